This design comes from an exercise in tuning for small area on the open sky130 flow, not from production work.
Where RTL was checked, it was by simulation tests only, not by an equivalence proof against the original.
Order is by start time. A run may have started before the one above it ended, and the first run may already hold edits.
Not every run is shown, and edits may drop behaviour that the tests do not exercise.
Function not checked in runs 1 and 3 to 6: the RTL went through the layout flow alone.
Power figures rest on the tool's default switching activity, not on a simulated workload.

==> flow/config.mk <==
export PLATFORM = sky130hd
export DESIGN_NAME = can_dma_top
export DESIGN_NICKNAME = can_dma_top
export VERILOG_FILES = /design/flow/design.v
export SDC_FILE = /design/flow/constraint.sdc
export NUM_CORES = 4
export LEC_CHECK = 0
export CAP_MARGIN = 20
export CORE_MARGIN = 2
export CORE_UTILIZATION = 30
export SLEW_MARGIN = 20
==> flow/run.sh <==
#!/bin/bash
# synth_recipe.tcl (not shown) runs the flow's synth.tcl, then flattens the netlist and writes it again
# the make line also repeats each setting of config.mk as NAME=value (left out here)
make -C /OpenROAD-flow-scripts/flow DESIGN_CONFIG=/design/flow/config.mk WORK_HOME=/design/flow/orfs CLKGATE_MAP_FILE= SYNTH_SCRIPT=/design/flow/synth_recipe.tcl finish
==> flow/design.v <==
`timescale 1ns/1ps
`default_nettype none
package can_dma_pkg;
    typedef struct packed {
        logic [31:0] dh;
        logic [31:0] dl;
        logic [31:0] cmd;
        logic [31:0] id;
    } frame_words_t;
    typedef struct packed {
        logic [63:0]          data;
        logic [29-1:0] id;
        logic [7:0]           quanta_div;
        logic [5:0]           prop_quanta;
        logic [5:0]           seg1_quanta;
        logic [3:0]           datalen;
        logic                 format;
        logic [1:0]           frame_type;
    } can_frame_t;
    typedef struct packed {
        logic        busreq;
        logic        write;
        logic [31:0] addr;
        logic [31:0] wdata;
    } bus_req_t;
endpackage
`default_nettype wire
`timescale 1ns/1ps
`default_nettype none
module can_reg_slave
(
    input  wire          bs,
    input  wire          rst_n,
    input  wire          reg_wr,
    input  wire          reg_rd,
    input  wire   [15:0] reg_addr,
    input  wire   [31:0] reg_wdata,
    input  wire          tx_active,
    input  wire          chain_active,
    output logic  [31:0] reg_rdata,
    output can_dma_pkg::frame_words_t reg_words,
    output logic         reg_launch,
    output logic         chain_start,
    output logic  [31:0] chain_base
);
    logic wr_launch;
    logic wr_chain;
    assign wr_launch = reg_wr && (reg_addr == 16'hFF10);
    assign wr_chain  = reg_wr && (reg_addr == 16'hFF14);
    always_ff @(posedge bs) begin
        if (reg_wr) begin
            case (reg_addr)
                16'hFF00:    reg_words.dh  <= reg_wdata;
                16'hFF04:    reg_words.dl  <= reg_wdata;
                16'hFF08:   reg_words.cmd <= reg_wdata;
                16'hFF0C:    reg_words.id  <= reg_wdata;
                16'hFF14: chain_base    <= reg_wdata;
                default: ;
            endcase
        end
    end
    always_ff @(posedge bs or negedge rst_n) begin
        if (!rst_n) begin
            reg_launch  <= 1'b0;
            chain_start <= 1'b0;
        end else begin
            reg_launch  <= wr_launch;
            chain_start <= wr_chain;
        end
    end
    always_comb begin
        reg_rdata = 32'd0;
        if (reg_rd) begin
            case (reg_addr)
                16'hFF00:     reg_rdata = reg_words.dh;
                16'hFF04:     reg_rdata = reg_words.dl;
                16'hFF08:    reg_rdata = reg_words.cmd;
                16'hFF0C:     reg_rdata = reg_words.id;
                16'hFF10: reg_rdata = {31'd0, tx_active};
                16'hFF14:  reg_rdata = chain_base;
                16'hFF18: reg_rdata = {31'd0, chain_active};
                default:         reg_rdata = 32'd0;
            endcase
        end
    end
endmodule
`default_nettype wire
`timescale 1ns/1ps
`default_nettype none
module can_desc_fetch
(
    input  wire          bs,
    input  wire          rst_n,
    input  wire          chain_start,
    input  wire   [31:0] chain_base,
    input  wire          bus_grant,
    input  wire   [31:0] bus_rdata,
    input  wire          tx_active,
    output can_dma_pkg::bus_req_t     bus_req,
    output can_dma_pkg::frame_words_t desc_words,
    output logic         desc_launch,
    output logic         chain_active
);
    typedef enum logic [2:0] {
        ST_IDLE,
        ST_RD_REQ,
        ST_RD_DATA,
        ST_LAUNCH,
        ST_WAIT_HI,
        ST_WAIT_LO,
        ST_WR_REQ,
        ST_LINK
    } state_t;
    state_t      state;
    logic [2:0]  word_idx;
    logic [2:0]  next_idx;
    logic [31:0] base;
    logic [31:0] cpl_addr;
    logic [31:0] cpl_data;
    logic [31:0] link;
    assign next_idx = word_idx + 3'd1;
    assign desc_launch = (state == ST_LAUNCH) && !tx_active;
    always_ff @(posedge bs or negedge rst_n) begin
        if (!rst_n) begin
            state        <= ST_IDLE;
            word_idx     <= 3'd0;
            bus_req      <= '0;
            chain_active <= 1'b0;
        end else begin
            case (state)
                ST_IDLE: begin
                    if (chain_start) begin
                        chain_active <= 1'b1;
                        word_idx     <= 3'd0;
                        bus_req      <= {1'b1, 1'b0, chain_base, 32'd0};
                        state        <= ST_RD_REQ;
                    end
                end
                ST_RD_REQ: begin
                    if (bus_grant) begin
                        bus_req.busreq <= 1'b0;
                        state          <= ST_RD_DATA;
                    end
                end
                ST_RD_DATA: begin
                    if (word_idx == 3'(7 - 1)) begin
                        state <= ST_LAUNCH;
                    end else begin
                        word_idx       <= next_idx;
                        bus_req.busreq <= 1'b1;
                        bus_req.addr   <= base + 32'(next_idx) * 4;
                        state          <= ST_RD_REQ;
                    end
                end
                ST_LAUNCH: begin
                    if (!tx_active) begin
                        state <= ST_WAIT_HI;
                    end
                end
                ST_WAIT_HI: begin
                    if (tx_active) begin
                        state <= ST_WAIT_LO;
                    end
                end
                ST_WAIT_LO: begin
                    if (!tx_active) begin
                        bus_req <= {1'b1, 1'b1, cpl_addr, cpl_data};
                        state   <= ST_WR_REQ;
                    end
                end
                ST_WR_REQ: begin
                    if (bus_grant) begin
                        bus_req.busreq <= 1'b0;
                        bus_req.write  <= 1'b0;
                        state          <= ST_LINK;
                    end
                end
                ST_LINK: begin
                    if (link == 32'd0) begin
                        chain_active <= 1'b0;
                        state        <= ST_IDLE;
                    end else begin
                        word_idx <= 3'd0;
                        bus_req  <= {1'b1, 1'b0, link, 32'd0};
                        state    <= ST_RD_REQ;
                    end
                end
                default: state <= ST_IDLE;
            endcase
        end
    end
    always_ff @(posedge bs) begin
        if (state == ST_IDLE && chain_start) begin
            base <= chain_base;
        end
        if (state == ST_LINK) begin
            base <= link;
        end
        if (state == ST_RD_DATA) begin
            case (word_idx)
                3'd0:    desc_words.dh  <= bus_rdata;
                3'd1:    desc_words.dl  <= bus_rdata;
                3'd2:   desc_words.cmd <= bus_rdata;
                3'd3:    desc_words.id  <= bus_rdata;
                3'd4: cpl_addr       <= bus_rdata;
                3'd5: cpl_data       <= bus_rdata;
                default:         link           <= bus_rdata;
            endcase
        end
    end
endmodule
`default_nettype wire
`timescale 1ns/1ps
`default_nettype none
module can_launch
(
    input  wire          bs,
    input  wire          rst_n,
    input  can_dma_pkg::frame_words_t reg_words,
    input  wire          reg_launch,
    input  can_dma_pkg::frame_words_t desc_words,
    input  wire          desc_launch,
    input  wire          can_busy,
    output logic         can_start,
    output can_dma_pkg::can_frame_t   can_frame,
    output logic         tx_active
);
    can_dma_pkg::frame_words_t pend_words;
    can_dma_pkg::frame_words_t launch_words;
    logic         pend_valid;
    logic         launch_now;
    logic         park_desc;
    can_dma_pkg::can_frame_t launch_frame;
    always_comb begin
        launch_frame.data        = {launch_words.dh, launch_words.dl};
        launch_frame.id          = launch_words.id[31 -: 29];
        launch_frame.quanta_div  = launch_words.cmd[31:24];
        launch_frame.prop_quanta = launch_words.cmd[23:18];
        launch_frame.seg1_quanta = launch_words.cmd[17:12];
        launch_frame.datalen     = launch_words.cmd[11:8];
        launch_frame.format      = launch_words.cmd[7];
        launch_frame.frame_type  = launch_words.cmd[6:5];
    end
    always_comb begin
        launch_now   = 1'b0;
        launch_words = reg_words;
        if (!tx_active) begin
            if (pend_valid) begin
                launch_now   = 1'b1;
                launch_words = pend_words;
            end else if (reg_launch) begin
                launch_now   = 1'b1;
            end else if (desc_launch) begin
                launch_now   = 1'b1;
                launch_words = desc_words;
            end
        end
    end
    assign park_desc = !tx_active && !pend_valid && reg_launch && desc_launch;
    always_ff @(posedge bs or negedge rst_n) begin
        if (!rst_n) begin
            can_start  <= 1'b0;
            tx_active  <= 1'b0;
            pend_valid <= 1'b0;
        end else begin
            can_start <= launch_now;
            if (launch_now) begin
                tx_active <= 1'b1;
            end else if (tx_active && !can_start && !can_busy) begin
                tx_active <= 1'b0;
            end
            if (park_desc) begin
                pend_valid <= 1'b1;
            end else if (!tx_active && pend_valid) begin
                pend_valid <= 1'b0;
            end
        end
    end
    always_ff @(posedge bs) begin
        if (park_desc) begin
            pend_words <= desc_words;
        end
        if (launch_now) begin
            can_frame <= launch_frame;
        end
    end
endmodule
`default_nettype wire
`timescale 1ns/1ps
`default_nettype none
module can_dma_top
(
    input  wire         bs,
    input  wire         rst_n,
    input  wire         reg_wr,
    input  wire         reg_rd,
    input  wire  [15:0] reg_addr,
    input  wire  [31:0] reg_wdata,
    output logic [31:0] reg_rdata,
    output logic        bus_busreq,
    output logic        bus_write,
    output logic [31:0] bus_addr,
    output logic [31:0] bus_wdata,
    input  wire         bus_grant,
    input  wire  [31:0] bus_rdata,
    output logic        can_start,
    output logic [63:0] can_data,
    output logic [28:0] can_id,
    output logic  [7:0] can_quanta_div,
    output logic  [5:0] can_prop_quanta,
    output logic  [5:0] can_seg1_quanta,
    output logic  [3:0] can_datalen,
    output logic        can_format,
    output logic  [1:0] can_frame_type,
    input  wire         can_busy
);
    can_dma_pkg::bus_req_t   bus_req;
    can_dma_pkg::can_frame_t can_frame;
    assign bus_busreq      = bus_req.busreq;
    assign bus_write       = bus_req.write;
    assign bus_addr        = bus_req.addr;
    assign bus_wdata       = bus_req.wdata;
    assign can_data        = can_frame.data;
    assign can_id          = can_frame.id;
    assign can_quanta_div  = can_frame.quanta_div;
    assign can_prop_quanta = can_frame.prop_quanta;
    assign can_seg1_quanta = can_frame.seg1_quanta;
    assign can_datalen     = can_frame.datalen;
    assign can_format      = can_frame.format;
    assign can_frame_type  = can_frame.frame_type;
    can_dma_pkg::frame_words_t reg_words;
    can_dma_pkg::frame_words_t desc_words;
    logic         reg_launch;
    logic         desc_launch;
    logic         chain_start;
    logic  [31:0] chain_base;
    logic         tx_active;
    logic         chain_active;
    can_reg_slave u_reg_slave (
        .bs           (bs),
        .rst_n        (rst_n),
        .reg_wr       (reg_wr),
        .reg_rd       (reg_rd),
        .reg_addr     (reg_addr),
        .reg_wdata    (reg_wdata),
        .tx_active    (tx_active),
        .chain_active (chain_active),
        .reg_rdata    (reg_rdata),
        .reg_words    (reg_words),
        .reg_launch   (reg_launch),
        .chain_start  (chain_start),
        .chain_base   (chain_base)
    );
    can_desc_fetch u_desc_fetch (
        .bs           (bs),
        .rst_n        (rst_n),
        .chain_start  (chain_start),
        .chain_base   (chain_base),
        .bus_grant    (bus_grant),
        .bus_rdata    (bus_rdata),
        .tx_active    (tx_active),
        .bus_req      (bus_req),
        .desc_words   (desc_words),
        .desc_launch  (desc_launch),
        .chain_active (chain_active)
    );
    can_launch u_launch (
        .bs          (bs),
        .rst_n       (rst_n),
        .reg_words   (reg_words),
        .reg_launch  (reg_launch),
        .desc_words  (desc_words),
        .desc_launch (desc_launch),
        .can_busy    (can_busy),
        .can_start   (can_start),
        .can_frame   (can_frame),
        .tx_active   (tx_active)
    );
endmodule
`default_nettype wire
==> flow/constraint.sdc <==
create_clock -name core_clock -period 7.0 [get_ports {bs}]
set_input_delay 1.4000 -clock core_clock [delete_from_list [all_inputs] [get_ports {bs}]]
set_output_delay 1.4000 -clock core_clock [all_outputs]
set_load 0.01 [all_outputs]
==> results by group, run 1 <==
Timing
  • Highest Clock Rate: 0.159 GHz
  • RSZ-0062 raised after global routing: no
  • Tmin final: 6300 ps
  • Slew @ Worst Pin: 1070 ps
  • Endpoints failing setup: 0
  • Max Slew Vio Count: 0
  • Final hold vios: 0
  • Slew HR: 0.287
  • Clk_skew: 18.8 ps
  • Final TNS setup: 0 ps
  • Final period util: 0.901
  • Final worst slack: 696 ps

Die
  • Die Area: 98,800 sq um
  • Die X: 314 um
  • Die H: 314 um
  • Site row count: 113
  • Ports: 305
  • Initial Utilization: 0.304
  • Core area: 95,200 sq um

Min path
  • Hold Startpoint: u_desc_fetch.desc_words[98]
  • Hold Crit Class: reg2reg
  • Hold EP: u_launch.pend_words[98]
  • Hold path cells: 0

Synthesis
  • Simple logic cell fraction of the synthesized area: 0.0909
  • Post-synth EDFFs: 648
  • #FFs+latches synth: 726
  • Mux contribution to synthesized area: 0.0385
  • Yosys warns: 3
  • Largest family of logic cells by synthesized area: compound AO/OA/AOI/OAI gates
  • Post-synthesis compound-gate area fraction: 0.0973
  • Mapped Cells: 2,012
  • Netlist cell types: 52
  • Post-synth ARST share: 0.107
  • Dominant cells by area after synthesis: edfxtp_1 67%, dfrtp_1 6.8%, o21ai_0 3.7%
  • Fraction of synthesized cell area in xor and xnor cells: 0.00788
  • Net Count, Synth: 2,107
  • Top-area cell type share of the netlist area: 0.674
  • Syn_area_per_cell: 14.4 sq um
  • Adder-cell share of the synthesized area: 0.00416
  • Synthesized area: 28,900 sq um
  • Seq/Total Area, Yosys: 0.741
  • Most common flop cell mapped by yosys: edfxtp_1
  • Largest area contributor in the netlist: edfxtp_1

Worst setup path
  • Startpoint Class: input port
  • Crit path DAT: 4900 ps
  • CP max stage cell: clkdlybuf4s50_1
  • Worst stage delay on the critical path: 650 ps
  • Terminus of the critical flop-to-flop path: u_launch.can_frame[118]
  • CP Max Fanout: 23
  • Kind of critical path: in2out
  • CP Capture Type: output port
  • R2R Setup Slk: 2710 ps
  • Worst r2r path cells: 7
  • Critical Path, Cell by Cell: clkdlybuf4s50_1, or4_4, or4_4, nor3_4, buf_4, a221oi_1, nor2_1, clkdlybuf4s50_1
  • R2R Path Start: u_launch.tx_active
  • CP required: 5600 ps

Layout
  • Nets@finish: 2,393
  • Fillers: 8,958
  • Max reg flops: 128
  • Final Non-Filler Cells: 3,625
  • Area Overhead vs Synth: 24.7%
  • Commonest non-fill, non-tap cell in the layout: edfxtp_1
  • Most frequent cells in the layout: 648 x edfxtp_1, 302 x clkdlybuf4s50_1, 241 x nand2_1, 213 x o21ai_0, 178 x a21oi_1
  • Reg with most FFs: u_reg_slave.reg_words
  • Share of cells above drive strength 1: 0.121

Detailed routing
  • Remaining antenna violation count: 0
  • # DRC: 0
  • Final WL: 92,400 um
  • WL/cell: 25.5 um
  • Drt via density: 5.18
  • Initial DRC Count: 2,254
  • DR pass1 iterations: 9
  • Via count: 18,800

Clock network
  • Hold Buf Count CTS: 0
  • CTS tree: done
  • Post-CTS Setup Repair Bufs: 0
  • CTS sink count: 726
  • Clock slew at reported path FFs: 60 ps
  • CTS root buffer: clkbuf_16
  • Maximum root-to-sink buffer count: 3
  • Htree depth: 3
  • Clock Latency Late Sink: 620 ps
  • Total CTS buffers: 78
  • PostCTS Resize Cnt: 0

Power
  • Leak: 11.8 nW
  • Peak VDD IR: 0.222 mV
  • Power, Total: 0.0128 W
  • Cell Pwr Density: 355 nW/um^2

GRT
  • GRT overflow: 0
  • Vias in the first global route: 18,600
  • Global-route wire length before repair: 132,000 um
  • Total GRT Usage: 0.183
  • Largest net degree at the start of global routing: 104
  • Initial antenna violation count: 7

Place
  • Pre-CTS setup slack: 788 ps
  • Placer's final routability congestion estimate: 0.876
  • Detail Placement HPWL: 62,000 um
  • IO buf count: 304
  • Post-Place Cells: 3,482

Status
  • Status: no timing/DRC/antenna violations

Job
  • Max cap viols: 0
Yosys cell counts (3+ instances only):
| cell | n |
|---|---|
| nand2b_1 | 5 |
| and2_1 | 6 |
| or2_2 | 3 |
| nor3_4 | 3 |
| nor4_1 | 15 |
| xnor2_1 | 16 |
| nand2_1 | 241 |
| a21oi_1 | 178 |
| buf_4 | 4 |
| nor3_1 | 7 |
| o22ai_1 | 24 |
| xor2_1 | 10 |
| inv_1 | 10 |
| ha_1 | 8 |
| buf_1 | 4 |
| nor3b_1 | 120 |
| clkbuf_1 | 117 |
| mux2i_1 | 3 |
| a21o_1 | 5 |
| and3_1 | 12 |
| and4_1 | 5 |
| edfxtp_1 | 648 |
| a222oi_1 | 31 |
| o31ai_1 | 5 |
| mux2_2 | 96 |
| a31oi_1 | 3 |
| or3_1 | 3 |
| a311oi_1 | 3 |
| nand3_1 | 11 |
| a221oi_1 | 6 |
| o2bb2ai_1 | 3 |
| nand4_1 | 13 |
| a211oi_1 | 8 |
| buf_2 | 9 |
| o21ai_0 | 216 |
| a22oi_1 | 7 |
| dfrtp_1 | 78 |
| nor2_1 | 59 |
final cells by class:
class	count	area, sq um	share of cell area
sequential	726	21400	0.595
multi-input combinational	1140	7010	0.195
timing repair buffer	341	3350	0.0930
clock buffer	95	2080	0.0577
tap	1265	1580	0.0439
clock inverter	46	537	0.0149
inverter	11	41.3	0.00115
antenna	1	2.50	0.0000695
worst max path at each step:
| stage | end | slack [ps] | startpoint | cells past startpoint |
|---|---|---|---|---|
| floorplan | u_launch.can_start | 110 | u_launch.pend_valid | 5 |
| global placement | reg_rdata[17] | 850 | reg_addr[1] | 8 |
| detailed placement | reg_rdata[30] | 790 | reg_addr[1] | 8 |
| CTS | reg_rdata[30] | 780 | reg_addr[1] | 8 |
| global route | reg_rdata[0] | 670 | reg_addr[1] | 8 |
| finish | reg_rdata[0] | 700 | reg_addr[1] | 8 |
layer usage:
layer / vias to the layer above / wire length [um] / share of wire / track usage
li1: 8263 / - / - / -
met1: 9469 / 38100 / 0.41 / 0.247
met2: 880 / 44700 / 0.48 / 0.300
met3: 141 / 7230 / 0.078 / 0.0381
met4: 8 / 2310 / 0.025 / 0.0515
met5: - / 53 / 0.00057 / 0
critical path, delay by kind of cell:
| family | cells | cell delay (ps) |
|---|---|---|
| buffers and inverters | 3 | 1450 |
| AOI/OAI and AO/OA | 1 | 160 |
| and+or+nand+nor | 4 | 1850 |
cell families after synthesis:
family,after synthesis
AO/OA/AOI/OAI,497
XOR/XNOR,26
adder cells (fa/ha/maj),9
buffers and inverters,146
flip-flops,726
multiplexers,99
AND/OR/NAND/NOR,509
report_power, final:
part	total [W]	leakage (nW)	internal [W]	switching, W
clock	0.00426	1.28	0.00252	0.00173
combinational	0.00294	3.63	0.00110	0.00184
sequential	0.00560	6.85	0.00528	0.000319
metrics by stage:
stage	cell area, sq um	util	hold slack, ps
3_3_place_gp	33400	0.350	420
3_5_place_dp	33400	0.351	424
6_report	36000	0.378	439
4_1_cts	36000	0.378	438
5_1_grt	36000	0.378	447
2_1_floorplan	28900	-	418
==> run 2, diff against run 1 <==
==> flow/design.v (replaced) <==
`timescale 1ns/1ps
`default_nettype none
package can_dma_pkg;
    typedef struct packed {
        logic [31:0] dh;
        logic [31:0] dl;
        logic [31:0] cmd;
        logic [31:0] id;
    } frame_words_t;
    typedef struct packed {
        logic [63:0]          data;
        logic [29-1:0] id;
        logic [7:0]           quanta_div;
        logic [5:0]           prop_quanta;
        logic [5:0]           seg1_quanta;
        logic [3:0]           datalen;
        logic                 format;
        logic [1:0]           frame_type;
    } can_frame_t;
    typedef struct packed {
        logic        busreq;
        logic        write;
        logic [31:0] addr;
        logic [31:0] wdata;
    } bus_req_t;
endpackage
`default_nettype wire
`timescale 1ns/1ps
`default_nettype none
module can_reg_slave
(
    input  wire          bs,
    input  wire          rst_n,
    input  wire          reg_wr,
    input  wire          reg_rd,
    input  wire   [15:0] reg_addr,
    input  wire   [31:0] reg_wdata,
    input  wire          tx_active,
    input  wire          chain_active,
    output logic  [31:0] reg_rdata,
    output can_dma_pkg::frame_words_t reg_words,
    output logic         reg_launch,
    output logic         chain_start,
    output logic  [31:0] chain_base,
    output logic   [3:0] wr_word_q,
    output logic  [31:0] old_word_q
);
    logic        hi;
    logic [3:0]  wr_word;
    logic        wr_launch;
    logic        wr_chain;
    logic [31:0] word_sel;
    assign hi = (reg_addr[15:5] == 11'h7F8) && (reg_addr[1:0] == 2'b00);
    assign wr_word[0] = reg_wr && hi && (reg_addr[4:2] == 3'd0);
    assign wr_word[1] = reg_wr && hi && (reg_addr[4:2] == 3'd1);
    assign wr_word[2] = reg_wr && hi && (reg_addr[4:2] == 3'd2);
    assign wr_word[3] = reg_wr && hi && (reg_addr[4:2] == 3'd3);
    assign wr_launch  = reg_wr && hi && (reg_addr[4:2] == 3'd4);
    assign wr_chain   = reg_wr && hi && (reg_addr[4:2] == 3'd5);
    always_ff @(posedge bs) begin
        if (wr_word[0]) reg_words.dh  <= reg_wdata;
        if (wr_word[1]) reg_words.dl  <= reg_wdata;
        if (wr_word[2]) reg_words.cmd <= reg_wdata;
        if (wr_word[3]) reg_words.id  <= reg_wdata;
        if (wr_chain)   chain_base    <= reg_wdata;
    end
    always_comb begin
        case (reg_addr[3:2])
            2'd0:    word_sel = reg_words.dh;
            2'd1:    word_sel = reg_words.dl;
            2'd2:    word_sel = reg_words.cmd;
            default: word_sel = reg_words.id;
        endcase
    end
    always_ff @(posedge bs) begin
        wr_word_q  <= wr_word;
        old_word_q <= word_sel;
    end
    always_ff @(posedge bs or negedge rst_n) begin
        if (!rst_n) begin
            reg_launch  <= 1'b0;
            chain_start <= 1'b0;
        end else begin
            reg_launch  <= wr_launch;
            chain_start <= wr_chain;
        end
    end
    always_comb begin
        reg_rdata = 32'd0;
        if (reg_rd && hi) begin
            case (reg_addr[4:2])
                3'd0, 3'd1, 3'd2, 3'd3: reg_rdata = word_sel;
                3'd4:    reg_rdata = {31'd0, tx_active};
                3'd5:    reg_rdata = chain_base;
                3'd6:    reg_rdata = {31'd0, chain_active};
                default: reg_rdata = 32'd0;
            endcase
        end
    end
endmodule
`default_nettype wire
`timescale 1ns/1ps
`default_nettype none
module can_desc_fetch
(
    input  wire          bs,
    input  wire          rst_n,
    input  wire          chain_start,
    input  wire   [31:0] chain_base,
    input  wire          bus_grant,
    input  wire   [31:0] bus_rdata,
    input  wire          tx_active,
    output can_dma_pkg::bus_req_t     bus_req,
    output can_dma_pkg::frame_words_t desc_words,
    output logic         desc_launch,
    output logic         chain_active
);
    typedef enum logic [2:0] {
        ST_IDLE,
        ST_RD_REQ,
        ST_RD_DATA,
        ST_LAUNCH,
        ST_WAIT_HI,
        ST_WAIT_LO,
        ST_WR_REQ,
        ST_LINK
    } state_t;
    state_t      state;
    logic [2:0]  word_idx;
    logic [31:0] addr;
    logic [31:0] wdata;
    logic [31:0] spare;
    assign bus_req      = {(state == ST_RD_REQ) || (state == ST_WR_REQ),
                           state == ST_WR_REQ, addr, wdata};
    assign chain_active = (state != ST_IDLE);
    assign desc_launch  = (state == ST_LAUNCH) && !tx_active;
    always_ff @(posedge bs or negedge rst_n) begin
        if (!rst_n) begin
            state <= ST_IDLE;
        end else begin
            case (state)
                ST_IDLE:    if (chain_start) state <= ST_RD_REQ;
                ST_RD_REQ:  if (bus_grant) state <= ST_RD_DATA;
                ST_RD_DATA: state <= (word_idx == 3'(7 - 1)) ? ST_LAUNCH : ST_RD_REQ;
                ST_LAUNCH:  if (!tx_active) state <= ST_WAIT_HI;
                ST_WAIT_HI: if (tx_active) state <= ST_WAIT_LO;
                ST_WAIT_LO: if (!tx_active) state <= ST_WR_REQ;
                ST_WR_REQ:  if (bus_grant) state <= ST_LINK;
                default:    state <= (spare == 32'd0) ? ST_IDLE : ST_RD_REQ;
            endcase
        end
    end
    always_ff @(posedge bs) begin
        if (state == ST_IDLE || state == ST_LINK) begin
            word_idx <= 3'd0;
        end else if (state == ST_RD_DATA) begin
            word_idx <= word_idx + 3'd1;
        end
        if (state == ST_IDLE) begin
            addr <= chain_base;
        end else if (state == ST_LINK || (state == ST_RD_DATA && word_idx == 3'd6)) begin
            addr <= spare;
        end else if (state == ST_RD_DATA) begin
            addr <= {addr[31:2] + 30'd1, addr[1:0]};
        end
        if (state == ST_RD_DATA) begin
            case (word_idx)
                3'd0:    desc_words.dh  <= bus_rdata;
                3'd1:    desc_words.dl  <= bus_rdata;
                3'd2:   desc_words.cmd <= bus_rdata;
                3'd3:    desc_words.id  <= bus_rdata;
                3'd5: wdata          <= bus_rdata;
                default:         spare          <= bus_rdata;
            endcase
        end
    end
endmodule
`default_nettype wire
`timescale 1ns/1ps
`default_nettype none
module can_launch
(
    input  wire          bs,
    input  wire          rst_n,
    input  can_dma_pkg::frame_words_t reg_words,
    input  wire          reg_launch,
    input  can_dma_pkg::frame_words_t desc_words,
    input  wire          desc_launch,
    input  wire    [3:0] wr_word_q,
    input  wire   [31:0] old_word_q,
    input  wire          can_busy,
    output logic         can_start,
    output can_dma_pkg::can_frame_t   can_frame,
    output logic         tx_active
);
    logic         pend_valid;
    logic         launch_now;
    logic         park_desc;
    logic         from_desc;
    can_dma_pkg::frame_words_t launch_words;
    assign launch_now = !tx_active && (pend_valid || reg_launch || desc_launch);
    assign park_desc = !tx_active && !pend_valid && reg_launch && desc_launch;
    always_ff @(posedge bs or negedge rst_n) begin
        if (!rst_n) begin
            can_start  <= 1'b0;
            tx_active  <= 1'b0;
            pend_valid <= 1'b0;
        end else begin
            can_start <= launch_now;
            if (launch_now) begin
                tx_active <= 1'b1;
            end else if (tx_active && !can_start && !can_busy) begin
                tx_active <= 1'b0;
            end
            if (park_desc) begin
                pend_valid <= 1'b1;
            end else if (!tx_active && pend_valid) begin
                pend_valid <= 1'b0;
            end
        end
    end
    always_ff @(posedge bs) begin
        from_desc <= pend_valid || !reg_launch;
    end
    always_comb begin
        if (from_desc) begin
            launch_words = desc_words;
        end else begin
            launch_words.dh  = wr_word_q[0] ? old_word_q : reg_words.dh;
            launch_words.dl  = wr_word_q[1] ? old_word_q : reg_words.dl;
            launch_words.cmd = wr_word_q[2] ? old_word_q : reg_words.cmd;
            launch_words.id  = wr_word_q[3] ? old_word_q : reg_words.id;
        end
    end
    always_comb begin
        can_frame.data        = {launch_words.dh, launch_words.dl};
        can_frame.id          = launch_words.id[31 -: 29];
        can_frame.quanta_div  = launch_words.cmd[31:24];
        can_frame.prop_quanta = launch_words.cmd[23:18];
        can_frame.seg1_quanta = launch_words.cmd[17:12];
        can_frame.datalen     = launch_words.cmd[11:8];
        can_frame.format      = launch_words.cmd[7];
        can_frame.frame_type  = launch_words.cmd[6:5];
    end
endmodule
`default_nettype wire
`timescale 1ns/1ps
`default_nettype none
module can_dma_top
(
    input  wire         bs,
    input  wire         rst_n,
    input  wire         reg_wr,
    input  wire         reg_rd,
    input  wire  [15:0] reg_addr,
    input  wire  [31:0] reg_wdata,
    output logic [31:0] reg_rdata,
    output logic        bus_busreq,
    output logic        bus_write,
    output logic [31:0] bus_addr,
    output logic [31:0] bus_wdata,
    input  wire         bus_grant,
    input  wire  [31:0] bus_rdata,
    output logic        can_start,
    output logic [63:0] can_data,
    output logic [28:0] can_id,
    output logic  [7:0] can_quanta_div,
    output logic  [5:0] can_prop_quanta,
    output logic  [5:0] can_seg1_quanta,
    output logic  [3:0] can_datalen,
    output logic        can_format,
    output logic  [1:0] can_frame_type,
    input  wire         can_busy
);
    can_dma_pkg::bus_req_t   bus_req;
    can_dma_pkg::can_frame_t can_frame;
    assign bus_busreq      = bus_req.busreq;
    assign bus_write       = bus_req.write;
    assign bus_addr        = bus_req.addr;
    assign bus_wdata       = bus_req.wdata;
    assign can_data        = can_frame.data;
    assign can_id          = can_frame.id;
    assign can_quanta_div  = can_frame.quanta_div;
    assign can_prop_quanta = can_frame.prop_quanta;
    assign can_seg1_quanta = can_frame.seg1_quanta;
    assign can_datalen     = can_frame.datalen;
    assign can_format      = can_frame.format;
    assign can_frame_type  = can_frame.frame_type;
    can_dma_pkg::frame_words_t reg_words;
    can_dma_pkg::frame_words_t desc_words;
    logic         reg_launch;
    logic         desc_launch;
    logic         chain_start;
    logic  [31:0] chain_base;
    logic         tx_active;
    logic         chain_active;
    logic   [3:0] wr_word_q;
    logic  [31:0] old_word_q;
    can_reg_slave u_reg_slave (
        .bs           (bs),
        .rst_n        (rst_n),
        .reg_wr       (reg_wr),
        .reg_rd       (reg_rd),
        .reg_addr     (reg_addr),
        .reg_wdata    (reg_wdata),
        .tx_active    (tx_active),
        .chain_active (chain_active),
        .reg_rdata    (reg_rdata),
        .reg_words    (reg_words),
        .reg_launch   (reg_launch),
        .chain_start  (chain_start),
        .chain_base   (chain_base),
        .wr_word_q    (wr_word_q),
        .old_word_q   (old_word_q)
    );
    can_desc_fetch u_desc_fetch (
        .bs           (bs),
        .rst_n        (rst_n),
        .chain_start  (chain_start),
        .chain_base   (chain_base),
        .bus_grant    (bus_grant),
        .bus_rdata    (bus_rdata),
        .tx_active    (tx_active),
        .bus_req      (bus_req),
        .desc_words   (desc_words),
        .desc_launch  (desc_launch),
        .chain_active (chain_active)
    );
    can_launch u_launch (
        .bs          (bs),
        .rst_n       (rst_n),
        .reg_words   (reg_words),
        .reg_launch  (reg_launch),
        .desc_words  (desc_words),
        .desc_launch (desc_launch),
        .wr_word_q   (wr_word_q),
        .old_word_q  (old_word_q),
        .can_busy    (can_busy),
        .can_start   (can_start),
        .can_frame   (can_frame),
        .tx_active   (tx_active)
    );
endmodule
`default_nettype wire
==> results by group, run 2 <==
Status
  • Status: no timing/DRC/antenna violations

Clock network
  • Clock Latency Late Sink: 570 ps
  • Maximum root-to-sink buffer count: 3
  • CTS sink count: 424
  • Hold Buf Count CTS: 0
  • CTS tree: done
  • Clock slew at reported path FFs: 50 ps
  • Post-CTS Setup Repair Bufs: 0
  • CTS root buffer: clkbuf_16
  • Total CTS buffers: 47
  • PostCTS Resize Cnt: 0
  • Htree depth: 2

Worst setup path
  • Worst stage delay on the critical path: 560 ps
  • Critical Path Source: reg_addr[4]
  • CP Max Fanout: 32
  • R2R Path Start: u_desc_fetch.state[2]
  • Startpoint Class: input port
  • Kind of critical path: in2out
  • Crit path DAT: 4200 ps
  • CP Capture Type: output port
  • CP dominant cell by count: clkdlybuf4s50_1
  • Critical Path, Cell by Cell: clkdlybuf4s50_1, clkinv_1, nor3b_2, buf_4, a22oi_1, nor2_1, clkdlybuf4s50_1
  • CP required: 5600 ps
  • CP max stage cell: clkdlybuf4s50_1

Power
  • Power, Total: 0.00731 W
  • Peak VDD IR: 0.168 mV
  • Leak: 7.68 nW
  • Cell Pwr Density: 313 nW/um^2

Layout
  • Final Non-Filler Cells: 2,358
  • Antenna Cells: 0
  • Share of cells above drive strength 1: 0.102
  • Fillers: 5,459
  • Max reg flops: 128
  • Nets@finish: 1,640
  • Reg with most FFs: u_reg_slave.reg_words
  • Largest regs: u_reg_slave.reg_words: 128 flops, u_desc_fetch.desc_words: 120 flops
  • Commonest non-fill, non-tap cell in the layout: edfxtp_1
  • Most frequent cells in the layout: 376 x edfxtp_1, 302 x clkdlybuf4s50_1, 153 x nand2_1, 153 x o21ai_0, 125 x mux2i_1
  • Area Overhead vs Synth: 31.9%

Place
  • Post-Place Cells: 2,272
  • IO buf count: 304
  • Detail Placement HPWL: 38,900 um
  • Placer's final routability congestion estimate: 0.811

Synthesis
  • Yosys warns: 3
  • Netlist cell types: 57
  • Largest area contributor in the netlist: edfxtp_1
  • #FFs+latches synth: 424
  • Syn_area_per_cell: 14.2 sq um
  • Synth cell count leaders: 376 x edfxtp_1, 154 x o21ai_0, 153 x nand2_1
  • Most common flop cell mapped by yosys: edfxtp_1
  • Post-synth ARST share: 0.0189
  • Synthesized area: 17,700 sq um
  • Seq/Total Area, Yosys: 0.695
  • Post-synth EDFFs: 376
  • Mapped Cells: 1,242
  • Top-count cell post-synth: edfxtp_1
  • Top-area cell type share of the netlist area: 0.638
  • Net Count, Synth: 1,334
  • Dominant cells by area after synthesis: edfxtp_1 64%, mux2i_1 7.1%, dfxtp_1 4.5%

Min path
  • Hold Crit Class: reg2reg
  • Hold Startpoint: u_reg_slave.reg_launch

Timing
  • RSZ-0062 raised after global routing: no
  • Clk_skew: 14.7 ps
  • Final hold vios: 0
  • Final period util: 0.800
  • Slew HR: 0.268
  • Max Slew Vio Count: 0
  • Endpoints failing setup: 0
  • Highest Clock Rate: 0.179 GHz
  • Final TNS setup: 0 ps
  • Slew @ Worst Pin: 1100 ps
  • Tmin final: 5600 ps

GRT
  • Total GRT Usage: 0.189
  • Global-route wire length before repair: 83,000 um
  • Vias in the first global route: 12,100
  • Largest net degree at the start of global routing: 137
  • GRT overflow: 0
  • Initial antenna violation count: 2

Die
  • Ports: 305
  • Site row count: 89
  • Die X: 247 um
  • Core area: 58,700 sq um
  • Die Area: 60,900 sq um
  • Die H: 247 um
  • Initial Utilization: 0.301

Job
  • Max cap viols: 0

Detailed routing
  • DR pass1 iterations: 5
  • Drt via density: 5.00
  • WL/cell: 24.8 um
  • # DRC: 0
  • Final WL: 58,400 um
  • Via count: 11,800
  • Initial DRC Count: 818
  • Remaining antenna violation count: 0
run 2: kinds of logic (layout without fill, tap and decap cells):
family | Yosys count | in the layout | share of synthesized area
adders and majority gates | 6 | 6 | 0.00424
and+or+nand+nor | 303 | 303 | 0.0788
DFF | 424 | 424 | 0.695
muxes | 159 | 159 | 0.113
AOI/OAI and AO/OA | 241 | 241 | 0.0784
buffers and inverters | 88 | 431 | 0.0201
xor gates and xnor gates | 21 | 21 | 0.0104
run 2: power breakdown:
part / internal, W / switching, W
sequential: 0.00306 / 0.000236
clock: 0.00158 / 0.00101
combinational: 0.000596 / 0.000820
run 2: cell type report:
type,instances,area [sq um],share of cell area
Clock buffer,62,1320,0.0564
Clock inverter,24,302,0.0129
Tap cell,773,967,0.0414
Multi-Input combinational cell,730,5130,0.220
Sequential cell,424,12300,0.527
Inverter,11,41.3,0.00177
Timing Repair Buffer,334,3280,0.141
run 2: metrics by stage:
step                hold slack (ps)  worst slack (ps)  utilization  area, sq um
detailed placement              449              1400        0.370        21700
global placement                451              1410        0.370        21700
global route                    462              1180        0.398        23300
floorplan                       439              1740            -        17700
CTS                             455              1370        0.398        23300
finish                          453              1400        0.398        23300
run 2: path summary, 6_finish.rpt:
| check | endpoint | slack (ps) | depth (start not counted) |
|---|---|---|---|
| max | reg_rdata[14] | 1400 | 7 |
| min | u_launch.from_desc | 450 | 1 |
| max reg2reg | u_desc_fetch.desc_words[95] | 3740 | 4 |
| min reg2reg | u_launch.from_desc | 450 | 1 |
| max in group asynchronous | u_launch.pend_valid | 5600 | 1 |
| min in group asynchronous | u_launch.tx_active | 1110 | 1 |
run 2: routing by layer:
layer  routed length, um  vias to the layer above  global-route usage
li1                    -                     5376                   -
met1               25800                     5941               0.257
met2               28100                      403               0.311
met3                3330                       80              0.0352
met4                1160                        0              0.0480
met5                   0                        -                   0
run 2: critical path, delay by kind of cell:
| family | cells | cell delay (ps) |
|---|---|---|
| buffers and inverters | 4 | 2140 |
| AO/OA/AOI/OAI | 1 | 160 |
| AND/OR/NAND/NOR | 2 | 490 |
==> run 3, diff against run 2 <==
--- a/flow/design.v
+++ b/flow/design.v
@@ -43,9 +43,8 @@
     output logic         chain_start,
     output logic  [31:0] chain_base,
-    output logic   [3:0] wr_word_q,
+    output logic   [3:0] wr_word,
     output logic  [31:0] old_word_q
 );
     logic        hi;
-    logic [3:0]  wr_word;
     logic        wr_launch;
     logic        wr_chain;
@@ -74,5 +73,4 @@
     end
     always_ff @(posedge bs) begin
-        wr_word_q  <= wr_word;
         old_word_q <= word_sel;
     end
@@ -187,5 +185,5 @@
     input  can_dma_pkg::frame_words_t desc_words,
     input  wire          desc_launch,
-    input  wire    [3:0] wr_word_q,
+    input  wire    [3:0] wr_word,
     input  wire   [31:0] old_word_q,
     input  wire          can_busy,
@@ -197,5 +195,4 @@
     logic         launch_now;
     logic         park_desc;
-    logic         from_desc;
     can_dma_pkg::frame_words_t launch_words;
     assign launch_now = !tx_active && (pend_valid || reg_launch || desc_launch);
@@ -220,16 +217,17 @@
         end
     end
+    logic       sel_desc;
+    logic [3:0] sel_reg;
+    logic [3:0] sel_old;
     always_ff @(posedge bs) begin
-        from_desc <= pend_valid || !reg_launch;
+        sel_desc <= pend_valid || !reg_launch;
+        sel_reg  <= {4{!pend_valid && reg_launch}} & ~wr_word;
+        sel_old  <= {4{!pend_valid && reg_launch}} & wr_word;
     end
     always_comb begin
-        if (from_desc) begin
-            launch_words = desc_words;
-        end else begin
-            launch_words.dh  = wr_word_q[0] ? old_word_q : reg_words.dh;
-            launch_words.dl  = wr_word_q[1] ? old_word_q : reg_words.dl;
-            launch_words.cmd = wr_word_q[2] ? old_word_q : reg_words.cmd;
-            launch_words.id  = wr_word_q[3] ? old_word_q : reg_words.id;
-        end
+        launch_words.dh  = ({32{sel_desc}} & desc_words.dh)  | ({32{sel_reg[0]}} & reg_words.dh)  | ({32{sel_old[0]}} & old_word_q);
+        launch_words.dl  = ({32{sel_desc}} & desc_words.dl)  | ({32{sel_reg[1]}} & reg_words.dl)  | ({32{sel_old[1]}} & old_word_q);
+        launch_words.cmd = ({32{sel_desc}} & desc_words.cmd) | ({32{sel_reg[2]}} & reg_words.cmd) | ({32{sel_old[2]}} & old_word_q);
+        launch_words.id  = ({32{sel_desc}} & desc_words.id)  | ({32{sel_reg[3]}} & reg_words.id)  | ({32{sel_old[3]}} & old_word_q);
     end
     always_comb begin
@@ -295,5 +293,5 @@
     logic         tx_active;
     logic         chain_active;
-    logic   [3:0] wr_word_q;
+    logic   [3:0] wr_word;
     logic  [31:0] old_word_q;
     can_reg_slave u_reg_slave (
@@ -311,5 +309,5 @@
         .chain_start  (chain_start),
         .chain_base   (chain_base),
-        .wr_word_q    (wr_word_q),
+        .wr_word    (wr_word),
         .old_word_q   (old_word_q)
     );
@@ -334,5 +332,5 @@
         .desc_words  (desc_words),
         .desc_launch (desc_launch),
-        .wr_word_q   (wr_word_q),
+        .wr_word   (wr_word),
         .old_word_q  (old_word_q),
         .can_busy    (can_busy),
--- a/flow/config.mk
+++ b/flow/config.mk
@@ -9,3 +9,4 @@
 export CORE_MARGIN = 2
 export CORE_UTILIZATION = 30
+export CTS_BUF_LIST = sky130_fd_sc_hd__clkbuf_4
 export SLEW_MARGIN = 20
==> results by group, run 3 <==
Worst setup path
  • CP dominant cell by count: clkdlybuf4s50_1
  • R2R Path Start: u_desc_fetch.state[0]
  • CP Max Fanout: 21
  • Startpoint Class: input port
  • Crit path DAT: 4370 ps
  • R2R Setup Slk: 4080 ps
  • Kind of critical path: in2out
  • CP Capture Type: output port
  • CP required: 5600 ps
  • Worst stage delay on the critical path: 560 ps
  • Critical Path Source: reg_addr[6]
  • Critical Path, Cell by Cell: clkdlybuf4s50_1, or4b_4, nor4_4, nand3_2, buf_4, nor2_1, clkdlybuf4s50_1
  • Terminus of the critical flop-to-flop path: u_desc_fetch.wdata[16]
  • Worst r2r path cells: 4
  • Worst Setup EP: reg_rdata[29]
  • CP max stage cell: clkdlybuf4s50_1

Timing
  • Max Slew Vio Count: 0
  • Tmin final: 5770 ps
  • Final hold vios: 0
  • Final period util: 0.824
  • Highest Clock Rate: 0.173 GHz
  • RSZ-0062 raised after global routing: no
  • Clk_skew: 72.8 ps
  • Slew @ Worst Pin: 1110 ps
  • Endpoints failing setup: 0
  • Final TNS setup: 0 ps
  • Slew HR: 0.258

Die
  • Site row count: 87
  • Die X: 244 um
  • Core area: 56,700 sq um
  • Initial Utilization: 0.305
  • Die H: 244 um
  • Ports: 305
  • Die Area: 59,600 sq um

Synthesis
  • Yosys warns: 3
  • Net Count, Synth: 1,266
  • Dominant cells by area after synthesis: edfxtp_1 65%, a222oi_1 6.9%, dfxtp_1 5.1%
  • Synth cell count leaders: 376 x edfxtp_1, 130 x inv_1, 120 x a222oi_1
  • Synthesized area: 17,300 sq um
  • Post-synth ARST share: 0.0187
  • Top-count cell post-synth: edfxtp_1
  • Syn_area_per_cell: 14.7 sq um
  • Netlist cell types: 49
  • Mapped Cells: 1,174
  • Top-area cell type share of the netlist area: 0.653
  • Seq/Total Area, Yosys: 0.716
  • #FFs+latches synth: 428
  • Post-synth EDFFs: 376
  • Most common flop cell mapped by yosys: edfxtp_1
  • Largest area contributor in the netlist: edfxtp_1

Clock network
  • CTS root buffer: clkbuf_4
  • Maximum root-to-sink buffer count: 3
  • Clock Latency Late Sink: 870 ps
  • CTS tree: done
  • Post-CTS Setup Repair Bufs: 0
  • Total CTS buffers: 110
  • CTS sink count: 428
  • Htree depth: 3
  • Hold Buf Count CTS: 0
  • PostCTS Resize Cnt: 0
  • Clock slew at reported path FFs: 60 ps

GRT
  • Total GRT Usage: 0.209
  • Vias in the first global route: 13,200
  • Met3 GRT Util: 0.0493
  • Met2 Use GR: 0.323
  • Routing usage on met1: 0.287
  • Initial antenna violation count: 5
  • Largest net degree at the start of global routing: 69
  • Most Crowded Layer GR: met2
  • GRT overflow: 0
  • Global-route wire length before repair: 90,300 um

Layout
  • Reg with most FFs: u_reg_slave.reg_words
  • Area of the multi-input gates: 4220 sq um
  • Commonest non-fill, non-tap cell in the layout: edfxtp_1
  • Largest regs: u_reg_slave.reg_words: 128 flops, u_desc_fetch.desc_words: 120 flops
  • Area Overhead vs Synth: 31.5%
  • Max reg flops: 128
  • Nets@finish: 1,645
  • Fillers: 5,294
  • Reg area: 12,400 sq um
  • Finished Core Util: 0.401
  • Share of cells above drive strength 1: 0.163
  • Most frequent cells in the layout: 376 x edfxtp_1, 301 x clkdlybuf4s50_1, 159 x clkbuf_4, 130 x inv_1, 120 x a222oi_1
  • Final Non-Filler Cells: 2,408

Power
  • Gate power share: 0.205
  • Clk pwr share: 0.309
  • Peak VDD IR: 0.195 mV
  • Net Sw Frac: 0.301
  • Part of the power in registers: 0.486
  • Internal power: 0.00474 W
  • Sw power: 0.00205 W
  • Leak: 8.23 nW
  • Cell Pwr Density: 299 nW/um^2
  • Power, Total: 0.00679 W

Detailed routing
  • Via count: 12,800
  • Drt via density: 5.32
  • WL/cell: 26.3 um
  • Remaining antenna violation count: 0
  • # DRC: 0
  • DR pass1 iterations: 6
  • Final WL: 63,300 um
  • Initial DRC Count: 1,971

Min path
  • Hold Crit Class: reg2reg

Place
  • Detail Placement HPWL: 42,200 um
  • Post-Place Cells: 2,197
  • IO buf count: 304
  • Placer's final routability congestion estimate: 0.869

Job
  • Max cap viols: 0

Status
  • Status: no timing/DRC/antenna violations
[run 3: changes by cell type after synthesis, sizes merged, moves of 32 or more]
cell and delta:
a21oi +35, nor2b +32, a222oi +120, inv +120
nand2 -111, a22oi -33, o21ai -114, mux2i -120
[run 3: cell families after synthesis]
kind of cell	Yosys count	share of synthesized area
flip-flops	428	0.716
AO/OA/AOI/OAI	238	0.107
AND/OR/NAND/NOR	235	0.0695
buffers and inverters	203	0.0444
multiplexers	38	0.0459
XOR/XNOR	26	0.0132
adder cells (fa/ha/maj)	6	0.00434
[run 3: worst min path at each step]
stage,slack (ps),depth (start not counted),end,startpoint
2_1_floorplan,460,2,u_launch.pend_valid,u_launch.pend_valid
3_3_place_gp,490,2,u_launch.pend_valid,u_launch.pend_valid
3_5_place_dp,510,2,u_launch.pend_valid,u_launch.pend_valid
4_1_cts,530,2,u_launch.pend_valid,u_launch.pend_valid
5_1_grt,560,2,u_launch.pend_valid,u_launch.pend_valid
6_report,520,2,u_launch.pend_valid,u_launch.pend_valid
[run 3: stage by stage]
stage / setup WS [ps] / hold slack [ps] / cell area, sq um
after floorplan: 1860 / 464 / 17300
after global placement: 1290 / 489 / 21300
after detailed placement: 1200 / 510 / 21300
after CTS: 1200 / 527 / 22700
after global routing: 1100 / 559 / 22700
final: 1230 / 519 / 22700
[run 3: per-layer routing]
metal | vias to the layer above | wire, um | part of all wire
met3 | 104 | 5840 | 0.092
met4 | 4 | 1760 | 0.028
met5 | - | 24 | 0.00038
met1 | 6410 | 26800 | 0.42
li1 | 5448 | - | -
met2 | 840 | 29000 | 0.46
[run 3: area by class of cell]
cell class | count | area share
Sequential cell | 428 | 0.544
Multi-Input combinational cell | 543 | 0.186
Timing Repair Buffer | 340 | 0.146
Clock buffer | 159 | 0.0525
Tap cell | 756 | 0.0416
Inverter | 130 | 0.0215
Clock inverter | 49 | 0.00864
Antenna cell | 3 | 0.000330
[run 3: critical path: cells and delay by family]
kind	cells	cell delay, ps
AND/OR/NAND/NOR	4	1570
buffers and inverters	3	1390
[run 3: power groups by stage]
stage	logic, W	clock network (W)	registers [W]
floorplan	0.000658	0	0.00333
global placement	0.00138	0	0.00334
detailed placement	0.00139	0	0.00335
CTS	0.00139	0.00216	0.00330
global route	0.00151	0.00229	0.00333
finish	0.00139	0.00210	0.00330
==> run 4, diff against run 3 <==
==> flow/flow/run.sh (new file) <==
#!/bin/bash
# Standard layout, with the smallest buffer on every port.
set -euo pipefail
export BUFFER_PORTS_ARGS="-buffer_cell sky130_fd_sc_hd__buf_1"
bash standard.sh > standard.log 2>&1
==> flow/standard.sh (new file) <==
#!/bin/bash
# synth_recipe.tcl (not shown) runs the flow's synth.tcl, then flattens the netlist and writes it again
# the make line also repeats each setting of config.mk as NAME=value (left out here)
make -C /OpenROAD-flow-scripts/flow DESIGN_CONFIG=/design/flow/config.mk WORK_HOME=/design/flow/orfs CLKGATE_MAP_FILE= SYNTH_SCRIPT=/design/flow/synth_recipe.tcl "${@:-finish}"
removed: flow/run.sh
==> results by group, run 4 <==
GRT
  • Initial antenna violation count: 8
  • Global-route wire length before repair: 88,700 um
  • GRT overflow: 0
  • Largest net degree at the start of global routing: 65
  • Total GRT Usage: 0.206
  • Vias in the first global route: 12,800

Synthesis
  • Synthesized area: 17,300 sq um
  • Syn_area_per_cell: 14.7 sq um
  • Post-synth EDFFs: 376
  • Seq/Total Area, Yosys: 0.716
  • Net Count, Synth: 1,266
  • Largest area contributor in the netlist: edfxtp_1
  • Top-area cell type share of the netlist area: 0.653
  • Netlist cell types: 49
  • Post-synth ARST share: 0.0187
  • Mapped Cells: 1,174
  • Top-count cell post-synth: edfxtp_1
  • Yosys warns: 3
  • Synth cell count leaders: 376 x edfxtp_1, 130 x inv_1, 120 x a222oi_1
  • #FFs+latches synth: 428
  • Dominant cells by area after synthesis: edfxtp_1 65%, a222oi_1 6.9%, dfxtp_1 5.1%
  • Most common flop cell mapped by yosys: edfxtp_1

Worst setup path
  • R2R Setup Slk: 3820 ps
  • CP Capture Type: output port
  • CP Max Fanout: 20
  • R2R Path Start: u_desc_fetch.state[2]
  • Kind of critical path: in2out
  • Largest delay share family, worst path: buffers and inverters
  • CP required: 5600 ps
  • WP buf/inv: 3
  • Worst r2r path cells: 4
  • Terminus of the critical flop-to-flop path: u_desc_fetch.desc_words[56]
  • Startpoint Class: input port
  • Critical Path, Cell by Cell: buf_2, buf_4, mux4_2, nor2b_1, a21oi_1, nor2_1, buf_1
  • Crit path depth: 7
  • Critical Path Source: reg_addr[2]
  • Worst stage delay on the critical path: 550 ps
  • Crit path DAT: 3720 ps
  • CP max stage cell: mux4_2

Place
  • IO buf count: 304
  • Detail Placement HPWL: 42,200 um
  • Post-Place Cells: 2,197
  • Placer's final routability congestion estimate: 0.883

Timing
  • Highest Clock Rate: 0.195 GHz
  • Endpoints failing setup: 0
  • Final hold vios: 0
  • RSZ-0062 raised after global routing: no
  • Tmin final: 5120 ps
  • Final period util: 0.732
  • Slew HR: 0.184
  • Max Slew Vio Count: 0
  • Final TNS setup: 0 ps
  • Clk_skew: 73.3 ps
  • Worst hold slack: 496 ps
  • Slew @ Worst Pin: 1220 ps

Detailed routing
  • Initial DRC Count: 2,217
  • Remaining antenna violation count: 0
  • WL/cell: 26.1 um
  • DR pass1 iterations: 7
  • Via count: 12,900
  • Drt via density: 5.37
  • # DRC: 0
  • Final WL: 62,900 um

Clock network
  • CTS root buffer: clkbuf_4
  • CTS sink count: 428
  • Post-CTS Setup Repair Bufs: 0
  • Clock slew at reported path FFs: 70 ps
  • Clock Latency Late Sink: 870 ps
  • CTS tree: done
  • Htree depth: 3
  • Hold Buf Count CTS: 0
  • Total CTS buffers: 111
  • PostCTS Resize Cnt: 0
  • Maximum root-to-sink buffer count: 3

Layout
  • Max reg flops: 128
  • Area Overhead vs Synth: 21.6%
  • Nets@finish: 1,646
  • Most frequent cells in the layout: 376 x edfxtp_1, 301 x buf_1, 176 x clkbuf_4, 130 x inv_1, 120 x a222oi_1
  • Commonest non-fill, non-tap cell in the layout: edfxtp_1
  • Reg with most FFs: u_reg_slave.reg_words
  • Fillers: 5,530
  • Share of cells above drive strength 1: 0.169
  • Largest regs: u_reg_slave.reg_words: 128 flops, u_desc_fetch.desc_words: 120 flops
  • Final Non-Filler Cells: 2,411

Die
  • Initial Utilization: 0.305
  • Die X: 244 um
  • Ports: 305
  • Die H: 244 um
  • Core area: 56,700 sq um
  • Die Area: 59,600 sq um
  • Site row count: 87

Power
  • Internal power: 0.00468 W
  • Cell Pwr Density: 321 nW/um^2
  • Clk pwr share: 0.334
  • Gate power share: 0.175
  • Power, Total: 0.00674 W
  • Part of the power in registers: 0.492
  • Peak VDD IR: 0.158 mV
  • Net Sw Frac: 0.306
  • Leak: 7.51 nW
  • Sw power: 0.00206 W

Status
  • Status: no timing/DRC/antenna violations

Job
  • Max cap viols: 0

Min path
  • Hold Crit Class: in2async
-- run 4: cell counts after synthesis --
Identical to the previous run, type by type.
-- run 4: power by group through the flow --
stage                     sequential (W)  clock (W)  combinational [W]
after floorplan                  0.00333          0           0.000658
after global placement           0.00335          0            0.00116
after detailed placement         0.00336          0            0.00117
after CTS                        0.00331    0.00231            0.00118
after global routing             0.00334    0.00245            0.00129
final                            0.00331    0.00225            0.00118
-- run 4: cell families (layout without fill, tap and decap cells) --
kind of cell | count (synthesis) | count (layout) | synth area share
xor+xnor | 26 | 26 | 0.0132
simple gates | 235 | 235 | 0.0695
mux | 38 | 38 | 0.0459
other cells | 0 | 4 | 0
flops | 428 | 428 | 0.716
fa+ha+maj | 6 | 6 | 0.00434
compound gates | 238 | 238 | 0.107
buf+inv | 203 | 680 | 0.0444
-- run 4: how the worst max path moves through the flow --
stage,slack (ps),end
2_1_floorplan,1860,u_reg_slave.reg_words[64]
3_3_place_gp,1750,reg_rdata[14]
3_5_place_dp,1880,reg_rdata[14]
4_1_cts,1880,reg_rdata[14]
5_1_grt,1680,reg_rdata[14]
6_report,1880,reg_rdata[14]
-- run 4: layer usage --
layer | vias up | share of wire | global-route usage
met2 | 937 | 0.44 | 0.304
met3 | 145 | 0.11 | 0.0567
met1 | 6404 | 0.42 | 0.283
met4 | 6 | 0.036 | 0.0931
met5 | - | 0.00057 | 0
li1 | 5449 | - | -
-- run 4: cell type report --
| cell class | instances | area, sq um | area share |
|---|---|---|---|
| clock inverter | 34 | 188 | 0.00893 |
| timing repair buffer | 340 | 1460 | 0.0692 |
| sequential | 428 | 12400 | 0.589 |
| clock buffer | 176 | 1320 | 0.0629 |
| antenna | 4 | 10.0 | 0.000476 |
| inverter | 130 | 488 | 0.0232 |
| multi-input combinational | 543 | 4230 | 0.201 |
| tap | 756 | 946 | 0.0450 |
-- run 4: through the flow --
| step | setup WS [ps] | cell area [sq um] | util |
|---|---|---|---|
| after floorplan | 1860 | 17300 | - |
| after global placement | 1750 | 19400 | 0.343 |
| after detailed placement | 1880 | 19500 | 0.344 |
| after CTS | 1880 | 21000 | 0.370 |
| after global routing | 1680 | 21000 | 0.371 |
| final | 1880 | 21000 | 0.371 |
-- run 4: worst register-to-register path: stages (launching register included) --
cell and delay (ps):
dfrtp_1 610, nor2_1 540, nand2_1 360, nor3b_2 760, buf_4 520
==> run 5, diff against run 4 <==
==> flow/flow/run.sh (replaced) <==
#!/bin/bash
# Standard layout, with the smallest buffer on every port and a clock tree
# without dummy loads.
set -euo pipefail
export BUFFER_PORTS_ARGS="-buffer_cell sky130_fd_sc_hd__buf_1"
export CTS_ARGS="-sink_clustering_enable -repair_clock_nets -dont_use_dummy_load -buf_list sky130_fd_sc_hd__clkbuf_4 -sink_clustering_size 12"
bash standard.sh > standard.log 2>&1
--- a/flow/config.mk
+++ b/flow/config.mk
@@ -8,5 +8,5 @@
 export CAP_MARGIN = 20
 export CORE_MARGIN = 2
-export CORE_UTILIZATION = 30
+export CORE_UTILIZATION = 50
 export CTS_BUF_LIST = sky130_fd_sc_hd__clkbuf_4
 export SLEW_MARGIN = 20
==> results by group, run 5 <==
Synthesis
  • Top-area cell type share of the netlist area: 0.653
  • #FFs+latches synth: 428
  • Post-synth EDFFs: 376
  • Seq/Total Area, Yosys: 0.716
  • Mapped Cells: 1,174
  • Dominant cells by area after synthesis: edfxtp_1 65%, a222oi_1 6.9%, dfxtp_1 5.1%
  • Synthesized area: 17,300 sq um
  • Netlist cell types: 49
  • Synth cell count leaders: 376 x edfxtp_1, 130 x inv_1, 120 x a222oi_1
  • Post-synth ARST share: 0.0187
  • Top-count cell post-synth: edfxtp_1
  • Largest area contributor in the netlist: edfxtp_1
  • Most common flop cell mapped by yosys: edfxtp_1
  • Syn_area_per_cell: 14.7 sq um
  • Net Count, Synth: 1,266
  • Yosys warns: 3

Clock network
  • Clock slew at reported path FFs: 60 ps
  • Maximum root-to-sink buffer count: 3
  • CTS root buffer: clkbuf_4
  • Post-CTS Setup Repair Bufs: 0
  • Htree depth: 3
  • Total CTS buffers: 107
  • CTS sink count: 428
  • Clock Latency Late Sink: 760 ps
  • Hold Buf Count CTS: 0
  • CTS tree: done
  • PostCTS Resize Cnt: 0

Detailed routing
  • Drt via density: 6.28
  • DR pass1 iterations: 9
  • # DRC: 0
  • WL/cell: 28.0 um
  • Via count: 12,600
  • Remaining antenna violation count: 0
  • Initial DRC Count: 2,162
  • Final WL: 56,100 um

Timing
  • Final TNS setup: 0 ps
  • Final period util: 0.733
  • Final hold vios: 0
  • RSZ-0062 raised after global routing: no
  • Endpoints failing setup: 0
  • Highest Clock Rate: 0.195 GHz
  • Clk_skew: 71.0 ps
  • Slew HR: 0.288
  • Max Slew Vio Count: 0
  • Tmin final: 5130 ps
  • Slew @ Worst Pin: 1070 ps

Layout
  • Reg with most FFs: u_reg_slave.reg_words
  • Nets@finish: 1,641
  • Final Non-Filler Cells: 2,003
  • Commonest non-fill, non-tap cell in the layout: edfxtp_1
  • Fillers: 2,838
  • Most frequent cells in the layout: 376 x edfxtp_1, 301 x buf_1, 130 x inv_1, 120 x a222oi_1, 107 x clkbuf_4
  • Max reg flops: 128
  • Area Overhead vs Synth: 15.0%
  • Share of cells above drive strength 1: 0.131
  • Largest regs: u_reg_slave.reg_words: 128 flops, u_desc_fetch.desc_words: 120 flops

Place
  • Post-Place Cells: 1,895
  • IO buf count: 304
  • Placer's final routability congestion estimate: 0.901
  • Detail Placement HPWL: 36,800 um

Power
  • Peak VDD IR: 0.145 mV
  • Cell Pwr Density: 302 nW/um^2
  • Gate power share: 0.186
  • Sw power: 0.00184 W
  • Net Sw Frac: 0.306
  • Part of the power in registers: 0.555
  • Leak: 7.07 nW
  • Internal power: 0.00416 W
  • Clk pwr share: 0.259

Worst setup path
  • Worst r2r path cells: 4
  • Startpoint Class: input port
  • CP Capture Type: output port
  • CP Max Fanout: 26
  • Critical Path, Cell by Cell: buf_2, buf_4, mux4_2, nor2b_1, a21oi_1, nor2_1, buf_1
  • Terminus of the critical flop-to-flop path: u_desc_fetch.desc_words[70]
  • Kind of critical path: in2out
  • R2R Setup Slk: 3920 ps
  • CP max stage cell: buf_2
  • WP buf/inv: 3
  • R2R Path Start: u_desc_fetch.state[2]
  • Worst stage delay on the critical path: 710 ps
  • Largest delay share family, worst path: buffers and inverters
  • Crit path DAT: 3730 ps
  • CP required: 5600 ps

GRT
  • Initial antenna violation count: 1
  • Largest net degree at the start of global routing: 63
  • Most Crowded Layer GR: met1
  • Global-route wire length before repair: 80,100 um
  • Routing usage on met1: 0.467
  • Met2 Use GR: 0.460
  • Total GRT Usage: 0.309
  • Vias in the first global route: 12,300
  • GRT overflow: 0
  • Met3 GRT Util: 0.0574

Min path
  • Hold path cells: 2
  • Hold Startpoint: u_launch.pend_valid
  • Hold Crit Class: reg2reg
  • Hold EP: u_launch.pend_valid

Die
  • Site row count: 68
  • Die Area: 36,100 sq um
  • Core area: 34,300 sq um
  • Die X: 190 um
  • Ports: 305
  • Initial Utilization: 0.504
  • Die H: 190 um

Job
  • Max cap viols: 0

Status
  • Status: no timing/DRC/antenna violations
## run 5: layer usage
| metal | share of wire | wire length [um] |
|---|---|---|
| met5 | 0 | 0 |
| met4 | 0.019 | 1080 |
| met3 | 0.12 | 6830 |
| met2 | 0.45 | 25300 |
| met1 | 0.41 | 22800 |
## run 5: power by group through the flow
stage	Combinational, W	Sequential (W)	Clock [W]
floorplan	0.000658	0.00333	0
global placement	0.00109	0.00336	0
detailed placement	0.00110	0.00337	0
CTS	0.00111	0.00332	0.00159
global route	0.00123	0.00335	0.00169
finish	0.00112	0.00333	0.00156
## run 5: kinds of logic after synthesis
logic type                 count (synthesis)  share of synthesized area
DFF                                      428                      0.716
AOI/OAI and AO/OA                        238                      0.107
and+or+nand+nor                          235                     0.0695
buffers and inverters                    203                     0.0444
muxes                                     38                     0.0459
xor gates and xnor gates                  26                     0.0132
adders and majority gates                  6                    0.00434
## run 5: tightest hold or removal path, stage by stage, from the launching register on
cell	delay, ps
dfrtp_1	360
nand2_1	50
o21ai_0	70
## run 5: final cells by class
cell class,instances,area [sq um],share of cell area
inverters,130,488,0.0245
multi-input cells,543,4230,0.213
diodes,1,2.50,0.000126
flip-flops and latches,428,12400,0.623
clock buffers,107,803,0.0404
repair buffers,339,1410,0.0708
well taps,455,569,0.0286
## run 5: worst max path at each step
stage / start / to / slack, ps / cells past startpoint
global placement: reg_addr[2] / reg_rdata[30] / 1800 / 7
detailed placement: reg_addr[2] / reg_rdata[12] / 1800 / 7
finish: reg_addr[2] / reg_rdata[12] / 1870 / 7
floorplan: reg_addr[6] / u_reg_slave.reg_words[64] / 1860 / 4
global route: reg_addr[2] / reg_rdata[14] / 1650 / 8
CTS: reg_addr[2] / reg_rdata[12] / 1790 / 7
## run 5: stage by stage
stage | instance area, sq um | hold WS (ps) | utilization | setup WS [ps] | power, W
finish | 19900 | 518 | 0.580 | 1870 | 0.00600
global route | 19900 | 549 | 0.580 | 1650 | 0.00628
CTS | 19900 | 522 | 0.580 | 1790 | 0.00601
detailed placement | 19100 | 510 | 0.556 | 1800 | 0.00447
global placement | 19100 | 484 | 0.556 | 1800 | 0.00446
floorplan | 17300 | 464 | - | 1860 | 0.00399
==> run 6, diff against run 5 <==
==> flow/flow/run.sh (replaced) <==
#!/bin/bash
# Standard layout, with the smallest buffer on every port and a clock tree
# without dummy loads.
set -euo pipefail
export BUFFER_PORTS_ARGS="-buffer_cell sky130_fd_sc_hd__buf_1"
export CTS_ARGS="-sink_clustering_enable -repair_clock_nets -dont_use_dummy_load -buf_list sky130_fd_sc_hd__clkbuf_4"
bash standard.sh > standard.log 2>&1
--- a/flow/config.mk
+++ b/flow/config.mk
@@ -8,5 +8,5 @@
 export CAP_MARGIN = 20
 export CORE_MARGIN = 2
-export CORE_UTILIZATION = 50
+export CORE_UTILIZATION = 30
 export CTS_BUF_LIST = sky130_fd_sc_hd__clkbuf_4
 export SLEW_MARGIN = 20
==> results by group, run 6 <==
Timing
  • Clk_skew: 88.2 ps
  • Final hold vios: 0
  • Final TNS setup: 0 ps
  • Final period util: 0.731
  • Highest Clock Rate: 0.195 GHz
  • Tmin final: 5120 ps
  • Final worst slack: 1880 ps
  • Worst hold slack: 509 ps
  • Slew HR: 0.184
  • Max Slew Vio Count: 0
  • Endpoints failing setup: 0
  • Slew @ Worst Pin: 1220 ps
  • RSZ-0062 raised after global routing: no

Synthesis
  • Largest area contributor in the netlist: edfxtp_1
  • Syn_area_per_cell: 14.7 sq um
  • Netlist cell types: 49
  • Largest family of logic cells by synthesized area: compound AO/OA/AOI/OAI gates
  • Net Count, Synth: 1,266
  • Most common flop cell mapped by yosys: edfxtp_1
  • Post-synth EDFFs: 376
  • Simple logic cell fraction of the synthesized area: 0.0695
  • Synth cell count leaders: 376 x edfxtp_1, 130 x inv_1, 120 x a222oi_1
  • Post-synth ARST share: 0.0187
  • Yosys warns: 3
  • Mapped Cells: 1,174
  • Mux contribution to synthesized area: 0.0459
  • Post-synthesis compound-gate area fraction: 0.107
  • Top-count cell post-synth: edfxtp_1
  • Adder-cell share of the synthesized area: 0.00434
  • Fraction of synthesized cell area in xor and xnor cells: 0.0132
  • Seq/Total Area, Yosys: 0.716
  • #FFs+latches synth: 428
  • Top-area cell type share of the netlist area: 0.653
  • Synthesized area: 17,300 sq um
  • Dominant cells by area after synthesis: edfxtp_1 65%, a222oi_1 6.9%, dfxtp_1 5.1%

Worst setup path
  • CP max stage cell: mux4_2
  • CP Max Fanout: 20
  • Kind of critical path: in2out
  • CP required: 5600 ps
  • R2R Setup Slk: 3850 ps
  • Worst stage delay on the critical path: 560 ps
  • WP buf/inv: 3
  • CP Capture Type: output port
  • Largest delay share family, worst path: buffers and inverters
  • Critical Path, Cell by Cell: buf_2, buf_4, mux4_2, nor2b_1, a21oi_1, nor2_1, buf_1
  • Crit path DAT: 3720 ps
  • Startpoint Class: input port

GRT
  • Initial antenna violation count: 8
  • Largest net degree at the start of global routing: 65
  • GRT overflow: 0
  • Global-route wire length before repair: 88,100 um
  • Total GRT Usage: 0.205
  • Vias in the first global route: 12,700

Clock network
  • Total CTS buffers: 111
  • Maximum root-to-sink buffer count: 3
  • CTS tree: done
  • Htree depth: 3
  • Clock Latency Late Sink: 840 ps
  • CTS sink count: 428
  • Clock slew at reported path FFs: 60 ps
  • Post-CTS Setup Repair Bufs: 0
  • PostCTS Resize Cnt: 0
  • CTS root buffer: clkbuf_4
  • Hold Buf Count CTS: 0

Place
  • Pre-CTS setup slack: 1880 ps
  • IO buf count: 304
  • Detail Placement HPWL: 42,200 um
  • Placer's final routability congestion estimate: 0.883

Detailed routing
  • Via count: 12,700
  • Initial DRC Count: 2,108
  • WL/cell: 27.0 um
  • Drt via density: 5.49
  • DR pass1 iterations: 9
  • Final WL: 62,400 um
  • # DRC: 0
  • Remaining antenna violation count: 0

Die
  • Initial Utilization: 0.305
  • Die Area: 59,600 sq um
  • Ports: 305
  • Core area: 56,700 sq um
  • Die X: 244 um
  • Die H: 244 um
  • Site row count: 87

Job
  • Max cap viols: 0

Layout
  • Reg with most FFs: u_reg_slave.reg_words
  • Nets@finish: 1,646
  • Area Overhead vs Synth: 17.7%
  • Commonest non-fill, non-tap cell in the layout: edfxtp_1
  • Largest regs: u_reg_slave.reg_words: 128 flops, u_desc_fetch.desc_words: 120 flops
  • Most frequent cells in the layout: 376 x edfxtp_1, 301 x buf_1, 130 x inv_1, 120 x a222oi_1, 111 x clkbuf_4
  • Max reg flops: 128
  • Share of cells above drive strength 1: 0.133

Status
  • Status: no timing/DRC/antenna violations

Power
  • Leak: 7.11 nW
  • Peak VDD IR: 0.123 mV
  • Cell Pwr Density: 300 nW/um^2

Min path
  • Hold Crit Class: in2async
[run 6: stage by stage]
| stage | util | instances | total power, W | area (sq um) |
|---|---|---|---|---|
| 6_report | 0.359 | 2314 | 0.00610 | 20300 |
| 5_1_grt | 0.359 | 2312 | 0.00641 | 20300 |
| 4_1_cts | 0.358 | 2308 | 0.00615 | 20300 |
| 3_5_place_dp | 0.344 | 2197 | 0.00453 | 19500 |
| 3_3_place_gp | 0.343 | 2195 | 0.00451 | 19400 |
| 2_1_floorplan | - | 1174 | 0.00399 | 17300 |
[run 6: power breakdown]
group | internal [W] | switching (W) | total, W
combinational | 0.000378 | 0.000799 | 0.00118
clock | 0.000712 | 0.000893 | 0.00161
sequential | 0.00309 | 0.000224 | 0.00332
total | 0.00418 | 0.00192 | 0.00610
[run 6: cell type report]
cell class | instances | area [sq um]
timing repair buffer | 340 | 1460
multi-input combinational | 543 | 4230
inverter | 130 | 488
antenna | 6 | 15.0
tap | 756 | 946
sequential | 428 | 12400
clock buffer | 111 | 833
fill | 5553 | 36400
[run 6: kinds of logic (layout without fill, tap and decap cells)]
kind of cell	after synthesis	count (layout)
AOI/OAI and AO/OA	238	238
xor gates and xnor gates	26	26
adders and majority gates	6	6
buffers and inverters	203	581
DFF	428	428
muxes	38	38
other	0	6
and+or+nand+nor	235	235
[run 6: metal layers]
layer | part of all wire | vias up | track usage
li1 | - | 5363 | -
met1 | 0.41 | 6266 | 0.281
met2 | 0.45 | 941 | 0.304
met3 | 0.11 | 132 | 0.0585
met4 | 0.032 | 6 | 0.0864
met5 | 0.00074 | - | 0
[run 6: worst paths after layout]
path	cells past startpoint	end	from
max	7	reg_rdata[14]	reg_addr[2]
min	1	u_desc_fetch.state[0]	rst_n
max reg2reg	4	u_desc_fetch.desc_words[52]	u_desc_fetch.state[2]
min reg2reg	2	u_launch.can_start	u_reg_slave.reg_launch
max in group asynchronous	1	u_launch.tx_active	rst_n
min in group core_clock	2	u_launch.can_start	u_reg_slave.reg_launch
==> run 7, diff against run 6 <==
--- a/flow/design.v
+++ b/flow/design.v
@@ -39,15 +39,15 @@
     input  wire          chain_active,
     output logic  [31:0] reg_rdata,
-    output can_dma_pkg::frame_words_t reg_words,
+    output can_dma_pkg::frame_words_t reg_words_n,
     output logic         reg_launch,
     output logic         chain_start,
     output logic  [31:0] chain_base,
     output logic   [3:0] wr_word,
-    output logic  [31:0] old_word_q
+    output logic  [31:0] old_word_n_q
 );
     logic        hi;
     logic        wr_launch;
     logic        wr_chain;
-    logic [31:0] word_sel;
+    logic [31:0] word_sel_n;
     assign hi = (reg_addr[15:5] == 11'h7F8) && (reg_addr[1:0] == 2'b00);
     assign wr_word[0] = reg_wr && hi && (reg_addr[4:2] == 3'd0);
@@ -58,20 +58,16 @@
     assign wr_chain   = reg_wr && hi && (reg_addr[4:2] == 3'd5);
     always_ff @(posedge bs) begin
-        if (wr_word[0]) reg_words.dh  <= reg_wdata;
-        if (wr_word[1]) reg_words.dl  <= reg_wdata;
-        if (wr_word[2]) reg_words.cmd <= reg_wdata;
-        if (wr_word[3]) reg_words.id  <= reg_wdata;
+        if (wr_word[0]) reg_words_n.dh  <= ~reg_wdata;
+        if (wr_word[1]) reg_words_n.dl  <= ~reg_wdata;
+        if (wr_word[2]) reg_words_n.cmd <= ~reg_wdata;
+        if (wr_word[3]) reg_words_n.id  <= ~reg_wdata;
         if (wr_chain)   chain_base    <= reg_wdata;
     end
-    always_comb begin
-        case (reg_addr[3:2])
-            2'd0:    word_sel = reg_words.dh;
-            2'd1:    word_sel = reg_words.dl;
-            2'd2:    word_sel = reg_words.cmd;
-            default: word_sel = reg_words.id;
-        endcase
-    end
+    logic [3:0] word_dec;
+    assign word_dec = 4'b0001 << reg_addr[3:2];
+    assign word_sel_n = ({32{word_dec[0]}} & reg_words_n.dh)  | ({32{word_dec[1]}} & reg_words_n.dl) |
+                        ({32{word_dec[2]}} & reg_words_n.cmd) | ({32{word_dec[3]}} & reg_words_n.id);
     always_ff @(posedge bs) begin
-        old_word_q <= word_sel;
+        old_word_n_q <= word_sel_n;
     end
     always_ff @(posedge bs or negedge rst_n) begin
@@ -84,16 +80,11 @@
         end
     end
-    always_comb begin
-        reg_rdata = 32'd0;
-        if (reg_rd && hi) begin
-            case (reg_addr[4:2])
-                3'd0, 3'd1, 3'd2, 3'd3: reg_rdata = word_sel;
-                3'd4:    reg_rdata = {31'd0, tx_active};
-                3'd5:    reg_rdata = chain_base;
-                3'd6:    reg_rdata = {31'd0, chain_active};
-                default: reg_rdata = 32'd0;
-            endcase
-        end
-    end
+    logic rd_word, rd_chain, rd_launch, rd_active;
+    assign rd_word   = reg_rd && hi && !reg_addr[4];
+    assign rd_launch = reg_rd && hi && (reg_addr[4:2] == 3'd4);
+    assign rd_chain  = reg_rd && hi && (reg_addr[4:2] == 3'd5);
+    assign rd_active = reg_rd && hi && (reg_addr[4:2] == 3'd6);
+    assign reg_rdata = ({32{rd_word}} & ~word_sel_n) | ({32{rd_chain}} & chain_base) |
+                       {31'd0, (rd_launch && tx_active) || (rd_active && chain_active)};
 endmodule
 `default_nettype wire
@@ -110,5 +101,5 @@
     input  wire          tx_active,
     output can_dma_pkg::bus_req_t     bus_req,
-    output can_dma_pkg::frame_words_t desc_words,
+    output can_dma_pkg::frame_words_t desc_words_n,
     output logic         desc_launch,
     output logic         chain_active
@@ -164,8 +155,8 @@
         if (state == ST_RD_DATA) begin
             case (word_idx)
-                3'd0:    desc_words.dh  <= bus_rdata;
-                3'd1:    desc_words.dl  <= bus_rdata;
-                3'd2:   desc_words.cmd <= bus_rdata;
-                3'd3:    desc_words.id  <= bus_rdata;
+                3'd0:    desc_words_n.dh  <= ~bus_rdata;
+                3'd1:    desc_words_n.dl  <= ~bus_rdata;
+                3'd2:   desc_words_n.cmd <= ~bus_rdata;
+                3'd3:    desc_words_n.id  <= ~bus_rdata;
                 3'd5: wdata          <= bus_rdata;
                 default:         spare          <= bus_rdata;
@@ -181,10 +172,10 @@
     input  wire          bs,
     input  wire          rst_n,
-    input  can_dma_pkg::frame_words_t reg_words,
+    input  can_dma_pkg::frame_words_t reg_words_n,
     input  wire          reg_launch,
-    input  can_dma_pkg::frame_words_t desc_words,
+    input  can_dma_pkg::frame_words_t desc_words_n,
     input  wire          desc_launch,
     input  wire    [3:0] wr_word,
-    input  wire   [31:0] old_word_q,
+    input  wire   [31:0] old_word_n_q,
     input  wire          can_busy,
     output logic         can_start,
@@ -226,8 +217,8 @@
     end
     always_comb begin
-        launch_words.dh  = ({32{sel_desc}} & desc_words.dh)  | ({32{sel_reg[0]}} & reg_words.dh)  | ({32{sel_old[0]}} & old_word_q);
-        launch_words.dl  = ({32{sel_desc}} & desc_words.dl)  | ({32{sel_reg[1]}} & reg_words.dl)  | ({32{sel_old[1]}} & old_word_q);
-        launch_words.cmd = ({32{sel_desc}} & desc_words.cmd) | ({32{sel_reg[2]}} & reg_words.cmd) | ({32{sel_old[2]}} & old_word_q);
-        launch_words.id  = ({32{sel_desc}} & desc_words.id)  | ({32{sel_reg[3]}} & reg_words.id)  | ({32{sel_old[3]}} & old_word_q);
+        launch_words.dh = ~(({32{sel_desc}} & desc_words_n.dh) | ({32{sel_reg[0]}} & reg_words_n.dh) | ({32{sel_old[0]}} & old_word_n_q));
+        launch_words.dl = ~(({32{sel_desc}} & desc_words_n.dl) | ({32{sel_reg[1]}} & reg_words_n.dl) | ({32{sel_old[1]}} & old_word_n_q));
+        launch_words.cmd = ~(({32{sel_desc}} & desc_words_n.cmd) | ({32{sel_reg[2]}} & reg_words_n.cmd) | ({32{sel_old[2]}} & old_word_n_q));
+        launch_words.id = ~(({32{sel_desc}} & desc_words_n.id) | ({32{sel_reg[3]}} & reg_words_n.id) | ({32{sel_old[3]}} & old_word_n_q));
     end
     always_comb begin
@@ -285,6 +276,6 @@
     assign can_format      = can_frame.format;
     assign can_frame_type  = can_frame.frame_type;
-    can_dma_pkg::frame_words_t reg_words;
-    can_dma_pkg::frame_words_t desc_words;
+    can_dma_pkg::frame_words_t reg_words_n;
+    can_dma_pkg::frame_words_t desc_words_n;
     logic         reg_launch;
     logic         desc_launch;
@@ -294,5 +285,5 @@
     logic         chain_active;
     logic   [3:0] wr_word;
-    logic  [31:0] old_word_q;
+    logic  [31:0] old_word_n_q;
     can_reg_slave u_reg_slave (
         .bs           (bs),
@@ -305,10 +296,10 @@
         .chain_active (chain_active),
         .reg_rdata    (reg_rdata),
-        .reg_words    (reg_words),
+        .reg_words_n  (reg_words_n),
         .reg_launch   (reg_launch),
         .chain_start  (chain_start),
         .chain_base   (chain_base),
         .wr_word    (wr_word),
-        .old_word_q   (old_word_q)
+        .old_word_n_q (old_word_n_q)
     );
     can_desc_fetch u_desc_fetch (
@@ -321,5 +312,5 @@
         .tx_active    (tx_active),
         .bus_req      (bus_req),
-        .desc_words   (desc_words),
+        .desc_words_n (desc_words_n),
         .desc_launch  (desc_launch),
         .chain_active (chain_active)
@@ -328,10 +319,10 @@
         .bs          (bs),
         .rst_n       (rst_n),
-        .reg_words   (reg_words),
+        .reg_words_n (reg_words_n),
         .reg_launch  (reg_launch),
-        .desc_words  (desc_words),
+        .desc_words_n (desc_words_n),
         .desc_launch (desc_launch),
         .wr_word   (wr_word),
-        .old_word_q  (old_word_q),
+        .old_word_n_q (old_word_n_q),
         .can_busy    (can_busy),
         .can_start   (can_start),
==> flow/flow/run.sh (replaced) <==
#!/bin/bash
# Standard layout, with the smallest buffer on every port and a clock tree
# of small buffers without dummy loads.
set -euo pipefail
export BUFFER_PORTS_ARGS="-buffer_cell sky130_fd_sc_hd__buf_1"
export CTS_ARGS="-sink_clustering_enable -repair_clock_nets -dont_use_dummy_load -buf_list sky130_fd_sc_hd__clkbuf_8 -sink_clustering_size 14 -sink_clustering_max_diameter 80"
bash standard.sh > standard.log 2>&1
--- a/flow/config.mk
+++ b/flow/config.mk
@@ -8,5 +8,4 @@
 export CAP_MARGIN = 20
 export CORE_MARGIN = 2
-export CORE_UTILIZATION = 30
-export CTS_BUF_LIST = sky130_fd_sc_hd__clkbuf_4
+export CORE_UTILIZATION = 50
 export SLEW_MARGIN = 20
==> results by group, run 7 <==
Power
  • Leak: 6.27 nW
  • Gate power share: 0.189
  • Sw power: 0.00171 W
  • Cell Pwr Density: 295 nW/um^2
  • Peak VDD IR: 0.150 mV
  • Internal power: 0.00391 W
  • Part of the power in registers: 0.590
  • Clk pwr share: 0.221
  • Net Sw Frac: 0.305

GRT
  • Vias in the first global route: 11,300
  • Initial antenna violation count: 0
  • Global-route wire length before repair: 74,300 um
  • Largest net degree at the start of global routing: 66
  • Total GRT Usage: 0.291
  • GRT overflow: 0

Synthesis
  • Post-synth EDFFs: 376
  • Synth cell count leaders: 376 x edfxtp_1, 120 x a222oi_1, 76 x inv_1
  • Syn_area_per_cell: 16.2 sq um
  • Net Count, Synth: 1,135
  • Seq/Total Area, Yosys: 0.733
  • #FFs+latches synth: 428
  • Top-count cell post-synth: edfxtp_1
  • Top-area cell type share of the netlist area: 0.669
  • Post-synth ARST share: 0.0187
  • Largest area contributor in the netlist: edfxtp_1
  • Netlist cell types: 52
  • Most common flop cell mapped by yosys: edfxtp_1
  • Mapped Cells: 1,043
  • Synthesized area: 16,900 sq um
  • Yosys warns: 3
  • Dominant cells by area after synthesis: edfxtp_1 67%, a222oi_1 7.1%, dfxtp_1 5.2%

Place
  • Detail Placement HPWL: 33,300 um
  • IO buf count: 304
  • Placer's final routability congestion estimate: 0.848
  • Placed inst area: 18,500 sq um
  • Pre-CTS setup slack: 1640 ps

Job
  • Max cap viols: 0

Clock network
  • PostCTS Resize Cnt: 0
  • CTS sink count: 428
  • Clock slew at reported path FFs: 90 ps
  • Hold Buf Count CTS: 0
  • Htree depth: 2
  • CTS root buffer: clkbuf_8
  • Total CTS buffers: 36
  • Maximum root-to-sink buffer count: 3
  • CTS tree: done
  • Clock Latency Late Sink: 560 ps
  • Post-CTS Setup Repair Bufs: 0

Layout
  • Finished Core Util: 0.571
  • Largest regs: u_reg_slave.reg_words_n: 128 flops, u_desc_fetch.desc_words_n: 120 flops
  • Commonest non-fill, non-tap cell in the layout: edfxtp_1
  • Nets@finish: 1,428
  • Reg with most FFs: u_reg_slave.reg_words_n
  • Area Overhead vs Synth: 12.8%
  • Most frequent cells in the layout: 376 x edfxtp_1, 302 x buf_1, 120 x a222oi_1, 76 x inv_1, 40 x dfxtp_1
  • Max reg flops: 128
  • Final Cell Area: 19,000 sq um
  • Share of cells above drive strength 1: 0.0907
  • Antenna Cells: 0

Timing
  • Slew HR: 0.240
  • Final TNS setup: 0 ps
  • Endpoints failing setup: 0
  • Final period util: 0.767
  • Highest Clock Rate: 0.186 GHz
  • RSZ-0062 raised after global routing: no
  • Clk_skew: 27.4 ps
  • Slew @ Worst Pin: 1140 ps
  • Tmin final: 5370 ps
  • Final worst slack: 1630 ps
  • Final hold vios: 0
  • Max Slew Vio Count: 0

Die
  • Core area: 33,400 sq um
  • Die H: 188 um
  • Die X: 188 um
  • Ports: 305
  • Site row count: 67
  • Die Area: 35,200 sq um
  • Initial Utilization: 0.506

Worst setup path
  • Critical Path, Cell by Cell: buf_2, inv_1, nor2_1, nand2_1, nor2_4, o2bb2ai_1, buf_1
  • Largest delay share family, worst path: simple AND/OR/NAND/NOR gates
  • CP Max Fanout: 31
  • Startpoint Class: input port
  • CP Capture Type: output port
  • CP required: 5600 ps
  • Worst stage delay on the critical path: 860 ps
  • WP buf/inv: 3
  • Kind of critical path: in2out
  • Crit path DAT: 3970 ps
  • CP max stage cell: nor2_4

Min path
  • Hold Crit Class: reg2reg

Detailed routing
  • WL/cell: 29.4 um
  • # DRC: 0
  • Drt via density: 6.46
  • Final WL: 52,300 um
  • Via count: 11,500
  • Initial DRC Count: 1,897
  • Remaining antenna violation count: 0
  • DR pass1 iterations: 9

Status
  • Status: no timing/DRC/antenna violations
[run 7: cell count changes after synthesis, moves of 4 or more]
cell,previous run,this run
inv_1,130,76
nand2_1,42,33
nor2_1,76,40
a21oi_1,48,17
xor2_1,15,8
nor3_1,11,15
o2bb2ai_1,0,31
clkbuf_1,65,57
xnor2_1,11,16
nor2b_1,34,1
o21ai_0,42,31
[run 7: layout make-up]
| type | count | area, sq um |
|---|---|---|
| fillers | 2766 | 14300 |
| flip-flops and latches | 428 | 12400 |
| multi-input cells | 466 | 3990 |
| repair buffers | 328 | 1320 |
| well taps | 448 | 561 |
| clock buffers | 36 | 495 |
| inverters | 76 | 285 |
[run 7: power by group through the flow]
stage | clock network, W | registers, W | logic (W)
floorplan | 0 | 0.00332 | 0.000630
global placement | 0 | 0.00336 | 0.00105
detailed placement | 0 | 0.00336 | 0.00106
CTS | 0.00125 | 0.00330 | 0.00106
global route | 0.00134 | 0.00334 | 0.00116
finish | 0.00124 | 0.00332 | 0.00106
[run 7: logic make-up (layout without fill, tap and decap cells)]
kind of cell | Yosys count | after routing | synth area share
flip-flops | 428 | 428 | 0.733
AO/OA/AOI/OAI | 235 | 235 | 0.117
AND/OR/NAND/NOR | 163 | 163 | 0.0508
buffers and inverters | 149 | 440 | 0.0350
multiplexers | 38 | 38 | 0.0472
XOR/XNOR | 24 | 24 | 0.0125
adder cells (fa/ha/maj) | 6 | 6 | 0.00445
[run 7: worst paths after layout]
check | depth (start not counted) | end | start | slack [ps]
min in group asynchronous | 1 | u_launch.tx_active | rst_n | 760
worst min register to register | 1 | u_launch.pend_valid | u_launch.pend_valid | 520
worst max-delay path | 7 | reg_rdata[20] | reg_addr[2] | 1630
worst max register to register | 4 | u_desc_fetch.desc_words_n[100] | u_desc_fetch.state[2] | 3930
max in group asynchronous | 1 | u_desc_fetch.state[2] | rst_n | 5940
worst min-delay path | 1 | u_launch.pend_valid | u_launch.pend_valid | 520
[run 7: metrics by stage]
stage          instances  power [W]  hold slack, ps
3_5_place_dp        1746    0.00442             501
6_report            1782    0.00562             521
4_1_cts             1782    0.00562             516
3_3_place_gp        1746    0.00440             488
2_1_floorplan       1043    0.00395             471
5_1_grt             1782    0.00584             545
[run 7: routing by layer]
metal	routed length, um	share of wire	track usage	vias up
met3	5490	0.10	0.0575	80
met5	0	0	0	-
li1	-	-	-	4849
met2	24800	0.47	0.464	790
met4	1200	0.023	0.0815	0
met1	20900	0.40	0.412	5796
==> run 8, diff against run 7 <==
==> flow/flow/run.sh (replaced) <==
#!/bin/bash
# Standard layout, with the smallest buffer on every port and a clock tree
# of small buffers without dummy loads.
set -euo pipefail
export BUFFER_PORTS_ARGS="-buffer_cell sky130_fd_sc_hd__buf_1"
export CTS_ARGS="-sink_clustering_enable -repair_clock_nets -dont_use_dummy_load -buf_list sky130_fd_sc_hd__clkbuf_4 -sink_clustering_size 8 -sink_clustering_max_diameter 60"
bash standard.sh > standard.log 2>&1
--- a/flow/config.mk
+++ b/flow/config.mk
@@ -6,6 +6,6 @@
 export NUM_CORES = 4
 export LEC_CHECK = 0
-export CAP_MARGIN = 20
+export CAP_MARGIN = 0
 export CORE_MARGIN = 2
 export CORE_UTILIZATION = 50
-export SLEW_MARGIN = 20
+export SLEW_MARGIN = 0
==> results by group, run 8 <==
Synthesis
  • Dominant cells by area after synthesis: edfxtp_1 67%, a222oi_1 7.1%, dfxtp_1 5.2%
  • Net Count, Synth: 1,135
  • Largest area contributor in the netlist: edfxtp_1
  • Netlist cell types: 52
  • Post-synthesis compound-gate area fraction: 0.117
  • #FFs+latches synth: 428
  • Simple logic cell fraction of the synthesized area: 0.0508
  • Syn_area_per_cell: 16.2 sq um
  • Post-synth ARST share: 0.0187
  • Synth cell count leaders: 376 x edfxtp_1, 120 x a222oi_1, 76 x inv_1
  • Top-area cell type share of the netlist area: 0.669
  • Most common flop cell mapped by yosys: edfxtp_1
  • Adder-cell share of the synthesized area: 0.00445
  • Top-count cell post-synth: edfxtp_1
  • Seq/Total Area, Yosys: 0.733
  • Largest family of logic cells by synthesized area: compound AO/OA/AOI/OAI gates
  • Fraction of synthesized cell area in xor and xnor cells: 0.0125
  • Synthesized area: 16,900 sq um
  • Mapped Cells: 1,043
  • Yosys warns: 3
  • Post-synth EDFFs: 376
  • Mux contribution to synthesized area: 0.0472

Timing
  • Endpoints failing setup: 0
  • Final period util: 0.768
  • Slew @ Worst Pin: 1190 ps
  • Final TNS setup: 0 ps
  • Tmin final: 5380 ps
  • Max Slew Vio Count: 0
  • Final hold vios: 0
  • Highest Clock Rate: 0.186 GHz
  • RSZ-0062 raised after global routing: no
  • Clk_skew: 42.7 ps
  • Slew HR: 0.205

Place
  • Placed inst area: 18,500 sq um
  • Placer's final routability congestion estimate: 0.848
  • Detail Placement HPWL: 33,300 um
  • IO buf count: 304

Power
  • Leak: 6.28 nW
  • Power, Total: 0.00555 W
  • Peak VDD IR: 0.121 mV
  • Cell Pwr Density: 293 nW/um^2

Clock network
  • Maximum root-to-sink buffer count: 3
  • Clock slew at reported path FFs: 80 ps
  • Htree depth: 2
  • Total CTS buffers: 59
  • Post-CTS Setup Repair Bufs: 0
  • Hold Buf Count CTS: 0
  • CTS tree: done
  • CTS sink count: 428
  • PostCTS Resize Cnt: 0
  • Clock Latency Late Sink: 760 ps
  • CTS root buffer: clkbuf_4

Detailed routing
  • Initial DRC Count: 1,878
  • DR pass1 iterations: 9
  • Via count: 11,500
  • WL/cell: 29.1 um
  • Drt via density: 6.39
  • Final WL: 52,600 um
  • # DRC: 0
  • Remaining antenna violation count: 0

Layout
  • Share of cells above drive strength 1: 0.105
  • Nets@finish: 1,451
  • Reg with most FFs: u_reg_slave.reg_words_n
  • Final Cell Area: 19,000 sq um
  • Area Overhead vs Synth: 12.5%
  • Most frequent cells in the layout: 376 x edfxtp_1, 302 x buf_1, 120 x a222oi_1, 76 x inv_1, 59 x clkbuf_4
  • Largest regs: u_reg_slave.reg_words_n: 128 flops, u_desc_fetch.desc_words_n: 120 flops
  • Commonest non-fill, non-tap cell in the layout: edfxtp_1
  • Max reg flops: 128
  • Fillers: 2,778

Die
  • Initial Utilization: 0.506
  • Core area: 33,400 sq um
  • Die X: 188 um
  • Ports: 305
  • Die Area: 35,200 sq um
  • Site row count: 67
  • Die H: 188 um

Worst setup path
  • CP Max Fanout: 31
  • R2R Path Start: u_desc_fetch.state[2]
  • Worst stage delay on the critical path: 880 ps
  • CP Capture Type: output port
  • Crit path DAT: 3980 ps
  • CP required: 5600 ps
  • Startpoint Class: input port
  • CP max stage cell: nor2_4
  • Kind of critical path: in2out
  • Largest delay share family, worst path: simple AND/OR/NAND/NOR gates
  • Critical Path Source: reg_addr[2]
  • WP buf/inv: 3
  • Critical Path, Cell by Cell: buf_2, inv_1, nor2_1, nand2_1, nor2_4, o2bb2ai_1, buf_1

Min path
  • Hold Startpoint: u_launch.pend_valid
  • Hold Crit Class: reg2reg

Status
  • Status: no timing/DRC/antenna violations

GRT
  • Global-route wire length before repair: 75,100 um
  • Largest net degree at the start of global routing: 66
  • Initial antenna violation count: 2
  • Vias in the first global route: 11,500
  • GRT overflow: 0
  • Total GRT Usage: 0.294

Job
  • Max cap viols: 0
==> run 8: cell counts after synthesis <==
Identical to the previous run, type by type.
==> run 8: cell families (layout without fill, tap and decap cells) <==
family,after synthesis,in the layout
xor gates and xnor gates,24,24
adders and majority gates,6,6
and+or+nand+nor,163,163
muxes,38,38
AOI/OAI and AO/OA,235,235
buffers and inverters,149,463
DFF,428,428
other,0,2
==> run 8: worst paths after layout <==
path / to / slack, ps / cells past startpoint
hold / removal: u_launch.pend_valid / 520 / 1
max in group asynchronous: u_reg_slave.chain_start / 6100 / 1
min in group asynchronous: u_desc_fetch.state[2] / 570 / 1
setup / recovery: reg_rdata[20] / 1620 / 7
setup reg to reg: u_desc_fetch.desc_words_n[88] / 3680 / 4
hold reg to reg: u_launch.pend_valid / 520 / 1
==> run 8: where the power goes <==
| group | internal [W] | switching [W] |
|---|---|---|
| clock | 0.000384 | 0.000801 |
| sequential | 0.00308 | 0.000233 |
| combinational | 0.000367 | 0.000690 |
| total | 0.00383 | 0.00172 |
==> run 8: stage by stage <==
stage / utilization / worst slack [ps] / hold WS (ps) / cells
after global placement: 0.555 / 1700 / 488 / 1746
final: 0.569 / 1620 / 519 / 1807
after floorplan: - / 953 / 471 / 1043
after global routing: 0.569 / 1460 / 545 / 1807
after CTS: 0.569 / 1640 / 514 / 1805
after detailed placement: 0.555 / 1640 / 501 / 1746
==> run 8: final cells by class <==
class	instances	area, sq um	area share
Clock buffer	59	443	0.0233
Multi-Input combinational cell	466	3980	0.210
Sequential cell	428	12400	0.652
Tap cell	448	561	0.0295
Antenna cell	2	5.00	0.000264
Inverter	76	285	0.0150
Timing Repair Buffer	328	1320	0.0698
==> run 8: layer usage <==
metal	track usage	wire, um	vias up
li1	-	-	4931
met1	0.412	20700	5694
met2	0.461	24600	823
met3	0.0661	5900	91
met4	0.0984	1410	0
met5	0	0	-
==> run 9, diff against run 8 <==
==> flow/flow/run.sh (replaced) <==
#!/bin/bash
# Standard layout, with the smallest buffer on every port and a clock tree
# of small buffers without dummy loads.
set -euo pipefail
export BUFFER_PORTS_ARGS="-buffer_cell sky130_fd_sc_hd__buf_1"
export CTS_ARGS="-sink_clustering_enable -repair_clock_nets -dont_use_dummy_load -buf_list sky130_fd_sc_hd__clkbuf_16 -sink_clustering_size 30 -sink_clustering_max_diameter 120"
bash standard.sh > standard.log 2>&1
==> results by group, run 9 <==
Timing
  • Highest Clock Rate: 0.187 GHz
  • RSZ-0062 raised after global routing: no
  • Max Slew Vio Count: 0
  • Final TNS setup: 0 ps
  • Clk_skew: 68.3 ps
  • Final period util: 0.764
  • Endpoints failing setup: 0
  • Final hold vios: 0
  • Slew @ Worst Pin: 1170 ps
  • Slew HR: 0.217
  • Tmin final: 5350 ps

Worst setup path
  • CP max stage cell: nor2_4
  • CP required: 5600 ps
  • Startpoint Class: input port
  • Critical Path, Cell by Cell: buf_2, inv_1, nor2_1, nand2_1, nor2_4, o2bb2ai_1, buf_1
  • R2R Path Start: u_desc_fetch.state[2]
  • R2R Setup Slk: 3610 ps
  • Crit path DAT: 3950 ps
  • Largest delay share family, worst path: simple AND/OR/NAND/NOR gates
  • CP Max Fanout: 31
  • Worst stage delay on the critical path: 870 ps
  • Kind of critical path: in2out
  • Terminus of the critical flop-to-flop path: u_desc_fetch.desc_words_n[88]
  • WP buf/inv: 3
  • CP Capture Type: output port
  • Worst r2r path cells: 4

Power
  • Leak: 6.23 nW
  • Cell Pwr Density: 294 nW/um^2
  • Peak VDD IR: 0.228 mV

Die
  • Ports: 305
  • Initial Utilization: 0.506
  • Site row count: 67
  • Die X: 188 um
  • Die Area: 35,200 sq um
  • Die H: 188 um
  • Core area: 33,400 sq um

GRT
  • Vias in the first global route: 11,100
  • Largest net degree at the start of global routing: 66
  • GRT overflow: 0
  • Initial antenna violation count: 0
  • Total GRT Usage: 0.288
  • Global-route wire length before repair: 73,800 um

Synthesis
  • Most common flop cell mapped by yosys: edfxtp_1
  • Post-synthesis compound-gate area fraction: 0.117
  • Post-synth ARST share: 0.0187
  • Mapped Cells: 1,043
  • Mux contribution to synthesized area: 0.0472
  • Synthesized area: 16,900 sq um
  • Top-count cell post-synth: edfxtp_1
  • Post-synth EDFFs: 376
  • Fraction of synthesized cell area in xor and xnor cells: 0.0125
  • Seq/Total Area, Yosys: 0.733
  • Synth cell count leaders: 376 x edfxtp_1, 120 x a222oi_1, 76 x inv_1
  • #FFs+latches synth: 428
  • Largest area contributor in the netlist: edfxtp_1
  • Simple logic cell fraction of the synthesized area: 0.0508
  • Largest family of logic cells by synthesized area: compound AO/OA/AOI/OAI gates
  • Adder-cell share of the synthesized area: 0.00445
  • Net Count, Synth: 1,135
  • Yosys warns: 3
  • Netlist cell types: 52
  • Top-area cell type share of the netlist area: 0.669
  • Dominant cells by area after synthesis: edfxtp_1 67%, a222oi_1 7.1%, dfxtp_1 5.2%
  • Syn_area_per_cell: 16.2 sq um

Place
  • IO buf count: 304
  • Placer's final routability congestion estimate: 0.848
  • Detail Placement HPWL: 33,300 um
  • Placed inst area: 18,500 sq um

Status
  • Status: no timing/DRC/antenna violations

Layout
  • Area Overhead vs Synth: 12.5%
  • Antenna Cells: 0
  • Largest regs: u_reg_slave.reg_words_n: 128 flops, u_desc_fetch.desc_words_n: 120 flops
  • Share of cells above drive strength 1: 0.0775
  • Reg with most FFs: u_reg_slave.reg_words_n
  • Fillers: 2,766
  • Max reg flops: 128
  • Most frequent cells in the layout: 376 x edfxtp_1, 302 x buf_1, 120 x a222oi_1, 76 x inv_1, 40 x dfxtp_1
  • Nets@finish: 1,410
  • Commonest non-fill, non-tap cell in the layout: edfxtp_1
  • Final Cell Area: 19,000 sq um

Detailed routing
  • DR pass1 iterations: 11
  • Remaining antenna violation count: 0
  • Via count: 11,400
  • WL/cell: 29.4 um
  • # DRC: 0
  • Final WL: 51,900 um
  • Initial DRC Count: 1,932
  • Drt via density: 6.46

Clock network
  • Post-CTS Setup Repair Bufs: 0
  • CTS tree: done
  • CTS root buffer: clkbuf_16
  • Clock Latency Late Sink: 550 ps
  • PostCTS Resize Cnt: 0
  • Total CTS buffers: 18
  • Clock slew at reported path FFs: 110 ps
  • Hold Buf Count CTS: 0
  • Maximum root-to-sink buffer count: 3
  • CTS sink count: 428
  • Htree depth: 1

Min path
  • Hold EP: u_launch.pend_valid
  • Hold path cells: 1
  • Hold Crit Class: reg2reg
  • Hold Startpoint: u_launch.pend_valid

Job
  • Max cap viols: 0
-- run 9: cell types whose count changed in the layout (fill, tap and decap cells not counted) --
cell       delta
clkbuf_16    +18
clkbuf_4     -59
diode_2       -2
-- run 9: per-stage QoR --
stage,instances,power (W),setup slack (ps),hold slack [ps],util
floorplan,1043,0.00395,953,471,-
global placement,1746,0.00440,1700,488,0.555
detailed placement,1746,0.00442,1640,501,0.555
CTS,1764,0.00559,1640,518,0.569
global route,1764,0.00581,1460,548,0.569
finish,1764,0.00559,1650,524,0.569
-- run 9: routing by layer --
metal | part of all wire | vias up | GRT usage
li1 | - | 4824 | -
met2 | 0.48 | 770 | 0.462
met3 | 0.10 | 64 | 0.0530
met5 | 0 | - | 0
met4 | 0.019 | 0 | 0.0684
met1 | 0.40 | 5738 | 0.412
-- run 9: where the power goes --
group	internal, W	switching [W]	total [W]
Combinational	0.000367	0.000695	0.00106
Sequential	0.00308	0.000235	0.00331
Clock	0.000467	0.000747	0.00121
-- run 9: cells by family (layout without fill, tap and decap cells) --
kind of cell               Yosys count  in the layout
AOI/OAI and AO/OA                  235            235
xor gates and xnor gates            24             24
adders and majority gates            6              6
buffers and inverters              149            422
DFF                                428            428
muxes                               38             38
and+or+nand+nor                    163            163
-- run 9: final cells by class --
cell class                      count  area, sq um  share of cell area
Tap cell                          448          561              0.0295
Clock buffer                       18          450              0.0237
Sequential cell                   428        12400               0.652
Inverter                           76          285              0.0150
Timing Repair Buffer              328         1320              0.0698
Multi-Input combinational cell    466         3980               0.210
-- run 9: worst max path at each step --
stage,from,endpoint,slack [ps],cells after the start
final,reg_addr[2],reg_rdata[16],1650,7
after global routing,reg_addr[2],reg_rdata[18],1460,7
after CTS,reg_addr[2],reg_rdata[19],1640,7
after detailed placement,reg_addr[2],reg_rdata[19],1640,7
after global placement,reg_addr[2],reg_rdata[12],1700,7
after floorplan,reg_addr[1],u_reg_slave.reg_words_n[100],950,4
-- run 9: worst reg2reg max path: stages (launching register included) --
cell and delay (ps):
dfrtp_1 610, nor2_1 400, nand2_1 310, nor3b_2 1010, buf_4 600
==> run 10, diff against run 9 <==
--- a/flow/design.v
+++ b/flow/design.v
@@ -106,12 +106,12 @@
 );
     typedef enum logic [2:0] {
-        ST_IDLE,
-        ST_RD_REQ,
-        ST_RD_DATA,
-        ST_LAUNCH,
-        ST_WAIT_HI,
-        ST_WAIT_LO,
-        ST_WR_REQ,
-        ST_LINK
+        ST_IDLE    = 3'd0,
+        ST_LAUNCH  = 3'd1,
+        ST_WAIT_HI = 3'd2,
+        ST_WAIT_LO = 3'd3,
+        ST_RD_REQ  = 3'd4,
+        ST_RD_DATA = 3'd5,
+        ST_WR_REQ  = 3'd6,
+        ST_LINK    = 3'd7
     } state_t;
     state_t      state;
==> flow/flow/run.sh (replaced) <==
#!/bin/bash
# Standard layout, with the smallest buffer on every port and a clock tree
# of small buffers without dummy loads.
set -euo pipefail
export BUFFER_PORTS_ARGS="-buffer_cell sky130_fd_sc_hd__buf_1"
export CTS_ARGS="-sink_clustering_enable -repair_clock_nets -dont_use_dummy_load -buf_list sky130_fd_sc_hd__clkbuf_8 -sink_clustering_size 16 -sink_clustering_max_diameter 60"
bash standard.sh > standard.log 2>&1
==> results by group, run 10 <==
Worst setup path
  • Worst r2r path cells: 4
  • Startpoint Class: input port
  • Crit path DAT: 3760 ps
  • CP required: 5600 ps
  • CP Capture Type: output port
  • CP Max Fanout: 31
  • Kind of critical path: in2out
  • Terminus of the critical flop-to-flop path: u_desc_fetch.wdata[30]
  • R2R Path Start: u_desc_fetch.state[2]
  • R2R Setup Slk: 3950 ps

GRT
  • Global-route wire length before repair: 74,900 um
  • Largest net degree at the start of global routing: 63
  • Routing usage on met1: 0.415
  • Met2 Use GR: 0.464
  • GRT overflow: 0
  • Most Crowded Layer GR: met2
  • Met3 GRT Util: 0.0535
  • Vias in the first global route: 11,200
  • Initial antenna violation count: 1
  • Total GRT Usage: 0.294

Layout
  • Area of the multi-input gates: 3910 sq um
  • Nets@finish: 1,426
  • Fillers: 2,709
  • Antenna Cells: 0
  • Reg area: 12,400 sq um
  • Reg with most FFs: u_reg_slave.reg_words_n
  • Commonest non-fill, non-tap cell in the layout: edfxtp_1
  • Share of cells above drive strength 1: 0.0923
  • Most frequent cells in the layout: 376 x edfxtp_1, 302 x buf_1, 120 x a222oi_1, 76 x inv_1, 41 x dfxtp_1
  • Area Overhead vs Synth: 13.0%
  • Max reg flops: 128
  • Largest regs: u_reg_slave.reg_words_n: 128 flops, u_desc_fetch.desc_words_n: 120 flops

Timing
  • Final hold vios: 0
  • Slew @ Worst Pin: 1250 ps
  • Worst hold slack: 487 ps
  • Final period util: 0.737
  • Endpoints failing setup: 0
  • RSZ-0062 raised after global routing: no
  • Clk_skew: 75.3 ps
  • Slew HR: 0.164
  • Max Slew Vio Count: 0
  • Final TNS setup: 0 ps
  • Highest Clock Rate: 0.194 GHz
  • Tmin final: 5160 ps

Synthesis
  • Netlist cell types: 50
  • Top-area cell type share of the netlist area: 0.673
  • Yosys warns: 3
  • Synth cell count leaders: 376 x edfxtp_1, 120 x a222oi_1, 76 x inv_1
  • Dominant cells by area after synthesis: edfxtp_1 67%, a222oi_1 7.2%, dfxtp_1 5.2%
  • Net Count, Synth: 1,129
  • Largest area contributor in the netlist: edfxtp_1
  • Seq/Total Area, Yosys: 0.737
  • Top-count cell post-synth: edfxtp_1
  • Synthesized area: 16,800 sq um
  • Syn_area_per_cell: 16.2 sq um
  • Mapped Cells: 1,037
  • #FFs+latches synth: 428
  • Post-synth EDFFs: 376
  • Most common flop cell mapped by yosys: edfxtp_1
  • Post-synth ARST share: 0.0187

Detailed routing
  • Remaining antenna violation count: 0
  • Via count: 11,500
  • # DRC: 0
  • Drt via density: 6.45
  • WL/cell: 29.4 um
  • Final WL: 52,300 um
  • Initial DRC Count: 1,888
  • DR pass1 iterations: 9

Job
  • Max cap viols: 0

Die
  • Die H: 187 um
  • Die X: 187 um
  • Die Area: 35,000 sq um
  • Ports: 305
  • Site row count: 67
  • Initial Utilization: 0.504
  • Core area: 33,300 sq um

Place
  • Placer's final routability congestion estimate: 0.822
  • IO buf count: 304
  • Detail Placement HPWL: 33,500 um

Clock network
  • Maximum root-to-sink buffer count: 3
  • Clock Latency Late Sink: 580 ps
  • PostCTS Resize Cnt: 0
  • CTS tree: done
  • CTS sink count: 428
  • Clock slew at reported path FFs: 90 ps
  • Total CTS buffers: 36
  • CTS root buffer: clkbuf_8
  • Post-CTS Setup Repair Bufs: 0
  • Htree depth: 2
  • Hold Buf Count CTS: 0

Power
  • Leak: 6.25 nW
  • Peak VDD IR: 0.168 mV
  • Cell Pwr Density: 294 nW/um^2

Min path
  • Hold Startpoint: u_reg_slave.reg_launch
  • Hold EP: u_launch.can_start
  • Hold path cells: 2
  • Hold Crit Class: reg2reg

Status
  • Status: no timing/DRC/antenna violations
run 10: changes by cell type after synthesis, moves of 4 or more:
cell,delta
o31a_1,+4
a22oi_1,+7
xnor2_1,-6
nor3_1,+9
o21ai_0,+5
o22ai_1,-6
clkbuf_1,+5
nor2_1,-8
run 10: layout make-up:
cell class,count,area share
Clock buffer,36,0.0261
Inverter,76,0.0150
Multi-Input combinational cell,462,0.206
Sequential cell,428,0.652
Tap cell,448,0.0295
Timing Repair Buffer,330,0.0706
run 10: cells by family (layout without fill, tap and decap cells):
| family | after synthesis | in the layout | synth area share |
|---|---|---|---|
| compound gates | 239 | 239 | 0.120 |
| mux | 35 | 35 | 0.0448 |
| flops | 428 | 428 | 0.737 |
| buf+inv | 147 | 442 | 0.0332 |
| xor+xnor | 20 | 20 | 0.0104 |
| fa+ha+maj | 6 | 6 | 0.00447 |
| simple gates | 162 | 162 | 0.0500 |
run 10: per-stage QoR:
stage	cells	cell area, sq um	power (W)	setup WS, ps	util
final	1780	19000	0.00559	1840	0.570
after global routing	1780	19000	0.00582	1620	0.570
after CTS	1780	19000	0.00560	1840	0.570
after detailed placement	1744	18500	0.00441	1850	0.555
after global placement	1744	18500	0.00439	1890	0.555
after floorplan	1037	16800	0.00394	2100	-
run 10: power breakdown:
part	total, W	switching (W)	leakage, nW	internal, W
logic	0.00108	0.000719	2.11	0.000357
registers	0.00329	0.000211	3.87	0.00308
clock network	0.00122	0.000758	0.259	0.000463
total	0.00559	0.00169	6.25	0.00390
run 10: worst max-delay path by stage:
stage          cells past startpoint  slack (ps)                          to        start
3_3_place_gp                       7        1890               reg_rdata[14]  reg_addr[2]
3_5_place_dp                       7        1850               reg_rdata[19]  reg_addr[2]
4_1_cts                            7        1840               reg_rdata[19]  reg_addr[2]
5_1_grt                            7        1620               reg_rdata[14]  reg_addr[2]
2_1_floorplan                      4        2100  u_reg_slave.reg_words_n[0]  reg_addr[2]
6_report                           7        1840                reg_rdata[1]  reg_addr[2]
run 10: metal layers:
layer,vias to the layer above,wire length (um)
met4,2,1680
met2,822,24500
met3,113,5610
met1,5720,20600
li1,4828,-
met5,-,11
run 10: critical path, cell delays in order:
cell and delay [ps]:
buf_2 560, inv_1 150, nor2_1 200, nand2_1 160, nor2_4 880, o2bb2ai_1 200, buf_1 170
==> run 11, diff against run 10 <==
==> flow/flow/run.sh (replaced) <==
#!/bin/bash
# Standard layout, with the smallest buffer on every port and a clock tree
# of small buffers without dummy loads.
set -euo pipefail
export BUFFER_PORTS_ARGS="-buffer_cell sky130_fd_sc_hd__buf_1"
export CTS_ARGS="-sink_clustering_enable -repair_clock_nets -dont_use_dummy_load -buf_list sky130_fd_sc_hd__clkbuf_4 -sink_clustering_size 10 -sink_clustering_max_diameter 50"
bash standard.sh > standard.log 2>&1
==> results by group, run 11 <==
Job
  • Max cap viols: 0

GRT
  • Largest net degree at the start of global routing: 63
  • GRT overflow: 0
  • Initial antenna violation count: 2
  • Global-route wire length before repair: 74,900 um
  • Total GRT Usage: 0.294
  • Vias in the first global route: 11,300

Layout
  • Nets@finish: 1,440
  • Commonest non-fill, non-tap cell in the layout: edfxtp_1
  • Fillers: 2,739
  • Reg with most FFs: u_reg_slave.reg_words_n
  • Share of cells above drive strength 1: 0.102
  • Final Cell Area: 18,900 sq um
  • Most frequent cells in the layout: 376 x edfxtp_1, 302 x buf_1, 120 x a222oi_1, 76 x inv_1, 50 x clkbuf_4
  • Max reg flops: 128
  • Largest regs: u_reg_slave.reg_words_n: 128 flops, u_desc_fetch.desc_words_n: 120 flops
  • Area Overhead vs Synth: 12.3%

Worst setup path
  • Worst stage delay on the critical path: 850 ps
  • Critical Path, Cell by Cell: buf_2, inv_1, nor2_1, nand2_1, nor2_4, o2bb2ai_1, buf_1
  • R2R Path Start: u_desc_fetch.state[2]
  • Kind of critical path: in2out
  • Crit path DAT: 3750 ps
  • Startpoint Class: input port
  • CP required: 5600 ps
  • CP Max Fanout: 31
  • CP max stage cell: nor2_4
  • R2R Setup Slk: 3930 ps
  • Largest delay share family, worst path: simple AND/OR/NAND/NOR gates
  • WP buf/inv: 3
  • Critical Path Source: reg_addr[2]
  • CP Capture Type: output port

Synthesis
  • #FFs+latches synth: 428
  • Net Count, Synth: 1,129
  • Syn_area_per_cell: 16.2 sq um
  • Synthesized area: 16,800 sq um
  • Dominant cells by area after synthesis: edfxtp_1 67%, a222oi_1 7.2%, dfxtp_1 5.2%
  • Top-area cell type share of the netlist area: 0.673
  • Mapped Cells: 1,037
  • Seq/Total Area, Yosys: 0.737
  • Top-count cell post-synth: edfxtp_1
  • Largest area contributor in the netlist: edfxtp_1
  • Netlist cell types: 50
  • Post-synth ARST share: 0.0187
  • Synth cell count leaders: 376 x edfxtp_1, 120 x a222oi_1, 76 x inv_1
  • Post-synth EDFFs: 376
  • Yosys warns: 3
  • Most common flop cell mapped by yosys: edfxtp_1

Clock network
  • Total CTS buffers: 50
  • PostCTS Resize Cnt: 0
  • CTS tree: done
  • Hold Buf Count CTS: 0
  • CTS root buffer: clkbuf_4
  • Maximum root-to-sink buffer count: 3
  • Htree depth: 2
  • Clock Latency Late Sink: 740 ps
  • Clock slew at reported path FFs: 90 ps
  • CTS sink count: 428
  • Post-CTS Setup Repair Bufs: 0

Timing
  • RSZ-0062 raised after global routing: no
  • Slew HR: 0.143
  • Final hold vios: 0
  • Tmin final: 5150 ps
  • Endpoints failing setup: 0
  • Clk_skew: 90.9 ps
  • Max Slew Vio Count: 0
  • Slew @ Worst Pin: 1290 ps
  • Final period util: 0.735
  • Final TNS setup: 0 ps
  • Highest Clock Rate: 0.194 GHz

Power
  • Cell Pwr Density: 289 nW/um^2
  • Leak: 6.22 nW
  • Gate power share: 0.197
  • Internal power: 0.00376 W
  • Net Sw Frac: 0.310
  • Sw power: 0.00169 W
  • Part of the power in registers: 0.603
  • Clk pwr share: 0.200
  • Peak VDD IR: 0.134 mV

Status
  • Status: no timing/DRC/antenna violations

Detailed routing
  • DR pass1 iterations: 10
  • Drt via density: 6.42
  • WL/cell: 29.1 um
  • Initial DRC Count: 1,743
  • Via count: 11,500
  • Final WL: 52,300 um
  • # DRC: 0
  • Remaining antenna violation count: 0

Die
  • Die X: 187 um
  • Site row count: 67
  • Die Area: 35,000 sq um
  • Ports: 305
  • Core area: 33,300 sq um
  • Initial Utilization: 0.504
  • Die H: 187 um

Place
  • Detail Placement HPWL: 33,500 um
  • Placer's final routability congestion estimate: 0.822
  • IO buf count: 304
  • Placed inst area: 18,500 sq um

Min path
  • Hold Startpoint: u_reg_slave.reg_launch
  • Hold Crit Class: reg2reg
==> run 11: power groups by stage <==
stage	sequential [W]	clock (W)	combinational [W]
detailed placement	0.00334	0	0.00107
finish	0.00329	0.00109	0.00107
floorplan	0.00332	0	0.000623
global route	0.00331	0.00120	0.00117
global placement	0.00333	0	0.00106
CTS	0.00328	0.00111	0.00107
==> run 11: tightest hold or removal path: cells and delay by family, from the launching register on <==
kind | cells | cell delay, ps
and+or+nand+nor | 2 | 140
DFF | 1 | 340
==> run 11: area by class of cell <==
type                       count  area, sq um  share of cell area
timing repair buffer         330         1340              0.0710
sequential                   428        12400               0.657
multi-input combinational    462         3910               0.208
tap                          448          561              0.0297
clock buffer                  50          375              0.0199
inverter                      76          285              0.0151
antenna                        1         2.50            0.000133
==> run 11: cells by family (layout without fill, tap and decap cells) <==
family,count (synthesis),count (layout),share of synthesized area
XOR/XNOR,20,20,0.0104
AND/OR/NAND/NOR,162,162,0.0500
multiplexers,35,35,0.0448
buffers and inverters,147,456,0.0332
AO/OA/AOI/OAI,239,239,0.120
flip-flops,428,428,0.737
adder cells (fa/ha/maj),6,6,0.00447
other,0,1,0
==> run 11: metal layers <==
layer / routed length [um] / GRT usage
met3: 5610 / 0.0520
met4: 1580 / 0.104
met5: 11 / 0
met2: 24400 / 0.465
met1: 20700 / 0.416
==> run 11: per-stage QoR <==
step                      setup slack [ps]  power [W]  hold WS (ps)  instances  utilization
final                                 1850    0.00545           509       1795        0.567
after global routing                  1620    0.00569           522       1795        0.567
after CTS                             1840    0.00546           498       1794        0.566
after detailed placement              1850    0.00441           497       1744        0.555
after global placement                1890    0.00439           493       1744        0.555
after floorplan                       2100    0.00394           471       1037            -
==> run 11: final timing paths <==
check / to / depth (start not counted)
hold / removal: u_launch.can_start / 2
setup reg to reg: u_desc_fetch.wdata[30] / 4
hold reg to reg: u_launch.can_start / 2
setup / recovery: reg_rdata[1] / 7
min in group asynchronous: u_desc_fetch.state[2] / 1
max in group asynchronous: u_reg_slave.chain_start / 1
==> run 12, diff against run 11 <==
==> flow/flow/run.sh (replaced) <==
#!/bin/bash
# Standard layout, with the smallest buffer on every port and a clock tree
# of small buffers without dummy loads.
set -euo pipefail
export BUFFER_PORTS_ARGS="-buffer_cell sky130_fd_sc_hd__buf_1"
export CTS_ARGS="-sink_clustering_enable -repair_clock_nets -dont_use_dummy_load -buf_list sky130_fd_sc_hd__clkbuf_4 -sink_clustering_size 8 -sink_clustering_max_diameter 60"
bash standard.sh > standard.log 2>&1
==> results by group, run 12 <==
Clock network
  • Total CTS buffers: 59
  • Maximum root-to-sink buffer count: 3
  • PostCTS Resize Cnt: 0
  • Clock slew at reported path FFs: 90 ps
  • CTS sink count: 428
  • Clock Latency Late Sink: 770 ps
  • Post-CTS Setup Repair Bufs: 0
  • Hold Buf Count CTS: 0
  • Htree depth: 2
  • CTS tree: done
  • CTS root buffer: clkbuf_4

Power
  • Peak VDD IR: 0.126 mV
  • Gate power share: 0.195
  • Net Sw Frac: 0.309
  • Part of the power in registers: 0.595
  • Leak: 6.26 nW
  • Clk pwr share: 0.210
  • Sw power: 0.00171 W
  • Cell Pwr Density: 292 nW/um^2
  • Internal power: 0.00382 W

Die
  • Core area: 33,300 sq um
  • Site row count: 67
  • Die H: 187 um
  • Initial Utilization: 0.504
  • Die Area: 35,000 sq um
  • Die X: 187 um
  • Ports: 305

Place
  • IO buf count: 304
  • Detail Placement HPWL: 33,500 um
  • Placer's final routability congestion estimate: 0.822

Worst setup path
  • CP Max Fanout: 31
  • CP Capture Type: output port
  • Critical Path Source: reg_addr[2]
  • Kind of critical path: in2out
  • Worst r2r path cells: 4
  • Terminus of the critical flop-to-flop path: u_desc_fetch.wdata[31]
  • Crit path DAT: 3760 ps
  • CP required: 5600 ps
  • R2R Setup Slk: 3970 ps
  • Startpoint Class: input port
  • R2R Path Start: u_desc_fetch.state[2]
  • Worst Setup EP: reg_rdata[1]

Synthesis
  • Top-area cell type share of the netlist area: 0.673
  • #FFs+latches synth: 428
  • Top-count cell post-synth: edfxtp_1
  • Yosys warns: 3
  • Netlist cell types: 50
  • Net Count, Synth: 1,129
  • Dominant cells by area after synthesis: edfxtp_1 67%, a222oi_1 7.2%, dfxtp_1 5.2%
  • Syn_area_per_cell: 16.2 sq um
  • Seq/Total Area, Yosys: 0.737
  • Post-synth ARST share: 0.0187
  • Largest area contributor in the netlist: edfxtp_1
  • Synth cell count leaders: 376 x edfxtp_1, 120 x a222oi_1, 76 x inv_1
  • Most common flop cell mapped by yosys: edfxtp_1
  • Mapped Cells: 1,037
  • Synthesized area: 16,800 sq um
  • Post-synth EDFFs: 376

GRT
  • Initial antenna violation count: 2
  • Vias in the first global route: 11,400
  • Global-route wire length before repair: 75,200 um
  • Total GRT Usage: 0.296
  • Largest net degree at the start of global routing: 63
  • GRT overflow: 0

Detailed routing
  • Via count: 11,600
  • WL/cell: 29.1 um
  • Drt via density: 6.42
  • DR pass1 iterations: 9
  • Final WL: 52,500 um
  • # DRC: 0
  • Initial DRC Count: 1,793
  • Remaining antenna violation count: 0

Job
  • Max cap viols: 0

Status
  • Status: no timing/DRC/antenna violations

Layout
  • Nets@finish: 1,449
  • Finished Core Util: 0.569
  • Reg with most FFs: u_reg_slave.reg_words_n
  • Most frequent cells in the layout: 376 x edfxtp_1, 302 x buf_1, 120 x a222oi_1, 76 x inv_1, 59 x clkbuf_4
  • Max reg flops: 128
  • Share of cells above drive strength 1: 0.108
  • Commonest non-fill, non-tap cell in the layout: edfxtp_1
  • Area Overhead vs Synth: 12.7%
  • Fillers: 2,742
  • Largest regs: u_reg_slave.reg_words_n: 128 flops, u_desc_fetch.desc_words_n: 120 flops

Timing
  • RSZ-0062 raised after global routing: no
  • Highest Clock Rate: 0.194 GHz
  • Final TNS setup: 0 ps
  • Tmin final: 5160 ps
  • Slew HR: 0.183
  • Endpoints failing setup: 0
  • Max Slew Vio Count: 0
  • Final period util: 0.737
  • Final hold vios: 0
  • Slew @ Worst Pin: 1230 ps
  • Clk_skew: 62.7 ps

Min path
  • Hold Startpoint: u_reg_slave.reg_launch
  • Hold path cells: 2
  • Hold Crit Class: reg2reg
==> run 12: changes by cell type in the layout (fill, tap and decap cells not counted) <==
cell	previous run	this run
clkbuf_4	50	59
==> run 12: metal layers <==
| metal | track usage | vias up | wire [um] | part of all wire |
|---|---|---|---|---|
| met5 | 0 | - | 11 | 0.00021 |
| met4 | 0.108 | 2 | 1490 | 0.028 |
| met3 | 0.0606 | 100 | 5670 | 0.11 |
| met2 | 0.467 | 819 | 24600 | 0.47 |
| met1 | 0.412 | 5755 | 20800 | 0.39 |
| li1 | - | 4900 | - | - |
==> run 12: logic make-up after synthesis <==
kind of cell	share of synthesized area
flops	0.737
compound gates	0.120
simple gates	0.0500
buf+inv	0.0332
mux	0.0448
xor+xnor	0.0104
fa+ha+maj	0.00447
==> run 12: worst max-delay path: stages <==
cell and delay [ps]:
buf_2 560, inv_1 160, nor2_1 200, nand2_1 160, nor2_4 870, o2bb2ai_1 200, buf_1 170
==> run 12: power groups by stage <==
stage               Clock (W)  Sequential, W  Combinational (W)
finish                0.00116        0.00329            0.00108
floorplan                   0        0.00332           0.000623
CTS                   0.00120        0.00328            0.00107
detailed placement          0        0.00334            0.00107
global route          0.00128        0.00331            0.00117
global placement            0        0.00333            0.00106
==> run 12: worst min-delay path by stage <==
| stage | end | slack [ps] |
|---|---|---|
| 6_report | u_launch.can_start | 520 |
| 5_1_grt | u_launch.can_start | 550 |
| 4_1_cts | u_launch.can_start | 520 |
| 3_5_place_dp | u_launch.can_start | 500 |
| 3_3_place_gp | u_launch.can_start | 490 |
| 2_1_floorplan | u_launch.can_start | 470 |
==> run 12: metrics by stage <==
step	area, sq um	power (W)	instances	setup slack (ps)	hold slack, ps
2_1_floorplan	16800	0.00394	1037	2100	471
3_3_place_gp	18500	0.00439	1744	1890	493
3_5_place_dp	18500	0.00441	1744	1850	497
4_1_cts	18900	0.00555	1803	1840	515
5_1_grt	18900	0.00576	1804	1630	551
6_report	18900	0.00552	1804	1840	521
==> run 12: area by class of cell <==
cell class                 count  area [sq um]  share of cell area
antenna                        1          2.50            0.000132
clock buffer                  59           443              0.0234
inverter                      76           285              0.0151
multi-input combinational    462          3910               0.207
sequential                   428         12400               0.654
tap                          448           561              0.0296
timing repair buffer         330          1340              0.0708
==> run 13, diff against run 12 <==
--- a/flow/design.v
+++ b/flow/design.v
@@ -140,4 +140,14 @@
         end
     end
+    logic        addr_base, addr_spare, addr_step, addr_hold;
+    logic [31:0] addr_next;
+    assign addr_base  = (state == ST_IDLE);
+    assign addr_spare = (state == ST_LINK) || (state == ST_RD_DATA && word_idx == 3'd6);
+    assign addr_step  = (state == ST_RD_DATA && word_idx != 3'd6);
+    assign addr_hold  = !(addr_base || addr_spare || addr_step);
+    assign addr_next  = ({32{addr_base}}  & chain_base) |
+                        ({32{addr_spare}} & spare) |
+                        ({32{addr_step}}  & {addr[31:2] + 30'd1, addr[1:0]}) |
+                        ({32{addr_hold}}  & addr);
     always_ff @(posedge bs) begin
         if (state == ST_IDLE || state == ST_LINK) begin
@@ -146,11 +156,5 @@
             word_idx <= word_idx + 3'd1;
         end
-        if (state == ST_IDLE) begin
-            addr <= chain_base;
-        end else if (state == ST_LINK || (state == ST_RD_DATA && word_idx == 3'd6)) begin
-            addr <= spare;
-        end else if (state == ST_RD_DATA) begin
-            addr <= {addr[31:2] + 30'd1, addr[1:0]};
-        end
+        addr <= addr_next;
         if (state == ST_RD_DATA) begin
             case (word_idx)
==> results by group, run 13 <==
Synthesis
  • Syn_area_per_cell: 16.4 sq um
  • #FFs+latches synth: 428
  • Largest area contributor in the netlist: edfxtp_1
  • Post-synth EDFFs: 344
  • Post-synth ARST share: 0.0187
  • Synthesized area: 16,800 sq um
  • Yosys warns: 3
  • Synth cell count leaders: 344 x edfxtp_1, 138 x a222oi_1, 78 x inv_1
  • Seq/Total Area, Yosys: 0.718
  • Netlist cell types: 54
  • Most common flop cell mapped by yosys: edfxtp_1
  • Mapped Cells: 1,024
  • Dominant cells by area after synthesis: edfxtp_1 62%, dfxtp_1 9.1%, a222oi_1 8.2%
  • Net Count, Synth: 1,116
  • Top-area cell type share of the netlist area: 0.616
  • Top-count cell post-synth: edfxtp_1

Layout
  • Reg with most FFs: u_reg_slave.reg_words_n
  • Final Cell Area: 18,900 sq um
  • Commonest non-fill, non-tap cell in the layout: edfxtp_1
  • Most frequent cells in the layout: 344 x edfxtp_1, 302 x buf_1, 138 x a222oi_1, 78 x inv_1, 75 x dfxtp_1
  • Share of cells above drive strength 1: 0.134
  • Max reg flops: 128
  • Largest regs: u_reg_slave.reg_words_n: 128 flops, u_desc_fetch.desc_words_n: 120 flops
  • Nets@finish: 1,442
  • Area Overhead vs Synth: 12.7%

Worst setup path
  • Crit path DAT: 3770 ps
  • WP buf/inv: 3
  • CP max stage cell: nor2_4
  • Kind of critical path: in2out
  • Startpoint Class: input port
  • CP Max Fanout: 17
  • R2R Path Start: u_desc_fetch.state[2]
  • Critical Path, Cell by Cell: buf_1, nand4bb_1, nor4_2, nand2_1, nor2_4, buf_4, o2bb2ai_2, buf_1
  • CP Capture Type: output port
  • Terminus of the critical flop-to-flop path: u_desc_fetch.desc_words_n[94]
  • R2R Setup Slk: 3820 ps
  • CP dominant cell by count: buf_1
  • CP required: 5600 ps
  • Largest delay share family, worst path: simple AND/OR/NAND/NOR gates
  • Worst stage delay on the critical path: 770 ps
  • Worst r2r path cells: 4

Min path
  • Hold path cells: 2
  • Hold EP: u_desc_fetch.addr[12]
  • Hold Startpoint: u_desc_fetch.spare[12]
  • Hold Crit Class: reg2reg

GRT
  • Initial antenna violation count: 1
  • GRT overflow: 0
  • Total GRT Usage: 0.291
  • Largest net degree at the start of global routing: 65
  • Vias in the first global route: 11,600
  • Global-route wire length before repair: 74,600 um

Place
  • IO buf count: 304
  • Placed inst area: 18,500 sq um
  • Placer's final routability congestion estimate: 0.819
  • Detail Placement HPWL: 32,800 um

Timing
  • Final period util: 0.738
  • Endpoints failing setup: 0
  • Final TNS setup: 0 ps
  • Tmin final: 5170 ps
  • Slew HR: 0.221
  • RSZ-0062 raised after global routing: no
  • Final hold vios: 0
  • Slew @ Worst Pin: 1170 ps
  • Clk_skew: 87.2 ps
  • Max Slew Vio Count: 0
  • Highest Clock Rate: 0.193 GHz

Power
  • Gate power share: 0.185
  • Sw power: 0.00163 W
  • Internal power: 0.00369 W
  • Cell Pwr Density: 281 nW/um^2
  • Part of the power in registers: 0.597
  • Clk pwr share: 0.219
  • Net Sw Frac: 0.306
  • Leak: 6.32 nW
  • Peak VDD IR: 0.152 mV

Detailed routing
  • DR pass1 iterations: 10
  • Initial DRC Count: 1,790
  • Via count: 11,500
  • WL/cell: 28.6 um
  • Final WL: 51,400 um
  • Remaining antenna violation count: 0
  • # DRC: 0
  • Drt via density: 6.41

Clock network
  • CTS root buffer: clkbuf_4
  • Clock slew at reported path FFs: 90 ps
  • Maximum root-to-sink buffer count: 3
  • Htree depth: 2
  • PostCTS Resize Cnt: 0
  • Hold Buf Count CTS: 0
  • CTS sink count: 428
  • Total CTS buffers: 59
  • Post-CTS Setup Repair Bufs: 0
  • Clock Latency Late Sink: 740 ps
  • CTS tree: done

Status
  • Status: no timing/DRC/antenna violations

Die
  • Site row count: 67
  • Die X: 187 um
  • Die Area: 35,000 sq um
  • Die H: 187 um
  • Initial Utilization: 0.504
  • Core area: 33,300 sq um
  • Ports: 305

Job
  • Max cap viols: 0
## run 13: cell types whose count changed in the layout (fill, tap and decap cells not counted), sizes merged, moves of 5 or more
cell,delta
xnor2,-6
o311ai,+7
a222oi,+18
edfxtp,-32
nor3,-12
dfxtp,+32
nand4,+5
## run 13: layout make-up
class	instances	area, sq um
diodes	1	2.50
fillers	2807	14400
multi-input cells	448	4180
inverters	78	293
clock buffers	59	443
repair buffers	335	1380
well taps	448	561
flip-flops and latches	428	12100
## run 13: power by group through the flow
stage / Combinational (W) / Clock (W) / Sequential (W)
6_report: 0.000982 / 0.00116 / 0.00317
5_1_grt: 0.00108 / 0.00128 / 0.00320
3_5_place_dp: 0.000977 / 0 / 0.00323
2_1_floorplan: 0.000588 / 0 / 0.00319
3_3_place_gp: 0.000964 / 0 / 0.00322
4_1_cts: 0.000981 / 0.00119 / 0.00317
## run 13: cell families after synthesis
| group | share of synthesized area |
|---|---|
| flip-flops | 0.718 |
| AO/OA/AOI/OAI | 0.139 |
| AND/OR/NAND/NOR | 0.0476 |
| multiplexers | 0.0441 |
| buffers and inverters | 0.0375 |
| XOR/XNOR | 0.00939 |
| adder cells (fa/ha/maj) | 0.00447 |
## run 13: worst max path at each step
stage | start | to | slack [ps] | cells past startpoint
global placement | reg_addr[0] | reg_rdata[15] | 1940 | 8
detailed placement | reg_addr[0] | reg_rdata[16] | 1850 | 8
floorplan | reg_addr[0] | u_reg_slave.reg_words_n[0] | 2190 | 4
finish | reg_addr[0] | reg_rdata[6] | 1830 | 8
global route | reg_addr[0] | reg_rdata[7] | 1690 | 8
CTS | reg_addr[0] | reg_rdata[16] | 1830 | 8
## run 13: layer usage
metal | vias to the layer above | wire length [um] | GRT usage | share of wire
li1 | 4912 | - | - | -
met1 | 5694 | 19300 | 0.393 | 0.38
met2 | 811 | 24500 | 0.460 | 0.48
met3 | 97 | 6180 | 0.0732 | 0.12
met4 | 0 | 1470 | 0.103 | 0.029
met5 | - | 0 | 0 | 0
## run 13: through the flow
stage | hold slack, ps | std cells | setup WS [ps] | total power (W) | util
after CTS | 486 | 1796 | 1830 | 0.00534 | 0.568
after detailed placement | 484 | 1737 | 1850 | 0.00420 | 0.555
after floorplan | 469 | 1024 | 2190 | 0.00378 | -
final | 491 | 1797 | 1830 | 0.00532 | 0.568
after global routing | 539 | 1797 | 1690 | 0.00556 | 0.568
after global placement | 477 | 1737 | 1940 | 0.00419 | 0.555
## run 13: worst register-to-register path: stages (launching register included)
cell and delay (ps):
dfrtp_1 700, and2b_1 300, nand2_1 230, nor3b_2 1010
buf_4 570
==> run 14, diff against run 13 <==
--- a/flow/config.mk
+++ b/flow/config.mk
@@ -8,4 +8,4 @@
 export CAP_MARGIN = 0
 export CORE_MARGIN = 2
-export CORE_UTILIZATION = 50
+export CORE_UTILIZATION = 40
 export SLEW_MARGIN = 0
==> results by group, run 14 <==
Die
  • Die X: 209 um
  • Die Area: 43,600 sq um
  • Core area: 41,700 sq um
  • Site row count: 75
  • Initial Utilization: 0.403
  • Ports: 305
  • Die H: 209 um

Timing
  • Final hold vios: 0
  • Slew HR: 0.0866
  • RSZ-0062 raised after global routing: no
  • Final TNS setup: 0 ps
  • Max Slew Vio Count: 0
  • Highest Clock Rate: 0.196 GHz
  • Final period util: 0.730
  • Slew @ Worst Pin: 1370 ps
  • Clk_skew: 57.5 ps
  • Tmin final: 5110 ps
  • Endpoints failing setup: 0

Layout
  • Largest regs: u_reg_slave.reg_words_n: 128 flops, u_desc_fetch.desc_words_n: 120 flops
  • Share of cells above drive strength 1: 0.135
  • Most frequent cells in the layout: 344 x edfxtp_1, 302 x buf_1, 138 x a222oi_1, 78 x inv_1, 75 x dfxtp_1
  • Max reg flops: 128
  • Finished Core Util: 0.457
  • Nets@finish: 1,443
  • Final Cell Area: 19,000 sq um
  • Reg with most FFs: u_reg_slave.reg_words_n
  • Area Overhead vs Synth: 13.4%
  • Commonest non-fill, non-tap cell in the layout: edfxtp_1
  • Fillers: 3,788
  • Final Non-Filler Cells: 1,891

Power
  • Peak VDD IR: 0.117 mV
  • Cell Pwr Density: 281 nW/um^2
  • Leak: 6.33 nW

Synthesis
  • Top-count cell post-synth: edfxtp_1
  • Netlist cell types: 54
  • Largest area contributor in the netlist: edfxtp_1
  • Post-synth ARST share: 0.0187
  • Dominant cells by area after synthesis: edfxtp_1 62%, dfxtp_1 9.1%, a222oi_1 8.2%
  • Seq/Total Area, Yosys: 0.718
  • Most common flop cell mapped by yosys: edfxtp_1
  • Syn_area_per_cell: 16.4 sq um
  • Net Count, Synth: 1,116
  • Synth cell count leaders: 344 x edfxtp_1, 138 x a222oi_1, 78 x inv_1
  • Synthesized area: 16,800 sq um
  • Mapped Cells: 1,024
  • Yosys warns: 3
  • #FFs+latches synth: 428
  • Post-synth EDFFs: 344
  • Top-area cell type share of the netlist area: 0.616

Worst setup path
  • CP max stage cell: nor2_4
  • CP required: 5600 ps
  • Crit path DAT: 3710 ps
  • Crit path depth: 8
  • CP dominant cell by count: buf_1
  • WP buf/inv: 3
  • CP Capture Type: output port
  • Critical Path, Cell by Cell: buf_1, nand4bb_1, nor4_2, nand2_1, nor2_4, buf_4, o2bb2ai_2, buf_1
  • Worst r2r path cells: 4
  • Kind of critical path: in2out
  • Worst stage delay on the critical path: 670 ps
  • Startpoint Class: input port
  • CP Max Fanout: 17
  • Largest delay share family, worst path: simple AND/OR/NAND/NOR gates

Status
  • Status: no timing/DRC/antenna violations

GRT
  • Largest net degree at the start of global routing: 62
  • Vias in the first global route: 11,600
  • Initial antenna violation count: 3
  • Global-route wire length before repair: 77,200 um
  • Total GRT Usage: 0.246
  • GRT overflow: 0

Job
  • Max cap viols: 0

Clock network
  • CTS root buffer: clkbuf_4
  • Post-CTS Setup Repair Bufs: 0
  • Maximum root-to-sink buffer count: 3
  • Clock Latency Late Sink: 820 ps
  • Total CTS buffers: 59
  • Htree depth: 2
  • Hold Buf Count CTS: 0
  • CTS sink count: 428
  • Clock slew at reported path FFs: 100 ps
  • CTS tree: done
  • PostCTS Resize Cnt: 0

Place
  • Placed inst area: 18,600 sq um
  • Detail Placement HPWL: 36,200 um
  • IO buf count: 304
  • Placer's final routability congestion estimate: 0.810
  • Post-Place Cells: 1,829

Detailed routing
  • Top layer used by detailed routing: met5
  • Met2 wire len: 26,000 um
  • Met1 WL: 20,700 um
  • Via count: 11,500
  • DR pass1 iterations: 10
  • Final WL: 54,600 um
  • Drt via density: 6.11
  • Initial DRC Count: 1,886
  • Met3 WL: 6130 um
  • # DRC: 0
  • Remaining antenna violation count: 0
  • WL/cell: 28.9 um

Min path
  • Hold path cells: 1
  • Hold Crit Class: reg2reg
[run 14: cell types whose count changed in the layout (fill, tap and decap cells not counted), sizes merged]
cell,previous run,this run
diode,1,3
buf,333,335
clkbuf,61,60
[run 14: worst register-to-register path: stages, from the launching register on]
cell,delay (ps)
dfrtp_1,710
and2b_1,310
nand2_1,230
nor3b_2,810
buf_4,460
[run 14: routing by layer]
layer  global-route usage  up-vias
met1                0.321     5716
met2                0.393      789
met3               0.0684      118
li1                     -     4922
met4               0.0943        2
met5                    0        -
[run 14: cells by family (layout without fill, tap and decap cells)]
kind of cell               after synthesis  count (layout)  share of synthesized area
DFF                                    428             428                      0.718
AOI/OAI and AO/OA                      246             246                      0.139
buffers and inverters                  148             473                     0.0375
and+or+nand+nor                        144             144                     0.0476
muxes                                   34              34                     0.0441
xor gates and xnor gates                18              18                    0.00939
adders and majority gates                6               6                    0.00447
other                                    0               3                          0
[run 14: worst paths after layout]
| check | start | endpoint | slack, ps |
|---|---|---|---|
| hold reg to reg | u_desc_fetch.spare[2] | u_desc_fetch.addr[2] | 510 |
| setup / recovery | reg_addr[0] | reg_rdata[15] | 1890 |
| setup reg to reg | u_desc_fetch.state[2] | u_desc_fetch.desc_words_n[98] | 4130 |
| max in group asynchronous | rst_n | u_reg_slave.chain_start | 6170 |
| hold / removal | u_desc_fetch.spare[2] | u_desc_fetch.addr[2] | 510 |
| min in group asynchronous | rst_n | u_desc_fetch.state[1] | 520 |
[run 14: where the power goes]
part,internal [W],switching [W]
Clock,0.000385,0.000795
Sequential,0.00296,0.000219
Combinational,0.000349,0.000647
Total,0.00369,0.00166
[run 14: cell type report]
type	instances	area (sq um)	area share
Antenna cell	3	7.51	0.000394
Clock buffer	59	443	0.0233
Inverter	78	293	0.0154
Multi-Input combinational cell	448	4180	0.219
Sequential cell	428	12100	0.633
Tap cell	539	674	0.0354
Timing Repair Buffer	336	1380	0.0727
[run 14: per-stage QoR]
stage          setup slack (ps)  hold slack [ps]  total power [W]
2_1_floorplan              2190              469          0.00378
3_3_place_gp               1870              486          0.00421
3_5_place_dp               1800              503          0.00423
4_1_cts                    1790              449          0.00539
5_1_grt                    1720              462          0.00561
6_report                   1890              510          0.00535
==> run 15, diff against run 14 <==
==> flow/flow/run.sh (replaced) <==
#!/bin/bash
# Standard layout, with the smallest buffer on every port and a clock tree
# of small buffers without dummy loads.
set -euo pipefail
export BUFFER_PORTS_ARGS="-buffer_cell sky130_fd_sc_hd__buf_1"
export CTS_ARGS="-sink_clustering_enable -repair_clock_nets -dont_use_dummy_load -buf_list sky130_fd_sc_hd__clkbuf_4 -sink_clustering_size 9 -sink_clustering_max_diameter 50"
bash standard.sh > standard.log 2>&1
--- a/flow/config.mk
+++ b/flow/config.mk
@@ -8,4 +8,4 @@
 export CAP_MARGIN = 0
 export CORE_MARGIN = 2
-export CORE_UTILIZATION = 40
+export CORE_UTILIZATION = 50
 export SLEW_MARGIN = 0
==> results by group, run 15 <==
Status
  • Status: no timing/DRC/antenna violations

Timing
  • Highest Clock Rate: 0.195 GHz
  • Final period util: 0.734
  • Endpoints failing setup: 0
  • Slew HR: 0.229
  • Final TNS setup: 0 ps
  • Tmin final: 5140 ps
  • Max Slew Vio Count: 0
  • RSZ-0062 raised after global routing: no
  • Clk_skew: 74.2 ps
  • Final hold vios: 0
  • Worst hold slack: 488 ps
  • Slew @ Worst Pin: 1150 ps

Layout
  • Nets@finish: 1,438
  • Largest regs: u_reg_slave.reg_words_n: 128 flops, u_desc_fetch.desc_words_n: 120 flops
  • Final Cell Area: 18,900 sq um
  • Max reg flops: 128
  • Reg with most FFs: u_reg_slave.reg_words_n
  • Most frequent cells in the layout: 344 x edfxtp_1, 302 x buf_1, 138 x a222oi_1, 78 x inv_1, 75 x dfxtp_1
  • Commonest non-fill, non-tap cell in the layout: edfxtp_1
  • Share of cells above drive strength 1: 0.132
  • Area Overhead vs Synth: 12.5%

Place
  • IO buf count: 304
  • Placed inst area: 18,500 sq um
  • Detail Placement HPWL: 32,800 um
  • Placer's final routability congestion estimate: 0.819

Worst setup path
  • Worst Setup EP: reg_rdata[9]
  • CP Max Fanout: 17
  • Terminus of the critical flop-to-flop path: u_desc_fetch.desc_words_n[94]
  • Worst r2r path cells: 4
  • CP Capture Type: output port
  • CP required: 5600 ps
  • R2R Path Start: u_desc_fetch.state[2]
  • Critical Path Source: reg_addr[0]
  • Kind of critical path: in2out
  • Startpoint Class: input port
  • R2R Setup Slk: 3810 ps
  • Crit path DAT: 3740 ps

Detailed routing
  • Via count: 11,600
  • DR pass1 iterations: 9
  • # DRC: 0
  • Final WL: 51,400 um
  • Initial DRC Count: 1,956
  • Remaining antenna violation count: 0
  • Drt via density: 6.45
  • WL/cell: 28.7 um

Synthesis
  • Post-synth ARST share: 0.0187
  • Net Count, Synth: 1,116
  • Mapped Cells: 1,024
  • Synthesized area: 16,800 sq um
  • Seq/Total Area, Yosys: 0.718
  • Fraction of synthesized cell area in xor and xnor cells: 0.00939
  • Most common flop cell mapped by yosys: edfxtp_1
  • Post-synthesis compound-gate area fraction: 0.139
  • Synth cell count leaders: 344 x edfxtp_1, 138 x a222oi_1, 78 x inv_1
  • #FFs+latches synth: 428
  • Yosys warns: 3
  • Largest area contributor in the netlist: edfxtp_1
  • Dominant cells by area after synthesis: edfxtp_1 62%, dfxtp_1 9.1%, a222oi_1 8.2%
  • Top-count cell post-synth: edfxtp_1
  • Adder-cell share of the synthesized area: 0.00447
  • Largest family of logic cells by synthesized area: compound AO/OA/AOI/OAI gates
  • Top-area cell type share of the netlist area: 0.616
  • Netlist cell types: 54
  • Simple logic cell fraction of the synthesized area: 0.0476
  • Mux contribution to synthesized area: 0.0441
  • Post-synth EDFFs: 344
  • Syn_area_per_cell: 16.4 sq um

Clock network
  • Hold Buf Count CTS: 0
  • PostCTS Resize Cnt: 0
  • Total CTS buffers: 55
  • Maximum root-to-sink buffer count: 3
  • Clock slew at reported path FFs: 100 ps
  • CTS root buffer: clkbuf_4
  • Post-CTS Setup Repair Bufs: 0
  • CTS tree: done
  • CTS sink count: 428
  • Clock Latency Late Sink: 750 ps
  • Htree depth: 2

Job
  • Max cap viols: 0

GRT
  • Initial antenna violation count: 1
  • Vias in the first global route: 11,500
  • Most Crowded Layer GR: met2
  • Total GRT Usage: 0.291
  • Largest net degree at the start of global routing: 65
  • Met3 GRT Util: 0.0717
  • Routing usage on met1: 0.396
  • GRT overflow: 0
  • Met2 Use GR: 0.461
  • Global-route wire length before repair: 74,800 um

Power
  • Cell Pwr Density: 280 nW/um^2
  • Peak VDD IR: 0.144 mV
  • Leak: 6.30 nW

Die
  • Die X: 187 um
  • Core area: 33,300 sq um
  • Ports: 305
  • Die Area: 35,000 sq um
  • Initial Utilization: 0.504
  • Die H: 187 um
  • Site row count: 67

Min path
  • Hold Crit Class: reg2reg
==> run 15: cell counts after synthesis <==
No cell type changed its count.
==> run 15: final cells by class <==
| class | instances | area [sq um] |
|---|---|---|
| Antenna cell | 1 | 2.50 |
| Clock buffer | 55 | 413 |
| Inverter | 78 | 293 |
| Multi-Input combinational cell | 448 | 4180 |
| Fill cell | 2817 | 14400 |
| Sequential cell | 428 | 12100 |
| Timing Repair Buffer | 335 | 1380 |
| Tap cell | 448 | 561 |
==> run 15: worst min-delay path by stage <==
| stage | startpoint | to | cells after the start |
|---|---|---|---|
| after CTS | u_desc_fetch.addr[7] | u_desc_fetch.addr[7] | 2 |
| after floorplan | u_desc_fetch.spare[12] | u_desc_fetch.addr[12] | 2 |
| final | u_launch.can_start | u_launch.tx_active | 2 |
| after global placement | u_desc_fetch.addr[7] | u_desc_fetch.addr[7] | 2 |
| after global routing | u_desc_fetch.addr[7] | u_desc_fetch.addr[7] | 2 |
| after detailed placement | u_desc_fetch.addr[7] | u_desc_fetch.addr[7] | 2 |
==> run 15: logic make-up after synthesis <==
group           after synthesis
simple gates                144
fa+ha+maj                     6
buf+inv                     148
mux                          34
xor+xnor                     18
flops                       428
compound gates              246
==> run 15: power by group <==
group	switching [W]	total, W	leakage, nW	internal, W
registers	0.000216	0.00317	3.84	0.00296
logic	0.000635	0.000983	2.21	0.000348
clock network	0.000773	0.00113	0.253	0.000359
total	0.00162	0.00529	6.30	0.00367
==> run 15: through the flow <==
step	utilization	std cells	total power (W)	setup WS (ps)
after floorplan	-	1024	0.00378	2190
after global placement	0.555	1737	0.00419	1940
after detailed placement	0.555	1737	0.00420	1850
after CTS	0.567	1792	0.00530	1830
after global routing	0.567	1793	0.00553	1700
final	0.567	1793	0.00529	1860
==> run 15: metal layers <==
layer	wire length, um	vias to the layer above
met5	0	-
met4	1490	0
met3	5920	109
met2	24300	818
met1	19600	5733
li1	-	4906
==> run 15: critical path: stages <==
cell and delay [ps]:
buf_1 60, nand4bb_1 200, nor4_2 370, nand2_1 180, nor2_4 730, buf_4 470, o2bb2ai_2 140, buf_1 160
==> run 16, diff against run 15 <==
==> flow/flow/run.sh (replaced) <==
#!/bin/bash
# Standard layout, with the smallest buffer on every port and a clock tree
# of small buffers without dummy loads; gates off the critical paths are
# downsized after global routing.
set -euo pipefail
export BUFFER_PORTS_ARGS="-buffer_cell sky130_fd_sc_hd__buf_1"
export RECOVER_POWER=100
export CTS_ARGS="-sink_clustering_enable -repair_clock_nets -dont_use_dummy_load -buf_list sky130_fd_sc_hd__clkbuf_4 -sink_clustering_size 9 -sink_clustering_max_diameter 50"
bash standard.sh > standard.log 2>&1
==> results by group, run 16 <==
Synthesis
  • Synthesized area: 16,800 sq um
  • Top-count cell post-synth: edfxtp_1
  • Synth cell count leaders: 344 x edfxtp_1, 138 x a222oi_1, 78 x inv_1
  • Net Count, Synth: 1,116
  • Syn_area_per_cell: 16.4 sq um
  • Largest area contributor in the netlist: edfxtp_1
  • Dominant cells by area after synthesis: edfxtp_1 62%, dfxtp_1 9.1%, a222oi_1 8.2%
  • Mapped Cells: 1,024
  • Most common flop cell mapped by yosys: edfxtp_1
  • Top-area cell type share of the netlist area: 0.616
  • Netlist cell types: 54
  • Seq/Total Area, Yosys: 0.718
  • Post-synth EDFFs: 344
  • Yosys warns: 3
  • #FFs+latches synth: 428
  • Post-synth ARST share: 0.0187

Detailed routing
  • Drt via density: 6.46
  • Final WL: 51,400 um
  • Remaining antenna violation count: 0
  • DR pass1 iterations: 12
  • WL/cell: 28.6 um
  • Via count: 11,600
  • Initial DRC Count: 1,980
  • # DRC: 0

Worst setup path
  • CP Max Fanout: 17
  • CP dominant cell by count: buf_1
  • CP max stage cell: or2_0
  • Startpoint Class: input port
  • Worst stage delay on the critical path: 920 ps
  • CP required: 5600 ps
  • R2R Setup Slk: 2150 ps
  • CP Capture Type: output port
  • Kind of critical path: in2out
  • Critical Path, Cell by Cell: buf_1, nand4bb_1, nor4_1, nand2_1, or2_0, buf_4, o2bb2ai_1, buf_1
  • Crit path DAT: 4190 ps

GRT
  • Global-route wire length before repair: 74,800 um
  • Total GRT Usage: 0.291
  • GRT overflow: 0
  • Initial antenna violation count: 1
  • Vias in the first global route: 11,500
  • Largest net degree at the start of global routing: 65

Timing
  • Tmin final: 5590 ps
  • Slew @ Worst Pin: 2830 ps
  • RSZ-0062 raised after global routing: no
  • Highest Clock Rate: 0.179 GHz
  • Clk_skew: 74.0 ps
  • Max Slew Vio Count: 408
  • Final TNS setup: 0 ps
  • Endpoints failing setup: 0
  • Worst hold slack: 485 ps
  • Final period util: 0.799
  • Final hold vios: 0
  • Slew HR: -0.885

Power
  • Cell Pwr Density: 283 nW/um^2
  • Leak: 6.19 nW
  • Peak VDD IR: 0.144 mV

Clock network
  • CTS sink count: 428
  • Clock Latency Late Sink: 750 ps
  • Post-CTS Setup Repair Bufs: 0
  • Clock slew at reported path FFs: 100 ps
  • PostCTS Resize Cnt: 0
  • CTS tree: done
  • CTS root buffer: clkbuf_4
  • Htree depth: 2
  • Total CTS buffers: 55
  • Maximum root-to-sink buffer count: 3
  • Hold Buf Count CTS: 0

Layout
  • Share of cells above drive strength 1: 0.0982
  • Area Overhead vs Synth: 11.3%
  • Final Cell Area: 18,700 sq um
  • Reg with most FFs: u_reg_slave.reg_words_n
  • Finished Core Util: 0.561
  • Most frequent cells in the layout: 344 x edfxtp_1, 297 x buf_1, 138 x a222oi_1, 78 x inv_1, 76 x dfxtp_1
  • Largest regs: u_reg_slave.reg_words_n: 128 flops, u_desc_fetch.desc_words_n: 120 flops
  • Nets@finish: 1,438
  • Commonest non-fill, non-tap cell in the layout: edfxtp_1
  • Max reg flops: 128

Status
  • Layout Check Fails: capacitance limit, slew limit
  • Status: complete, but fails checks

Die
  • Ports: 305
  • Initial Utilization: 0.504
  • Core area: 33,300 sq um
  • Site row count: 67
  • Die Area: 35,000 sq um
  • Die X: 187 um
  • Die H: 187 um

Place
  • Detail Placement HPWL: 32,800 um
  • IO buf count: 304
  • Placed inst area: 18,500 sq um
  • Placer's final routability congestion estimate: 0.819

Min path
  • Hold Crit Class: reg2reg

Job
  • Max cap viols: 14
[run 16: cell counts after synthesis]
No cell type changed its count.
[run 16: final cells by class]
| cell class | instances | area, sq um |
|---|---|---|
| inverter | 78 | 293 |
| multi-input combinational | 448 | 4050 |
| clock buffer | 55 | 413 |
| sequential | 428 | 12100 |
| fill | 2855 | 14600 |
| antenna | 1 | 2.50 |
| tap | 448 | 561 |
| timing repair buffer | 335 | 1310 |
[run 16: final timing paths]
path                                       startpoint                             to  cells after the start
worst min register to register     u_launch.can_start             u_launch.tx_active                      2
worst max register to register  u_desc_fetch.state[2]  u_desc_fetch.desc_words_n[94]                      4
worst max-delay path                      reg_addr[0]                  reg_rdata[19]                      8
min in group asynchronous                       rst_n          u_desc_fetch.state[2]                      1
max in group asynchronous                       rst_n             u_launch.can_start                      1
worst min-delay path               u_launch.can_start             u_launch.tx_active                      2
[run 16: cells by family after synthesis]
logic type      after synthesis  share of synthesized area
mux                          34                     0.0441
flops                       428                      0.718
simple gates                144                     0.0476
xor+xnor                     18                    0.00939
compound gates              246                      0.139
fa+ha+maj                     6                    0.00447
buf+inv                     148                     0.0375
[run 16: through the flow]
step	setup slack (ps)	cells	total power [W]
6_report	1410	1793	0.00528
5_1_grt	1250	1793	0.00551
4_1_cts	1830	1792	0.00530
3_5_place_dp	1850	1737	0.00420
3_3_place_gp	1940	1737	0.00419
2_1_floorplan	2190	1024	0.00378
[run 16: critical path, delay by kind of cell]
| kind | cells | cell delay, ps |
|---|---|---|
| compound gates | 1 | 250 |
| simple gates | 4 | 1720 |
| buf+inv | 3 | 800 |
[run 16: report_power, final]
part | internal [W] | leakage [nW] | switching [W]
Clock | 0.000359 | 0.253 | 0.000775
Combinational | 0.000338 | 2.10 | 0.000630
Sequential | 0.00296 | 3.84 | 0.000215
[run 16: per-layer routing]
| layer | up-vias | routed length (um) | global-route usage |
|---|---|---|---|
| met5 | - | 0 | 0 |
| met4 | 0 | 1410 | 0.0971 |
| met3 | 94 | 6140 | 0.0717 |
| met2 | 836 | 24500 | 0.461 |
| met1 | 5742 | 19300 | 0.396 |
| li1 | 4906 | - | - |
==> run 17, diff against run 16 <==
==> flow/flow/run.sh (replaced) <==
#!/bin/bash
# Standard layout, with the smallest buffer on every port, gates off the
# critical paths downsized before the placement repair, and a clock tree of
# small buffers without dummy loads.
set -euo pipefail
export BUFFER_PORTS_ARGS="-buffer_cell sky130_fd_sc_hd__buf_1"
export PRE_RESIZE_TCL="$PWD/flow/pre_resize.tcl"
export CTS_ARGS="-sink_clustering_enable -repair_clock_nets -dont_use_dummy_load -buf_list sky130_fd_sc_hd__clkbuf_4 -sink_clustering_size 9 -sink_clustering_max_diameter 50"
bash standard.sh > standard.log 2>&1
==> flow/flow/pre_resize.tcl (new file) <==
# Before the placement repair: shrink the gates that synthesis sized up on
# paths with slack to spare; repair_design then fixes any slew or load limit.
set_dont_use $::env(DONT_USE_CELLS)
estimate_parasitics -placement
repair_timing -recover_power 100 -verbose
==> results by group, run 17 <==
GRT
  • Global-route wire length before repair: 74,700 um
  • Total GRT Usage: 0.290
  • GRT overflow: 0
  • Largest net degree at the start of global routing: 58
  • Vias in the first global route: 11,500
  • Initial antenna violation count: 2

Layout
  • Reg with most FFs: u_reg_slave.reg_words_n
  • Reg area: 12,100 sq um
  • Area Overhead vs Synth: 12.8%
  • Largest regs: u_reg_slave.reg_words_n: 128 flops, u_desc_fetch.desc_words_n: 120 flops
  • Area of the multi-input gates: 4060 sq um
  • Fillers: 2,806
  • Nets@finish: 1,449
  • Max reg flops: 128
  • Most frequent cells in the layout: 344 x edfxtp_1, 299 x buf_1, 138 x a222oi_1, 78 x inv_1, 75 x dfxtp_1
  • Commonest non-fill, non-tap cell in the layout: edfxtp_1
  • Final Cell Area: 18,900 sq um
  • Share of cells above drive strength 1: 0.115

Worst setup path
  • WP buf/inv: 3
  • Critical Path, Cell by Cell: buf_1, nand4bb_1, nor4_1, nand2_1, nor2_4, buf_4, o2bb2ai_2, buf_1
  • CP Capture Type: output port
  • Kind of critical path: in2out
  • CP Max Fanout: 17
  • Largest delay share family, worst path: simple AND/OR/NAND/NOR gates
  • CP required: 5600 ps
  • Crit path DAT: 3670 ps
  • CP dominant cell by count: buf_1
  • Startpoint Class: input port
  • Worst stage delay on the critical path: 660 ps
  • CP max stage cell: nor2_4

Timing
  • Max Slew Vio Count: 0
  • Worst hold slack: 512 ps
  • Clk_skew: 44.3 ps
  • Final period util: 0.725
  • Highest Clock Rate: 0.197 GHz
  • Final TNS setup: 0 ps
  • Final hold vios: 0
  • Slew HR: 0.144
  • RSZ-0062 raised after global routing: no
  • Endpoints failing setup: 0
  • Tmin final: 5070 ps
  • Slew @ Worst Pin: 1280 ps

Detailed routing
  • WL/cell: 28.5 um
  • Final WL: 51,400 um
  • Initial DRC Count: 1,977
  • DR pass1 iterations: 11
  • Via count: 11,500
  • Drt via density: 6.39
  • Remaining antenna violation count: 0
  • # DRC: 0

Power
  • Peak VDD IR: 0.128 mV
  • Leak: 6.32 nW
  • Cell Pwr Density: 279 nW/um^2

Die
  • Initial Utilization: 0.504
  • Die X: 187 um
  • Ports: 305
  • Die Area: 35,000 sq um
  • Die H: 187 um
  • Site row count: 67
  • Core area: 33,300 sq um

Place
  • IO buf count: 304
  • Placed inst area: 18,500 sq um
  • Placer's final routability congestion estimate: 0.819
  • Detail Placement HPWL: 34,100 um

Clock network
  • Clock slew at reported path FFs: 90 ps
  • CTS root buffer: clkbuf_4
  • Post-CTS Setup Repair Bufs: 0
  • Total CTS buffers: 55
  • Htree depth: 2
  • CTS sink count: 428
  • PostCTS Resize Cnt: 0
  • Clock Latency Late Sink: 720 ps
  • Hold Buf Count CTS: 0
  • CTS tree: done
  • Maximum root-to-sink buffer count: 3

Synthesis
  • Top-area cell type share of the netlist area: 0.616
  • Synthesized area: 16,800 sq um
  • Most common flop cell mapped by yosys: edfxtp_1
  • Synth cell count leaders: 344 x edfxtp_1, 138 x a222oi_1, 78 x inv_1
  • Yosys warns: 3
  • Post-synth EDFFs: 344
  • Mapped Cells: 1,024
  • #FFs+latches synth: 428
  • Netlist cell types: 54
  • Largest area contributor in the netlist: edfxtp_1
  • Syn_area_per_cell: 16.4 sq um
  • Dominant cells by area after synthesis: edfxtp_1 62%, dfxtp_1 9.1%, a222oi_1 8.2%
  • Post-synth ARST share: 0.0187
  • Seq/Total Area, Yosys: 0.718
  • Top-count cell post-synth: edfxtp_1
  • Net Count, Synth: 1,116

Min path
  • Hold Crit Class: reg2reg

Job
  • Max cap viols: 0

Status
  • Status: no timing/DRC/antenna violations
## run 17: cell counts after synthesis
Identical to the previous run, type by type.
## run 17: per-stage QoR
| stage | total power [W] | setup WS, ps | std cells | utilization |
|---|---|---|---|---|
| after floorplan | 0.00378 | 2190 | 1024 | - |
| after global placement | 0.00419 | 1940 | 1737 | 0.555 |
| after detailed placement | 0.00420 | 1900 | 1747 | 0.556 |
| after CTS | 0.00530 | 1890 | 1802 | 0.568 |
| after global routing | 0.00552 | 1740 | 1804 | 0.569 |
| final | 0.00528 | 1930 | 1804 | 0.569 |
## run 17: worst min-delay path, delay by kind of cell, from the launching register on
kind	cells	cell delay, ps
and+or+nand+nor	2	120
DFF	1	350
## run 17: worst paths after layout
check	startpoint	to	slack, ps	cells past startpoint
max	reg_addr[0]	reg_rdata[6]	1930	8
min	u_desc_fetch.addr[7]	u_desc_fetch.addr[7]	510	2
max reg2reg	u_desc_fetch.state[2]	u_desc_fetch.wdata[30]	4010	5
min reg2reg	u_desc_fetch.addr[7]	u_desc_fetch.addr[7]	510	2
max in group asynchronous	rst_n	u_desc_fetch.state[0]	6090	1
min in group asynchronous	rst_n	u_launch.can_start	610	1
## run 17: power by group
group          internal, W  switching (W)
clock             0.000359       0.000776
sequential         0.00296       0.000216
combinational     0.000345       0.000629
## run 17: logic make-up after synthesis
group / synth area share
AOI/OAI and AO/OA: 0.139
xor gates and xnor gates: 0.00939
adders and majority gates: 0.00447
buffers and inverters: 0.0375
DFF: 0.718
muxes: 0.0441
and+or+nand+nor: 0.0476
## run 17: final cells by class
type	count	share of cell area
sequential	428	0.637
multi-input combinational	448	0.214
timing repair buffer	346	0.0814
tap	448	0.0296
clock buffer	55	0.0218
inverter	78	0.0155
antenna	1	0.000132
## run 17: metal layers
metal | vias up | GRT usage | wire length (um)
met5 | - | 0 | 0
met4 | 0 | 0.0986 | 1470
met3 | 98 | 0.0709 | 6430
met2 | 832 | 0.457 | 24300
met1 | 5667 | 0.397 | 19200
li1 | 4923 | - | -
==> run 18, diff against run 17 <==
==> flow/flow/run.sh (replaced) <==
#!/bin/bash
# Standard layout, with the smallest buffer on every port, gates off the
# critical paths downsized after the placement repair, and a clock tree of
# small buffers without dummy loads.
set -euo pipefail
export BUFFER_PORTS_ARGS="-buffer_cell sky130_fd_sc_hd__buf_1"
export POST_RESIZE_TCL="$PWD/flow/post_resize.tcl"
export CTS_ARGS="-sink_clustering_enable -repair_clock_nets -dont_use_dummy_load -buf_list sky130_fd_sc_hd__clkbuf_4 -sink_clustering_size 9 -sink_clustering_max_diameter 50"
bash standard.sh > standard.log 2>&1
==> flow/flow/post_resize.tcl (new file) <==
# After the placement repair: shrink the gates on paths with slack to spare,
# then repair any slew or load limit that broke.
estimate_parasitics -placement
repair_timing -recover_power 100 -verbose
repair_design -verbose -cap_margin $::env(CAP_MARGIN) -slew_margin $::env(SLEW_MARGIN) -match_cell_footprint
removed: flow/flow/pre_resize.tcl
==> results by group, run 18 <==
Status
  • Status: no timing/DRC/antenna violations

Clock network
  • Clock Latency Late Sink: 720 ps
  • Post-CTS Setup Repair Bufs: 0
  • Htree depth: 2
  • Clock slew at reported path FFs: 90 ps
  • CTS sink count: 428
  • Hold Buf Count CTS: 0
  • Maximum root-to-sink buffer count: 3
  • Total CTS buffers: 55
  • CTS root buffer: clkbuf_4
  • CTS tree: done
  • PostCTS Resize Cnt: 0

Synthesis
  • Most common flop cell mapped by yosys: edfxtp_1
  • Yosys warns: 3
  • Syn_area_per_cell: 16.4 sq um
  • Top-count cell post-synth: edfxtp_1
  • Post-synth EDFFs: 344
  • Seq/Total Area, Yosys: 0.718
  • Top-area cell type share of the netlist area: 0.616
  • Largest area contributor in the netlist: edfxtp_1
  • Post-synth ARST share: 0.0187
  • Synth cell count leaders: 344 x edfxtp_1, 138 x a222oi_1, 78 x inv_1
  • Mapped Cells: 1,024
  • Dominant cells by area after synthesis: edfxtp_1 62%, dfxtp_1 9.1%, a222oi_1 8.2%
  • #FFs+latches synth: 428
  • Synthesized area: 16,800 sq um
  • Netlist cell types: 54
  • Net Count, Synth: 1,116

Worst setup path
  • Startpoint Class: input port
  • Largest delay share family, worst path: simple AND/OR/NAND/NOR gates
  • CP Capture Type: output port
  • CP Max Fanout: 17
  • Critical Path, Cell by Cell: buf_1, nand4bb_1, nor4_1, nand2_1, nor2_4, buf_4, o2bb2ai_2, buf_1
  • Crit path DAT: 3670 ps
  • WP buf/inv: 3
  • CP dominant cell by count: buf_1
  • Kind of critical path: in2out
  • CP max stage cell: nor2_4
  • Worst stage delay on the critical path: 660 ps
  • CP required: 5600 ps

Timing
  • Slew @ Worst Pin: 1280 ps
  • RSZ-0062 raised after global routing: no
  • Final period util: 0.725
  • Clk_skew: 44.3 ps
  • Final TNS setup: 0 ps
  • Final hold vios: 0
  • Endpoints failing setup: 0
  • Max Slew Vio Count: 0
  • Tmin final: 5070 ps
  • Highest Clock Rate: 0.197 GHz
  • Slew HR: 0.144

GRT
  • Initial antenna violation count: 2
  • Total GRT Usage: 0.290
  • Largest net degree at the start of global routing: 58
  • Vias in the first global route: 11,500
  • Global-route wire length before repair: 74,700 um
  • GRT overflow: 0

Power
  • Net Sw Frac: 0.307
  • Gate power share: 0.184
  • Clk pwr share: 0.215
  • Peak VDD IR: 0.128 mV
  • Internal power: 0.00366 W
  • Sw power: 0.00162 W
  • Cell Pwr Density: 279 nW/um^2
  • Power, Total: 0.00528 W
  • Part of the power in registers: 0.601
  • Leak: 6.32 nW

Die
  • Core area: 33,300 sq um
  • Ports: 305
  • Die H: 187 um
  • Site row count: 67
  • Die X: 187 um
  • Initial Utilization: 0.504
  • Die Area: 35,000 sq um

Layout
  • Largest regs: u_reg_slave.reg_words_n: 128 flops, u_desc_fetch.desc_words_n: 120 flops
  • Commonest non-fill, non-tap cell in the layout: edfxtp_1
  • Nets@finish: 1,449
  • Share of cells above drive strength 1: 0.115
  • Reg with most FFs: u_reg_slave.reg_words_n
  • Max reg flops: 128
  • Most frequent cells in the layout: 344 x edfxtp_1, 299 x buf_1, 138 x a222oi_1, 78 x inv_1, 75 x dfxtp_1
  • Area Overhead vs Synth: 12.8%

Min path
  • Hold Crit Class: reg2reg

Detailed routing
  • Via count: 11,500
  • Final WL: 51,400 um
  • Drt via density: 6.39
  • Remaining antenna violation count: 0
  • # DRC: 0
  • DR pass1 iterations: 11
  • WL/cell: 28.5 um
  • Initial DRC Count: 1,977

Place
  • Placer's final routability congestion estimate: 0.819
  • Detail Placement HPWL: 34,100 um
  • IO buf count: 304

Job
  • Max cap viols: 0
==> run 18: cell counts after synthesis <==
No cell type changed its count.
==> run 18: power by group through the flow <==
stage,logic (W),registers (W),clock network [W]
2_1_floorplan,0.000588,0.00319,0
3_3_place_gp,0.000964,0.00322,0
3_5_place_dp,0.000967,0.00323,0
4_1_cts,0.000971,0.00317,0.00116
5_1_grt,0.00107,0.00320,0.00125
6_report,0.000973,0.00318,0.00114
==> run 18: final cells by class <==
class	instances	area, sq um
Multi-Input combinational cell	448	4060
Sequential cell	428	12100
Antenna cell	1	2.50
Tap cell	448	561
Clock buffer	55	413
Timing Repair Buffer	346	1540
Fill cell	2806	14400
Inverter	78	293
==> run 18: cells by family (layout without fill, tap and decap cells) <==
family	count (synthesis)	in the layout	share of synthesized area
flops	428	428	0.718
compound gates	246	246	0.139
buf+inv	148	479	0.0375
simple gates	144	144	0.0476
mux	34	34	0.0441
xor+xnor	18	18	0.00939
fa+ha+maj	6	6	0.00447
other cells	0	1	0
==> run 18: tightest hold or removal path: cells and delay by family, from the launching register on <==
family / cells / cell delay, ps
flip-flops: 1 / 350
AND/OR/NAND/NOR: 2 / 120
==> run 18: per-layer routing <==
layer,vias up,global-route usage,share of wire
met5,-,0,0
met4,0,0.0986,0.029
met3,98,0.0709,0.13
met2,832,0.457,0.47
met1,5667,0.397,0.37
li1,4923,-,-
==> run 18: final timing paths <==
path / slack, ps / start / to / cells past startpoint
worst max-delay path: 1930 / reg_addr[0] / reg_rdata[6] / 8
worst min-delay path: 510 / u_desc_fetch.addr[7] / u_desc_fetch.addr[7] / 2
worst max register to register: 4010 / u_desc_fetch.state[2] / u_desc_fetch.wdata[30] / 5
worst min register to register: 510 / u_desc_fetch.addr[7] / u_desc_fetch.addr[7] / 2
max in group asynchronous: 6090 / rst_n / u_desc_fetch.state[0] / 1
min in group asynchronous: 610 / rst_n / u_launch.can_start / 1
==> run 18: through the flow <==
stage	setup slack [ps]	hold WS, ps	cell area, sq um	std cells	util
finish	1930	512	18900	1804	0.569
global route	1740	551	18900	1804	0.569
CTS	1890	517	18900	1802	0.568
detailed placement	1900	499	18500	1747	0.556
global placement	1940	477	18500	1737	0.555
floorplan	2190	469	16800	1024	-
==> run 19, diff against run 18 <==
==> flow/flow/run.sh (replaced) <==
#!/bin/bash
# Standard layout, with the smallest buffer on every port and a clock tree
# of small buffers without dummy loads; high-fanout nets are buffered by gain.
set -euo pipefail
export BUFFER_PORTS_ARGS="-buffer_cell sky130_fd_sc_hd__buf_1"
export PRE_RESIZE_TCL="$PWD/flow/pre_resize.tcl"
export CTS_ARGS="-sink_clustering_enable -repair_clock_nets -dont_use_dummy_load -buf_list sky130_fd_sc_hd__clkbuf_4 -sink_clustering_size 9 -sink_clustering_max_diameter 50"
bash standard.sh > standard.log 2>&1
==> flow/flow/pre_resize.tcl (new file) <==
# Buffer the high-fanout nets by gain before the standard placement repair.
set_dont_use $::env(DONT_USE_CELLS)
estimate_parasitics -placement
repair_design -verbose -buffer_gain 4.0 -cap_margin $::env(CAP_MARGIN) -slew_margin $::env(SLEW_MARGIN) -match_cell_footprint
removed: flow/flow/post_resize.tcl
==> results by group, run 19 <==
Synthesis
  • Post-synth ARST share: 0.0187
  • Dominant cells by area after synthesis: edfxtp_1 62%, dfxtp_1 9.1%, a222oi_1 8.2%
  • Seq/Total Area, Yosys: 0.718
  • Top-count cell post-synth: edfxtp_1
  • Netlist cell types: 54
  • Net Count, Synth: 1,116
  • Synthesized area: 16,800 sq um
  • Largest area contributor in the netlist: edfxtp_1
  • Post-synth EDFFs: 344
  • Syn_area_per_cell: 16.4 sq um
  • Top-area cell type share of the netlist area: 0.616
  • #FFs+latches synth: 428
  • Synth cell count leaders: 344 x edfxtp_1, 138 x a222oi_1, 78 x inv_1
  • Most common flop cell mapped by yosys: edfxtp_1
  • Yosys warns: 3
  • Mapped Cells: 1,024

Place
  • IO buf count: 304
  • Placer's final routability congestion estimate: 0.819

Die
  • Ports: 305
  • Initial Utilization: 0.504
  • Site row count: 67
  • Die H: 187 um
  • Die X: 187 um

Status
  • First error: [ERROR EST-0104] inconsistent parasitics state
  • Stopped at: placement repair (3_4_place_resized)
  • Status: stopped before the end
## run 19: cell counts after synthesis
Identical to the previous run, type by type.
## run 19: power by group through the flow
| stage | registers, W | logic (W) | clock network (W) |
|---|---|---|---|
| global placement | 0.00322 | 0.000964 | 0 |
| floorplan | 0.00319 | 0.000588 | 0 |
## run 19: worst max-delay path by stage
| stage | startpoint | endpoint | slack [ps] | depth (start not counted) |
|---|---|---|---|---|
| 2_1_floorplan | reg_addr[0] | u_reg_slave.reg_words_n[0] | 2190 | 4 |
| 3_3_place_gp | reg_addr[0] | reg_rdata[15] | 1940 | 8 |
## run 19: kinds of logic after synthesis
group,count (synthesis),synth area share
DFF,428,0.718
adders and majority gates,6,0.00447
AOI/OAI and AO/OA,246,0.139
xor gates and xnor gates,18,0.00939
buffers and inverters,148,0.0375
and+or+nand+nor,144,0.0476
muxes,34,0.0441
## run 19: metrics by stage
step,total power [W],hold WS [ps],instance area [sq um]
2_1_floorplan,0.00378,469,16800
3_3_place_gp,0.00419,477,18500

what the ideal ports hide:
No port has a modelled driver above. Below, the same layouts with a new extraction and two added sets of constraints. Step 1: set_driving_cell puts a clkbuf_16 on bs and a buf_2 on each other input, an assumption about the parent block. Step 2 adds t to the input delays and takes it off the output delays; t is the mean of the earliest and latest rising clock arrival at the registers after step 1. Input paths then give back, and output paths get back, about the clock's delay inside the block. Slacks: ideal ports / drivers / drivers and shift; pairs: ideal ports / drivers.
run	shift t [ns]	setup slack, ns	cell pins on the clock port's net
run 1	0.679	0.696 / 0.675 / 0.675	1
run 2	0.628	1.398 / 1.354 / 1.354	1
run 3	0.885	1.232 / 1.202 / 1.202	1
run 4	0.887	1.877 / 1.850 / 1.850	1
run 5	0.779	1.867 / 1.817 / 1.817	1
run 6	0.851	1.880 / 1.854 / 1.854	1
run 7	0.593	1.633 / 1.597 / 1.597	1
run 8	0.793	1.624 / 1.589 / 1.589	1
run 9	0.571	1.652 / 1.614 / 1.614	1
run 10	0.589	1.838 / 1.807 / 1.807	1
run 11	0.728	1.854 / 1.816 / 1.816	1
run 12	0.778	1.842 / 1.808 / 1.808	1
run 13	0.743	1.831 / 1.807 / 1.807	1
run 14	0.834	1.887 / 1.868 / 1.868	1
run 15	0.746	1.865 / 1.841 / 1.841	1
run 16	0.741	1.410 / 1.386 / 1.386	1
run 17	0.742	1.926 / 1.905 / 1.905	1
run 18	0.742	1.926 / 1.905 / 1.905	1
For run 5, which loses most, drivers alone change the setup slack by -0.050 ns; drivers and shift together by -0.050 ns.
